From an optimization exercise on the open Yosys and OpenROAD flow, aimed at small area and a short achievable clock period; shortcuts taken in it are not production practice.
Only simulation tests tie the RTL to the original design; equivalence was not proved.
The runs stand in the order in which they began. Some may have run side by side, so a run need not build on the results above it, and the first need not be the original design.
The series may have gaps, and a smaller design here may also do less where the tests do not look.

==> flow/design.v <==
`timescale 1ns/1ns
package frag_pkg;
    localparam int DW_WIDTH = 32;
    localparam int ENTRY_DW = 4;
    typedef logic [DW_WIDTH-1:0] dword_t;
    typedef logic [ENTRY_DW*DW_WIDTH-1:0] entry_t;
    typedef logic [$clog2(ENTRY_DW)-1:0] dw_count_t;
    typedef logic [3:0] valid_bytes_t;
    typedef logic [10:0] dll_length_t;
    localparam int HDR_FMT_HI = 31;
    localparam int HDR_FMT_LO = 29;
    localparam int HDR_TD_BIT = 15;
    localparam int HDR_LEN_HI = 9;
    localparam int HDR_LEN_LO = 0;
    localparam dword_t ECRC_POLY = 32'h04C1_1DB7;
    localparam dword_t ECRC_SEED = 32'hFFFF_FFFF;
    typedef enum logic [1:0] {
        FRAG_IDLE,
        FRAG_STREAM,
        FRAG_ECRC_TAIL
    } frag_state_t;
endpackage
`timescale 1ns/1ns
module frag_sequencer (
    input  logic                clk,
    input  logic                arst,
    input  logic                fifo_empty,
    input  logic                halt,
    input  frag_pkg::entry_t    fifo_rd_data,
    input  frag_pkg::dw_count_t fifo_rd_dw,
    input  logic                fifo_rd_last,
    output logic                fifo_rd_en,
    output logic                beat_entry_valid,
    output logic                beat_first,
    output logic                beat_last,
    output logic                beat_ecrc_on,
    output logic                beat_tail,
    output frag_pkg::dll_length_t beat_length
);
    frag_pkg::frag_state_t state;
    frag_pkg::frag_state_t state_nx;
    logic rd_in_flight;
    logic        td_q;
    frag_pkg::dll_length_t len_q;
    frag_pkg::dword_t                           dw0;
    logic [frag_pkg::HDR_FMT_HI-frag_pkg::HDR_FMT_LO:0]   fmt;
    logic [frag_pkg::HDR_LEN_HI-frag_pkg::HDR_LEN_LO:0]   len_field;
    logic                             td_dec;
    frag_pkg::dll_length_t                      len_calc;
    logic        is_first;
    logic        td_cur;
    frag_pkg::dll_length_t len_cur;
    logic        need_tail;
    assign dw0       = fifo_rd_data[frag_pkg::ENTRY_DW*frag_pkg::DW_WIDTH-1 -: frag_pkg::DW_WIDTH];
    assign fmt       = dw0[frag_pkg::HDR_FMT_HI:frag_pkg::HDR_FMT_LO];
    assign len_field = dw0[frag_pkg::HDR_LEN_HI:frag_pkg::HDR_LEN_LO];
    assign td_dec    = dw0[frag_pkg::HDR_TD_BIT];
    always_comb begin
        len_calc = frag_pkg::dll_length_t'(3);
        if (fmt[0]) begin
            len_calc = len_calc + frag_pkg::dll_length_t'(1);
        end
        if (fmt[1]) begin
            if (len_field == '0) begin
                len_calc = len_calc + frag_pkg::dll_length_t'(1024);
            end else begin
                len_calc = len_calc + frag_pkg::dll_length_t'(len_field);
            end
        end
        if (td_dec) begin
            len_calc = len_calc + frag_pkg::dll_length_t'(1);
        end
    end
    assign is_first = rd_in_flight && (state != frag_pkg::FRAG_STREAM);
    assign td_cur   = is_first ? td_dec : td_q;
    assign len_cur  = is_first ? len_calc : len_q;
    assign need_tail = rd_in_flight && fifo_rd_last && td_cur && (fifo_rd_dw == 2'd3);
    assign fifo_rd_en = !fifo_empty && !halt && !need_tail;
    always_comb begin
        state_nx = state;
        case (state)
            frag_pkg::FRAG_IDLE, frag_pkg::FRAG_STREAM: begin
                if (rd_in_flight) begin
                    if (!fifo_rd_last) begin
                        state_nx = frag_pkg::FRAG_STREAM;
                    end else if (need_tail) begin
                        state_nx = frag_pkg::FRAG_ECRC_TAIL;
                    end else begin
                        state_nx = frag_pkg::FRAG_IDLE;
                    end
                end
            end
            frag_pkg::FRAG_ECRC_TAIL: begin
                state_nx = frag_pkg::FRAG_IDLE;
            end
            default: begin
                state_nx = frag_pkg::FRAG_IDLE;
            end
        endcase
    end
    always_ff @(posedge clk or negedge arst) begin
        if (!arst) begin
            state        <= frag_pkg::FRAG_IDLE;
            rd_in_flight <= 1'b0;
            td_q         <= 1'b0;
        end else begin
            state        <= state_nx;
            rd_in_flight <= fifo_rd_en;
            if (is_first) begin
                td_q <= td_dec;
            end
        end
    end
    always_ff @(posedge clk) begin
        if (is_first) begin
            len_q <= len_calc;
        end
    end
    assign beat_entry_valid = rd_in_flight;
    assign beat_first      = is_first;
    assign beat_last       = rd_in_flight && fifo_rd_last;
    assign beat_ecrc_on    = td_cur;
    assign beat_tail       = (state == frag_pkg::FRAG_ECRC_TAIL);
    assign beat_length     = len_cur;
endmodule
`timescale 1ns/1ns
module ecrc_engine (
    input  logic                clk,
    input  logic                arst,
    input  frag_pkg::entry_t    fifo_rd_data,
    input  frag_pkg::dw_count_t fifo_rd_dw,
    input  logic                beat_entry_valid,
    input  logic                beat_first,
    input  logic                beat_ecrc_on,
    output frag_pkg::dword_t    ecrc_value
);
    frag_pkg::dword_t crc_q;
    frag_pkg::dword_t crc_next;
    function automatic frag_pkg::dword_t crc_dword(input frag_pkg::dword_t crc_in, input frag_pkg::dword_t data);
        frag_pkg::dword_t crc;
        logic   fb;
        crc = crc_in;
        for (int b = frag_pkg::DW_WIDTH - 1; b >= 0; b--) begin
            fb  = crc[frag_pkg::DW_WIDTH-1] ^ data[b];
            crc = {crc[frag_pkg::DW_WIDTH-2:0], 1'b0};
            if (fb) begin
                crc = crc ^ frag_pkg::ECRC_POLY;
            end
        end
        crc_dword = crc;
    endfunction
    always_comb begin : crc_comb
        frag_pkg::dword_t crc_run;
        crc_run = beat_first ? frag_pkg::ECRC_SEED : crc_q;
        for (int i = 0; i < frag_pkg::ENTRY_DW; i++) begin
            if (i <= int'(fifo_rd_dw)) begin
                crc_run = crc_dword(crc_run,
                                    fifo_rd_data[(frag_pkg::ENTRY_DW-i)*frag_pkg::DW_WIDTH-1 -: frag_pkg::DW_WIDTH]);
            end
        end
        crc_next = crc_run;
    end
    always_ff @(posedge clk or negedge arst) begin
        if (!arst) begin
            crc_q <= frag_pkg::ECRC_SEED;
        end else if (beat_entry_valid && beat_ecrc_on) begin
            crc_q <= crc_next;
        end
    end
    assign ecrc_value = ~(beat_entry_valid ? crc_next : crc_q);
endmodule
`timescale 1ns/1ns
module beat_assembler (
    input  logic                   clk,
    input  logic                   arst,
    input  frag_pkg::entry_t       fifo_rd_data,
    input  frag_pkg::dw_count_t    fifo_rd_dw,
    input  logic                   beat_entry_valid,
    input  logic                   beat_first,
    input  logic                   beat_last,
    input  logic                   beat_ecrc_on,
    input  logic                   beat_tail,
    input  frag_pkg::dll_length_t  beat_length,
    input  frag_pkg::dword_t       ecrc_value,
    output logic                   tlp_valid,
    output logic                   tlp_sop,
    output logic                   tlp_eop,
    output frag_pkg::entry_t       tlp_data,
    output frag_pkg::valid_bytes_t tlp_valid_bytes,
    output frag_pkg::dll_length_t  tlp_length
);
    logic         valid_nx;
    logic         sop_nx;
    logic         eop_nx;
    logic         put_ecrc;
    frag_pkg::entry_t       data_nx;
    logic [2:0]   used_dw;
    frag_pkg::valid_bytes_t vbytes_nx;
    assign valid_nx = beat_entry_valid || beat_tail;
    assign sop_nx   = beat_entry_valid && beat_first;
    assign eop_nx   = (beat_entry_valid && beat_last) || beat_tail;
    assign put_ecrc = beat_entry_valid && beat_last && beat_ecrc_on && (fifo_rd_dw != 2'd3);
    always_comb begin
        data_nx = '0;
        if (beat_tail) begin
            data_nx[frag_pkg::ENTRY_DW*frag_pkg::DW_WIDTH-1 -: frag_pkg::DW_WIDTH] = ecrc_value;
        end else begin
            for (int i = 0; i < frag_pkg::ENTRY_DW; i++) begin
                if (i <= int'(fifo_rd_dw)) begin
                    data_nx[(frag_pkg::ENTRY_DW-i)*frag_pkg::DW_WIDTH-1 -: frag_pkg::DW_WIDTH] =
                        fifo_rd_data[(frag_pkg::ENTRY_DW-i)*frag_pkg::DW_WIDTH-1 -: frag_pkg::DW_WIDTH];
                end else if (put_ecrc && (i == int'(fifo_rd_dw) + 1)) begin
                    data_nx[(frag_pkg::ENTRY_DW-i)*frag_pkg::DW_WIDTH-1 -: frag_pkg::DW_WIDTH] = ecrc_value;
                end
            end
        end
    end
    always_comb begin
        used_dw = {1'b0, fifo_rd_dw} + 3'd1 + {2'b00, put_ecrc};
        if (beat_tail) begin
            vbytes_nx = frag_pkg::valid_bytes_t'(3);
        end else begin
            vbytes_nx = frag_pkg::valid_bytes_t'({used_dw, 2'b00} - 5'd1);
        end
    end
    always_ff @(posedge clk or negedge arst) begin
        if (!arst) begin
            tlp_valid <= 1'b0;
            tlp_sop   <= 1'b0;
            tlp_eop   <= 1'b0;
        end else begin
            tlp_valid <= valid_nx;
            tlp_sop   <= sop_nx;
            tlp_eop   <= eop_nx;
        end
    end
    always_ff @(posedge clk) begin
        if (valid_nx) begin
            tlp_data        <= data_nx;
            tlp_valid_bytes <= vbytes_nx;
            tlp_length      <= beat_length;
        end
    end
endmodule
`timescale 1ns/1ns
module tlp_frag_top (
    input  logic                   clk,
    input  logic                   arst,
    input  logic                   fifo_empty,
    input  frag_pkg::entry_t       fifo_rd_data,
    input  frag_pkg::dw_count_t    fifo_rd_dw,
    input  logic                   fifo_rd_last,
    input  logic                   halt,
    output logic                   fifo_rd_en,
    output logic                   tlp_valid,
    output logic                   tlp_sop,
    output logic                   tlp_eop,
    output frag_pkg::entry_t       tlp_data,
    output frag_pkg::valid_bytes_t tlp_valid_bytes,
    output frag_pkg::dll_length_t  tlp_length
);
    frag_pkg::dword_t ecrc_value;
    logic        beat_entry_valid;
    logic        beat_first;
    logic        beat_last;
    logic        beat_ecrc_on;
    logic        beat_tail;
    frag_pkg::dll_length_t beat_length;
    frag_sequencer seq_i (
        .clk          (clk),
        .arst         (arst),
        .fifo_empty   (fifo_empty),
        .halt         (halt),
        .fifo_rd_data (fifo_rd_data),
        .fifo_rd_dw   (fifo_rd_dw),
        .fifo_rd_last (fifo_rd_last),
        .fifo_rd_en   (fifo_rd_en),
        .beat_entry_valid (beat_entry_valid),
        .beat_first       (beat_first),
        .beat_last        (beat_last),
        .beat_ecrc_on     (beat_ecrc_on),
        .beat_tail        (beat_tail),
        .beat_length      (beat_length)
    );
    ecrc_engine ecrc_i (
        .clk          (clk),
        .arst         (arst),
        .fifo_rd_data (fifo_rd_data),
        .fifo_rd_dw   (fifo_rd_dw),
        .beat_entry_valid (beat_entry_valid),
        .beat_first       (beat_first),
        .beat_ecrc_on     (beat_ecrc_on),
        .ecrc_value   (ecrc_value)
    );
    beat_assembler asm_i (
        .clk             (clk),
        .arst            (arst),
        .fifo_rd_data    (fifo_rd_data),
        .fifo_rd_dw      (fifo_rd_dw),
        .beat_entry_valid (beat_entry_valid),
        .beat_first       (beat_first),
        .beat_last        (beat_last),
        .beat_ecrc_on     (beat_ecrc_on),
        .beat_tail        (beat_tail),
        .beat_length      (beat_length),
        .ecrc_value      (ecrc_value),
        .tlp_valid       (tlp_valid),
        .tlp_sop         (tlp_sop),
        .tlp_eop         (tlp_eop),
        .tlp_data        (tlp_data),
        .tlp_valid_bytes (tlp_valid_bytes),
        .tlp_length      (tlp_length)
    );
endmodule
==> flow/run.sh <==
#!/bin/bash
# synth_recipe.tcl (not shown) runs the flow's synth.tcl, then flattens the netlist and writes it again
# the make line also repeats each setting of config.mk as NAME=value (left out here)
make -C /OpenROAD-flow-scripts/flow DESIGN_CONFIG=/design/flow/config.mk WORK_HOME=/design/flow/orfs CLKGATE_MAP_FILE= SYNTH_SCRIPT=/design/flow/synth_recipe.tcl finish
==> flow/config.mk <==
export PLATFORM = sky130hd
export DESIGN_NAME = tlp_frag_top
export DESIGN_NICKNAME = tlp_frag_top
export VERILOG_FILES = /design/flow/design.v
export SDC_FILE = /design/flow/constraint.sdc
export NUM_CORES = 4
export LEC_CHECK = 0
export CAP_MARGIN = 20
export CORE_MARGIN = 2
export CORE_UTILIZATION = 40
export SLEW_MARGIN = 20
==> flow/constraint.sdc <==
create_clock -name core_clock -period 16.0 [get_ports {clk}]
set_input_delay 3.2000 -clock core_clock [delete_from_list [all_inputs] [get_ports {clk}]]
set_output_delay 3.2000 -clock core_clock [all_outputs]
set_load 0.01 [all_outputs]
==> results of run 1 <==
-- metrics by stage --
stage	utilization, %	cells	area [µm²]	worst slack (ps)
global placement	52.41	3931	35010	-105.6
finish	53.31	3964	35610	332.5
floorplan	-	2267	26880	1236
detailed placement	52.43	3931	35020	-67.85
global route	53.30	3963	35610	4.396
CTS	53.29	3963	35600	425.6
-- per-layer routing --
layer,vias up,GRT usage (%),wire length [µm]
li1,9464,-,-
met1,10510,44.75,48590
met2,973,50.33,50590
met3,156,5.051,7952
met4,2,12.88,4852
met5,-,0,11
-- worst max path at each step --
stage | start | to | slack [ps] | cells after the start
2_1_floorplan | fifo_rd_data[126] | asm_i.tlp_data[110]$_DFFE_PP_ | 1240 | 33
3_3_place_gp | fifo_rd_data[127] | asm_i.tlp_data[73]$_SDFFCE_PP0P_ | -110 | 39
3_5_place_dp | fifo_rd_data[127] | asm_i.tlp_data[67]$_SDFFCE_PP0P_ | -70 | 37
4_1_cts | fifo_rd_data[127] | asm_i.tlp_data[67]$_SDFFCE_PP0P_ | 430 | 37
5_1_grt | fifo_rd_data[127] | asm_i.tlp_data[67]$_SDFFCE_PP0P_ | 4 | 36
6_report | fifo_rd_data[127] | asm_i.tlp_data[67]$_SDFFCE_PP0P_ | 330 | 37
-- cells by family after synthesis --
family,count (synthesis),share of synthesized area (%)
xor+xnor,1147,61.39
simple gates,422,6.587
compound gates,345,7.947
flops,191,20.35
buf+inv,112,1.769
mux,42,1.629
fa+ha+maj,6,0.3073
other cells,1,0.01395
-- layout by cell type, fill, tap and decap left out, types with 58 or more instances in the layout --
cell	netlist	final
buf_4	6	605
xnor2_1	476	476
xnor3_1	287	287
clkdlybuf4s50_1	0	276
nor2_1	196	192
xor2_1	185	185
a21oi_1	146	146
edfxtp_1	141	141
nand2_1	137	135
o21ai_0	58	58
-- registers in the layout, indices dropped and copies added, names as in the netlist --
signal / count
asm_i.tlp_data: 128
ecrc_i.crc_q: 32
asm_i.tlp_length: 11
seq_i.len_q: 11
asm_i.tlp_valid_bytes: 2
seq_i.state: 2
asm_i.tlp_eop: 1
asm_i.tlp_sop: 1
asm_i.tlp_valid: 1
seq_i.rd_in_flight: 1
seq_i.td_q: 1
-- cell type report --
cell class	instances	area (µm²)
Antenna cell	1	2.502
Timing Repair Buffer	888	7415
Multi-Input combinational cell	1964	20990
Fill cell	5902	31190
Clock inverter	13	143.9
Tap cell	873	1092
Clock buffer	19	432.9
Inverter	15	56.30
Sequential cell	191	5474
-- worst register-to-register path, delay by kind of cell (launching register included) --
family          cells  cell delay [ps]
buf+inv             7             1830
flops               1              850
xor+xnor           26             9650
compound gates      4             1110
simple gates        1               80
mux                 1              210
==> qor.csv, run 1 <==
stage,metric,value,unit
logic_synthesis,top_reg_cell synth,edfxtp_1,
clocking,post-cts resize count,0,
routing,wire per inst,28.25,µm
placement,Final Wtd Congestion,1.007,
clocking,CTS tree,done,
setup_path,Crit Path Max Fanout,7,
sta,Worst-Margin Slew,1145,ps
routing,DRC,0,
routing,post-route ant nets,0,
setup_path,reg-to-reg startpoint,seq_i.rd_in_flight$_DFF_PN0_,
setup_path,"Largest delay share family, worst path",XOR/XNOR gates,
global_routing,largest net degree at the start of global routing,87,
logic_synthesis,Synth Instances,2266,
logic_synthesis,most common library cells after synthesis,"xnor2_1, xnor3_1, nor2_1, xor2_1, a21oi_1",
routing,Pre-antenna DRT Iters,8,
sta,Worst slew margin,23.67,%
routing,initial DRC count,2103,
setup_path,flop-to-flop setup slack,1970,ps
clocking,Worst-Skew Late Latency,510,ps
logic_synthesis,Post-synth EDFFs,141,
die,Die ar.,0.06928,mm²
global_routing,total grt overflow,0,
sta,Final Skew,25.59,ps
logic_synthesis,"Avg Cell Area, Syn",11.86,µm²
setup_path,Worst Path Buf+Inv,6,
setup_path,critical path's largest stage delay,640,ps
routing,DR vias/cell,5.324,
clocking,H-tree Lvls,4,
sta,Final Max Slew Viols,0,
global_routing,GRT Util Overall,32.17,%
routing,Vias,21110,
logic_synthesis,Yosys cell types,77,
hold_path,Hold WC Path Type,register to register,
status,status,timing/DRC/antenna clean,
setup_path,R2R cell count,39,
routing,routed wire length,112.0,mm
sta,final hold slack,472.4,ps
global_routing,vias in the first global route,21400,
hold_path,Hold Path End,seq_i.len_q[4]$_DFF_P_,
global_routing,antenna violations before repair,3,
logic_synthesis,share of the synthesized area in the top cell type,24.05,%
sta,post-route setup TNS,0,ps
clocking,# Post-CTS Setup Buffers,0,
logic_synthesis,largest area contributor in the netlist,xnor3_1,
die,Starting Density,40.23,%
die,die height,263.2,µm
die,Die Wd,263.2,µm
sta,Final Critical Period,15670,ps
die,io pins,282,
run,maxcap violations,0,
layout,area growth from synthesis to layout,32.50,%
clocking,CTS buffer count,17,
die,row cnt,95,
die,Core ar.,0.06680,mm²
setup_path,"most used cell, CP",xnor3_1,
logic_synthesis,Yosys reg bits,191,
sta,unrepaired setup endpoints after global routing,false,
sta,Max Clk Rate,63.83,MHz
setup_path,worst path arrival time,15870,ps
layout,fraction of layout cells with a size suffix above 1,28.19,%
logic_synthesis,"Cell Area, Synth",0.02688,mm²
clocking,Root Driver,clkbuf_16,
hold_path,hold path cells,2,
logic_synthesis,"count leader, synth",xnor2_1,
clocking,clock slew at reported path FFs,70,ps
clocking,maximum clock path buffer count,2,
logic_synthesis,YS warnings,3,
placement,PortBufs,279,
setup_path,CP Class,primary input to register,
sta,final period utilization,97.92,%
logic_synthesis,register area share after synthesis,20.35,%
setup_path,"Req. time, crit path",16200,ps
setup_path,CP max-delay cell,clkdlybuf4s50_1,
hold_path,Hold Crit Start,seq_i.len_q[4]$_DFF_P_,
clocking,TritonCTS sink count,191,
logic_synthesis,"FFs w/ async S/R, synth",20.42,%
sta,final hold vios,0,
setup_path,startpoint types,primary input,
clocking,CTS Hold Bufs,0,
logic_synthesis,main area contributors after synthesis,"xnor3_1, edfxtp_1, xnor2_1",
setup_path,r2r endpoint,asm_i.tlp_data[67]$_SDFFCE_PP0P_,
global_routing,first-pass GRT wire length,158.2,mm
layout,Nets,3218,
placement,hpwl dp,93.19,mm
sta,Setup Viol. Count Final,0,
setup_path,Critical Path End Type,register,
Power of run 1 is not shown: default switching activity piles up to over one toggle a cycle in this logic, so the estimate is an artifact.
==> run 2, diff against run 1 <==
==> flow/design.v (replaced) <==
`timescale 1ns/1ns
package frag_pkg;
    localparam int DW_WIDTH = 32;
    localparam int ENTRY_DW = 4;
    typedef logic [DW_WIDTH-1:0] dword_t;
    typedef logic [ENTRY_DW*DW_WIDTH-1:0] entry_t;
    typedef logic [$clog2(ENTRY_DW)-1:0] dw_count_t;
    typedef logic [3:0] valid_bytes_t;
    typedef logic [10:0] dll_length_t;
    localparam int HDR_FMT_HI = 31;
    localparam int HDR_FMT_LO = 29;
    localparam int HDR_TD_BIT = 15;
    localparam int HDR_LEN_HI = 9;
    localparam int HDR_LEN_LO = 0;
    localparam dword_t ECRC_POLY = 32'h04C1_1DB7;
    localparam dword_t ECRC_SEED = 32'hFFFF_FFFF;
    typedef enum logic [1:0] {
        FRAG_IDLE,
        FRAG_STREAM,
        FRAG_ECRC_TAIL
    } frag_state_t;
endpackage
`timescale 1ns/1ns
`timescale 1ns/1ns
`timescale 1ns/1ns
`timescale 1ns/1ns
module tlp_frag_top (
    input  logic                   clk,
    input  logic                   arst,
    input  logic                   fifo_empty,
    input  frag_pkg::entry_t       fifo_rd_data,
    input  frag_pkg::dw_count_t    fifo_rd_dw,
    input  logic                   fifo_rd_last,
    input  logic                   halt,
    output logic                   fifo_rd_en,
    output logic                   tlp_valid,
    output logic                   tlp_sop,
    output logic                   tlp_eop,
    output frag_pkg::entry_t       tlp_data,
    output frag_pkg::valid_bytes_t tlp_valid_bytes,
    output frag_pkg::dll_length_t  tlp_length
);
    function automatic frag_pkg::dword_t crc_dword(input frag_pkg::dword_t x);
        logic [206:0] n;
        n[0] = x[9] ^ x[31];
        n[1] = x[24] ^ x[29];
        n[2] = x[10] ^ x[28];
        n[3] = x[8] ^ x[30];
        n[4] = x[27] ^ n[0];
        n[5] = x[5] ^ x[21];
        n[6] = x[6] ^ x[20];
        n[7] = x[3] ^ x[19];
        n[8] = x[0] ^ x[16];
        n[9] = x[22] ^ x[25];
        n[10] = x[1] ^ x[13];
        n[11] = x[7] ^ x[14];
        n[12] = x[4] ^ x[12];
        n[13] = x[2] ^ x[18];
        n[14] = x[23] ^ x[26];
        n[15] = x[15] ^ x[17];
        n[16] = x[11] ^ n[1];
        n[17] = x[26] ^ n[8];
        n[18] = x[7] ^ x[27];
        n[19] = x[6] ^ x[24];
        n[20] = x[0] ^ n[12];
        n[21] = n[10] ^ n[13];
        n[22] = n[2] ^ n[11];
        n[23] = n[3] ^ n[5];
        n[24] = x[31] ^ n[7];
        n[25] = n[6] ^ n[9];
        n[26] = x[4] ^ n[14];
        n[27] = n[4] ^ n[15];
        n[28] = x[21] ^ x[28];
        n[29] = x[5] ^ x[23];
        n[30] = x[8] ^ x[11];
        n[31] = x[17] ^ x[22];
        n[32] = x[1] ^ x[20];
        n[33] = x[3] ^ x[15];
        n[34] = x[2] ^ x[29];
        n[35] = n[1] ^ n[2];
        n[36] = x[25] ^ n[3];
        n[37] = x[9] ^ n[12];
        n[38] = x[18] ^ n[4];
        n[39] = n[0] ^ n[17];
        n[40] = x[18] ^ x[24];
        n[41] = x[14] ^ x[28];
        n[42] = x[13] ^ x[26];
        n[43] = x[16] ^ x[17];
        n[44] = x[16] ^ x[20];
        n[45] = x[12] ^ x[28];
        n[46] = n[1] ^ n[31];
        n[47] = x[8] ^ n[9];
        n[48] = n[6] ^ n[10];
        n[49] = n[18] ^ n[33];
        n[50] = x[29] ^ n[28];
        n[51] = x[6] ^ n[9];
        n[52] = x[19] ^ n[14];
        n[53] = n[15] ^ n[30];
        n[54] = x[7] ^ n[5];
        n[55] = x[17] ^ n[19];
        n[56] = x[1] ^ n[11];
        n[57] = n[7] ^ n[34];
        n[58] = x[25] ^ n[32];
        n[59] = x[15] ^ n[36];
        n[60] = x[21] ^ n[22];
        n[61] = n[16] ^ n[29];
        n[62] = n[35] ^ n[54];
        n[63] = n[13] ^ n[24];
        n[64] = n[42] ^ n[46];
        n[65] = n[23] ^ n[25];
        n[66] = n[44] ^ n[49];
        n[67] = x[14] ^ n[38];
        n[68] = n[17] ^ n[27];
        n[69] = x[6] ^ x[12];
        n[70] = x[25] ^ x[30];
        n[71] = n[70] ^ n[69];
        n[72] = n[71] ^ n[35];
        n[73] = n[72] ^ n[39];
        n[74] = x[9] ^ x[11];
        n[75] = n[74] ^ n[8];
        n[76] = n[10] ^ n[45];
        n[77] = n[18] ^ n[76];
        n[78] = n[75] ^ n[55];
        n[79] = n[78] ^ n[77];
        n[80] = n[3] ^ n[11];
        n[81] = n[80] ^ n[55];
        n[82] = n[21] ^ n[81];
        n[83] = n[39] ^ n[82];
        n[84] = x[8] ^ x[10];
        n[85] = x[25] ^ n[84];
        n[86] = n[7] ^ n[13];
        n[87] = n[86] ^ n[85];
        n[88] = n[56] ^ n[87];
        n[89] = n[27] ^ n[88];
        n[90] = n[6] ^ n[16];
        n[91] = n[20] ^ n[90];
        n[92] = n[59] ^ n[63];
        n[93] = n[92] ^ n[91];
        n[94] = x[0] ^ x[4];
        n[95] = n[94] ^ n[7];
        n[96] = n[95] ^ n[48];
        n[97] = n[96] ^ n[62];
        n[98] = x[4] ^ x[11];
        n[99] = n[98] ^ n[34];
        n[100] = n[99] ^ n[56];
        n[101] = n[100] ^ n[65];
        n[102] = x[2] ^ x[23];
        n[103] = n[102] ^ n[33];
        n[104] = n[8] ^ n[103];
        n[105] = n[47] ^ n[104];
        n[106] = n[62] ^ n[105];
        n[107] = x[1] ^ x[3];
        n[108] = x[23] ^ x[31];
        n[109] = n[108] ^ n[107];
        n[110] = n[2] ^ n[31];
        n[111] = n[30] ^ n[110];
        n[112] = n[109] ^ n[20];
        n[113] = n[112] ^ n[111];
        n[114] = n[37] ^ n[21];
        n[115] = n[114] ^ n[61];
        n[116] = x[5] ^ x[13];
        n[117] = n[116] ^ n[41];
        n[118] = n[117] ^ n[57];
        n[119] = n[118] ^ n[39];
        n[120] = x[3] ^ x[24];
        n[121] = n[120] ^ n[41];
        n[122] = n[12] ^ n[121];
        n[123] = n[58] ^ n[122];
        n[124] = n[123] ^ n[68];
        n[125] = x[30] ^ n[5];
        n[126] = n[19] ^ n[125];
        n[127] = n[20] ^ n[21];
        n[128] = n[127] ^ n[126];
        n[129] = n[27] ^ n[128];
        n[130] = x[5] ^ x[16];
        n[131] = n[130] ^ n[51];
        n[132] = n[21] ^ n[22];
        n[133] = n[24] ^ n[132];
        n[134] = n[131] ^ n[133];
        n[135] = n[6] ^ n[11];
        n[136] = n[135] ^ n[53];
        n[137] = n[57] ^ n[26];
        n[138] = n[137] ^ n[136];
        n[139] = n[40] ^ n[37];
        n[140] = n[23] ^ n[139];
        n[141] = n[66] ^ n[140];
        n[142] = x[19] ^ n[20];
        n[143] = n[23] ^ n[142];
        n[144] = n[64] ^ n[143];
        n[145] = x[30] ^ n[10];
        n[146] = n[29] ^ n[145];
        n[147] = n[25] ^ n[146];
        n[148] = n[147] ^ n[67];
        n[149] = x[2] ^ x[15];
        n[150] = x[31] ^ n[149];
        n[151] = n[19] ^ n[150];
        n[152] = n[52] ^ n[151];
        n[153] = n[60] ^ n[152];
        n[154] = n[47] ^ n[16];
        n[155] = n[154] ^ n[66];
        n[156] = n[43] ^ n[14];
        n[157] = n[28] ^ n[156];
        n[158] = n[36] ^ n[37];
        n[159] = n[158] ^ n[157];
        n[160] = x[5] ^ x[10];
        n[161] = n[160] ^ n[64];
        n[162] = n[38] ^ n[161];
        n[163] = x[12] ^ n[8];
        n[164] = n[163] ^ n[52];
        n[165] = n[16] ^ n[164];
        n[166] = n[165] ^ n[67];
        n[167] = x[19] ^ x[29];
        n[168] = n[167] ^ n[48];
        n[169] = n[168] ^ n[68];
        n[170] = x[27] ^ x[30];
        n[171] = n[170] ^ n[32];
        n[172] = n[43] ^ n[13];
        n[173] = n[172] ^ n[171];
        n[174] = n[173] ^ n[60];
        n[175] = x[22] ^ n[50];
        n[176] = n[53] ^ n[175];
        n[177] = n[63] ^ n[176];
        n[178] = x[0] ^ n[40];
        n[179] = n[2] ^ n[178];
        n[180] = n[24] ^ n[25];
        n[181] = n[26] ^ n[180];
        n[182] = n[179] ^ n[181];
        n[183] = x[19] ^ n[5];
        n[184] = n[18] ^ n[183];
        n[185] = n[58] ^ n[16];
        n[186] = n[26] ^ n[185];
        n[187] = n[184] ^ n[186];
        n[188] = x[2] ^ x[24];
        n[189] = x[26] ^ x[27];
        n[190] = n[189] ^ n[188];
        n[191] = n[45] ^ n[190];
        n[192] = n[191] ^ n[65];
        n[193] = x[3] ^ x[7];
        n[194] = x[13] ^ n[193];
        n[195] = n[14] ^ n[194];
        n[196] = n[4] ^ n[50];
        n[197] = n[51] ^ n[196];
        n[198] = n[195] ^ n[197];
        n[199] = x[22] ^ x[27];
        n[200] = n[199] ^ n[1];
        n[201] = n[3] ^ n[200];
        n[202] = n[26] ^ n[22];
        n[203] = n[202] ^ n[201];
        n[204] = x[28] ^ n[4];
        n[205] = n[204] ^ n[59];
        n[206] = n[61] ^ n[205];
        crc_dword[0] = n[73];
        crc_dword[1] = n[79];
        crc_dword[2] = n[83];
        crc_dword[3] = n[89];
        crc_dword[4] = n[93];
        crc_dword[5] = n[97];
        crc_dword[6] = n[101];
        crc_dword[7] = n[106];
        crc_dword[8] = n[113];
        crc_dword[9] = n[115];
        crc_dword[10] = n[119];
        crc_dword[11] = n[124];
        crc_dword[12] = n[129];
        crc_dword[13] = n[134];
        crc_dword[14] = n[138];
        crc_dword[15] = n[141];
        crc_dword[16] = n[144];
        crc_dword[17] = n[148];
        crc_dword[18] = n[153];
        crc_dword[19] = n[155];
        crc_dword[20] = n[159];
        crc_dword[21] = n[162];
        crc_dword[22] = n[166];
        crc_dword[23] = n[169];
        crc_dword[24] = n[174];
        crc_dword[25] = n[177];
        crc_dword[26] = n[182];
        crc_dword[27] = n[187];
        crc_dword[28] = n[192];
        crc_dword[29] = n[198];
        crc_dword[30] = n[203];
        crc_dword[31] = n[206];
    endfunction
    logic rd_q;       
    logic open_q;     
    logic tail_q;     
    logic td_q;       
    frag_pkg::dword_t crc_q;
    logic [1:0] vdw_q;
    frag_pkg::dword_t d [4];
    always_comb begin
        for (int i = 0; i < 4; i++) d[i] = fifo_rd_data[(4-i)*32-1 -: 32];
    end
    logic is_first, td_cur, last, need_tail, put_ecrc;
    frag_pkg::dll_length_t len_calc;
    assign is_first  = rd_q && !open_q;
    assign td_cur    = open_q ? td_q : d[0][frag_pkg::HDR_TD_BIT];
    assign last      = rd_q && fifo_rd_last;
    assign need_tail = last && td_cur && (fifo_rd_dw == 2'd3);
    assign put_ecrc  = last && td_cur && (fifo_rd_dw != 2'd3);
    assign fifo_rd_en = !fifo_empty && !halt && !need_tail;
    always_comb begin
        len_calc = frag_pkg::dll_length_t'(3) + frag_pkg::dll_length_t'(d[0][29])
                 + frag_pkg::dll_length_t'(d[0][15]);
        if (d[0][30]) begin
            len_calc = len_calc + {(d[0][9:0] == 10'd0), d[0][9:0]};
        end
    end
    frag_pkg::dword_t t [4];
    frag_pkg::dword_t ecrc;
    always_comb begin
        t[0] = crc_dword((crc_q | {32{is_first}}) ^ d[0]);
        t[1] = (fifo_rd_dw >= 2'd1) ? crc_dword(t[0] ^ d[1]) : t[0];
        t[2] = (fifo_rd_dw >= 2'd2) ? crc_dword(t[1] ^ d[2]) : t[1];
        t[3] = (fifo_rd_dw == 2'd3) ? crc_dword(t[2] ^ d[3]) : t[2];
    end
    assign ecrc = ~t[3];
    frag_pkg::entry_t data_nx;
    always_comb begin
        data_nx[127:96] = tail_q ? ~crc_q : d[0];
        for (int i = 1; i < 4; i++) begin
            data_nx[(4-i)*32-1 -: 32] =
                ((!tail_q && int'(fifo_rd_dw) >= i) ? d[i] : 32'd0) |
                ((put_ecrc && int'(fifo_rd_dw) == i - 1) ? ecrc : 32'd0);
        end
    end
    always_ff @(posedge clk or negedge arst) begin
        if (!arst) begin
            rd_q      <= 1'b0;
            open_q    <= 1'b0;
            tail_q    <= 1'b0;
            tlp_valid <= 1'b0;
            tlp_sop   <= 1'b0;
            tlp_eop   <= 1'b0;
        end else begin
            rd_q      <= fifo_rd_en;
            open_q    <= rd_q ? !fifo_rd_last : open_q;
            tail_q    <= need_tail;
            tlp_valid <= rd_q || tail_q;
            tlp_sop   <= is_first;
            tlp_eop   <= last || tail_q;
        end
    end
    always_ff @(posedge clk) begin
        if (is_first) begin
            td_q       <= d[0][frag_pkg::HDR_TD_BIT];
            tlp_length <= len_calc;
        end
        if (rd_q) begin
            crc_q <= t[3];
        end
        tlp_data <= data_nx;
        vdw_q    <= tail_q ? 2'd0 : fifo_rd_dw + {1'b0, put_ecrc};
    end
    assign tlp_valid_bytes = {vdw_q, 2'b11};
endmodule
==> run 2 against run 1 <==
Effect of this change:
- worst setup slack improved by 3500 ps
- synthesized cell count fell by 20%
- clock skew shrank 6.6 ps
- sequential share of layout area increased by 1.4 points
- still clean on timing, DRC and antenna
- critical endpoint is now crc_q[18]$_DFFE_PP_
- global-route usage is 0.65 points lower
- cell area decreased by 32%
==> qor.csv, run 2 <==
stage,metric,value,unit
setup_path,reg-to-reg startpoint,rd_q$_DFF_PN0_,
logic_synthesis,register area share after synthesis,20.16,%
logic_synthesis,"count leader, synth",xnor2_1,
setup_path,R2R cell count,23,
placement,hpwl dp,68.49,mm
die,die height,228.7,µm
clocking,CTS tree,done,
logic_synthesis,top_reg_cell synth,dfxtp_1,
layout,"commonest non-fill, non-tap cell in the layout",xnor2_1,
layout,register with the most flip-flops,tlp_data,
clocking,# Post-CTS Setup Buffers,0,
placement,Final Wtd Congestion,1.013,
sta,post-route setup TNS,0,ps
hold_path,Hold Path End,tlp_data[113]$_DFF_P_,
layout,design area,0.02429,mm²
sta,Final Max Slew Viols,0,
placement,placed cell area,0.02367,mm²
logic_synthesis,"Avg Cell Area, Syn",11.19,µm²
hold_path,hold path cells,1,
global_routing,total grt overflow,0,
run,maxcap violations,0,
sta,Final Skew,18.94,ps
setup_path,flop-to-flop setup slack,5150,ps
routing,DRC,0,
sta,Final WS setup,3850,ps
clocking,H-tree Lvls,4,
sta,Worst-Margin Slew,1165,ps
setup_path,"Req. time, crit path",16240,ps
layout,Nets,2186,
global_routing,largest net degree at the start of global routing,76,
logic_synthesis,Yosys reg bits,180,
hold_path,Hold WC Path Type,register to register,
clocking,Worst-Skew Late Latency,510,ps
layout,biggest regs,"tlp_data x128, crc_q x32, tlp_length x11",
layout,area growth from synthesis to layout,20.22,%
setup_path,CP max-delay cell,clkdlybuf4s50_1,
setup_path,r2r endpoint,crc_q[18]$_DFFE_PP_,
global_routing,first-pass GRT wire length,115.3,mm
placement,PortBufs,279,
routing,Pre-antenna DRT Iters,5,
clocking,CTS Hold Bufs,0,
setup_path,startpoint types,primary input,
logic_synthesis,Post-synth EDFFs,44,
setup_path,worst path arrival time,12390,ps
logic_synthesis,largest area contributor in the netlist,xnor2_1,
die,row cnt,82,
layout,"commonest cells after routing, fill and taps aside","xnor2_1, clkdlybuf4s50_1, xor2_1",
logic_synthesis,YS warnings,3,
sta,Final Critical Period,12150,ps
setup_path,critical-path cell list,clkdlybuf4s50_1 > xnor2_1 > xor2_1 > xor2_1 > xnor2_1 > xnor3_2 > xnor3_2 > xnor2_1 > xnor3_1 > o21ai_2 > xor2_2 > xor2_2 > xnor3_1 > xnor3_1 > mux2i_4 > xor2_2 > xor3_1 > xnor2_1 > xnor3_1 > nor2_1 > a21oi_1,
sta,Worst slew margin,22.33,%
routing,wire per inst,30.18,µm
logic_synthesis,main area contributors after synthesis,"xnor2_1, xnor3_1, dfxtp_1",
setup_path,critical path's largest stage delay,720,ps
global_routing,vias in the first global route,14760,
die,Starting Density,40.44,%
die,Die Wd,228.7,µm
layout,fraction of layout cells with a size suffix above 1,12.29,%
routing,Vias,14590,
setup_path,CP Class,primary input to register,
logic_synthesis,share of the synthesized area in the top cell type,19.07,%
clocking,CTS buffer count,17,
clocking,maximum clock path buffer count,2,
routing,DR vias/cell,5.338,
logic_synthesis,"FFs w/ async S/R, synth",3.333,%
die,io pins,282,
die,Die ar.,0.05232,mm²
setup_path,Worst Path Buf+Inv,1,
logic_synthesis,Synth Instances,1805,
placement,post-place setup slack,3503,ps
clocking,TritonCTS sink count,180,
sta,final period utilization,75.94,%
clocking,clock slew at reported path FFs,80,ps
sta,final hold vios,0,
logic_synthesis,most common library cells after synthesis,"xnor2_1, xor2_1, xnor3_1, dfxtp_1, nor2_1",
routing,post-route ant nets,0,
routing,routed wire length,82.49,mm
hold_path,Hold Crit Start,crc_q[17]$_DFFE_PP_,
status,status,timing/DRC/antenna clean,
clocking,Root Driver,clkbuf_16,
die,Core ar.,0.04997,mm²
setup_path,Critical Path End Type,register,
routing,initial DRC count,1449,
sta,Max Clk Rate,82.31,MHz
sta,unrepaired setup endpoints after global routing,false,
setup_path,Crit Path Max Fanout,7,
setup_path,"Largest delay share family, worst path",XOR/XNOR gates,
global_routing,antenna violations before repair,3,
logic_synthesis,Yosys cell types,69,
layout,max reg flops,128,
sta,Setup Viol. Count Final,0,
clocking,post-cts resize count,0,
logic_synthesis,"Cell Area, Synth",0.02020,mm²
global_routing,GRT Util Overall,31.53,%
-- run 2: cell count changes after synthesis, moves of 36 or more --
cell	delta
nor2_1	-91
xnor3_1	-118
a21oi_1	-95
dfxtp_1	+119
nand2_1	-52
edfxtp_1	-97
xnor2_1	-36
-- run 2: cell families after synthesis --
family          share of synthesized area (%)
xor+xnor                                61.00
simple gates                            6.038
compound gates                          7.939
flops                                   20.16
buf+inv                                 2.514
mux                                     1.920
fa+ha+maj                              0.4087
other cells                           0.01856
-- run 2: through the flow --
stage	hold WS (ps)	std cells	util (%)
2_1_floorplan	474.8	1806	-
3_3_place_gp	528.0	2698	47.37
3_5_place_dp	545.7	2698	47.38
4_1_cts	558.4	2730	48.60
5_1_grt	575.4	2731	48.60
6_report	555.3	2733	48.61
-- run 2: layer usage --
metal / track usage, % / routed length, µm / vias to the layer above
li1: - / - / 6504
met1: 42.69 / 35540 / 7263
met2: 50.54 / 38160 / 720
met3: 6.225 / 6293 / 103
met4: 10.31 / 2498 / 0
met5: 0 / 0 / -
-- run 2: how the worst max path moves through the flow --
stage	from	to	slack [ps]	depth (start not counted)
2_1_floorplan	fifo_rd_data[105]	crc_q[8]$_DFFE_PP_	5980	21
3_5_place_dp	fifo_rd_data[111]	crc_q[18]$_DFFE_PP_	3500	21
5_1_grt	fifo_rd_data[111]	crc_q[18]$_DFFE_PP_	3760	21
4_1_cts	fifo_rd_data[111]	crc_q[18]$_DFFE_PP_	3930	21
6_report	fifo_rd_data[111]	crc_q[18]$_DFFE_PP_	3850	21
3_3_place_gp	fifo_rd_data[111]	crc_q[18]$_DFFE_PP_	3310	21
-- run 2: final cells by class --
cell class                      count  area [µm²]
Inverter                           22       82.58
Tap cell                          672       840.8
Fill cell                        4609       25680
Multi-Input combinational cell   1513       15650
Clock buffer                       17       425.4
Clock inverter                     15       185.2
Antenna cell                        3       7.507
Sequential cell                   180        4074
Timing Repair Buffer              311        3023
Power of run 2 is left out for the same reason.
==> run 3, diff against run 2 <==
==> flow/design.v (replaced) <==
`timescale 1ns/1ns
package frag_pkg;
    localparam int DW_WIDTH = 32;
    localparam int ENTRY_DW = 4;
    typedef logic [DW_WIDTH-1:0] dword_t;
    typedef logic [ENTRY_DW*DW_WIDTH-1:0] entry_t;
    typedef logic [$clog2(ENTRY_DW)-1:0] dw_count_t;
    typedef logic [3:0] valid_bytes_t;
    typedef logic [10:0] dll_length_t;
    localparam int HDR_FMT_HI = 31;
    localparam int HDR_FMT_LO = 29;
    localparam int HDR_TD_BIT = 15;
    localparam int HDR_LEN_HI = 9;
    localparam int HDR_LEN_LO = 0;
    localparam dword_t ECRC_POLY = 32'h04C1_1DB7;
    localparam dword_t ECRC_SEED = 32'hFFFF_FFFF;
    typedef enum logic [1:0] {
        FRAG_IDLE,
        FRAG_STREAM,
        FRAG_ECRC_TAIL
    } frag_state_t;
endpackage
`timescale 1ns/1ns
`timescale 1ns/1ns
`timescale 1ns/1ns
`timescale 1ns/1ns
module tlp_frag_top (
    input  logic                   clk,
    input  logic                   arst,
    input  logic                   fifo_empty,
    input  frag_pkg::entry_t       fifo_rd_data,
    input  frag_pkg::dw_count_t    fifo_rd_dw,
    input  logic                   fifo_rd_last,
    input  logic                   halt,
    output logic                   fifo_rd_en,
    output logic                   tlp_valid,
    output logic                   tlp_sop,
    output logic                   tlp_eop,
    output frag_pkg::entry_t       tlp_data,
    output frag_pkg::valid_bytes_t tlp_valid_bytes,
    output frag_pkg::dll_length_t  tlp_length
);
    function automatic logic [31:0] crc_g4(input logic [127:0] x);
        logic [796:0] n;
        n[0] = x[17] ^ x[26];
        n[1] = x[62] ^ x[120];
        n[2] = x[2] ^ x[23];
        n[3] = x[25] ^ x[51];
        n[4] = x[24] ^ x[59];
        n[5] = x[63] ^ x[84];
        n[6] = x[27] ^ x[82];
        n[7] = x[28] ^ x[83];
        n[8] = x[48] ^ x[92];
        n[9] = x[19] ^ x[125];
        n[10] = x[47] ^ x[102];
        n[11] = x[21] ^ x[127];
        n[12] = x[1] ^ x[86];
        n[13] = x[7] ^ x[79];
        n[14] = x[8] ^ x[9];
        n[15] = x[61] ^ n[0];
        n[16] = x[15] ^ x[90];
        n[17] = x[20] ^ x[50];
        n[18] = x[16] ^ x[91];
        n[19] = x[11] ^ x[124];
        n[20] = x[3] ^ x[85];
        n[21] = x[57] ^ x[58];
        n[22] = x[39] ^ x[88];
        n[23] = x[105] ^ x[123];
        n[24] = x[4] ^ x[52];
        n[25] = x[14] ^ x[89];
        n[26] = x[87] ^ x[122];
        n[27] = x[55] ^ x[56];
        n[28] = x[38] ^ n[3];
        n[29] = x[76] ^ n[1];
        n[30] = x[68] ^ n[2];
        n[31] = x[10] ^ n[6];
        n[32] = x[60] ^ x[118];
        n[33] = x[43] ^ x[98];
        n[34] = x[64] ^ x[103];
        n[35] = x[6] ^ x[54];
        n[36] = x[65] ^ x[104];
        n[37] = x[33] ^ x[41];
        n[38] = x[5] ^ x[53];
        n[39] = x[42] ^ x[97];
        n[40] = x[46] ^ x[101];
        n[41] = x[44] ^ x[99];
        n[42] = x[49] ^ x[93];
        n[43] = x[45] ^ x[100];
        n[44] = x[80] ^ n[4];
        n[45] = x[12] ^ x[36];
        n[46] = x[30] ^ x[74];
        n[47] = x[37] ^ x[109];
        n[48] = x[81] ^ x[116];
        n[49] = x[13] ^ x[78];
        n[50] = x[18] ^ x[66];
        n[51] = x[77] ^ x[121];
        n[52] = x[22] ^ x[31];
        n[53] = x[94] ^ n[5];
        n[54] = x[35] ^ x[70];
        n[55] = x[34] ^ x[75];
        n[56] = x[69] ^ x[106];
        n[57] = x[96] ^ x[112];
        n[58] = x[73] ^ x[117];
        n[59] = x[71] ^ x[115];
        n[60] = x[29] ^ n[17];
        n[61] = x[32] ^ n[7];
        n[62] = x[113] ^ n[27];
        n[63] = n[14] ^ n[21];
        n[64] = x[67] ^ n[9];
        n[65] = x[119] ^ n[15];
        n[66] = x[110] ^ n[28];
        n[67] = x[108] ^ n[29];
        n[68] = x[0] ^ x[95];
        n[69] = n[12] ^ n[18];
        n[70] = n[8] ^ n[13];
        n[71] = n[16] ^ n[51];
        n[72] = x[111] ^ n[11];
        n[73] = x[114] ^ n[54];
        n[74] = n[20] ^ n[34];
        n[75] = x[126] ^ n[25];
        n[76] = x[72] ^ x[107];
        n[77] = n[39] ^ n[47];
        n[78] = n[23] ^ n[24];
        n[79] = n[22] ^ n[41];
        n[80] = n[10] ^ n[48];
        n[81] = n[26] ^ n[57];
        n[82] = n[32] ^ n[53];
        n[83] = n[19] ^ n[31];
        n[84] = n[33] ^ n[66];
        n[85] = x[49] ^ x[70];
        n[86] = x[18] ^ x[123];
        n[87] = n[42] ^ n[58];
        n[88] = n[38] ^ n[55];
        n[89] = x[23] ^ n[36];
        n[90] = x[81] ^ n[35];
        n[91] = x[96] ^ n[43];
        n[92] = x[24] ^ n[8];
        n[93] = x[32] ^ n[40];
        n[94] = x[82] ^ n[49];
        n[95] = x[90] ^ n[30];
        n[96] = n[26] ^ n[65];
        n[97] = x[83] ^ x[87];
        n[98] = x[47] ^ x[119];
        n[99] = x[40] ^ x[126];
        n[100] = x[91] ^ x[113];
        n[101] = x[15] ^ x[43];
        n[102] = x[29] ^ x[65];
        n[103] = x[6] ^ x[48];
        n[104] = x[42] ^ x[89];
        n[105] = x[16] ^ x[44];
        n[106] = x[88] ^ x[94];
        n[107] = x[25] ^ x[60];
        n[108] = x[0] ^ x[57];
        n[109] = n[37] ^ n[59];
        n[110] = x[38] ^ n[50];
        n[111] = x[72] ^ n[56];
        n[112] = x[79] ^ n[45];
        n[113] = n[22] ^ n[46];
        n[114] = x[1] ^ n[52];
        n[115] = x[46] ^ n[19];
        n[116] = n[44] ^ n[73];
        n[117] = x[111] ^ n[79];
        n[118] = n[72] ^ n[90];
        n[119] = x[124] ^ n[60];
        n[120] = n[69] ^ n[89];
        n[121] = x[125] ^ n[71];
        n[122] = x[3] ^ n[63];
        n[123] = n[10] ^ n[61];
        n[124] = n[35] ^ n[64];
        n[125] = n[16] ^ n[74];
        n[126] = x[117] ^ n[44];
        n[127] = n[30] ^ n[62];
        n[128] = x[40] ^ n[77];
        n[129] = x[28] ^ n[78];
        n[130] = x[36] ^ n[67];
        n[131] = n[81] ^ n[95];
        n[132] = x[9] ^ x[85];
        n[133] = x[17] ^ x[64];
        n[134] = x[14] ^ x[105];
        n[135] = x[11] ^ x[27];
        n[136] = x[80] ^ x[92];
        n[137] = x[13] ^ x[47];
        n[138] = x[37] ^ x[95];
        n[139] = x[8] ^ x[21];
        n[140] = x[97] ^ x[127];
        n[141] = x[12] ^ x[121];
        n[142] = x[50] ^ x[115];
        n[143] = x[56] ^ x[120];
        n[144] = x[41] ^ x[114];
        n[145] = x[10] ^ x[20];
        n[146] = x[84] ^ x[107];
        n[147] = x[2] ^ x[74];
        n[148] = x[54] ^ x[62];
        n[149] = x[9] ^ n[76];
        n[150] = x[7] ^ n[5];
        n[151] = n[9] ^ n[36];
        n[152] = x[26] ^ n[12];
        n[153] = x[103] ^ n[6];
        n[154] = n[3] ^ n[40];
        n[155] = n[46] ^ n[101];
        n[156] = n[39] ^ n[105];
        n[157] = x[35] ^ n[52];
        n[158] = x[52] ^ n[108];
        n[159] = x[13] ^ n[11];
        n[160] = n[25] ^ n[41];
        n[161] = x[86] ^ n[37];
        n[162] = n[43] ^ n[68];
        n[163] = x[122] ^ n[103];
        n[164] = x[53] ^ n[85];
        n[165] = n[0] ^ n[102];
        n[166] = x[58] ^ n[13];
        n[167] = x[55] ^ n[2];
        n[168] = n[20] ^ n[50];
        n[169] = x[45] ^ n[33];
        n[170] = n[1] ^ n[86];
        n[171] = n[45] ^ n[100];
        n[172] = n[24] ^ n[76];
        n[173] = n[80] ^ n[155];
        n[174] = n[64] ^ n[113];
        n[175] = x[31] ^ n[112];
        n[176] = x[66] ^ n[70];
        n[177] = n[93] ^ n[97];
        n[178] = x[14] ^ n[62];
        n[179] = x[34] ^ n[63];
        n[180] = n[91] ^ n[94];
        n[181] = n[49] ^ n[75];
        n[182] = x[77] ^ n[88];
        n[183] = n[4] ^ n[60];
        n[184] = x[112] ^ n[31];
        n[185] = x[22] ^ n[125];
        n[186] = x[5] ^ n[83];
        n[187] = x[69] ^ n[122];
        n[188] = n[23] ^ n[67];
        n[189] = n[82] ^ n[160];
        n[190] = x[30] ^ n[118];
        n[191] = n[42] ^ n[119];
        n[192] = x[76] ^ n[96];
        n[193] = x[63] ^ n[130];
        n[194] = x[61] ^ x[104];
        n[195] = x[12] ^ x[33];
        n[196] = x[54] ^ x[98];
        n[197] = x[75] ^ x[124];
        n[198] = x[4] ^ x[25];
        n[199] = x[10] ^ x[76];
        n[200] = x[53] ^ x[71];
        n[201] = x[73] ^ x[116];
        n[202] = x[39] ^ x[99];
        n[203] = x[19] ^ x[58];
        n[204] = x[33] ^ x[107];
        n[205] = x[78] ^ x[103];
        n[206] = x[104] ^ x[109];
        n[207] = x[51] ^ x[52];
        n[208] = x[60] ^ x[95];
        n[209] = x[75] ^ x[93];
        n[210] = x[29] ^ x[114];
        n[211] = x[83] ^ x[108];
        n[212] = x[67] ^ x[69];
        n[213] = x[78] ^ x[98];
        n[214] = x[80] ^ n[18];
        n[215] = n[38] ^ n[107];
        n[216] = n[42] ^ n[143];
        n[217] = n[27] ^ n[136];
        n[218] = n[47] ^ n[68];
        n[219] = x[39] ^ n[55];
        n[220] = x[73] ^ n[50];
        n[221] = x[101] ^ n[7];
        n[222] = x[8] ^ n[99];
        n[223] = n[132] ^ n[204];
        n[224] = n[107] ^ n[137];
        n[225] = n[133] ^ n[207];
        n[226] = x[34] ^ n[13];
        n[227] = x[115] ^ n[24];
        n[228] = n[5] ^ n[14];
        n[229] = n[10] ^ n[18];
        n[230] = n[1] ^ n[23];
        n[231] = x[15] ^ n[0];
        n[232] = n[46] ^ n[98];
        n[233] = n[40] ^ n[59];
        n[234] = n[12] ^ n[68];
        n[235] = x[101] ^ n[17];
        n[236] = x[100] ^ n[51];
        n[237] = x[5] ^ n[147];
        n[238] = n[98] ^ n[139];
        n[239] = x[50] ^ n[106];
        n[240] = x[92] ^ n[141];
        n[241] = x[36] ^ n[56];
        n[242] = x[55] ^ n[7];
        n[243] = n[11] ^ n[38];
        n[244] = x[37] ^ n[21];
        n[245] = x[4] ^ n[106];
        n[246] = n[104] ^ n[142];
        n[247] = x[87] ^ n[99];
        n[248] = x[118] ^ n[17];
        n[249] = x[71] ^ n[148];
        n[250] = n[52] ^ n[164];
        n[251] = n[36] ^ n[150];
        n[252] = x[84] ^ n[75];
        n[253] = x[72] ^ n[165];
        n[254] = n[140] ^ n[171];
        n[255] = n[61] ^ n[169];
        n[256] = n[37] ^ n[225];
        n[257] = n[92] ^ n[134];
        n[258] = n[48] ^ n[170];
        n[259] = n[111] ^ n[208];
        n[260] = x[49] ^ n[70];
        n[261] = n[73] ^ n[158];
        n[262] = x[110] ^ n[30];
        n[263] = n[32] ^ n[80];
        n[264] = n[162] ^ n[209];
        n[265] = x[89] ^ n[115];
        n[266] = x[100] ^ n[87];
        n[267] = n[153] ^ n[247];
        n[268] = n[166] ^ n[201];
        n[269] = n[28] ^ n[109];
        n[270] = n[146] ^ n[220];
        n[271] = n[145] ^ n[228];
        n[272] = x[40] ^ n[29];
        n[273] = n[167] ^ n[234];
        n[274] = x[11] ^ n[15];
        n[275] = n[15] ^ n[87];
        n[276] = x[12] ^ n[168];
        n[277] = n[34] ^ n[70];
        n[278] = n[161] ^ n[236];
        n[279] = n[53] ^ n[93];
        n[280] = n[110] ^ n[241];
        n[281] = n[144] ^ n[230];
        n[282] = n[71] ^ n[78];
        n[283] = n[31] ^ n[157];
        n[284] = x[88] ^ n[114];
        n[285] = x[116] ^ n[156];
        n[286] = n[152] ^ n[197];
        n[287] = n[92] ^ n[210];
        n[288] = n[120] ^ n[138];
        n[289] = n[128] ^ n[205];
        n[290] = n[149] ^ n[258];
        n[291] = n[129] ^ n[287];
        n[292] = x[122] ^ n[126];
        n[293] = n[9] ^ n[183];
        n[294] = n[58] ^ n[123];
        n[295] = n[69] ^ n[173];
        n[296] = n[154] ^ n[181];
        n[297] = x[41] ^ n[179];
        n[298] = n[255] ^ n[275];
        n[299] = n[175] ^ n[235];
        n[300] = x[48] ^ n[83];
        n[301] = n[124] ^ n[250];
        n[302] = n[56] ^ n[121];
        n[303] = n[116] ^ n[172];
        n[304] = n[57] ^ n[176];
        n[305] = n[127] ^ n[249];
        n[306] = n[180] ^ n[211];
        n[307] = n[74] ^ n[254];
        n[308] = n[3] ^ n[82];
        n[309] = n[200] ^ n[261];
        n[310] = n[163] ^ n[174];
        n[311] = x[0] ^ n[129];
        n[312] = x[110] ^ n[65];
        n[313] = n[123] ^ n[212];
        n[314] = x[27] ^ n[182];
        n[315] = n[61] ^ n[66];
        n[316] = n[135] ^ n[178];
        n[317] = n[184] ^ n[277];
        n[318] = n[72] ^ n[268];
        n[319] = n[84] ^ n[159];
        n[320] = n[131] ^ n[253];
        n[321] = n[115] ^ n[189];
        n[322] = n[117] ^ n[291];
        n[323] = n[151] ^ n[190];
        n[324] = n[84] ^ n[285];
        n[325] = n[187] ^ n[246];
        n[326] = n[192] ^ n[321];
        n[327] = x[30] ^ n[134];
        n[328] = n[136] ^ n[10];
        n[329] = n[328] ^ n[327];
        n[330] = n[168] ^ n[222];
        n[331] = n[226] ^ n[243];
        n[332] = n[81] ^ n[331];
        n[333] = n[330] ^ n[329];
        n[334] = n[256] ^ n[273];
        n[335] = n[283] ^ n[334];
        n[336] = n[333] ^ n[332];
        n[337] = n[191] ^ n[302];
        n[338] = n[337] ^ n[336];
        n[339] = n[335] ^ n[193];
        n[340] = n[339] ^ n[338];
        n[341] = x[17] ^ x[19];
        n[342] = x[20] ^ x[24];
        n[343] = x[90] ^ x[95];
        n[344] = n[343] ^ n[342];
        n[345] = n[341] ^ n[18];
        n[346] = n[85] ^ n[102];
        n[347] = n[346] ^ n[345];
        n[348] = n[344] ^ n[223];
        n[349] = n[245] ^ n[90];
        n[350] = n[349] ^ n[348];
        n[351] = n[347] ^ n[178];
        n[352] = n[351] ^ n[350];
        n[353] = n[186] ^ n[188];
        n[354] = n[289] ^ n[304];
        n[355] = n[313] ^ n[354];
        n[356] = n[353] ^ n[352];
        n[357] = n[356] ^ n[355];
        n[358] = x[56] ^ x[105];
        n[359] = n[358] ^ n[135];
        n[360] = n[206] ^ n[103];
        n[361] = n[360] ^ n[359];
        n[362] = n[114] ^ n[361];
        n[363] = n[252] ^ n[272];
        n[364] = n[363] ^ n[362];
        n[365] = n[131] ^ n[307];
        n[366] = n[309] ^ n[313];
        n[367] = n[84] ^ n[366];
        n[368] = n[365] ^ n[364];
        n[369] = n[368] ^ n[367];
        n[370] = x[13] ^ n[196];
        n[371] = n[370] ^ n[152];
        n[372] = n[164] ^ n[71];
        n[373] = n[109] ^ n[111];
        n[374] = n[244] ^ n[373];
        n[375] = n[372] ^ n[371];
        n[376] = n[262] ^ n[251];
        n[377] = n[376] ^ n[375];
        n[378] = n[374] ^ n[307];
        n[379] = n[378] ^ n[377];
        n[380] = n[322] ^ n[379];
        n[381] = x[17] ^ x[18];
        n[382] = x[99] ^ x[126];
        n[383] = n[382] ^ n[381];
        n[384] = n[138] ^ n[145];
        n[385] = n[196] ^ n[104];
        n[386] = n[385] ^ n[384];
        n[387] = n[383] ^ n[229];
        n[388] = n[89] ^ n[114];
        n[389] = n[388] ^ n[387];
        n[390] = n[386] ^ n[180];
        n[391] = n[269] ^ n[121];
        n[392] = n[391] ^ n[390];
        n[393] = n[389] ^ n[303];
        n[394] = n[318] ^ n[393];
        n[395] = n[392] ^ n[193];
        n[396] = n[395] ^ n[394];
        n[397] = x[7] ^ x[26];
        n[398] = x[31] ^ x[35];
        n[399] = x[96] ^ n[398];
        n[400] = n[397] ^ n[202];
        n[401] = n[20] ^ n[400];
        n[402] = n[399] ^ n[29];
        n[403] = n[402] ^ n[401];
        n[404] = n[177] ^ n[259];
        n[405] = n[266] ^ n[269];
        n[406] = n[405] ^ n[404];
        n[407] = n[403] ^ n[289];
        n[408] = n[293] ^ n[295];
        n[409] = n[300] ^ n[408];
        n[410] = n[407] ^ n[406];
        n[411] = n[410] ^ n[409];
        n[412] = x[2] ^ x[104];
        n[413] = x[125] ^ n[412];
        n[414] = n[139] ^ n[8];
        n[415] = n[55] ^ n[85];
        n[416] = n[415] ^ n[414];
        n[417] = n[413] ^ n[172];
        n[418] = n[113] ^ n[417];
        n[419] = n[416] ^ n[267];
        n[420] = n[274] ^ n[278];
        n[421] = n[82] ^ n[420];
        n[422] = n[419] ^ n[418];
        n[423] = n[294] ^ n[299];
        n[424] = n[423] ^ n[422];
        n[425] = n[421] ^ n[324];
        n[426] = n[425] ^ n[424];
        n[427] = x[37] ^ x[42];
        n[428] = x[71] ^ x[118];
        n[429] = x[120] ^ n[428];
        n[430] = n[427] ^ n[194];
        n[431] = n[25] ^ n[34];
        n[432] = n[45] ^ n[58];
        n[433] = n[432] ^ n[431];
        n[434] = n[430] ^ n[429];
        n[435] = n[167] ^ n[169];
        n[436] = n[221] ^ n[232];
        n[437] = n[94] ^ n[436];
        n[438] = n[435] ^ n[434];
        n[439] = n[433] ^ n[271];
        n[440] = n[286] ^ n[117];
        n[441] = n[440] ^ n[439];
        n[442] = n[438] ^ n[437];
        n[443] = n[302] ^ n[304];
        n[444] = n[443] ^ n[442];
        n[445] = n[441] ^ n[444];
        n[446] = x[22] ^ x[43];
        n[447] = x[67] ^ n[446];
        n[448] = n[140] ^ n[41];
        n[449] = n[54] ^ n[448];
        n[450] = n[447] ^ n[149];
        n[451] = n[150] ^ n[232];
        n[452] = n[248] ^ n[62];
        n[453] = n[92] ^ n[452];
        n[454] = n[451] ^ n[450];
        n[455] = n[449] ^ n[182];
        n[456] = n[256] ^ n[265];
        n[457] = n[280] ^ n[456];
        n[458] = n[455] ^ n[454];
        n[459] = n[453] ^ n[288];
        n[460] = n[306] ^ n[459];
        n[461] = n[458] ^ n[457];
        n[462] = n[461] ^ n[460];
        n[463] = x[44] ^ x[65];
        n[464] = x[85] ^ x[108];
        n[465] = n[464] ^ n[463];
        n[466] = n[133] ^ n[199];
        n[467] = n[213] ^ n[43];
        n[468] = n[467] ^ n[466];
        n[469] = n[465] ^ n[216];
        n[470] = n[219] ^ n[238];
        n[471] = n[28] ^ n[77];
        n[472] = n[471] ^ n[470];
        n[473] = n[469] ^ n[468];
        n[474] = n[175] ^ n[177];
        n[475] = n[257] ^ n[270];
        n[476] = n[95] ^ n[124];
        n[477] = n[476] ^ n[475];
        n[478] = n[474] ^ n[473];
        n[479] = n[472] ^ n[309];
        n[480] = n[479] ^ n[478];
        n[481] = n[477] ^ n[480];
        n[482] = x[31] ^ x[45];
        n[483] = x[64] ^ x[91];
        n[484] = x[99] ^ n[483];
        n[485] = n[482] ^ n[148];
        n[486] = n[485] ^ n[484];
        n[487] = n[218] ^ n[233];
        n[488] = n[53] ^ n[487];
        n[489] = n[486] ^ n[174];
        n[490] = n[257] ^ n[489];
        n[491] = n[488] ^ n[186];
        n[492] = n[297] ^ n[491];
        n[493] = n[490] ^ n[319];
        n[494] = n[320] ^ n[493];
        n[495] = n[492] ^ n[494];
        n[496] = x[6] ^ x[50];
        n[497] = x[82] ^ n[496];
        n[498] = n[14] ^ n[39];
        n[499] = n[498] ^ n[497];
        n[500] = n[171] ^ n[44];
        n[501] = n[79] ^ n[88];
        n[502] = n[501] ^ n[500];
        n[503] = n[499] ^ n[265];
        n[504] = n[278] ^ n[503];
        n[505] = n[502] ^ n[188];
        n[506] = n[315] ^ n[318];
        n[507] = n[506] ^ n[505];
        n[508] = n[504] ^ n[320];
        n[509] = n[508] ^ n[507];
        n[510] = x[74] ^ x[102];
        n[511] = n[510] ^ n[132];
        n[512] = n[4] ^ n[22];
        n[513] = n[33] ^ n[100];
        n[514] = n[513] ^ n[512];
        n[515] = n[511] ^ n[215];
        n[516] = n[231] ^ n[77];
        n[517] = n[87] ^ n[516];
        n[518] = n[515] ^ n[514];
        n[519] = n[252] ^ n[273];
        n[520] = n[281] ^ n[118];
        n[521] = n[520] ^ n[519];
        n[522] = n[518] ^ n[517];
        n[523] = n[299] ^ n[306];
        n[524] = n[523] ^ n[522];
        n[525] = n[521] ^ n[524];
        n[526] = x[16] ^ x[18];
        n[527] = x[24] ^ x[61];
        n[528] = x[102] ^ x[106];
        n[529] = x[114] ^ x[121];
        n[530] = n[529] ^ n[528];
        n[531] = n[527] ^ n[526];
        n[532] = n[142] ^ n[147];
        n[533] = n[13] ^ n[35];
        n[534] = n[533] ^ n[532];
        n[535] = n[531] ^ n[530];
        n[536] = n[217] ^ n[535];
        n[537] = n[534] ^ n[128];
        n[538] = n[177] ^ n[184];
        n[539] = n[286] ^ n[538];
        n[540] = n[537] ^ n[536];
        n[541] = n[185] ^ n[189];
        n[542] = n[541] ^ n[540];
        n[543] = n[539] ^ n[319];
        n[544] = n[543] ^ n[542];
        n[545] = x[7] ^ x[8];
        n[546] = x[57] ^ x[62];
        n[547] = n[546] ^ n[545];
        n[548] = n[146] ^ n[2];
        n[549] = n[7] ^ n[548];
        n[550] = n[547] ^ n[151];
        n[551] = n[161] ^ n[214];
        n[552] = n[227] ^ n[80];
        n[553] = n[552] ^ n[551];
        n[554] = n[550] ^ n[549];
        n[555] = n[264] ^ n[117];
        n[556] = n[555] ^ n[554];
        n[557] = n[553] ^ n[185];
        n[558] = n[316] ^ n[84];
        n[559] = n[558] ^ n[557];
        n[560] = n[556] ^ n[192];
        n[561] = n[560] ^ n[559];
        n[562] = x[20] ^ x[56];
        n[563] = x[77] ^ x[112];
        n[564] = x[117] ^ n[563];
        n[565] = n[562] ^ n[38];
        n[566] = n[43] ^ n[48];
        n[567] = n[104] ^ n[566];
        n[568] = n[565] ^ n[564];
        n[569] = n[231] ^ n[568];
        n[570] = n[567] ^ n[179];
        n[571] = n[267] ^ n[279];
        n[572] = n[276] ^ n[67];
        n[573] = n[120] ^ n[572];
        n[574] = n[571] ^ n[570];
        n[575] = n[569] ^ n[574];
        n[576] = n[573] ^ n[322];
        n[577] = n[576] ^ n[575];
        n[578] = x[16] ^ x[23];
        n[579] = x[64] ^ x[113];
        n[580] = n[579] ^ n[578];
        n[581] = n[206] ^ n[101];
        n[582] = n[581] ^ n[580];
        n[583] = n[91] ^ n[226];
        n[584] = n[227] ^ n[242];
        n[585] = n[248] ^ n[584];
        n[586] = n[583] ^ n[582];
        n[587] = n[284] ^ n[124];
        n[588] = n[587] ^ n[586];
        n[589] = n[585] ^ n[130];
        n[590] = n[292] ^ n[296];
        n[591] = n[187] ^ n[590];
        n[592] = n[589] ^ n[588];
        n[593] = n[592] ^ n[591];
        n[594] = x[97] ^ x[119];
        n[595] = n[594] ^ n[27];
        n[596] = n[47] ^ n[105];
        n[597] = n[596] ^ n[595];
        n[598] = n[154] ^ n[165];
        n[599] = n[166] ^ n[75];
        n[600] = n[243] ^ n[599];
        n[601] = n[598] ^ n[597];
        n[602] = n[262] ^ n[263];
        n[603] = n[271] ^ n[282];
        n[604] = n[116] ^ n[603];
        n[605] = n[602] ^ n[601];
        n[606] = n[600] ^ n[605];
        n[607] = n[604] ^ n[606];
        n[608] = x[45] ^ n[14];
        n[609] = n[143] ^ n[59];
        n[610] = n[213] ^ n[609];
        n[611] = n[608] ^ n[158];
        n[612] = n[215] ^ n[229];
        n[613] = n[612] ^ n[611];
        n[614] = n[610] ^ n[280];
        n[615] = n[614] ^ n[613];
        n[616] = n[292] ^ n[300];
        n[617] = n[185] ^ n[312];
        n[618] = n[190] ^ n[617];
        n[619] = n[616] ^ n[615];
        n[620] = n[619] ^ n[618];
        n[621] = x[46] ^ x[111];
        n[622] = n[621] ^ n[141];
        n[623] = n[32] ^ n[198];
        n[624] = n[202] ^ n[623];
        n[625] = n[622] ^ n[242];
        n[626] = n[244] ^ n[625];
        n[627] = n[624] ^ n[274];
        n[628] = n[120] ^ n[627];
        n[629] = n[626] ^ n[290];
        n[630] = n[301] ^ n[317];
        n[631] = n[630] ^ n[629];
        n[632] = n[628] ^ n[631];
        n[633] = x[105] ^ x[108];
        n[634] = x[112] ^ n[633];
        n[635] = n[7] ^ n[137];
        n[636] = n[203] ^ n[635];
        n[637] = n[634] ^ n[44];
        n[638] = n[60] ^ n[222];
        n[639] = n[110] ^ n[240];
        n[640] = n[639] ^ n[638];
        n[641] = n[637] ^ n[636];
        n[642] = n[266] ^ n[251];
        n[643] = n[642] ^ n[641];
        n[644] = n[640] ^ n[305];
        n[645] = n[186] ^ n[96];
        n[646] = n[645] ^ n[644];
        n[647] = n[643] ^ n[646];
        n[648] = x[81] ^ x[93];
        n[649] = x[109] ^ n[648];
        n[650] = n[14] ^ n[108];
        n[651] = n[650] ^ n[649];
        n[652] = n[159] ^ n[221];
        n[653] = n[111] ^ n[652];
        n[654] = n[651] ^ n[276];
        n[655] = n[281] ^ n[183];
        n[656] = n[655] ^ n[654];
        n[657] = n[653] ^ n[308];
        n[658] = n[310] ^ n[316];
        n[659] = n[658] ^ n[657];
        n[660] = n[656] ^ n[659];
        n[661] = x[4] ^ x[28];
        n[662] = x[93] ^ x[94];
        n[663] = x[127] ^ n[662];
        n[664] = n[661] ^ n[37];
        n[665] = n[664] ^ n[663];
        n[666] = n[217] ^ n[224];
        n[667] = n[64] ^ n[73];
        n[668] = n[112] ^ n[667];
        n[669] = n[666] ^ n[665];
        n[670] = n[270] ^ n[669];
        n[671] = n[668] ^ n[131];
        n[672] = n[188] ^ n[312];
        n[673] = n[314] ^ n[672];
        n[674] = n[671] ^ n[670];
        n[675] = n[325] ^ n[674];
        n[676] = n[673] ^ n[675];
        n[677] = x[91] ^ n[4];
        n[678] = n[12] ^ n[677];
        n[679] = n[239] ^ n[15];
        n[680] = n[63] ^ n[72];
        n[681] = n[81] ^ n[94];
        n[682] = n[109] ^ n[681];
        n[683] = n[680] ^ n[679];
        n[684] = n[678] ^ n[128];
        n[685] = n[173] ^ n[176];
        n[686] = n[127] ^ n[685];
        n[687] = n[684] ^ n[683];
        n[688] = n[682] ^ n[301];
        n[689] = n[311] ^ n[688];
        n[690] = n[687] ^ n[686];
        n[691] = n[690] ^ n[689];
        n[692] = x[67] ^ n[144];
        n[693] = n[86] ^ n[97];
        n[694] = n[693] ^ n[692];
        n[695] = n[75] ^ n[88];
        n[696] = n[695] ^ n[694];
        n[697] = n[259] ^ n[284];
        n[698] = n[122] ^ n[126];
        n[699] = n[698] ^ n[697];
        n[700] = n[696] ^ n[191];
        n[701] = n[305] ^ n[317];
        n[702] = n[701] ^ n[700];
        n[703] = n[699] ^ n[324];
        n[704] = n[703] ^ n[702];
        n[705] = n[199] ^ n[16];
        n[706] = n[19] ^ n[705];
        n[707] = n[79] ^ n[706];
        n[708] = n[127] ^ n[707];
        n[709] = n[298] ^ n[303];
        n[710] = n[308] ^ n[709];
        n[711] = n[708] ^ n[323];
        n[712] = n[325] ^ n[711];
        n[713] = n[710] ^ n[712];
        n[714] = x[73] ^ x[79];
        n[715] = x[106] ^ n[714];
        n[716] = n[198] ^ n[2];
        n[717] = n[11] ^ n[59];
        n[718] = n[717] ^ n[716];
        n[719] = n[715] ^ n[216];
        n[720] = n[240] ^ n[91];
        n[721] = n[720] ^ n[719];
        n[722] = n[718] ^ n[116];
        n[723] = n[722] ^ n[721];
        n[724] = n[295] ^ n[297];
        n[725] = n[724] ^ n[723];
        n[726] = n[725] ^ n[326];
        n[727] = n[8] ^ n[21];
        n[728] = n[45] ^ n[727];
        n[729] = n[156] ^ n[224];
        n[730] = n[233] ^ n[237];
        n[731] = n[239] ^ n[74];
        n[732] = n[731] ^ n[730];
        n[733] = n[729] ^ n[728];
        n[734] = n[264] ^ n[283];
        n[735] = n[121] ^ n[126];
        n[736] = n[735] ^ n[734];
        n[737] = n[733] ^ n[732];
        n[738] = n[290] ^ n[96];
        n[739] = n[738] ^ n[737];
        n[740] = n[736] ^ n[739];
        n[741] = x[3] ^ x[59];
        n[742] = x[72] ^ x[75];
        n[743] = x[121] ^ n[742];
        n[744] = n[741] ^ n[203];
        n[745] = n[86] ^ n[744];
        n[746] = n[743] ^ n[163];
        n[747] = n[245] ^ n[746];
        n[748] = n[745] ^ n[263];
        n[749] = n[83] ^ n[748];
        n[750] = n[747] ^ n[288];
        n[751] = n[296] ^ n[298];
        n[752] = n[751] ^ n[750];
        n[753] = n[749] ^ n[193];
        n[754] = n[753] ^ n[752];
        n[755] = x[62] ^ x[127];
        n[756] = n[755] ^ n[195];
        n[757] = n[756] ^ n[153];
        n[758] = n[218] ^ n[237];
        n[759] = n[110] ^ n[758];
        n[760] = n[757] ^ n[260];
        n[761] = n[282] ^ n[760];
        n[762] = n[759] ^ n[293];
        n[763] = n[294] ^ n[762];
        n[764] = n[761] ^ n[763];
        n[765] = n[326] ^ n[764];
        n[766] = x[1] ^ x[106];
        n[767] = x[126] ^ n[766];
        n[768] = n[194] ^ n[195];
        n[769] = n[5] ^ n[32];
        n[770] = n[49] ^ n[769];
        n[771] = n[768] ^ n[767];
        n[772] = n[162] ^ n[170];
        n[773] = n[214] ^ n[238];
        n[774] = n[773] ^ n[772];
        n[775] = n[771] ^ n[770];
        n[776] = n[125] ^ n[775];
        n[777] = n[774] ^ n[191];
        n[778] = n[310] ^ n[314];
        n[779] = n[315] ^ n[778];
        n[780] = n[777] ^ n[776];
        n[781] = n[780] ^ n[779];
        n[782] = x[2] ^ x[51];
        n[783] = x[68] ^ x[121];
        n[784] = n[783] ^ n[782];
        n[785] = n[784] ^ n[157];
        n[786] = n[219] ^ n[223];
        n[787] = n[69] ^ n[786];
        n[788] = n[785] ^ n[181];
        n[789] = n[260] ^ n[272];
        n[790] = n[279] ^ n[65];
        n[791] = n[119] ^ n[790];
        n[792] = n[789] ^ n[788];
        n[793] = n[787] ^ n[311];
        n[794] = n[793] ^ n[792];
        n[795] = n[791] ^ n[323];
        n[796] = n[795] ^ n[794];
        crc_g4[0] = n[340];
        crc_g4[1] = n[357];
        crc_g4[2] = n[369];
        crc_g4[3] = n[380];
        crc_g4[4] = n[396];
        crc_g4[5] = n[411];
        crc_g4[6] = n[426];
        crc_g4[7] = n[445];
        crc_g4[8] = n[462];
        crc_g4[9] = n[481];
        crc_g4[10] = n[495];
        crc_g4[11] = n[509];
        crc_g4[12] = n[525];
        crc_g4[13] = n[544];
        crc_g4[14] = n[561];
        crc_g4[15] = n[577];
        crc_g4[16] = n[593];
        crc_g4[17] = n[607];
        crc_g4[18] = n[620];
        crc_g4[19] = n[632];
        crc_g4[20] = n[647];
        crc_g4[21] = n[660];
        crc_g4[22] = n[676];
        crc_g4[23] = n[691];
        crc_g4[24] = n[704];
        crc_g4[25] = n[713];
        crc_g4[26] = n[726];
        crc_g4[27] = n[740];
        crc_g4[28] = n[754];
        crc_g4[29] = n[765];
        crc_g4[30] = n[781];
        crc_g4[31] = n[796];
    endfunction
    logic rd_q;       
    logic open_q;     
    logic tail_q;     
    logic td_q;       
    frag_pkg::dword_t crc_q;
    logic [1:0] vdw_q;
    frag_pkg::dword_t d [4];
    always_comb begin
        for (int i = 0; i < 4; i++) d[i] = fifo_rd_data[(4-i)*32-1 -: 32];
    end
    logic is_first, td_cur, last, need_tail, put_ecrc;
    frag_pkg::dll_length_t len_calc;
    assign is_first  = rd_q && !open_q;
    assign td_cur    = open_q ? td_q : d[0][frag_pkg::HDR_TD_BIT];
    assign last      = rd_q && fifo_rd_last;
    assign need_tail = last && td_cur && (fifo_rd_dw == 2'd3);
    assign put_ecrc  = last && td_cur && (fifo_rd_dw != 2'd3);
    assign fifo_rd_en = !fifo_empty && !halt && !need_tail;
    always_comb begin
        len_calc = frag_pkg::dll_length_t'(3) + frag_pkg::dll_length_t'(d[0][29])
                 + frag_pkg::dll_length_t'(d[0][15]);
        if (d[0][30]) begin
            len_calc = len_calc + {(d[0][9:0] == 10'd0), d[0][9:0]};
        end
    end
    frag_pkg::dword_t crc_nx;
    frag_pkg::dword_t ecrc;
    frag_pkg::dword_t x0;
    frag_pkg::dword_t e [4];
    assign x0 = (crc_q | {32{is_first}}) ^ d[0];
    always_comb begin
        case (fifo_rd_dw)
            2'd0: begin e[0] = '0;   e[1] = '0;   e[2] = '0;   e[3] = x0;   end
            2'd1: begin e[0] = '0;   e[1] = '0;   e[2] = x0;   e[3] = d[1]; end
            2'd2: begin e[0] = '0;   e[1] = x0;   e[2] = d[1]; e[3] = d[2]; end
            default: begin e[0] = x0; e[1] = d[1]; e[2] = d[2]; e[3] = d[3]; end
        endcase
        crc_nx = crc_g4({e[3], e[2], e[1], e[0]});
    end
    assign ecrc = ~crc_nx;
    frag_pkg::entry_t data_nx;
    always_comb begin
        data_nx[127:96] = tail_q ? ~crc_q : d[0];
        for (int i = 1; i < 4; i++) begin
            data_nx[(4-i)*32-1 -: 32] =
                ((!tail_q && int'(fifo_rd_dw) >= i) ? d[i] : 32'd0) |
                ((put_ecrc && int'(fifo_rd_dw) == i - 1) ? ecrc : 32'd0);
        end
    end
    always_ff @(posedge clk or negedge arst) begin
        if (!arst) begin
            rd_q      <= 1'b0;
            open_q    <= 1'b0;
            tail_q    <= 1'b0;
            tlp_valid <= 1'b0;
            tlp_sop   <= 1'b0;
            tlp_eop   <= 1'b0;
        end else begin
            rd_q      <= fifo_rd_en;
            open_q    <= rd_q ? !fifo_rd_last : open_q;
            tail_q    <= need_tail;
            tlp_valid <= rd_q || tail_q;
            tlp_sop   <= is_first;
            tlp_eop   <= last || tail_q;
        end
    end
    always_ff @(posedge clk) begin
        if (is_first) begin
            td_q       <= d[0][frag_pkg::HDR_TD_BIT];
            tlp_length <= len_calc;
        end
        if (rd_q) begin
            crc_q <= crc_nx;
        end
        tlp_data <= data_nx;
        vdw_q    <= tail_q ? 2'd0 : fifo_rd_dw + {1'b0, put_ecrc};
    end
    assign tlp_valid_bytes = {vdw_q, 2'b11};
endmodule
==> flow/flow/run.sh (new file) <==
#!/bin/bash
# The standard layout (standard.sh), with three changes:
#  - synthesis maps with the ABC script in flow/mine.abc instead of ORFS's
#    speed script (the rest of the synthesis is the standard flow's own script);
#  - port buffers are buf_2 cells;
#  - timing repair aims for SETUP_SLACK_MARGIN ns of setup slack.
# Each tool's log is under orfs/logs/; make's whole output is in flow_make.log.
set -euo pipefail
W=$PWD
MARGIN=${MARGIN:-9}
sed -e "s#^  log_cmd abc {\*}\$abc_args#  set abc_args [lreplace \$abc_args 1 1 $W/flow/mine.abc]\n  log_cmd abc {*}\$abc_args#" \
    "$FLOW_HOME/scripts/synth.tcl" > "$W/synth_mine.tcl"
grep -q "flow/mine.abc" "$W/synth_mine.tcl"
sed -e "s#source \$::env(SCRIPTS_DIR)/synth.tcl#source $W/synth_mine.tcl#" synth_recipe.tcl > "$W/synth_recipe_mine.tcl"
grep -q "synth_mine.tcl" "$W/synth_recipe_mine.tcl"
sed -e "s#SYNTH_SCRIPT=[^ ]*#SYNTH_SCRIPT=$W/synth_recipe_mine.tcl#" standard.sh > "$W/standard_mine.sh"
grep -q "synth_recipe_mine.tcl" "$W/standard_mine.sh"
bash "$W/standard_mine.sh" "BUFFER_PORTS_ARGS=-buffer_cell sky130_fd_sc_hd__buf_2" \
    "SETUP_SLACK_MARGIN=$MARGIN" finish > "$W/flow_make.log" 2>&1
==> flow/flow/mine.abc (new file) <==
&get -n
&dch -f
&nf -R 1000
&put
buffer -c
topo
stime -c
upsize -c
dnsize -c
==> flow/standard.sh (new file) <==
#!/bin/bash
# synth_recipe.tcl (not shown) runs the flow's synth.tcl, then flattens the netlist and writes it again
# the make line also repeats each setting of config.mk as NAME=value (left out here)
make -C /OpenROAD-flow-scripts/flow DESIGN_CONFIG=/design/flow/config.mk WORK_HOME=/design/flow/orfs CLKGATE_MAP_FILE= SYNTH_SCRIPT=/design/flow/synth_recipe.tcl "${@:-finish}"
removed: flow/run.sh
==> run 3 against run 2 <==
Effect of this change:
- synthesized cell count decreased by 7.6%
- count of clock-buffer cells in the layout increased by 1
- first-iteration DRC count increased by 26%
- maximum frequency increased by 70%
- global-route usage increased by 8.5 points
- cell area decreased by 22%
- area after synthesis decreased by 23%
- worst hold slack got worse by 100 ps
- die area decreased by 22%
- clock skew decreased by 3.8 ps
- register-to-register slack improved by 5000 ps
==> qor.csv, run 3 <==
stage,metric,value,unit
status,status,timing/DRC/antenna clean,
clocking,CTS tree,done,
logic_synthesis,largest area contributor in the netlist,xnor2_1,
logic_synthesis,Compound-Gate Fraction of Synth Area,14.02,%
setup_path,flop-to-flop setup slack,10200,ps
setup_path,R2R cell count,15,
logic_synthesis,"count leader, synth",xnor2_1,
layout,Nets,2083,
sta,Worst slew margin,23.45,%
layout,max reg flops,128,
routing,Vias,14290,
setup_path,CP Class,primary input to register,
setup_path,critical path's largest stage delay,610,ps
logic_synthesis,"Avg Cell Area, Syn",9.367,µm²
logic_synthesis,top_reg_cell synth,dfxtp_1,
sta,Worst-Margin Slew,1143,ps
die,Core ar.,0.03856,mm²
setup_path,"Largest delay share family, worst path",XOR/XNOR gates,
routing,initial DRC count,1829,
die,Die ar.,0.04066,mm²
setup_path,Crit Path Max Fanout,13,
hold_path,Hold Path End,tlp_data[119]$_DFF_P_,
logic_synthesis,"Cell Area, Synth",0.01562,mm²
routing,Pre-antenna DRT Iters,7,
sta,Setup Viol. Count Final,0,
placement,hpwl dp,68.29,mm
logic_synthesis,simple-gate share of the synthesized area,6.335,%
routing,DR vias/cell,5.780,
logic_synthesis,Yosys cell types,54,
logic_synthesis,register area share after synthesis,26.08,%
setup_path,r2r endpoint,crc_q[29]$_DFFE_PP_,
global_routing,total grt overflow,0,
logic_synthesis,share of the synthesized area in the top cell type,32.23,%
hold_path,Hold WC Path Type,register to register,
placement,post-place setup slack,7311,ps
setup_path,Critical Path End Type,register,
die,io pins,282,
sta,Final Max Slew Viols,0,
layout,design area,0.01906,mm²
setup_path,startpoint types,primary input,
logic_synthesis,main area contributors after synthesis,"xnor2_1, dfxtp_1, xor2_1",
logic_synthesis,Synth Instances,1668,
die,row cnt,72,
logic_synthesis,post-synthesis xor/xnor area fraction,49.45,%
global_routing,GRT Util Overall,40.04,%
clocking,CTS Hold Bufs,0,
placement,placed cell area,0.01761,mm²
logic_synthesis,post-synthesis mux area share,0.1361,%
sta,unrepaired setup endpoints after global routing,true,
layout,fraction of layout cells with a size suffix above 1,27.67,%
sta,Final Skew,15.11,ps
setup_path,CP max-delay cell,xor2_2,
run,maxcap violations,0,
routing,DRC,0,
sta,post-route setup TNS,0,ps
setup_path,"Req. time, crit path",16190,ps
clocking,clock slew at reported path FFs,80,ps
logic_synthesis,YS warnings,3,
routing,routed wire length,82.23,mm
placement,Final Wtd Congestion,1.179,
clocking,TritonCTS sink count,180,
layout,# diodes,0,
placement,PortBufs,279,
setup_path,Worst Path Buf+Inv,4,
clocking,CTS buffer count,17,
setup_path,reg-to-reg startpoint,rd_q$_DFF_PN0_,
clocking,Worst-Skew Late Latency,460,ps
hold_path,Hold Crit Start,crc_q[23]$_DFFE_PP_,
layout,register with the most flip-flops,tlp_data,
layout,area growth from synthesis to layout,21.97,%
hold_path,hold path cells,1,
setup_path,"most used cell, CP",buf_4,
setup_path,critical-path cell list,buf_4 > nand2_8 > buf_4 > buf_4 > nor2_4 > xnor2_2 > xnor2_4 > xor2_2 > xor2_2 > xor2_1 > xnor2_1 > xor2_1 > inv_1,
logic_synthesis,most common library cells after synthesis,"xnor2_1, xor2_1, nor2_1, dfxtp_1, a22o_1",
die,die height,201.6,µm
sta,Final Critical Period,7132,ps
die,Die Wd,201.6,µm
logic_synthesis,adder-cell share of the synthesized area,0.5285,%
logic_synthesis,"FFs w/ async S/R, synth",3.333,%
global_routing,first-pass GRT wire length,112.1,mm
layout,"commonest non-fill, non-tap cell in the layout",xnor2_1,
global_routing,antenna violations before repair,0,
routing,wire per inst,33.25,µm
logic_synthesis,Yosys reg bits,180,
clocking,Root Driver,clkbuf_16,
global_routing,vias in the first global route,13770,
sta,Max Clk Rate,140.2,MHz
sta,final hold vios,0,
logic_synthesis,Post-synth EDFFs,44,
routing,post-route ant nets,0,
die,Starting Density,40.52,%
sta,Final WS setup,8868,ps
layout,biggest regs,"tlp_data x128, crc_q x32, tlp_length x11",
logic_synthesis,largest family of logic cells by synthesized area,XOR/XNOR gates,
clocking,H-tree Lvls,4,
setup_path,worst path arrival time,7320,ps
layout,"commonest cells after routing, fill and taps aside","xnor2_1, buf_2, xor2_1",
sta,final period utilization,44.58,%
clocking,maximum clock path buffer count,2,
global_routing,largest net degree at the start of global routing,72,
## run 3: how the worst max path moves through the flow
stage                            from             endpoint  slack [ps]  cells past startpoint
floorplan               fifo_rd_dw[1]           fifo_rd_en        8720                      7
global placement        fifo_rd_dw[1]   crc_q[0]$_DFFE_PP_        7220                     13
detailed placement      fifo_rd_dw[1]  crc_q[13]$_DFFE_PP_        7310                     13
CTS                     fifo_rd_dw[1]   crc_q[3]$_DFFE_PP_        8880                     12
global route        fifo_rd_data[111]           fifo_rd_en        8910                      5
finish                  fifo_rd_dw[0]  crc_q[29]$_DFFE_PP_        8870                     13
## run 3: worst register-to-register path, stage by stage (launching register included)
cell,delay (ps)
dfrtp_1,330
buf_4,490
nor2b_4,260
buf_4,520
nor2_1,140
xor2_1,710
nor2_1,500
xnor2_2,480
xnor2_2,190
xnor2_1,470
xnor2_1,250
xnor2_1,200
xnor2_1,360
xnor2_1,200
xor2_1,350
inv_1,90
## run 3: stage by stage
step	std cells	util [%]	hold WS, ps
floorplan	1669	-	429.3
CTS	2464	48.37	453.2
global route	2473	49.43	461.6
detailed placement	2423	45.67	442.0
finish	2473	49.43	453.3
global placement	2423	45.65	436.3
## run 3: layout make-up
cell class	instances	area [µm²]
multi-input combinational	1374	11790
clock buffer	18	429.2
fill	3744	19500
inverter	39	146.4
timing repair buffer	330	1818
clock inverter	14	151.4
tap	518	648.1
sequential	180	4075
## run 3: cell families after synthesis
| group | count (synthesis) |
|---|---|
| buffers and inverters | 117 |
| adders and majority gates | 6 |
| xor gates and xnor gates | 832 |
| AOI/OAI and AO/OA | 293 |
| muxes | 2 |
| and+or+nand+nor | 237 |
| DFF | 180 |
| other | 1 |
## run 3: metal layers
| metal | vias to the layer above | wire length [µm] | global-route usage [%] |
|---|---|---|---|
| li1 | 6034 | - | - |
| met1 | 6951 | 32710 | 52.98 |
| met2 | 1096 | 34900 | 60.26 |
| met3 | 213 | 8830 | 8.844 |
| met4 | 0 | 5788 | 22.61 |
| met5 | - | 0 | 0 |
## run 3: what timing repair did
item,4_1_cts,5_1_grt
setup endpoints to repair,129,108
gates resized for setup,60,49
pin swaps,5,4
gates cloned,2,0
setup buffers,7,9
Power of run 3 is left out for the same reason.
==> run 4, diff against run 3 <==
--- a/flow/flow/run.sh
+++ b/flow/flow/run.sh
@@ -2,7 +2,7 @@
 # The standard layout (standard.sh), with three changes:
 #  - synthesis maps with the ABC script in flow/mine.abc instead of ORFS's
 #    speed script (the rest of the synthesis is the standard flow's own script);
-#  - port buffers are buf_2 cells;
+#  - port buffers are buf_1 cells;
 #  - timing repair aims for SETUP_SLACK_MARGIN ns of setup slack.
 # Each tool's log is under orfs/logs/; make's whole output is in flow_make.log.
 set -euo pipefail
@@ -15,5 +15,5 @@
 grep -q "synth_mine.tcl" "$W/synth_recipe_mine.tcl"
 sed -e "s#SYNTH_SCRIPT=[^ ]*#SYNTH_SCRIPT=$W/synth_recipe_mine.tcl#" standard.sh > "$W/standard_mine.sh"
 grep -q "synth_recipe_mine.tcl" "$W/standard_mine.sh"
-bash "$W/standard_mine.sh" "BUFFER_PORTS_ARGS=-buffer_cell sky130_fd_sc_hd__buf_2" \
+bash "$W/standard_mine.sh" "BUFFER_PORTS_ARGS=-buffer_cell sky130_fd_sc_hd__buf_1" \
     "SETUP_SLACK_MARGIN=$MARGIN" finish > "$W/flow_make.log" 2>&1
==> run 4 against run 3 <==
Effect of this change:
- die area unchanged
- synthesized cell count stayed put
- routed wire length decreased by 0.96%
- clock skew increased by 7.7 ps
- still clean
- worst hold slack got worse by 2.8 ps
- global-route usage fell by 0.40 points
- maximum frequency rose by 0.42%
- area after synthesis unchanged
- via count is 0.30% lower
- core utilization is 0.75 points lower
- sequential share of layout area is 0.33 points higher
- worst setup slack improved by 29 ps
==> qor.csv, run 4 <==
stage,metric,value,unit
status,status,timing/DRC/antenna clean,
sta,Worst slew margin,27.41,%
routing,initial DRC count,1997,
logic_synthesis,"Avg Cell Area, Syn",9.367,µm²
global_routing,largest net degree at the start of global routing,72,
die,Starting Density,40.52,%
sta,final hold vios,0,
logic_synthesis,Synth Instances,1668,
logic_synthesis,share of the synthesized area in the top cell type,32.23,%
setup_path,worst path arrival time,3900,ps
setup_path,"Req. time, crit path",12800,ps
layout,max reg flops,128,
logic_synthesis,largest area contributor in the netlist,xnor2_1,
logic_synthesis,post-synthesis xor/xnor area fraction,49.45,%
global_routing,GRT Util Overall,39.64,%
global_routing,vias in the first global route,13690,
setup_path,startpoint types,primary input,
clocking,TritonCTS sink count,180,
global_routing,antenna violations before repair,0,
logic_synthesis,"count leader, synth",xnor2_1,
layout,register with the most flip-flops,tlp_data,
layout,# diodes,0,
sta,post-route setup TNS,0,ps
logic_synthesis,Yosys reg bits,180,
logic_synthesis,"Cell Area, Synth",0.01562,mm²
layout,biggest regs,"tlp_data x128, crc_q x32, tlp_length x11",
clocking,H-tree Lvls,4,
routing,Pre-antenna DRT Iters,6,
logic_synthesis,Compound-Gate Fraction of Synth Area,14.02,%
sta,Max Clk Rate,140.8,MHz
placement,Final Wtd Congestion,1.149,
logic_synthesis,"FFs w/ async S/R, synth",3.333,%
layout,area growth from synthesis to layout,20.12,%
global_routing,first-pass GRT wire length,111.3,mm
die,row cnt,72,
sta,Final Skew,22.84,ps
setup_path,Crit Path Max Fanout,4,
routing,post-route ant nets,0,
logic_synthesis,most common library cells after synthesis,"xnor2_1, xor2_1, nor2_1, dfxtp_1, a22o_1",
global_routing,total grt overflow,0,
placement,post-place setup slack,7288,ps
sta,unrepaired setup endpoints after global routing,true,
sta,Final WS setup,8897,ps
sta,Worst-Margin Slew,1084,ps
logic_synthesis,post-synthesis mux area share,0.1361,%
clocking,CTS tree,done,
routing,routed wire length,81.44,mm
sta,Setup Viol. Count Final,0,
hold_path,Hold WC Path Type,register to register,
die,Die Wd,201.6,µm
die,io pins,282,
logic_synthesis,largest family of logic cells by synthesized area,XOR/XNOR gates,
layout,"commonest non-fill, non-tap cell in the layout",xnor2_1,
routing,DR vias/cell,5.774,
setup_path,Critical Path End Type,primary output,
clocking,Worst-Skew Late Latency,470,ps
sta,Final Critical Period,7103,ps
die,die height,201.6,µm
routing,wire per inst,33.00,µm
die,Core ar.,0.03856,mm²
logic_synthesis,Post-synth EDFFs,44,
setup_path,CP Class,primary input to primary output,
logic_synthesis,Yosys cell types,54,
layout,"commonest cells after routing, fill and taps aside","xnor2_1, buf_1, xor2_1",
clocking,maximum clock path buffer count,2,
placement,hpwl dp,67.67,mm
routing,Vias,14250,
logic_synthesis,register area share after synthesis,26.08,%
logic_synthesis,YS warnings,3,
routing,DRC,0,
logic_synthesis,adder-cell share of the synthesized area,0.5285,%
clocking,CTS buffer count,17,
placement,PortBufs,279,
logic_synthesis,top_reg_cell synth,dfxtp_1,
sta,final period utilization,44.39,%
run,maxcap violations,0,
sta,Final Max Slew Viols,0,
clocking,CTS Hold Bufs,0,
die,Die ar.,0.04066,mm²
clocking,Root Driver,clkbuf_16,
layout,Nets,2078,
logic_synthesis,simple-gate share of the synthesized area,6.335,%
clocking,clock slew at reported path FFs,80,ps
layout,fraction of layout cells with a size suffix above 1,13.95,%
logic_synthesis,main area contributors after synthesis,"xnor2_1, dfxtp_1, xor2_1",
==> run 4: logic make-up (layout without fill, tap and decap cells) <==
| family | after synthesis | count (layout) |
|---|---|---|
| buffers and inverters | 117 | 396 |
| AND/OR/NAND/NOR | 237 | 239 |
| multiplexers | 2 | 2 |
| XOR/XNOR | 832 | 832 |
| flip-flops | 180 | 180 |
| other | 1 | 2 |
| AO/OA/AOI/OAI | 293 | 293 |
| adder cells (fa/ha/maj) | 6 | 6 |
==> run 4: layer usage <==
layer	share of wire (%)	vias up	GRT usage, %	wire, µm
met2	43	961	61.28	35420
met3	9.5	195	8.358	7710
met1	41	7072	52.59	33400
li1	-	6023	-	-
met4	6.0	0	19.25	4917
met5	0	-	0	0
==> run 4: critical path, stage by stage <==
cell and delay [ps]:
buf_8 120, o2111ai_4 230, nor2_4 70, nor3_4 130
buf_2 150
==> run 4: area by class of cell <==
type / count / area (µm²)
fillers: 3807 / 19790
multi-input cells: 1374 / 11830
flip-flops and latches: 180 / 4075
repair buffers: 325 / 1471
well taps: 518 / 648.1
clock buffers: 21 / 491.7
inverters: 39 / 146.4
clock inverters: 11 / 103.9
==> run 4: worst paths after layout <==
| check | startpoint | endpoint | slack (ps) | cells past startpoint |
|---|---|---|---|---|
| max in group asynchronous | arst | tail_q$_DFF_PN0_ | 13080 | 1 |
| min reg2reg | crc_q[27]$_DFFE_PP_ | tlp_data[123]$_DFF_P_ | 450 | 1 |
| min in group asynchronous | arst | tlp_valid$_DFF_PN0_ | 2620 | 1 |
| max reg2reg | rd_q$_DFF_PN0_ | crc_q[1]$_DFFE_PP_ | 10250 | 15 |
| min | crc_q[27]$_DFFE_PP_ | tlp_data[123]$_DFF_P_ | 450 | 1 |
| max | fifo_rd_data[111] | fifo_rd_en | 8900 | 5 |
==> run 4: through the flow <==
stage | area [µm²] | hold slack (ps) | std cells | utilization, %
floorplan | 15700 | 429.3 | 1669 | -
global placement | 17240 | 437.1 | 2421 | 44.70
detailed placement | 17240 | 441.7 | 2421 | 44.71
CTS | 18450 | 448.7 | 2468 | 47.86
global route | 18770 | 456.2 | 2468 | 48.68
finish | 18770 | 450.5 | 2468 | 48.68
==> run 4: what timing repair did <==
action | 4_1_cts | 5_1_grt
gates resized for setup | 81 | 48
pin swaps | 8 | 0
setup buffers | 12 | 0
cloned | 3 | 0
setup endpoints to repair | 129 | 92
Power of run 4 is left out for the same reason.
==> run 5, diff against run 4 <==
==> flow/design.v (replaced) <==
`timescale 1ns/1ns
package frag_pkg;
    localparam int DW_WIDTH = 32;
    localparam int ENTRY_DW = 4;
    typedef logic [DW_WIDTH-1:0] dword_t;
    typedef logic [ENTRY_DW*DW_WIDTH-1:0] entry_t;
    typedef logic [$clog2(ENTRY_DW)-1:0] dw_count_t;
    typedef logic [3:0] valid_bytes_t;
    typedef logic [10:0] dll_length_t;
    localparam int HDR_FMT_HI = 31;
    localparam int HDR_FMT_LO = 29;
    localparam int HDR_TD_BIT = 15;
    localparam int HDR_LEN_HI = 9;
    localparam int HDR_LEN_LO = 0;
    localparam dword_t ECRC_POLY = 32'h04C1_1DB7;
    localparam dword_t ECRC_SEED = 32'hFFFF_FFFF;
    typedef enum logic [1:0] {
        FRAG_IDLE,
        FRAG_STREAM,
        FRAG_ECRC_TAIL
    } frag_state_t;
endpackage
`timescale 1ns/1ns
`timescale 1ns/1ns
module crc_xor2 (
    input  logic a,
    input  logic b,
    output logic y
);
    assign y = a ^ b;
endmodule
module crc_g4_net (
    input  logic [127:0] x,
    output logic [31:0] y
);
    logic [796:0] n;
    crc_xor2 u0 (.a(x[17]), .b(x[26]), .y(n[0]));
    crc_xor2 u1 (.a(x[62]), .b(x[120]), .y(n[1]));
    crc_xor2 u2 (.a(x[2]), .b(x[23]), .y(n[2]));
    crc_xor2 u3 (.a(x[25]), .b(x[51]), .y(n[3]));
    crc_xor2 u4 (.a(x[24]), .b(x[59]), .y(n[4]));
    crc_xor2 u5 (.a(x[63]), .b(x[84]), .y(n[5]));
    crc_xor2 u6 (.a(x[27]), .b(x[82]), .y(n[6]));
    crc_xor2 u7 (.a(x[28]), .b(x[83]), .y(n[7]));
    crc_xor2 u8 (.a(x[48]), .b(x[92]), .y(n[8]));
    crc_xor2 u9 (.a(x[19]), .b(x[125]), .y(n[9]));
    crc_xor2 u10 (.a(x[47]), .b(x[102]), .y(n[10]));
    crc_xor2 u11 (.a(x[21]), .b(x[127]), .y(n[11]));
    crc_xor2 u12 (.a(x[1]), .b(x[86]), .y(n[12]));
    crc_xor2 u13 (.a(x[7]), .b(x[79]), .y(n[13]));
    crc_xor2 u14 (.a(x[8]), .b(x[9]), .y(n[14]));
    crc_xor2 u15 (.a(x[61]), .b(n[0]), .y(n[15]));
    crc_xor2 u16 (.a(x[15]), .b(x[90]), .y(n[16]));
    crc_xor2 u17 (.a(x[20]), .b(x[50]), .y(n[17]));
    crc_xor2 u18 (.a(x[16]), .b(x[91]), .y(n[18]));
    crc_xor2 u19 (.a(x[11]), .b(x[124]), .y(n[19]));
    crc_xor2 u20 (.a(x[3]), .b(x[85]), .y(n[20]));
    crc_xor2 u21 (.a(x[57]), .b(x[58]), .y(n[21]));
    crc_xor2 u22 (.a(x[39]), .b(x[88]), .y(n[22]));
    crc_xor2 u23 (.a(x[105]), .b(x[123]), .y(n[23]));
    crc_xor2 u24 (.a(x[4]), .b(x[52]), .y(n[24]));
    crc_xor2 u25 (.a(x[14]), .b(x[89]), .y(n[25]));
    crc_xor2 u26 (.a(x[87]), .b(x[122]), .y(n[26]));
    crc_xor2 u27 (.a(x[55]), .b(x[56]), .y(n[27]));
    crc_xor2 u28 (.a(x[38]), .b(n[3]), .y(n[28]));
    crc_xor2 u29 (.a(x[76]), .b(n[1]), .y(n[29]));
    crc_xor2 u30 (.a(x[68]), .b(n[2]), .y(n[30]));
    crc_xor2 u31 (.a(x[10]), .b(n[6]), .y(n[31]));
    crc_xor2 u32 (.a(x[60]), .b(x[118]), .y(n[32]));
    crc_xor2 u33 (.a(x[43]), .b(x[98]), .y(n[33]));
    crc_xor2 u34 (.a(x[64]), .b(x[103]), .y(n[34]));
    crc_xor2 u35 (.a(x[6]), .b(x[54]), .y(n[35]));
    crc_xor2 u36 (.a(x[65]), .b(x[104]), .y(n[36]));
    crc_xor2 u37 (.a(x[33]), .b(x[41]), .y(n[37]));
    crc_xor2 u38 (.a(x[5]), .b(x[53]), .y(n[38]));
    crc_xor2 u39 (.a(x[42]), .b(x[97]), .y(n[39]));
    crc_xor2 u40 (.a(x[46]), .b(x[101]), .y(n[40]));
    crc_xor2 u41 (.a(x[44]), .b(x[99]), .y(n[41]));
    crc_xor2 u42 (.a(x[49]), .b(x[93]), .y(n[42]));
    crc_xor2 u43 (.a(x[45]), .b(x[100]), .y(n[43]));
    crc_xor2 u44 (.a(x[80]), .b(n[4]), .y(n[44]));
    crc_xor2 u45 (.a(x[12]), .b(x[36]), .y(n[45]));
    crc_xor2 u46 (.a(x[30]), .b(x[74]), .y(n[46]));
    crc_xor2 u47 (.a(x[37]), .b(x[109]), .y(n[47]));
    crc_xor2 u48 (.a(x[81]), .b(x[116]), .y(n[48]));
    crc_xor2 u49 (.a(x[13]), .b(x[78]), .y(n[49]));
    crc_xor2 u50 (.a(x[18]), .b(x[66]), .y(n[50]));
    crc_xor2 u51 (.a(x[77]), .b(x[121]), .y(n[51]));
    crc_xor2 u52 (.a(x[22]), .b(x[31]), .y(n[52]));
    crc_xor2 u53 (.a(x[94]), .b(n[5]), .y(n[53]));
    crc_xor2 u54 (.a(x[35]), .b(x[70]), .y(n[54]));
    crc_xor2 u55 (.a(x[34]), .b(x[75]), .y(n[55]));
    crc_xor2 u56 (.a(x[69]), .b(x[106]), .y(n[56]));
    crc_xor2 u57 (.a(x[96]), .b(x[112]), .y(n[57]));
    crc_xor2 u58 (.a(x[73]), .b(x[117]), .y(n[58]));
    crc_xor2 u59 (.a(x[71]), .b(x[115]), .y(n[59]));
    crc_xor2 u60 (.a(x[29]), .b(n[17]), .y(n[60]));
    crc_xor2 u61 (.a(x[32]), .b(n[7]), .y(n[61]));
    crc_xor2 u62 (.a(x[113]), .b(n[27]), .y(n[62]));
    crc_xor2 u63 (.a(n[14]), .b(n[21]), .y(n[63]));
    crc_xor2 u64 (.a(x[67]), .b(n[9]), .y(n[64]));
    crc_xor2 u65 (.a(x[119]), .b(n[15]), .y(n[65]));
    crc_xor2 u66 (.a(x[110]), .b(n[28]), .y(n[66]));
    crc_xor2 u67 (.a(x[108]), .b(n[29]), .y(n[67]));
    crc_xor2 u68 (.a(x[0]), .b(x[95]), .y(n[68]));
    crc_xor2 u69 (.a(n[12]), .b(n[18]), .y(n[69]));
    crc_xor2 u70 (.a(n[8]), .b(n[13]), .y(n[70]));
    crc_xor2 u71 (.a(n[16]), .b(n[51]), .y(n[71]));
    crc_xor2 u72 (.a(x[111]), .b(n[11]), .y(n[72]));
    crc_xor2 u73 (.a(x[114]), .b(n[54]), .y(n[73]));
    crc_xor2 u74 (.a(n[20]), .b(n[34]), .y(n[74]));
    crc_xor2 u75 (.a(x[126]), .b(n[25]), .y(n[75]));
    crc_xor2 u76 (.a(x[72]), .b(x[107]), .y(n[76]));
    crc_xor2 u77 (.a(n[39]), .b(n[47]), .y(n[77]));
    crc_xor2 u78 (.a(n[23]), .b(n[24]), .y(n[78]));
    crc_xor2 u79 (.a(n[22]), .b(n[41]), .y(n[79]));
    crc_xor2 u80 (.a(n[10]), .b(n[48]), .y(n[80]));
    crc_xor2 u81 (.a(n[26]), .b(n[57]), .y(n[81]));
    crc_xor2 u82 (.a(n[32]), .b(n[53]), .y(n[82]));
    crc_xor2 u83 (.a(n[19]), .b(n[31]), .y(n[83]));
    crc_xor2 u84 (.a(n[33]), .b(n[66]), .y(n[84]));
    crc_xor2 u85 (.a(x[49]), .b(x[70]), .y(n[85]));
    crc_xor2 u86 (.a(x[18]), .b(x[123]), .y(n[86]));
    crc_xor2 u87 (.a(n[42]), .b(n[58]), .y(n[87]));
    crc_xor2 u88 (.a(n[38]), .b(n[55]), .y(n[88]));
    crc_xor2 u89 (.a(x[23]), .b(n[36]), .y(n[89]));
    crc_xor2 u90 (.a(x[81]), .b(n[35]), .y(n[90]));
    crc_xor2 u91 (.a(x[96]), .b(n[43]), .y(n[91]));
    crc_xor2 u92 (.a(x[24]), .b(n[8]), .y(n[92]));
    crc_xor2 u93 (.a(x[32]), .b(n[40]), .y(n[93]));
    crc_xor2 u94 (.a(x[82]), .b(n[49]), .y(n[94]));
    crc_xor2 u95 (.a(x[90]), .b(n[30]), .y(n[95]));
    crc_xor2 u96 (.a(n[26]), .b(n[65]), .y(n[96]));
    crc_xor2 u97 (.a(x[83]), .b(x[87]), .y(n[97]));
    crc_xor2 u98 (.a(x[47]), .b(x[119]), .y(n[98]));
    crc_xor2 u99 (.a(x[40]), .b(x[126]), .y(n[99]));
    crc_xor2 u100 (.a(x[91]), .b(x[113]), .y(n[100]));
    crc_xor2 u101 (.a(x[15]), .b(x[43]), .y(n[101]));
    crc_xor2 u102 (.a(x[29]), .b(x[65]), .y(n[102]));
    crc_xor2 u103 (.a(x[6]), .b(x[48]), .y(n[103]));
    crc_xor2 u104 (.a(x[42]), .b(x[89]), .y(n[104]));
    crc_xor2 u105 (.a(x[16]), .b(x[44]), .y(n[105]));
    crc_xor2 u106 (.a(x[88]), .b(x[94]), .y(n[106]));
    crc_xor2 u107 (.a(x[25]), .b(x[60]), .y(n[107]));
    crc_xor2 u108 (.a(x[0]), .b(x[57]), .y(n[108]));
    crc_xor2 u109 (.a(n[37]), .b(n[59]), .y(n[109]));
    crc_xor2 u110 (.a(x[38]), .b(n[50]), .y(n[110]));
    crc_xor2 u111 (.a(x[72]), .b(n[56]), .y(n[111]));
    crc_xor2 u112 (.a(x[79]), .b(n[45]), .y(n[112]));
    crc_xor2 u113 (.a(n[22]), .b(n[46]), .y(n[113]));
    crc_xor2 u114 (.a(x[1]), .b(n[52]), .y(n[114]));
    crc_xor2 u115 (.a(x[46]), .b(n[19]), .y(n[115]));
    crc_xor2 u116 (.a(n[44]), .b(n[73]), .y(n[116]));
    crc_xor2 u117 (.a(x[111]), .b(n[79]), .y(n[117]));
    crc_xor2 u118 (.a(n[72]), .b(n[90]), .y(n[118]));
    crc_xor2 u119 (.a(x[124]), .b(n[60]), .y(n[119]));
    crc_xor2 u120 (.a(n[69]), .b(n[89]), .y(n[120]));
    crc_xor2 u121 (.a(x[125]), .b(n[71]), .y(n[121]));
    crc_xor2 u122 (.a(x[3]), .b(n[63]), .y(n[122]));
    crc_xor2 u123 (.a(n[10]), .b(n[61]), .y(n[123]));
    crc_xor2 u124 (.a(n[35]), .b(n[64]), .y(n[124]));
    crc_xor2 u125 (.a(n[16]), .b(n[74]), .y(n[125]));
    crc_xor2 u126 (.a(x[117]), .b(n[44]), .y(n[126]));
    crc_xor2 u127 (.a(n[30]), .b(n[62]), .y(n[127]));
    crc_xor2 u128 (.a(x[40]), .b(n[77]), .y(n[128]));
    crc_xor2 u129 (.a(x[28]), .b(n[78]), .y(n[129]));
    crc_xor2 u130 (.a(x[36]), .b(n[67]), .y(n[130]));
    crc_xor2 u131 (.a(n[81]), .b(n[95]), .y(n[131]));
    crc_xor2 u132 (.a(x[9]), .b(x[85]), .y(n[132]));
    crc_xor2 u133 (.a(x[17]), .b(x[64]), .y(n[133]));
    crc_xor2 u134 (.a(x[14]), .b(x[105]), .y(n[134]));
    crc_xor2 u135 (.a(x[11]), .b(x[27]), .y(n[135]));
    crc_xor2 u136 (.a(x[80]), .b(x[92]), .y(n[136]));
    crc_xor2 u137 (.a(x[13]), .b(x[47]), .y(n[137]));
    crc_xor2 u138 (.a(x[37]), .b(x[95]), .y(n[138]));
    crc_xor2 u139 (.a(x[8]), .b(x[21]), .y(n[139]));
    crc_xor2 u140 (.a(x[97]), .b(x[127]), .y(n[140]));
    crc_xor2 u141 (.a(x[12]), .b(x[121]), .y(n[141]));
    crc_xor2 u142 (.a(x[50]), .b(x[115]), .y(n[142]));
    crc_xor2 u143 (.a(x[56]), .b(x[120]), .y(n[143]));
    crc_xor2 u144 (.a(x[41]), .b(x[114]), .y(n[144]));
    crc_xor2 u145 (.a(x[10]), .b(x[20]), .y(n[145]));
    crc_xor2 u146 (.a(x[84]), .b(x[107]), .y(n[146]));
    crc_xor2 u147 (.a(x[2]), .b(x[74]), .y(n[147]));
    crc_xor2 u148 (.a(x[54]), .b(x[62]), .y(n[148]));
    crc_xor2 u149 (.a(x[9]), .b(n[76]), .y(n[149]));
    crc_xor2 u150 (.a(x[7]), .b(n[5]), .y(n[150]));
    crc_xor2 u151 (.a(n[9]), .b(n[36]), .y(n[151]));
    crc_xor2 u152 (.a(x[26]), .b(n[12]), .y(n[152]));
    crc_xor2 u153 (.a(x[103]), .b(n[6]), .y(n[153]));
    crc_xor2 u154 (.a(n[3]), .b(n[40]), .y(n[154]));
    crc_xor2 u155 (.a(n[46]), .b(n[101]), .y(n[155]));
    crc_xor2 u156 (.a(n[39]), .b(n[105]), .y(n[156]));
    crc_xor2 u157 (.a(x[35]), .b(n[52]), .y(n[157]));
    crc_xor2 u158 (.a(x[52]), .b(n[108]), .y(n[158]));
    crc_xor2 u159 (.a(x[13]), .b(n[11]), .y(n[159]));
    crc_xor2 u160 (.a(n[25]), .b(n[41]), .y(n[160]));
    crc_xor2 u161 (.a(x[86]), .b(n[37]), .y(n[161]));
    crc_xor2 u162 (.a(n[43]), .b(n[68]), .y(n[162]));
    crc_xor2 u163 (.a(x[122]), .b(n[103]), .y(n[163]));
    crc_xor2 u164 (.a(x[53]), .b(n[85]), .y(n[164]));
    crc_xor2 u165 (.a(n[0]), .b(n[102]), .y(n[165]));
    crc_xor2 u166 (.a(x[58]), .b(n[13]), .y(n[166]));
    crc_xor2 u167 (.a(x[55]), .b(n[2]), .y(n[167]));
    crc_xor2 u168 (.a(n[20]), .b(n[50]), .y(n[168]));
    crc_xor2 u169 (.a(x[45]), .b(n[33]), .y(n[169]));
    crc_xor2 u170 (.a(n[1]), .b(n[86]), .y(n[170]));
    crc_xor2 u171 (.a(n[45]), .b(n[100]), .y(n[171]));
    crc_xor2 u172 (.a(n[24]), .b(n[76]), .y(n[172]));
    crc_xor2 u173 (.a(n[80]), .b(n[155]), .y(n[173]));
    crc_xor2 u174 (.a(n[64]), .b(n[113]), .y(n[174]));
    crc_xor2 u175 (.a(x[31]), .b(n[112]), .y(n[175]));
    crc_xor2 u176 (.a(x[66]), .b(n[70]), .y(n[176]));
    crc_xor2 u177 (.a(n[93]), .b(n[97]), .y(n[177]));
    crc_xor2 u178 (.a(x[14]), .b(n[62]), .y(n[178]));
    crc_xor2 u179 (.a(x[34]), .b(n[63]), .y(n[179]));
    crc_xor2 u180 (.a(n[91]), .b(n[94]), .y(n[180]));
    crc_xor2 u181 (.a(n[49]), .b(n[75]), .y(n[181]));
    crc_xor2 u182 (.a(x[77]), .b(n[88]), .y(n[182]));
    crc_xor2 u183 (.a(n[4]), .b(n[60]), .y(n[183]));
    crc_xor2 u184 (.a(x[112]), .b(n[31]), .y(n[184]));
    crc_xor2 u185 (.a(x[22]), .b(n[125]), .y(n[185]));
    crc_xor2 u186 (.a(x[5]), .b(n[83]), .y(n[186]));
    crc_xor2 u187 (.a(x[69]), .b(n[122]), .y(n[187]));
    crc_xor2 u188 (.a(n[23]), .b(n[67]), .y(n[188]));
    crc_xor2 u189 (.a(n[82]), .b(n[160]), .y(n[189]));
    crc_xor2 u190 (.a(x[30]), .b(n[118]), .y(n[190]));
    crc_xor2 u191 (.a(n[42]), .b(n[119]), .y(n[191]));
    crc_xor2 u192 (.a(x[76]), .b(n[96]), .y(n[192]));
    crc_xor2 u193 (.a(x[63]), .b(n[130]), .y(n[193]));
    crc_xor2 u194 (.a(x[61]), .b(x[104]), .y(n[194]));
    crc_xor2 u195 (.a(x[12]), .b(x[33]), .y(n[195]));
    crc_xor2 u196 (.a(x[54]), .b(x[98]), .y(n[196]));
    crc_xor2 u197 (.a(x[75]), .b(x[124]), .y(n[197]));
    crc_xor2 u198 (.a(x[4]), .b(x[25]), .y(n[198]));
    crc_xor2 u199 (.a(x[10]), .b(x[76]), .y(n[199]));
    crc_xor2 u200 (.a(x[53]), .b(x[71]), .y(n[200]));
    crc_xor2 u201 (.a(x[73]), .b(x[116]), .y(n[201]));
    crc_xor2 u202 (.a(x[39]), .b(x[99]), .y(n[202]));
    crc_xor2 u203 (.a(x[19]), .b(x[58]), .y(n[203]));
    crc_xor2 u204 (.a(x[33]), .b(x[107]), .y(n[204]));
    crc_xor2 u205 (.a(x[78]), .b(x[103]), .y(n[205]));
    crc_xor2 u206 (.a(x[104]), .b(x[109]), .y(n[206]));
    crc_xor2 u207 (.a(x[51]), .b(x[52]), .y(n[207]));
    crc_xor2 u208 (.a(x[60]), .b(x[95]), .y(n[208]));
    crc_xor2 u209 (.a(x[75]), .b(x[93]), .y(n[209]));
    crc_xor2 u210 (.a(x[29]), .b(x[114]), .y(n[210]));
    crc_xor2 u211 (.a(x[83]), .b(x[108]), .y(n[211]));
    crc_xor2 u212 (.a(x[67]), .b(x[69]), .y(n[212]));
    crc_xor2 u213 (.a(x[78]), .b(x[98]), .y(n[213]));
    crc_xor2 u214 (.a(x[80]), .b(n[18]), .y(n[214]));
    crc_xor2 u215 (.a(n[38]), .b(n[107]), .y(n[215]));
    crc_xor2 u216 (.a(n[42]), .b(n[143]), .y(n[216]));
    crc_xor2 u217 (.a(n[27]), .b(n[136]), .y(n[217]));
    crc_xor2 u218 (.a(n[47]), .b(n[68]), .y(n[218]));
    crc_xor2 u219 (.a(x[39]), .b(n[55]), .y(n[219]));
    crc_xor2 u220 (.a(x[73]), .b(n[50]), .y(n[220]));
    crc_xor2 u221 (.a(x[101]), .b(n[7]), .y(n[221]));
    crc_xor2 u222 (.a(x[8]), .b(n[99]), .y(n[222]));
    crc_xor2 u223 (.a(n[132]), .b(n[204]), .y(n[223]));
    crc_xor2 u224 (.a(n[107]), .b(n[137]), .y(n[224]));
    crc_xor2 u225 (.a(n[133]), .b(n[207]), .y(n[225]));
    crc_xor2 u226 (.a(x[34]), .b(n[13]), .y(n[226]));
    crc_xor2 u227 (.a(x[115]), .b(n[24]), .y(n[227]));
    crc_xor2 u228 (.a(n[5]), .b(n[14]), .y(n[228]));
    crc_xor2 u229 (.a(n[10]), .b(n[18]), .y(n[229]));
    crc_xor2 u230 (.a(n[1]), .b(n[23]), .y(n[230]));
    crc_xor2 u231 (.a(x[15]), .b(n[0]), .y(n[231]));
    crc_xor2 u232 (.a(n[46]), .b(n[98]), .y(n[232]));
    crc_xor2 u233 (.a(n[40]), .b(n[59]), .y(n[233]));
    crc_xor2 u234 (.a(n[12]), .b(n[68]), .y(n[234]));
    crc_xor2 u235 (.a(x[101]), .b(n[17]), .y(n[235]));
    crc_xor2 u236 (.a(x[100]), .b(n[51]), .y(n[236]));
    crc_xor2 u237 (.a(x[5]), .b(n[147]), .y(n[237]));
    crc_xor2 u238 (.a(n[98]), .b(n[139]), .y(n[238]));
    crc_xor2 u239 (.a(x[50]), .b(n[106]), .y(n[239]));
    crc_xor2 u240 (.a(x[92]), .b(n[141]), .y(n[240]));
    crc_xor2 u241 (.a(x[36]), .b(n[56]), .y(n[241]));
    crc_xor2 u242 (.a(x[55]), .b(n[7]), .y(n[242]));
    crc_xor2 u243 (.a(n[11]), .b(n[38]), .y(n[243]));
    crc_xor2 u244 (.a(x[37]), .b(n[21]), .y(n[244]));
    crc_xor2 u245 (.a(x[4]), .b(n[106]), .y(n[245]));
    crc_xor2 u246 (.a(n[104]), .b(n[142]), .y(n[246]));
    crc_xor2 u247 (.a(x[87]), .b(n[99]), .y(n[247]));
    crc_xor2 u248 (.a(x[118]), .b(n[17]), .y(n[248]));
    crc_xor2 u249 (.a(x[71]), .b(n[148]), .y(n[249]));
    crc_xor2 u250 (.a(n[52]), .b(n[164]), .y(n[250]));
    crc_xor2 u251 (.a(n[36]), .b(n[150]), .y(n[251]));
    crc_xor2 u252 (.a(x[84]), .b(n[75]), .y(n[252]));
    crc_xor2 u253 (.a(x[72]), .b(n[165]), .y(n[253]));
    crc_xor2 u254 (.a(n[140]), .b(n[171]), .y(n[254]));
    crc_xor2 u255 (.a(n[61]), .b(n[169]), .y(n[255]));
    crc_xor2 u256 (.a(n[37]), .b(n[225]), .y(n[256]));
    crc_xor2 u257 (.a(n[92]), .b(n[134]), .y(n[257]));
    crc_xor2 u258 (.a(n[48]), .b(n[170]), .y(n[258]));
    crc_xor2 u259 (.a(n[111]), .b(n[208]), .y(n[259]));
    crc_xor2 u260 (.a(x[49]), .b(n[70]), .y(n[260]));
    crc_xor2 u261 (.a(n[73]), .b(n[158]), .y(n[261]));
    crc_xor2 u262 (.a(x[110]), .b(n[30]), .y(n[262]));
    crc_xor2 u263 (.a(n[32]), .b(n[80]), .y(n[263]));
    crc_xor2 u264 (.a(n[162]), .b(n[209]), .y(n[264]));
    crc_xor2 u265 (.a(x[89]), .b(n[115]), .y(n[265]));
    crc_xor2 u266 (.a(x[100]), .b(n[87]), .y(n[266]));
    crc_xor2 u267 (.a(n[153]), .b(n[247]), .y(n[267]));
    crc_xor2 u268 (.a(n[166]), .b(n[201]), .y(n[268]));
    crc_xor2 u269 (.a(n[28]), .b(n[109]), .y(n[269]));
    crc_xor2 u270 (.a(n[146]), .b(n[220]), .y(n[270]));
    crc_xor2 u271 (.a(n[145]), .b(n[228]), .y(n[271]));
    crc_xor2 u272 (.a(x[40]), .b(n[29]), .y(n[272]));
    crc_xor2 u273 (.a(n[167]), .b(n[234]), .y(n[273]));
    crc_xor2 u274 (.a(x[11]), .b(n[15]), .y(n[274]));
    crc_xor2 u275 (.a(n[15]), .b(n[87]), .y(n[275]));
    crc_xor2 u276 (.a(x[12]), .b(n[168]), .y(n[276]));
    crc_xor2 u277 (.a(n[34]), .b(n[70]), .y(n[277]));
    crc_xor2 u278 (.a(n[161]), .b(n[236]), .y(n[278]));
    crc_xor2 u279 (.a(n[53]), .b(n[93]), .y(n[279]));
    crc_xor2 u280 (.a(n[110]), .b(n[241]), .y(n[280]));
    crc_xor2 u281 (.a(n[144]), .b(n[230]), .y(n[281]));
    crc_xor2 u282 (.a(n[71]), .b(n[78]), .y(n[282]));
    crc_xor2 u283 (.a(n[31]), .b(n[157]), .y(n[283]));
    crc_xor2 u284 (.a(x[88]), .b(n[114]), .y(n[284]));
    crc_xor2 u285 (.a(x[116]), .b(n[156]), .y(n[285]));
    crc_xor2 u286 (.a(n[152]), .b(n[197]), .y(n[286]));
    crc_xor2 u287 (.a(n[92]), .b(n[210]), .y(n[287]));
    crc_xor2 u288 (.a(n[120]), .b(n[138]), .y(n[288]));
    crc_xor2 u289 (.a(n[128]), .b(n[205]), .y(n[289]));
    crc_xor2 u290 (.a(n[149]), .b(n[258]), .y(n[290]));
    crc_xor2 u291 (.a(n[129]), .b(n[287]), .y(n[291]));
    crc_xor2 u292 (.a(x[122]), .b(n[126]), .y(n[292]));
    crc_xor2 u293 (.a(n[9]), .b(n[183]), .y(n[293]));
    crc_xor2 u294 (.a(n[58]), .b(n[123]), .y(n[294]));
    crc_xor2 u295 (.a(n[69]), .b(n[173]), .y(n[295]));
    crc_xor2 u296 (.a(n[154]), .b(n[181]), .y(n[296]));
    crc_xor2 u297 (.a(x[41]), .b(n[179]), .y(n[297]));
    crc_xor2 u298 (.a(n[255]), .b(n[275]), .y(n[298]));
    crc_xor2 u299 (.a(n[175]), .b(n[235]), .y(n[299]));
    crc_xor2 u300 (.a(x[48]), .b(n[83]), .y(n[300]));
    crc_xor2 u301 (.a(n[124]), .b(n[250]), .y(n[301]));
    crc_xor2 u302 (.a(n[56]), .b(n[121]), .y(n[302]));
    crc_xor2 u303 (.a(n[116]), .b(n[172]), .y(n[303]));
    crc_xor2 u304 (.a(n[57]), .b(n[176]), .y(n[304]));
    crc_xor2 u305 (.a(n[127]), .b(n[249]), .y(n[305]));
    crc_xor2 u306 (.a(n[180]), .b(n[211]), .y(n[306]));
    crc_xor2 u307 (.a(n[74]), .b(n[254]), .y(n[307]));
    crc_xor2 u308 (.a(n[3]), .b(n[82]), .y(n[308]));
    crc_xor2 u309 (.a(n[200]), .b(n[261]), .y(n[309]));
    crc_xor2 u310 (.a(n[163]), .b(n[174]), .y(n[310]));
    crc_xor2 u311 (.a(x[0]), .b(n[129]), .y(n[311]));
    crc_xor2 u312 (.a(x[110]), .b(n[65]), .y(n[312]));
    crc_xor2 u313 (.a(n[123]), .b(n[212]), .y(n[313]));
    crc_xor2 u314 (.a(x[27]), .b(n[182]), .y(n[314]));
    crc_xor2 u315 (.a(n[61]), .b(n[66]), .y(n[315]));
    crc_xor2 u316 (.a(n[135]), .b(n[178]), .y(n[316]));
    crc_xor2 u317 (.a(n[184]), .b(n[277]), .y(n[317]));
    crc_xor2 u318 (.a(n[72]), .b(n[268]), .y(n[318]));
    crc_xor2 u319 (.a(n[84]), .b(n[159]), .y(n[319]));
    crc_xor2 u320 (.a(n[131]), .b(n[253]), .y(n[320]));
    crc_xor2 u321 (.a(n[115]), .b(n[189]), .y(n[321]));
    crc_xor2 u322 (.a(n[117]), .b(n[291]), .y(n[322]));
    crc_xor2 u323 (.a(n[151]), .b(n[190]), .y(n[323]));
    crc_xor2 u324 (.a(n[84]), .b(n[285]), .y(n[324]));
    crc_xor2 u325 (.a(n[187]), .b(n[246]), .y(n[325]));
    crc_xor2 u326 (.a(n[192]), .b(n[321]), .y(n[326]));
    crc_xor2 u327 (.a(x[30]), .b(n[134]), .y(n[327]));
    crc_xor2 u328 (.a(n[136]), .b(n[10]), .y(n[328]));
    crc_xor2 u329 (.a(n[328]), .b(n[327]), .y(n[329]));
    crc_xor2 u330 (.a(n[168]), .b(n[222]), .y(n[330]));
    crc_xor2 u331 (.a(n[226]), .b(n[243]), .y(n[331]));
    crc_xor2 u332 (.a(n[81]), .b(n[331]), .y(n[332]));
    crc_xor2 u333 (.a(n[330]), .b(n[329]), .y(n[333]));
    crc_xor2 u334 (.a(n[256]), .b(n[273]), .y(n[334]));
    crc_xor2 u335 (.a(n[283]), .b(n[334]), .y(n[335]));
    crc_xor2 u336 (.a(n[333]), .b(n[332]), .y(n[336]));
    crc_xor2 u337 (.a(n[191]), .b(n[302]), .y(n[337]));
    crc_xor2 u338 (.a(n[337]), .b(n[336]), .y(n[338]));
    crc_xor2 u339 (.a(n[335]), .b(n[193]), .y(n[339]));
    crc_xor2 u340 (.a(n[339]), .b(n[338]), .y(n[340]));
    crc_xor2 u341 (.a(x[17]), .b(x[19]), .y(n[341]));
    crc_xor2 u342 (.a(x[20]), .b(x[24]), .y(n[342]));
    crc_xor2 u343 (.a(x[90]), .b(x[95]), .y(n[343]));
    crc_xor2 u344 (.a(n[343]), .b(n[342]), .y(n[344]));
    crc_xor2 u345 (.a(n[341]), .b(n[18]), .y(n[345]));
    crc_xor2 u346 (.a(n[85]), .b(n[102]), .y(n[346]));
    crc_xor2 u347 (.a(n[346]), .b(n[345]), .y(n[347]));
    crc_xor2 u348 (.a(n[344]), .b(n[223]), .y(n[348]));
    crc_xor2 u349 (.a(n[245]), .b(n[90]), .y(n[349]));
    crc_xor2 u350 (.a(n[349]), .b(n[348]), .y(n[350]));
    crc_xor2 u351 (.a(n[347]), .b(n[178]), .y(n[351]));
    crc_xor2 u352 (.a(n[351]), .b(n[350]), .y(n[352]));
    crc_xor2 u353 (.a(n[186]), .b(n[188]), .y(n[353]));
    crc_xor2 u354 (.a(n[289]), .b(n[304]), .y(n[354]));
    crc_xor2 u355 (.a(n[313]), .b(n[354]), .y(n[355]));
    crc_xor2 u356 (.a(n[353]), .b(n[352]), .y(n[356]));
    crc_xor2 u357 (.a(n[356]), .b(n[355]), .y(n[357]));
    crc_xor2 u358 (.a(x[56]), .b(x[105]), .y(n[358]));
    crc_xor2 u359 (.a(n[358]), .b(n[135]), .y(n[359]));
    crc_xor2 u360 (.a(n[206]), .b(n[103]), .y(n[360]));
    crc_xor2 u361 (.a(n[360]), .b(n[359]), .y(n[361]));
    crc_xor2 u362 (.a(n[114]), .b(n[361]), .y(n[362]));
    crc_xor2 u363 (.a(n[252]), .b(n[272]), .y(n[363]));
    crc_xor2 u364 (.a(n[363]), .b(n[362]), .y(n[364]));
    crc_xor2 u365 (.a(n[131]), .b(n[307]), .y(n[365]));
    crc_xor2 u366 (.a(n[309]), .b(n[313]), .y(n[366]));
    crc_xor2 u367 (.a(n[84]), .b(n[366]), .y(n[367]));
    crc_xor2 u368 (.a(n[365]), .b(n[364]), .y(n[368]));
    crc_xor2 u369 (.a(n[368]), .b(n[367]), .y(n[369]));
    crc_xor2 u370 (.a(x[13]), .b(n[196]), .y(n[370]));
    crc_xor2 u371 (.a(n[370]), .b(n[152]), .y(n[371]));
    crc_xor2 u372 (.a(n[164]), .b(n[71]), .y(n[372]));
    crc_xor2 u373 (.a(n[109]), .b(n[111]), .y(n[373]));
    crc_xor2 u374 (.a(n[244]), .b(n[373]), .y(n[374]));
    crc_xor2 u375 (.a(n[372]), .b(n[371]), .y(n[375]));
    crc_xor2 u376 (.a(n[262]), .b(n[251]), .y(n[376]));
    crc_xor2 u377 (.a(n[376]), .b(n[375]), .y(n[377]));
    crc_xor2 u378 (.a(n[374]), .b(n[307]), .y(n[378]));
    crc_xor2 u379 (.a(n[378]), .b(n[377]), .y(n[379]));
    crc_xor2 u380 (.a(n[322]), .b(n[379]), .y(n[380]));
    crc_xor2 u381 (.a(x[17]), .b(x[18]), .y(n[381]));
    crc_xor2 u382 (.a(x[99]), .b(x[126]), .y(n[382]));
    crc_xor2 u383 (.a(n[382]), .b(n[381]), .y(n[383]));
    crc_xor2 u384 (.a(n[138]), .b(n[145]), .y(n[384]));
    crc_xor2 u385 (.a(n[196]), .b(n[104]), .y(n[385]));
    crc_xor2 u386 (.a(n[385]), .b(n[384]), .y(n[386]));
    crc_xor2 u387 (.a(n[383]), .b(n[229]), .y(n[387]));
    crc_xor2 u388 (.a(n[89]), .b(n[114]), .y(n[388]));
    crc_xor2 u389 (.a(n[388]), .b(n[387]), .y(n[389]));
    crc_xor2 u390 (.a(n[386]), .b(n[180]), .y(n[390]));
    crc_xor2 u391 (.a(n[269]), .b(n[121]), .y(n[391]));
    crc_xor2 u392 (.a(n[391]), .b(n[390]), .y(n[392]));
    crc_xor2 u393 (.a(n[389]), .b(n[303]), .y(n[393]));
    crc_xor2 u394 (.a(n[318]), .b(n[393]), .y(n[394]));
    crc_xor2 u395 (.a(n[392]), .b(n[193]), .y(n[395]));
    crc_xor2 u396 (.a(n[395]), .b(n[394]), .y(n[396]));
    crc_xor2 u397 (.a(x[7]), .b(x[26]), .y(n[397]));
    crc_xor2 u398 (.a(x[31]), .b(x[35]), .y(n[398]));
    crc_xor2 u399 (.a(x[96]), .b(n[398]), .y(n[399]));
    crc_xor2 u400 (.a(n[397]), .b(n[202]), .y(n[400]));
    crc_xor2 u401 (.a(n[20]), .b(n[400]), .y(n[401]));
    crc_xor2 u402 (.a(n[399]), .b(n[29]), .y(n[402]));
    crc_xor2 u403 (.a(n[402]), .b(n[401]), .y(n[403]));
    crc_xor2 u404 (.a(n[177]), .b(n[259]), .y(n[404]));
    crc_xor2 u405 (.a(n[266]), .b(n[269]), .y(n[405]));
    crc_xor2 u406 (.a(n[405]), .b(n[404]), .y(n[406]));
    crc_xor2 u407 (.a(n[403]), .b(n[289]), .y(n[407]));
    crc_xor2 u408 (.a(n[293]), .b(n[295]), .y(n[408]));
    crc_xor2 u409 (.a(n[300]), .b(n[408]), .y(n[409]));
    crc_xor2 u410 (.a(n[407]), .b(n[406]), .y(n[410]));
    crc_xor2 u411 (.a(n[410]), .b(n[409]), .y(n[411]));
    crc_xor2 u412 (.a(x[2]), .b(x[104]), .y(n[412]));
    crc_xor2 u413 (.a(x[125]), .b(n[412]), .y(n[413]));
    crc_xor2 u414 (.a(n[139]), .b(n[8]), .y(n[414]));
    crc_xor2 u415 (.a(n[55]), .b(n[85]), .y(n[415]));
    crc_xor2 u416 (.a(n[415]), .b(n[414]), .y(n[416]));
    crc_xor2 u417 (.a(n[413]), .b(n[172]), .y(n[417]));
    crc_xor2 u418 (.a(n[113]), .b(n[417]), .y(n[418]));
    crc_xor2 u419 (.a(n[416]), .b(n[267]), .y(n[419]));
    crc_xor2 u420 (.a(n[274]), .b(n[278]), .y(n[420]));
    crc_xor2 u421 (.a(n[82]), .b(n[420]), .y(n[421]));
    crc_xor2 u422 (.a(n[419]), .b(n[418]), .y(n[422]));
    crc_xor2 u423 (.a(n[294]), .b(n[299]), .y(n[423]));
    crc_xor2 u424 (.a(n[423]), .b(n[422]), .y(n[424]));
    crc_xor2 u425 (.a(n[421]), .b(n[324]), .y(n[425]));
    crc_xor2 u426 (.a(n[425]), .b(n[424]), .y(n[426]));
    crc_xor2 u427 (.a(x[37]), .b(x[42]), .y(n[427]));
    crc_xor2 u428 (.a(x[71]), .b(x[118]), .y(n[428]));
    crc_xor2 u429 (.a(x[120]), .b(n[428]), .y(n[429]));
    crc_xor2 u430 (.a(n[427]), .b(n[194]), .y(n[430]));
    crc_xor2 u431 (.a(n[25]), .b(n[34]), .y(n[431]));
    crc_xor2 u432 (.a(n[45]), .b(n[58]), .y(n[432]));
    crc_xor2 u433 (.a(n[432]), .b(n[431]), .y(n[433]));
    crc_xor2 u434 (.a(n[430]), .b(n[429]), .y(n[434]));
    crc_xor2 u435 (.a(n[167]), .b(n[169]), .y(n[435]));
    crc_xor2 u436 (.a(n[221]), .b(n[232]), .y(n[436]));
    crc_xor2 u437 (.a(n[94]), .b(n[436]), .y(n[437]));
    crc_xor2 u438 (.a(n[435]), .b(n[434]), .y(n[438]));
    crc_xor2 u439 (.a(n[433]), .b(n[271]), .y(n[439]));
    crc_xor2 u440 (.a(n[286]), .b(n[117]), .y(n[440]));
    crc_xor2 u441 (.a(n[440]), .b(n[439]), .y(n[441]));
    crc_xor2 u442 (.a(n[438]), .b(n[437]), .y(n[442]));
    crc_xor2 u443 (.a(n[302]), .b(n[304]), .y(n[443]));
    crc_xor2 u444 (.a(n[443]), .b(n[442]), .y(n[444]));
    crc_xor2 u445 (.a(n[441]), .b(n[444]), .y(n[445]));
    crc_xor2 u446 (.a(x[22]), .b(x[43]), .y(n[446]));
    crc_xor2 u447 (.a(x[67]), .b(n[446]), .y(n[447]));
    crc_xor2 u448 (.a(n[140]), .b(n[41]), .y(n[448]));
    crc_xor2 u449 (.a(n[54]), .b(n[448]), .y(n[449]));
    crc_xor2 u450 (.a(n[447]), .b(n[149]), .y(n[450]));
    crc_xor2 u451 (.a(n[150]), .b(n[232]), .y(n[451]));
    crc_xor2 u452 (.a(n[248]), .b(n[62]), .y(n[452]));
    crc_xor2 u453 (.a(n[92]), .b(n[452]), .y(n[453]));
    crc_xor2 u454 (.a(n[451]), .b(n[450]), .y(n[454]));
    crc_xor2 u455 (.a(n[449]), .b(n[182]), .y(n[455]));
    crc_xor2 u456 (.a(n[256]), .b(n[265]), .y(n[456]));
    crc_xor2 u457 (.a(n[280]), .b(n[456]), .y(n[457]));
    crc_xor2 u458 (.a(n[455]), .b(n[454]), .y(n[458]));
    crc_xor2 u459 (.a(n[453]), .b(n[288]), .y(n[459]));
    crc_xor2 u460 (.a(n[306]), .b(n[459]), .y(n[460]));
    crc_xor2 u461 (.a(n[458]), .b(n[457]), .y(n[461]));
    crc_xor2 u462 (.a(n[461]), .b(n[460]), .y(n[462]));
    crc_xor2 u463 (.a(x[44]), .b(x[65]), .y(n[463]));
    crc_xor2 u464 (.a(x[85]), .b(x[108]), .y(n[464]));
    crc_xor2 u465 (.a(n[464]), .b(n[463]), .y(n[465]));
    crc_xor2 u466 (.a(n[133]), .b(n[199]), .y(n[466]));
    crc_xor2 u467 (.a(n[213]), .b(n[43]), .y(n[467]));
    crc_xor2 u468 (.a(n[467]), .b(n[466]), .y(n[468]));
    crc_xor2 u469 (.a(n[465]), .b(n[216]), .y(n[469]));
    crc_xor2 u470 (.a(n[219]), .b(n[238]), .y(n[470]));
    crc_xor2 u471 (.a(n[28]), .b(n[77]), .y(n[471]));
    crc_xor2 u472 (.a(n[471]), .b(n[470]), .y(n[472]));
    crc_xor2 u473 (.a(n[469]), .b(n[468]), .y(n[473]));
    crc_xor2 u474 (.a(n[175]), .b(n[177]), .y(n[474]));
    crc_xor2 u475 (.a(n[257]), .b(n[270]), .y(n[475]));
    crc_xor2 u476 (.a(n[95]), .b(n[124]), .y(n[476]));
    crc_xor2 u477 (.a(n[476]), .b(n[475]), .y(n[477]));
    crc_xor2 u478 (.a(n[474]), .b(n[473]), .y(n[478]));
    crc_xor2 u479 (.a(n[472]), .b(n[309]), .y(n[479]));
    crc_xor2 u480 (.a(n[479]), .b(n[478]), .y(n[480]));
    crc_xor2 u481 (.a(n[477]), .b(n[480]), .y(n[481]));
    crc_xor2 u482 (.a(x[31]), .b(x[45]), .y(n[482]));
    crc_xor2 u483 (.a(x[64]), .b(x[91]), .y(n[483]));
    crc_xor2 u484 (.a(x[99]), .b(n[483]), .y(n[484]));
    crc_xor2 u485 (.a(n[482]), .b(n[148]), .y(n[485]));
    crc_xor2 u486 (.a(n[485]), .b(n[484]), .y(n[486]));
    crc_xor2 u487 (.a(n[218]), .b(n[233]), .y(n[487]));
    crc_xor2 u488 (.a(n[53]), .b(n[487]), .y(n[488]));
    crc_xor2 u489 (.a(n[486]), .b(n[174]), .y(n[489]));
    crc_xor2 u490 (.a(n[257]), .b(n[489]), .y(n[490]));
    crc_xor2 u491 (.a(n[488]), .b(n[186]), .y(n[491]));
    crc_xor2 u492 (.a(n[297]), .b(n[491]), .y(n[492]));
    crc_xor2 u493 (.a(n[490]), .b(n[319]), .y(n[493]));
    crc_xor2 u494 (.a(n[320]), .b(n[493]), .y(n[494]));
    crc_xor2 u495 (.a(n[492]), .b(n[494]), .y(n[495]));
    crc_xor2 u496 (.a(x[6]), .b(x[50]), .y(n[496]));
    crc_xor2 u497 (.a(x[82]), .b(n[496]), .y(n[497]));
    crc_xor2 u498 (.a(n[14]), .b(n[39]), .y(n[498]));
    crc_xor2 u499 (.a(n[498]), .b(n[497]), .y(n[499]));
    crc_xor2 u500 (.a(n[171]), .b(n[44]), .y(n[500]));
    crc_xor2 u501 (.a(n[79]), .b(n[88]), .y(n[501]));
    crc_xor2 u502 (.a(n[501]), .b(n[500]), .y(n[502]));
    crc_xor2 u503 (.a(n[499]), .b(n[265]), .y(n[503]));
    crc_xor2 u504 (.a(n[278]), .b(n[503]), .y(n[504]));
    crc_xor2 u505 (.a(n[502]), .b(n[188]), .y(n[505]));
    crc_xor2 u506 (.a(n[315]), .b(n[318]), .y(n[506]));
    crc_xor2 u507 (.a(n[506]), .b(n[505]), .y(n[507]));
    crc_xor2 u508 (.a(n[504]), .b(n[320]), .y(n[508]));
    crc_xor2 u509 (.a(n[508]), .b(n[507]), .y(n[509]));
    crc_xor2 u510 (.a(x[74]), .b(x[102]), .y(n[510]));
    crc_xor2 u511 (.a(n[510]), .b(n[132]), .y(n[511]));
    crc_xor2 u512 (.a(n[4]), .b(n[22]), .y(n[512]));
    crc_xor2 u513 (.a(n[33]), .b(n[100]), .y(n[513]));
    crc_xor2 u514 (.a(n[513]), .b(n[512]), .y(n[514]));
    crc_xor2 u515 (.a(n[511]), .b(n[215]), .y(n[515]));
    crc_xor2 u516 (.a(n[231]), .b(n[77]), .y(n[516]));
    crc_xor2 u517 (.a(n[87]), .b(n[516]), .y(n[517]));
    crc_xor2 u518 (.a(n[515]), .b(n[514]), .y(n[518]));
    crc_xor2 u519 (.a(n[252]), .b(n[273]), .y(n[519]));
    crc_xor2 u520 (.a(n[281]), .b(n[118]), .y(n[520]));
    crc_xor2 u521 (.a(n[520]), .b(n[519]), .y(n[521]));
    crc_xor2 u522 (.a(n[518]), .b(n[517]), .y(n[522]));
    crc_xor2 u523 (.a(n[299]), .b(n[306]), .y(n[523]));
    crc_xor2 u524 (.a(n[523]), .b(n[522]), .y(n[524]));
    crc_xor2 u525 (.a(n[521]), .b(n[524]), .y(n[525]));
    crc_xor2 u526 (.a(x[16]), .b(x[18]), .y(n[526]));
    crc_xor2 u527 (.a(x[24]), .b(x[61]), .y(n[527]));
    crc_xor2 u528 (.a(x[102]), .b(x[106]), .y(n[528]));
    crc_xor2 u529 (.a(x[114]), .b(x[121]), .y(n[529]));
    crc_xor2 u530 (.a(n[529]), .b(n[528]), .y(n[530]));
    crc_xor2 u531 (.a(n[527]), .b(n[526]), .y(n[531]));
    crc_xor2 u532 (.a(n[142]), .b(n[147]), .y(n[532]));
    crc_xor2 u533 (.a(n[13]), .b(n[35]), .y(n[533]));
    crc_xor2 u534 (.a(n[533]), .b(n[532]), .y(n[534]));
    crc_xor2 u535 (.a(n[531]), .b(n[530]), .y(n[535]));
    crc_xor2 u536 (.a(n[217]), .b(n[535]), .y(n[536]));
    crc_xor2 u537 (.a(n[534]), .b(n[128]), .y(n[537]));
    crc_xor2 u538 (.a(n[177]), .b(n[184]), .y(n[538]));
    crc_xor2 u539 (.a(n[286]), .b(n[538]), .y(n[539]));
    crc_xor2 u540 (.a(n[537]), .b(n[536]), .y(n[540]));
    crc_xor2 u541 (.a(n[185]), .b(n[189]), .y(n[541]));
    crc_xor2 u542 (.a(n[541]), .b(n[540]), .y(n[542]));
    crc_xor2 u543 (.a(n[539]), .b(n[319]), .y(n[543]));
    crc_xor2 u544 (.a(n[543]), .b(n[542]), .y(n[544]));
    crc_xor2 u545 (.a(x[7]), .b(x[8]), .y(n[545]));
    crc_xor2 u546 (.a(x[57]), .b(x[62]), .y(n[546]));
    crc_xor2 u547 (.a(n[546]), .b(n[545]), .y(n[547]));
    crc_xor2 u548 (.a(n[146]), .b(n[2]), .y(n[548]));
    crc_xor2 u549 (.a(n[7]), .b(n[548]), .y(n[549]));
    crc_xor2 u550 (.a(n[547]), .b(n[151]), .y(n[550]));
    crc_xor2 u551 (.a(n[161]), .b(n[214]), .y(n[551]));
    crc_xor2 u552 (.a(n[227]), .b(n[80]), .y(n[552]));
    crc_xor2 u553 (.a(n[552]), .b(n[551]), .y(n[553]));
    crc_xor2 u554 (.a(n[550]), .b(n[549]), .y(n[554]));
    crc_xor2 u555 (.a(n[264]), .b(n[117]), .y(n[555]));
    crc_xor2 u556 (.a(n[555]), .b(n[554]), .y(n[556]));
    crc_xor2 u557 (.a(n[553]), .b(n[185]), .y(n[557]));
    crc_xor2 u558 (.a(n[316]), .b(n[84]), .y(n[558]));
    crc_xor2 u559 (.a(n[558]), .b(n[557]), .y(n[559]));
    crc_xor2 u560 (.a(n[556]), .b(n[192]), .y(n[560]));
    crc_xor2 u561 (.a(n[560]), .b(n[559]), .y(n[561]));
    crc_xor2 u562 (.a(x[20]), .b(x[56]), .y(n[562]));
    crc_xor2 u563 (.a(x[77]), .b(x[112]), .y(n[563]));
    crc_xor2 u564 (.a(x[117]), .b(n[563]), .y(n[564]));
    crc_xor2 u565 (.a(n[562]), .b(n[38]), .y(n[565]));
    crc_xor2 u566 (.a(n[43]), .b(n[48]), .y(n[566]));
    crc_xor2 u567 (.a(n[104]), .b(n[566]), .y(n[567]));
    crc_xor2 u568 (.a(n[565]), .b(n[564]), .y(n[568]));
    crc_xor2 u569 (.a(n[231]), .b(n[568]), .y(n[569]));
    crc_xor2 u570 (.a(n[567]), .b(n[179]), .y(n[570]));
    crc_xor2 u571 (.a(n[267]), .b(n[279]), .y(n[571]));
    crc_xor2 u572 (.a(n[276]), .b(n[67]), .y(n[572]));
    crc_xor2 u573 (.a(n[120]), .b(n[572]), .y(n[573]));
    crc_xor2 u574 (.a(n[571]), .b(n[570]), .y(n[574]));
    crc_xor2 u575 (.a(n[569]), .b(n[574]), .y(n[575]));
    crc_xor2 u576 (.a(n[573]), .b(n[322]), .y(n[576]));
    crc_xor2 u577 (.a(n[576]), .b(n[575]), .y(n[577]));
    crc_xor2 u578 (.a(x[16]), .b(x[23]), .y(n[578]));
    crc_xor2 u579 (.a(x[64]), .b(x[113]), .y(n[579]));
    crc_xor2 u580 (.a(n[579]), .b(n[578]), .y(n[580]));
    crc_xor2 u581 (.a(n[206]), .b(n[101]), .y(n[581]));
    crc_xor2 u582 (.a(n[581]), .b(n[580]), .y(n[582]));
    crc_xor2 u583 (.a(n[91]), .b(n[226]), .y(n[583]));
    crc_xor2 u584 (.a(n[227]), .b(n[242]), .y(n[584]));
    crc_xor2 u585 (.a(n[248]), .b(n[584]), .y(n[585]));
    crc_xor2 u586 (.a(n[583]), .b(n[582]), .y(n[586]));
    crc_xor2 u587 (.a(n[284]), .b(n[124]), .y(n[587]));
    crc_xor2 u588 (.a(n[587]), .b(n[586]), .y(n[588]));
    crc_xor2 u589 (.a(n[585]), .b(n[130]), .y(n[589]));
    crc_xor2 u590 (.a(n[292]), .b(n[296]), .y(n[590]));
    crc_xor2 u591 (.a(n[187]), .b(n[590]), .y(n[591]));
    crc_xor2 u592 (.a(n[589]), .b(n[588]), .y(n[592]));
    crc_xor2 u593 (.a(n[592]), .b(n[591]), .y(n[593]));
    crc_xor2 u594 (.a(x[97]), .b(x[119]), .y(n[594]));
    crc_xor2 u595 (.a(n[594]), .b(n[27]), .y(n[595]));
    crc_xor2 u596 (.a(n[47]), .b(n[105]), .y(n[596]));
    crc_xor2 u597 (.a(n[596]), .b(n[595]), .y(n[597]));
    crc_xor2 u598 (.a(n[154]), .b(n[165]), .y(n[598]));
    crc_xor2 u599 (.a(n[166]), .b(n[75]), .y(n[599]));
    crc_xor2 u600 (.a(n[243]), .b(n[599]), .y(n[600]));
    crc_xor2 u601 (.a(n[598]), .b(n[597]), .y(n[601]));
    crc_xor2 u602 (.a(n[262]), .b(n[263]), .y(n[602]));
    crc_xor2 u603 (.a(n[271]), .b(n[282]), .y(n[603]));
    crc_xor2 u604 (.a(n[116]), .b(n[603]), .y(n[604]));
    crc_xor2 u605 (.a(n[602]), .b(n[601]), .y(n[605]));
    crc_xor2 u606 (.a(n[600]), .b(n[605]), .y(n[606]));
    crc_xor2 u607 (.a(n[604]), .b(n[606]), .y(n[607]));
    crc_xor2 u608 (.a(x[45]), .b(n[14]), .y(n[608]));
    crc_xor2 u609 (.a(n[143]), .b(n[59]), .y(n[609]));
    crc_xor2 u610 (.a(n[213]), .b(n[609]), .y(n[610]));
    crc_xor2 u611 (.a(n[608]), .b(n[158]), .y(n[611]));
    crc_xor2 u612 (.a(n[215]), .b(n[229]), .y(n[612]));
    crc_xor2 u613 (.a(n[612]), .b(n[611]), .y(n[613]));
    crc_xor2 u614 (.a(n[610]), .b(n[280]), .y(n[614]));
    crc_xor2 u615 (.a(n[614]), .b(n[613]), .y(n[615]));
    crc_xor2 u616 (.a(n[292]), .b(n[300]), .y(n[616]));
    crc_xor2 u617 (.a(n[185]), .b(n[312]), .y(n[617]));
    crc_xor2 u618 (.a(n[190]), .b(n[617]), .y(n[618]));
    crc_xor2 u619 (.a(n[616]), .b(n[615]), .y(n[619]));
    crc_xor2 u620 (.a(n[619]), .b(n[618]), .y(n[620]));
    crc_xor2 u621 (.a(x[46]), .b(x[111]), .y(n[621]));
    crc_xor2 u622 (.a(n[621]), .b(n[141]), .y(n[622]));
    crc_xor2 u623 (.a(n[32]), .b(n[198]), .y(n[623]));
    crc_xor2 u624 (.a(n[202]), .b(n[623]), .y(n[624]));
    crc_xor2 u625 (.a(n[622]), .b(n[242]), .y(n[625]));
    crc_xor2 u626 (.a(n[244]), .b(n[625]), .y(n[626]));
    crc_xor2 u627 (.a(n[624]), .b(n[274]), .y(n[627]));
    crc_xor2 u628 (.a(n[120]), .b(n[627]), .y(n[628]));
    crc_xor2 u629 (.a(n[626]), .b(n[290]), .y(n[629]));
    crc_xor2 u630 (.a(n[301]), .b(n[317]), .y(n[630]));
    crc_xor2 u631 (.a(n[630]), .b(n[629]), .y(n[631]));
    crc_xor2 u632 (.a(n[628]), .b(n[631]), .y(n[632]));
    crc_xor2 u633 (.a(x[105]), .b(x[108]), .y(n[633]));
    crc_xor2 u634 (.a(x[112]), .b(n[633]), .y(n[634]));
    crc_xor2 u635 (.a(n[7]), .b(n[137]), .y(n[635]));
    crc_xor2 u636 (.a(n[203]), .b(n[635]), .y(n[636]));
    crc_xor2 u637 (.a(n[634]), .b(n[44]), .y(n[637]));
    crc_xor2 u638 (.a(n[60]), .b(n[222]), .y(n[638]));
    crc_xor2 u639 (.a(n[110]), .b(n[240]), .y(n[639]));
    crc_xor2 u640 (.a(n[639]), .b(n[638]), .y(n[640]));
    crc_xor2 u641 (.a(n[637]), .b(n[636]), .y(n[641]));
    crc_xor2 u642 (.a(n[266]), .b(n[251]), .y(n[642]));
    crc_xor2 u643 (.a(n[642]), .b(n[641]), .y(n[643]));
    crc_xor2 u644 (.a(n[640]), .b(n[305]), .y(n[644]));
    crc_xor2 u645 (.a(n[186]), .b(n[96]), .y(n[645]));
    crc_xor2 u646 (.a(n[645]), .b(n[644]), .y(n[646]));
    crc_xor2 u647 (.a(n[643]), .b(n[646]), .y(n[647]));
    crc_xor2 u648 (.a(x[81]), .b(x[93]), .y(n[648]));
    crc_xor2 u649 (.a(x[109]), .b(n[648]), .y(n[649]));
    crc_xor2 u650 (.a(n[14]), .b(n[108]), .y(n[650]));
    crc_xor2 u651 (.a(n[650]), .b(n[649]), .y(n[651]));
    crc_xor2 u652 (.a(n[159]), .b(n[221]), .y(n[652]));
    crc_xor2 u653 (.a(n[111]), .b(n[652]), .y(n[653]));
    crc_xor2 u654 (.a(n[651]), .b(n[276]), .y(n[654]));
    crc_xor2 u655 (.a(n[281]), .b(n[183]), .y(n[655]));
    crc_xor2 u656 (.a(n[655]), .b(n[654]), .y(n[656]));
    crc_xor2 u657 (.a(n[653]), .b(n[308]), .y(n[657]));
    crc_xor2 u658 (.a(n[310]), .b(n[316]), .y(n[658]));
    crc_xor2 u659 (.a(n[658]), .b(n[657]), .y(n[659]));
    crc_xor2 u660 (.a(n[656]), .b(n[659]), .y(n[660]));
    crc_xor2 u661 (.a(x[4]), .b(x[28]), .y(n[661]));
    crc_xor2 u662 (.a(x[93]), .b(x[94]), .y(n[662]));
    crc_xor2 u663 (.a(x[127]), .b(n[662]), .y(n[663]));
    crc_xor2 u664 (.a(n[661]), .b(n[37]), .y(n[664]));
    crc_xor2 u665 (.a(n[664]), .b(n[663]), .y(n[665]));
    crc_xor2 u666 (.a(n[217]), .b(n[224]), .y(n[666]));
    crc_xor2 u667 (.a(n[64]), .b(n[73]), .y(n[667]));
    crc_xor2 u668 (.a(n[112]), .b(n[667]), .y(n[668]));
    crc_xor2 u669 (.a(n[666]), .b(n[665]), .y(n[669]));
    crc_xor2 u670 (.a(n[270]), .b(n[669]), .y(n[670]));
    crc_xor2 u671 (.a(n[668]), .b(n[131]), .y(n[671]));
    crc_xor2 u672 (.a(n[188]), .b(n[312]), .y(n[672]));
    crc_xor2 u673 (.a(n[314]), .b(n[672]), .y(n[673]));
    crc_xor2 u674 (.a(n[671]), .b(n[670]), .y(n[674]));
    crc_xor2 u675 (.a(n[325]), .b(n[674]), .y(n[675]));
    crc_xor2 u676 (.a(n[673]), .b(n[675]), .y(n[676]));
    crc_xor2 u677 (.a(x[91]), .b(n[4]), .y(n[677]));
    crc_xor2 u678 (.a(n[12]), .b(n[677]), .y(n[678]));
    crc_xor2 u679 (.a(n[239]), .b(n[15]), .y(n[679]));
    crc_xor2 u680 (.a(n[63]), .b(n[72]), .y(n[680]));
    crc_xor2 u681 (.a(n[81]), .b(n[94]), .y(n[681]));
    crc_xor2 u682 (.a(n[109]), .b(n[681]), .y(n[682]));
    crc_xor2 u683 (.a(n[680]), .b(n[679]), .y(n[683]));
    crc_xor2 u684 (.a(n[678]), .b(n[128]), .y(n[684]));
    crc_xor2 u685 (.a(n[173]), .b(n[176]), .y(n[685]));
    crc_xor2 u686 (.a(n[127]), .b(n[685]), .y(n[686]));
    crc_xor2 u687 (.a(n[684]), .b(n[683]), .y(n[687]));
    crc_xor2 u688 (.a(n[682]), .b(n[301]), .y(n[688]));
    crc_xor2 u689 (.a(n[311]), .b(n[688]), .y(n[689]));
    crc_xor2 u690 (.a(n[687]), .b(n[686]), .y(n[690]));
    crc_xor2 u691 (.a(n[690]), .b(n[689]), .y(n[691]));
    crc_xor2 u692 (.a(x[67]), .b(n[144]), .y(n[692]));
    crc_xor2 u693 (.a(n[86]), .b(n[97]), .y(n[693]));
    crc_xor2 u694 (.a(n[693]), .b(n[692]), .y(n[694]));
    crc_xor2 u695 (.a(n[75]), .b(n[88]), .y(n[695]));
    crc_xor2 u696 (.a(n[695]), .b(n[694]), .y(n[696]));
    crc_xor2 u697 (.a(n[259]), .b(n[284]), .y(n[697]));
    crc_xor2 u698 (.a(n[122]), .b(n[126]), .y(n[698]));
    crc_xor2 u699 (.a(n[698]), .b(n[697]), .y(n[699]));
    crc_xor2 u700 (.a(n[696]), .b(n[191]), .y(n[700]));
    crc_xor2 u701 (.a(n[305]), .b(n[317]), .y(n[701]));
    crc_xor2 u702 (.a(n[701]), .b(n[700]), .y(n[702]));
    crc_xor2 u703 (.a(n[699]), .b(n[324]), .y(n[703]));
    crc_xor2 u704 (.a(n[703]), .b(n[702]), .y(n[704]));
    crc_xor2 u705 (.a(n[199]), .b(n[16]), .y(n[705]));
    crc_xor2 u706 (.a(n[19]), .b(n[705]), .y(n[706]));
    crc_xor2 u707 (.a(n[79]), .b(n[706]), .y(n[707]));
    crc_xor2 u708 (.a(n[127]), .b(n[707]), .y(n[708]));
    crc_xor2 u709 (.a(n[298]), .b(n[303]), .y(n[709]));
    crc_xor2 u710 (.a(n[308]), .b(n[709]), .y(n[710]));
    crc_xor2 u711 (.a(n[708]), .b(n[323]), .y(n[711]));
    crc_xor2 u712 (.a(n[325]), .b(n[711]), .y(n[712]));
    crc_xor2 u713 (.a(n[710]), .b(n[712]), .y(n[713]));
    crc_xor2 u714 (.a(x[73]), .b(x[79]), .y(n[714]));
    crc_xor2 u715 (.a(x[106]), .b(n[714]), .y(n[715]));
    crc_xor2 u716 (.a(n[198]), .b(n[2]), .y(n[716]));
    crc_xor2 u717 (.a(n[11]), .b(n[59]), .y(n[717]));
    crc_xor2 u718 (.a(n[717]), .b(n[716]), .y(n[718]));
    crc_xor2 u719 (.a(n[715]), .b(n[216]), .y(n[719]));
    crc_xor2 u720 (.a(n[240]), .b(n[91]), .y(n[720]));
    crc_xor2 u721 (.a(n[720]), .b(n[719]), .y(n[721]));
    crc_xor2 u722 (.a(n[718]), .b(n[116]), .y(n[722]));
    crc_xor2 u723 (.a(n[722]), .b(n[721]), .y(n[723]));
    crc_xor2 u724 (.a(n[295]), .b(n[297]), .y(n[724]));
    crc_xor2 u725 (.a(n[724]), .b(n[723]), .y(n[725]));
    crc_xor2 u726 (.a(n[725]), .b(n[326]), .y(n[726]));
    crc_xor2 u727 (.a(n[8]), .b(n[21]), .y(n[727]));
    crc_xor2 u728 (.a(n[45]), .b(n[727]), .y(n[728]));
    crc_xor2 u729 (.a(n[156]), .b(n[224]), .y(n[729]));
    crc_xor2 u730 (.a(n[233]), .b(n[237]), .y(n[730]));
    crc_xor2 u731 (.a(n[239]), .b(n[74]), .y(n[731]));
    crc_xor2 u732 (.a(n[731]), .b(n[730]), .y(n[732]));
    crc_xor2 u733 (.a(n[729]), .b(n[728]), .y(n[733]));
    crc_xor2 u734 (.a(n[264]), .b(n[283]), .y(n[734]));
    crc_xor2 u735 (.a(n[121]), .b(n[126]), .y(n[735]));
    crc_xor2 u736 (.a(n[735]), .b(n[734]), .y(n[736]));
    crc_xor2 u737 (.a(n[733]), .b(n[732]), .y(n[737]));
    crc_xor2 u738 (.a(n[290]), .b(n[96]), .y(n[738]));
    crc_xor2 u739 (.a(n[738]), .b(n[737]), .y(n[739]));
    crc_xor2 u740 (.a(n[736]), .b(n[739]), .y(n[740]));
    crc_xor2 u741 (.a(x[3]), .b(x[59]), .y(n[741]));
    crc_xor2 u742 (.a(x[72]), .b(x[75]), .y(n[742]));
    crc_xor2 u743 (.a(x[121]), .b(n[742]), .y(n[743]));
    crc_xor2 u744 (.a(n[741]), .b(n[203]), .y(n[744]));
    crc_xor2 u745 (.a(n[86]), .b(n[744]), .y(n[745]));
    crc_xor2 u746 (.a(n[743]), .b(n[163]), .y(n[746]));
    crc_xor2 u747 (.a(n[245]), .b(n[746]), .y(n[747]));
    crc_xor2 u748 (.a(n[745]), .b(n[263]), .y(n[748]));
    crc_xor2 u749 (.a(n[83]), .b(n[748]), .y(n[749]));
    crc_xor2 u750 (.a(n[747]), .b(n[288]), .y(n[750]));
    crc_xor2 u751 (.a(n[296]), .b(n[298]), .y(n[751]));
    crc_xor2 u752 (.a(n[751]), .b(n[750]), .y(n[752]));
    crc_xor2 u753 (.a(n[749]), .b(n[193]), .y(n[753]));
    crc_xor2 u754 (.a(n[753]), .b(n[752]), .y(n[754]));
    crc_xor2 u755 (.a(x[62]), .b(x[127]), .y(n[755]));
    crc_xor2 u756 (.a(n[755]), .b(n[195]), .y(n[756]));
    crc_xor2 u757 (.a(n[756]), .b(n[153]), .y(n[757]));
    crc_xor2 u758 (.a(n[218]), .b(n[237]), .y(n[758]));
    crc_xor2 u759 (.a(n[110]), .b(n[758]), .y(n[759]));
    crc_xor2 u760 (.a(n[757]), .b(n[260]), .y(n[760]));
    crc_xor2 u761 (.a(n[282]), .b(n[760]), .y(n[761]));
    crc_xor2 u762 (.a(n[759]), .b(n[293]), .y(n[762]));
    crc_xor2 u763 (.a(n[294]), .b(n[762]), .y(n[763]));
    crc_xor2 u764 (.a(n[761]), .b(n[763]), .y(n[764]));
    crc_xor2 u765 (.a(n[326]), .b(n[764]), .y(n[765]));
    crc_xor2 u766 (.a(x[1]), .b(x[106]), .y(n[766]));
    crc_xor2 u767 (.a(x[126]), .b(n[766]), .y(n[767]));
    crc_xor2 u768 (.a(n[194]), .b(n[195]), .y(n[768]));
    crc_xor2 u769 (.a(n[5]), .b(n[32]), .y(n[769]));
    crc_xor2 u770 (.a(n[49]), .b(n[769]), .y(n[770]));
    crc_xor2 u771 (.a(n[768]), .b(n[767]), .y(n[771]));
    crc_xor2 u772 (.a(n[162]), .b(n[170]), .y(n[772]));
    crc_xor2 u773 (.a(n[214]), .b(n[238]), .y(n[773]));
    crc_xor2 u774 (.a(n[773]), .b(n[772]), .y(n[774]));
    crc_xor2 u775 (.a(n[771]), .b(n[770]), .y(n[775]));
    crc_xor2 u776 (.a(n[125]), .b(n[775]), .y(n[776]));
    crc_xor2 u777 (.a(n[774]), .b(n[191]), .y(n[777]));
    crc_xor2 u778 (.a(n[310]), .b(n[314]), .y(n[778]));
    crc_xor2 u779 (.a(n[315]), .b(n[778]), .y(n[779]));
    crc_xor2 u780 (.a(n[777]), .b(n[776]), .y(n[780]));
    crc_xor2 u781 (.a(n[780]), .b(n[779]), .y(n[781]));
    crc_xor2 u782 (.a(x[2]), .b(x[51]), .y(n[782]));
    crc_xor2 u783 (.a(x[68]), .b(x[121]), .y(n[783]));
    crc_xor2 u784 (.a(n[783]), .b(n[782]), .y(n[784]));
    crc_xor2 u785 (.a(n[784]), .b(n[157]), .y(n[785]));
    crc_xor2 u786 (.a(n[219]), .b(n[223]), .y(n[786]));
    crc_xor2 u787 (.a(n[69]), .b(n[786]), .y(n[787]));
    crc_xor2 u788 (.a(n[785]), .b(n[181]), .y(n[788]));
    crc_xor2 u789 (.a(n[260]), .b(n[272]), .y(n[789]));
    crc_xor2 u790 (.a(n[279]), .b(n[65]), .y(n[790]));
    crc_xor2 u791 (.a(n[119]), .b(n[790]), .y(n[791]));
    crc_xor2 u792 (.a(n[789]), .b(n[788]), .y(n[792]));
    crc_xor2 u793 (.a(n[787]), .b(n[311]), .y(n[793]));
    crc_xor2 u794 (.a(n[793]), .b(n[792]), .y(n[794]));
    crc_xor2 u795 (.a(n[791]), .b(n[323]), .y(n[795]));
    crc_xor2 u796 (.a(n[795]), .b(n[794]), .y(n[796]));
    assign y[0] = n[340];
    assign y[1] = n[357];
    assign y[2] = n[369];
    assign y[3] = n[380];
    assign y[4] = n[396];
    assign y[5] = n[411];
    assign y[6] = n[426];
    assign y[7] = n[445];
    assign y[8] = n[462];
    assign y[9] = n[481];
    assign y[10] = n[495];
    assign y[11] = n[509];
    assign y[12] = n[525];
    assign y[13] = n[544];
    assign y[14] = n[561];
    assign y[15] = n[577];
    assign y[16] = n[593];
    assign y[17] = n[607];
    assign y[18] = n[620];
    assign y[19] = n[632];
    assign y[20] = n[647];
    assign y[21] = n[660];
    assign y[22] = n[676];
    assign y[23] = n[691];
    assign y[24] = n[704];
    assign y[25] = n[713];
    assign y[26] = n[726];
    assign y[27] = n[740];
    assign y[28] = n[754];
    assign y[29] = n[765];
    assign y[30] = n[781];
    assign y[31] = n[796];
endmodule
`timescale 1ns/1ns
`timescale 1ns/1ns
module tlp_frag_top (
    input  logic                   clk,
    input  logic                   arst,
    input  logic                   fifo_empty,
    input  frag_pkg::entry_t       fifo_rd_data,
    input  frag_pkg::dw_count_t    fifo_rd_dw,
    input  logic                   fifo_rd_last,
    input  logic                   halt,
    output logic                   fifo_rd_en,
    output logic                   tlp_valid,
    output logic                   tlp_sop,
    output logic                   tlp_eop,
    output frag_pkg::entry_t       tlp_data,
    output frag_pkg::valid_bytes_t tlp_valid_bytes,
    output frag_pkg::dll_length_t  tlp_length
);
    logic rd_q;       
    logic open_q;     
    logic tail_q;     
    logic td_q;       
    frag_pkg::dword_t crc_q;
    logic [1:0] vdw_q;
    frag_pkg::dword_t d [4];
    always_comb begin
        for (int i = 0; i < 4; i++) d[i] = fifo_rd_data[(4-i)*32-1 -: 32];
    end
    logic is_first, td_cur, last, need_tail, put_ecrc;
    frag_pkg::dll_length_t len_calc;
    assign is_first  = rd_q && !open_q;
    assign td_cur    = open_q ? td_q : d[0][frag_pkg::HDR_TD_BIT];
    assign last      = rd_q && fifo_rd_last;
    assign need_tail = last && td_cur && (fifo_rd_dw == 2'd3);
    assign put_ecrc  = last && td_cur && (fifo_rd_dw != 2'd3);
    assign fifo_rd_en = !fifo_empty && !halt && !need_tail;
    always_comb begin
        len_calc = frag_pkg::dll_length_t'(3) + frag_pkg::dll_length_t'(d[0][29])
                 + frag_pkg::dll_length_t'(d[0][15]);
        if (d[0][30]) begin
            len_calc = len_calc + {(d[0][9:0] == 10'd0), d[0][9:0]};
        end
    end
    frag_pkg::dword_t crc_nx;
    frag_pkg::dword_t ecrc;
    frag_pkg::dword_t x0;
    frag_pkg::dword_t e [4];
    assign x0 = (crc_q | {32{is_first}}) ^ d[0];
    always_comb begin
        case (fifo_rd_dw)
            2'd0: begin e[0] = '0;   e[1] = '0;   e[2] = '0;   e[3] = x0;   end
            2'd1: begin e[0] = '0;   e[1] = '0;   e[2] = x0;   e[3] = d[1]; end
            2'd2: begin e[0] = '0;   e[1] = x0;   e[2] = d[1]; e[3] = d[2]; end
            default: begin e[0] = x0; e[1] = d[1]; e[2] = d[2]; e[3] = d[3]; end
        endcase
    end
    crc_g4_net crc_i (.x({e[3], e[2], e[1], e[0]}), .y(crc_nx));
    assign ecrc = ~crc_nx;
    frag_pkg::entry_t data_nx;
    always_comb begin
        data_nx[127:96] = tail_q ? ~crc_q : d[0];
        for (int i = 1; i < 4; i++) begin
            data_nx[(4-i)*32-1 -: 32] =
                ((!tail_q && int'(fifo_rd_dw) >= i) ? d[i] : 32'd0) |
                ((put_ecrc && int'(fifo_rd_dw) == i - 1) ? ecrc : 32'd0);
        end
    end
    always_ff @(posedge clk or negedge arst) begin
        if (!arst) begin
            rd_q      <= 1'b0;
            open_q    <= 1'b0;
            tail_q    <= 1'b0;
            tlp_valid <= 1'b0;
            tlp_sop   <= 1'b0;
            tlp_eop   <= 1'b0;
        end else begin
            rd_q      <= fifo_rd_en;
            open_q    <= rd_q ? !fifo_rd_last : open_q;
            tail_q    <= need_tail;
            tlp_valid <= rd_q || tail_q;
            tlp_sop   <= is_first;
            tlp_eop   <= last || tail_q;
        end
    end
    always_ff @(posedge clk) begin
        if (is_first) begin
            td_q       <= d[0][frag_pkg::HDR_TD_BIT];
            tlp_length <= len_calc;
        end
        if (rd_q) begin
            crc_q <= crc_nx;
        end
        tlp_data <= data_nx;
        vdw_q    <= tail_q ? 2'd0 : fifo_rd_dw + {1'b0, put_ecrc};
    end
    assign tlp_valid_bytes = {vdw_q, 2'b11};
endmodule
--- a/flow/config.mk
+++ b/flow/config.mk
@@ -9,3 +9,4 @@
 export CORE_MARGIN = 2
 export CORE_UTILIZATION = 40
 export SLEW_MARGIN = 20
+export SYNTH_HIERARCHICAL = 1
==> run 5 against run 4 <==
Effect of this change:
- clock skew down 5.6 ps
- flip-flop and latch count unchanged
- cell count up 1.5%
- synthesized cell count up 4.4%
- count of clock-buffer cells in the layout down 2
- non-clock buffer count up 1
- worst setup slack worse by 180 ps
- first-iteration DRC count up 2.3%
- via count up 1.5%
==> qor.csv, run 5 <==
stage,metric,value,unit
status,status,timing/DRC/antenna clean,
logic_synthesis,"Avg Cell Area, Syn",8.713,µm²
setup_path,r2r endpoint,tlp_data[41]$_DFF_P_,
die,die height,198.8,µm
run,maxcap violations,0,
setup_path,"Req. time, crit path",12800,ps
clocking,CTS buffer count,17,
routing,DRC,0,
setup_path,CP Launch Point,fifo_rd_last,
clocking,maximum clock path buffer count,2,
routing,Pre-antenna DRT Iters,8,
logic_synthesis,Synth Instances,1742,
global_routing,antenna violations before repair,0,
sta,final period utilization,45.51,%
layout,multi-input combinational cell area,0.01217,mm²
die,Die Wd,198.8,µm
placement,hpwl dp,68.82,mm
logic_synthesis,"count leader, synth",xor2_1,
setup_path,reg-to-reg startpoint,rd_q$_DFF_PN0_,
logic_synthesis,top_reg_cell synth,dfxtp_1,
layout,Nets,2121,
global_routing,vias in the first global route,13490,
placement,Final Wtd Congestion,1.148,
layout,"commonest cells after routing, fill and taps aside","xor2_1, buf_1, nand2_1",
setup_path,Critical Path End Type,primary output,
layout,"commonest non-fill, non-tap cell in the layout",xor2_1,
sta,unrepaired setup endpoints after global routing,true,
layout,biggest regs,"tlp_data x128, crc_q x32, tlp_length x11",
setup_path,flop-to-flop setup slack,9930,ps
layout,max reg flops,128,
logic_synthesis,largest area contributor in the netlist,xor2_1,
setup_path,critical-path cell list,buf_1 > nand2_2 > a21oi_4 > o21ai_4 > nor2_4 > nor3_4 > buf_2,
layout,Reg area,0.004075,mm²
sta,Final Max Slew Viols,0,
sta,Worst slew margin,28.51,%
sta,Final Critical Period,7281,ps
setup_path,"Largest delay share family, worst path",compound AO/OA/AOI/OAI gates,
routing,initial DRC count,2043,
clocking,CTS Hold Bufs,0,
logic_synthesis,YS warnings,9,
routing,routed wire length,83.44,mm
hold_path,Hold WC Path Type,register to register,
setup_path,Critical Path Stages,7,
clocking,H-tree Lvls,4,
layout,design area,0.01898,mm²
die,Die ar.,0.03952,mm²
routing,wire per inst,33.31,µm
logic_synthesis,most common library cells after synthesis,"xor2_1, nand2_1, dfxtp_1, o21ai_0, nor2_1",
layout,register with the most flip-flops,tlp_data,
sta,post-route setup TNS,0,ps
die,Core ar.,0.03749,mm²
setup_path,Crit Path Max Fanout,2,
clocking,clock slew at reported path FFs,70,ps
setup_path,startpoint types,primary input,
die,Starting Density,40.49,%
setup_path,critical path's largest stage delay,220,ps
routing,post-route ant nets,0,
sta,Final Skew,17.24,ps
setup_path,worst path arrival time,4080,ps
layout,# diodes,0,
setup_path,crit path to,fifo_rd_en,
logic_synthesis,share of the synthesized area in the top cell type,46.16,%
logic_synthesis,"FFs w/ async S/R, synth",3.333,%
die,io pins,282,
logic_synthesis,Yosys cell types,38,
logic_synthesis,"Cell Area, Synth",0.01518,mm²
setup_path,R2R cell count,15,
clocking,TritonCTS sink count,180,
layout,# fillers,3570,
sta,final hold vios,0,
logic_synthesis,Yosys reg bits,180,
placement,PortBufs,279,
clocking,Root Driver,clkbuf_16,
sta,final hold slack,447.5,ps
clocking,Worst-Skew Late Latency,480,ps
setup_path,CP max-delay cell,a21oi_4,
setup_path,CP Class,primary input to primary output,
global_routing,GRT Util Overall,41.66,%
layout,fraction of layout cells with a size suffix above 1,14.49,%
routing,DR vias/cell,5.775,
global_routing,largest net degree at the start of global routing,66,
sta,Worst-Margin Slew,1070,ps
layout,area growth from synthesis to layout,25.02,%
logic_synthesis,Post-synth EDFFs,44,
die,row cnt,71,
setup_path,Worst Path Buf+Inv,2,
routing,Vias,14470,
sta,Setup Viol. Count Final,0,
global_routing,first-pass GRT wire length,110.0,mm
clocking,CTS tree,done,
global_routing,total grt overflow,0,
placement,placed cell area,0.01650,mm²
sta,Max Clk Rate,137.3,MHz
logic_synthesis,register area share after synthesis,26.84,%
logic_synthesis,main area contributors after synthesis,"xor2_1, dfxtp_1, edfxtp_1",
## run 5: cell types whose count changed in the layout (fill, tap and decap cells not counted), sizes merged, moves of 20 or more
| cell | change |
|---|---|
| xnor2 | -577 |
| inv | -33 |
| nand2 | +175 |
| a222oi | +23 |
| a221oi | -20 |
| xor2 | +581 |
| a22o | -70 |
| o21ai | +40 |
| and2 | +28 |
| nor2 | -75 |
## run 5: worst min path at each step
stage	start	to	slack (ps)	cells after the start
finish	crc_q[21]$_DFFE_PP_	tlp_data[117]$_DFF_P_	450	1
global route	crc_q[27]$_DFFE_PP_	tlp_data[123]$_DFF_P_	460	1
CTS	crc_q[21]$_DFFE_PP_	tlp_data[117]$_DFF_P_	450	1
detailed placement	crc_q[21]$_DFFE_PP_	tlp_data[117]$_DFF_P_	440	1
global placement	crc_q[21]$_DFFE_PP_	tlp_data[117]$_DFF_P_	430	1
floorplan	crc_q[6]$_DFFE_PP_	tlp_data[102]$_DFF_P_	430	1
## run 5: logic make-up (layout without fill, tap and decap cells)
| family | count (synthesis) | in the layout | synth area share, % |
|---|---|---|---|
| xor+xnor | 833 | 833 | 48.07 |
| fa+ha+maj | 5 | 5 | 0.4122 |
| buf+inv | 114 | 364 | 4.080 |
| flops | 180 | 180 | 26.84 |
| compound gates | 246 | 246 | 10.58 |
| simple gates | 362 | 363 | 9.925 |
| other cells | 1 | 2 | 0.02471 |
| mux | 1 | 1 | 0.07418 |
## run 5: metal layers
metal	vias up	global-route usage (%)	wire length, µm
met2	1073	66.61	37540
met4	0	20.76	5312
met3	229	8.071	7912
met5	-	0	0
li1	5995	-	-
met1	7170	53.67	32670
## run 5: modules after synthesis (local to each module, per instance)
module	copies in the design	cells
crc_xor2	797	1
crc_g4_net	1	32
tlp_frag_top	1	913
## run 5: final cells by class
type | count | share of cell area, %
repair buffers | 326 | 7.827
flip-flops and latches | 180 | 21.48
inverters | 6 | 0.1187
clock buffers | 19 | 2.387
multi-input cells | 1450 | 64.12
well taps | 511 | 3.369
clock inverters | 13 | 0.7055
## run 5: repair_timing
item                                    in CTS  in global routing
resized for setup                          160                 91
gates cloned                                 1                  0
setup buffers                                4                 19
pin swaps                                   13                 12
endpoints found under the setup margin     129                114
## run 5: worst register-to-register path: stages (launching register included)
cell,delay [ps]
dfrtp_1,330
buf_4,500
nor2b_4,700
buf_4,490
nor2_1,140
xnor2_1,650
a222oi_1,190
nand2_1,430
xor2_1,510
xor2_1,370
xor2_2,480
xor2_1,220
xor2_1,190
xor2_1,200
xor2_1,390
o21ai_0,170
## run 5: through the flow
step,std cells,utilization (%),worst slack [ps]
2_1_floorplan,1743,-,9039
3_3_place_gp,2449,44.02,6893
3_5_place_dp,2449,44.02,6900
4_1_cts,2486,48.40,8795
5_1_grt,2505,50.62,8700
6_report,2505,50.62,8719
Power of run 5 is left out for the same reason.
==> run 6, diff against run 5 <==
--- a/flow/design.v
+++ b/flow/design.v
@@ -29,6 +29,13 @@
 );
     assign y = a ^ b;
 endmodule
+module crc_xnor2 (
+    input  logic a,
+    input  logic b,
+    output logic y
+);
+    assign y = ~(a ^ b);
+endmodule
 module crc_g4_net (
     input  logic [127:0] x,
     output logic [31:0] y
@@ -374,7 +381,7 @@
     crc_xor2 u337 (.a(n[191]), .b(n[302]), .y(n[337]));
     crc_xor2 u338 (.a(n[337]), .b(n[336]), .y(n[338]));
     crc_xor2 u339 (.a(n[335]), .b(n[193]), .y(n[339]));
-    crc_xor2 u340 (.a(n[339]), .b(n[338]), .y(n[340]));
+    crc_xnor2 u340 (.a(n[339]), .b(n[338]), .y(n[340]));
     crc_xor2 u341 (.a(x[17]), .b(x[19]), .y(n[341]));
     crc_xor2 u342 (.a(x[20]), .b(x[24]), .y(n[342]));
     crc_xor2 u343 (.a(x[90]), .b(x[95]), .y(n[343]));
@@ -391,7 +398,7 @@
     crc_xor2 u354 (.a(n[289]), .b(n[304]), .y(n[354]));
     crc_xor2 u355 (.a(n[313]), .b(n[354]), .y(n[355]));
     crc_xor2 u356 (.a(n[353]), .b(n[352]), .y(n[356]));
-    crc_xor2 u357 (.a(n[356]), .b(n[355]), .y(n[357]));
+    crc_xnor2 u357 (.a(n[356]), .b(n[355]), .y(n[357]));
     crc_xor2 u358 (.a(x[56]), .b(x[105]), .y(n[358]));
     crc_xor2 u359 (.a(n[358]), .b(n[135]), .y(n[359]));
     crc_xor2 u360 (.a(n[206]), .b(n[103]), .y(n[360]));
@@ -403,7 +410,7 @@
     crc_xor2 u366 (.a(n[309]), .b(n[313]), .y(n[366]));
     crc_xor2 u367 (.a(n[84]), .b(n[366]), .y(n[367]));
     crc_xor2 u368 (.a(n[365]), .b(n[364]), .y(n[368]));
-    crc_xor2 u369 (.a(n[368]), .b(n[367]), .y(n[369]));
+    crc_xnor2 u369 (.a(n[368]), .b(n[367]), .y(n[369]));
     crc_xor2 u370 (.a(x[13]), .b(n[196]), .y(n[370]));
     crc_xor2 u371 (.a(n[370]), .b(n[152]), .y(n[371]));
     crc_xor2 u372 (.a(n[164]), .b(n[71]), .y(n[372]));
@@ -414,7 +421,7 @@
     crc_xor2 u377 (.a(n[376]), .b(n[375]), .y(n[377]));
     crc_xor2 u378 (.a(n[374]), .b(n[307]), .y(n[378]));
     crc_xor2 u379 (.a(n[378]), .b(n[377]), .y(n[379]));
-    crc_xor2 u380 (.a(n[322]), .b(n[379]), .y(n[380]));
+    crc_xnor2 u380 (.a(n[322]), .b(n[379]), .y(n[380]));
     crc_xor2 u381 (.a(x[17]), .b(x[18]), .y(n[381]));
     crc_xor2 u382 (.a(x[99]), .b(x[126]), .y(n[382]));
     crc_xor2 u383 (.a(n[382]), .b(n[381]), .y(n[383]));
@@ -430,7 +437,7 @@
     crc_xor2 u393 (.a(n[389]), .b(n[303]), .y(n[393]));
     crc_xor2 u394 (.a(n[318]), .b(n[393]), .y(n[394]));
     crc_xor2 u395 (.a(n[392]), .b(n[193]), .y(n[395]));
-    crc_xor2 u396 (.a(n[395]), .b(n[394]), .y(n[396]));
+    crc_xnor2 u396 (.a(n[395]), .b(n[394]), .y(n[396]));
     crc_xor2 u397 (.a(x[7]), .b(x[26]), .y(n[397]));
     crc_xor2 u398 (.a(x[31]), .b(x[35]), .y(n[398]));
     crc_xor2 u399 (.a(x[96]), .b(n[398]), .y(n[399]));
@@ -445,7 +452,7 @@
     crc_xor2 u408 (.a(n[293]), .b(n[295]), .y(n[408]));
     crc_xor2 u409 (.a(n[300]), .b(n[408]), .y(n[409]));
     crc_xor2 u410 (.a(n[407]), .b(n[406]), .y(n[410]));
-    crc_xor2 u411 (.a(n[410]), .b(n[409]), .y(n[411]));
+    crc_xnor2 u411 (.a(n[410]), .b(n[409]), .y(n[411]));
     crc_xor2 u412 (.a(x[2]), .b(x[104]), .y(n[412]));
     crc_xor2 u413 (.a(x[125]), .b(n[412]), .y(n[413]));
     crc_xor2 u414 (.a(n[139]), .b(n[8]), .y(n[414]));
@@ -460,7 +467,7 @@
     crc_xor2 u423 (.a(n[294]), .b(n[299]), .y(n[423]));
     crc_xor2 u424 (.a(n[423]), .b(n[422]), .y(n[424]));
     crc_xor2 u425 (.a(n[421]), .b(n[324]), .y(n[425]));
-    crc_xor2 u426 (.a(n[425]), .b(n[424]), .y(n[426]));
+    crc_xnor2 u426 (.a(n[425]), .b(n[424]), .y(n[426]));
     crc_xor2 u427 (.a(x[37]), .b(x[42]), .y(n[427]));
     crc_xor2 u428 (.a(x[71]), .b(x[118]), .y(n[428]));
     crc_xor2 u429 (.a(x[120]), .b(n[428]), .y(n[429]));
@@ -479,7 +486,7 @@
     crc_xor2 u442 (.a(n[438]), .b(n[437]), .y(n[442]));
     crc_xor2 u443 (.a(n[302]), .b(n[304]), .y(n[443]));
     crc_xor2 u444 (.a(n[443]), .b(n[442]), .y(n[444]));
-    crc_xor2 u445 (.a(n[441]), .b(n[444]), .y(n[445]));
+    crc_xnor2 u445 (.a(n[441]), .b(n[444]), .y(n[445]));
     crc_xor2 u446 (.a(x[22]), .b(x[43]), .y(n[446]));
     crc_xor2 u447 (.a(x[67]), .b(n[446]), .y(n[447]));
     crc_xor2 u448 (.a(n[140]), .b(n[41]), .y(n[448]));
@@ -496,7 +503,7 @@
     crc_xor2 u459 (.a(n[453]), .b(n[288]), .y(n[459]));
     crc_xor2 u460 (.a(n[306]), .b(n[459]), .y(n[460]));
     crc_xor2 u461 (.a(n[458]), .b(n[457]), .y(n[461]));
-    crc_xor2 u462 (.a(n[461]), .b(n[460]), .y(n[462]));
+    crc_xnor2 u462 (.a(n[461]), .b(n[460]), .y(n[462]));
     crc_xor2 u463 (.a(x[44]), .b(x[65]), .y(n[463]));
     crc_xor2 u464 (.a(x[85]), .b(x[108]), .y(n[464]));
     crc_xor2 u465 (.a(n[464]), .b(n[463]), .y(n[465]));
@@ -515,7 +522,7 @@
     crc_xor2 u478 (.a(n[474]), .b(n[473]), .y(n[478]));
     crc_xor2 u479 (.a(n[472]), .b(n[309]), .y(n[479]));
     crc_xor2 u480 (.a(n[479]), .b(n[478]), .y(n[480]));
-    crc_xor2 u481 (.a(n[477]), .b(n[480]), .y(n[481]));
+    crc_xnor2 u481 (.a(n[477]), .b(n[480]), .y(n[481]));
     crc_xor2 u482 (.a(x[31]), .b(x[45]), .y(n[482]));
     crc_xor2 u483 (.a(x[64]), .b(x[91]), .y(n[483]));
     crc_xor2 u484 (.a(x[99]), .b(n[483]), .y(n[484]));
@@ -529,7 +536,7 @@
     crc_xor2 u492 (.a(n[297]), .b(n[491]), .y(n[492]));
     crc_xor2 u493 (.a(n[490]), .b(n[319]), .y(n[493]));
     crc_xor2 u494 (.a(n[320]), .b(n[493]), .y(n[494]));
-    crc_xor2 u495 (.a(n[492]), .b(n[494]), .y(n[495]));
+    crc_xnor2 u495 (.a(n[492]), .b(n[494]), .y(n[495]));
     crc_xor2 u496 (.a(x[6]), .b(x[50]), .y(n[496]));
     crc_xor2 u497 (.a(x[82]), .b(n[496]), .y(n[497]));
     crc_xor2 u498 (.a(n[14]), .b(n[39]), .y(n[498]));
@@ -543,7 +550,7 @@
     crc_xor2 u506 (.a(n[315]), .b(n[318]), .y(n[506]));
     crc_xor2 u507 (.a(n[506]), .b(n[505]), .y(n[507]));
     crc_xor2 u508 (.a(n[504]), .b(n[320]), .y(n[508]));
-    crc_xor2 u509 (.a(n[508]), .b(n[507]), .y(n[509]));
+    crc_xnor2 u509 (.a(n[508]), .b(n[507]), .y(n[509]));
     crc_xor2 u510 (.a(x[74]), .b(x[102]), .y(n[510]));
     crc_xor2 u511 (.a(n[510]), .b(n[132]), .y(n[511]));
     crc_xor2 u512 (.a(n[4]), .b(n[22]), .y(n[512]));
@@ -559,7 +566,7 @@
     crc_xor2 u522 (.a(n[518]), .b(n[517]), .y(n[522]));
     crc_xor2 u523 (.a(n[299]), .b(n[306]), .y(n[523]));
     crc_xor2 u524 (.a(n[523]), .b(n[522]), .y(n[524]));
-    crc_xor2 u525 (.a(n[521]), .b(n[524]), .y(n[525]));
+    crc_xnor2 u525 (.a(n[521]), .b(n[524]), .y(n[525]));
     crc_xor2 u526 (.a(x[16]), .b(x[18]), .y(n[526]));
     crc_xor2 u527 (.a(x[24]), .b(x[61]), .y(n[527]));
     crc_xor2 u528 (.a(x[102]), .b(x[106]), .y(n[528]));
@@ -578,7 +585,7 @@
     crc_xor2 u541 (.a(n[185]), .b(n[189]), .y(n[541]));
     crc_xor2 u542 (.a(n[541]), .b(n[540]), .y(n[542]));
     crc_xor2 u543 (.a(n[539]), .b(n[319]), .y(n[543]));
-    crc_xor2 u544 (.a(n[543]), .b(n[542]), .y(n[544]));
+    crc_xnor2 u544 (.a(n[543]), .b(n[542]), .y(n[544]));
     crc_xor2 u545 (.a(x[7]), .b(x[8]), .y(n[545]));
     crc_xor2 u546 (.a(x[57]), .b(x[62]), .y(n[546]));
     crc_xor2 u547 (.a(n[546]), .b(n[545]), .y(n[547]));
@@ -595,7 +602,7 @@
     crc_xor2 u558 (.a(n[316]), .b(n[84]), .y(n[558]));
     crc_xor2 u559 (.a(n[558]), .b(n[557]), .y(n[559]));
     crc_xor2 u560 (.a(n[556]), .b(n[192]), .y(n[560]));
-    crc_xor2 u561 (.a(n[560]), .b(n[559]), .y(n[561]));
+    crc_xnor2 u561 (.a(n[560]), .b(n[559]), .y(n[561]));
     crc_xor2 u562 (.a(x[20]), .b(x[56]), .y(n[562]));
     crc_xor2 u563 (.a(x[77]), .b(x[112]), .y(n[563]));
     crc_xor2 u564 (.a(x[117]), .b(n[563]), .y(n[564]));
@@ -611,7 +618,7 @@
     crc_xor2 u574 (.a(n[571]), .b(n[570]), .y(n[574]));
     crc_xor2 u575 (.a(n[569]), .b(n[574]), .y(n[575]));
     crc_xor2 u576 (.a(n[573]), .b(n[322]), .y(n[576]));
-    crc_xor2 u577 (.a(n[576]), .b(n[575]), .y(n[577]));
+    crc_xnor2 u577 (.a(n[576]), .b(n[575]), .y(n[577]));
     crc_xor2 u578 (.a(x[16]), .b(x[23]), .y(n[578]));
     crc_xor2 u579 (.a(x[64]), .b(x[113]), .y(n[579]));
     crc_xor2 u580 (.a(n[579]), .b(n[578]), .y(n[580]));
@@ -627,7 +634,7 @@
     crc_xor2 u590 (.a(n[292]), .b(n[296]), .y(n[590]));
     crc_xor2 u591 (.a(n[187]), .b(n[590]), .y(n[591]));
     crc_xor2 u592 (.a(n[589]), .b(n[588]), .y(n[592]));
-    crc_xor2 u593 (.a(n[592]), .b(n[591]), .y(n[593]));
+    crc_xnor2 u593 (.a(n[592]), .b(n[591]), .y(n[593]));
     crc_xor2 u594 (.a(x[97]), .b(x[119]), .y(n[594]));
     crc_xor2 u595 (.a(n[594]), .b(n[27]), .y(n[595]));
     crc_xor2 u596 (.a(n[47]), .b(n[105]), .y(n[596]));
@@ -641,7 +648,7 @@
     crc_xor2 u604 (.a(n[116]), .b(n[603]), .y(n[604]));
     crc_xor2 u605 (.a(n[602]), .b(n[601]), .y(n[605]));
     crc_xor2 u606 (.a(n[600]), .b(n[605]), .y(n[606]));
-    crc_xor2 u607 (.a(n[604]), .b(n[606]), .y(n[607]));
+    crc_xnor2 u607 (.a(n[604]), .b(n[606]), .y(n[607]));
     crc_xor2 u608 (.a(x[45]), .b(n[14]), .y(n[608]));
     crc_xor2 u609 (.a(n[143]), .b(n[59]), .y(n[609]));
     crc_xor2 u610 (.a(n[213]), .b(n[609]), .y(n[610]));
@@ -654,7 +661,7 @@
     crc_xor2 u617 (.a(n[185]), .b(n[312]), .y(n[617]));
     crc_xor2 u618 (.a(n[190]), .b(n[617]), .y(n[618]));
     crc_xor2 u619 (.a(n[616]), .b(n[615]), .y(n[619]));
-    crc_xor2 u620 (.a(n[619]), .b(n[618]), .y(n[620]));
+    crc_xnor2 u620 (.a(n[619]), .b(n[618]), .y(n[620]));
     crc_xor2 u621 (.a(x[46]), .b(x[111]), .y(n[621]));
     crc_xor2 u622 (.a(n[621]), .b(n[141]), .y(n[622]));
     crc_xor2 u623 (.a(n[32]), .b(n[198]), .y(n[623]));
@@ -666,7 +673,7 @@
     crc_xor2 u629 (.a(n[626]), .b(n[290]), .y(n[629]));
     crc_xor2 u630 (.a(n[301]), .b(n[317]), .y(n[630]));
     crc_xor2 u631 (.a(n[630]), .b(n[629]), .y(n[631]));
-    crc_xor2 u632 (.a(n[628]), .b(n[631]), .y(n[632]));
+    crc_xnor2 u632 (.a(n[628]), .b(n[631]), .y(n[632]));
     crc_xor2 u633 (.a(x[105]), .b(x[108]), .y(n[633]));
     crc_xor2 u634 (.a(x[112]), .b(n[633]), .y(n[634]));
     crc_xor2 u635 (.a(n[7]), .b(n[137]), .y(n[635]));
@@ -681,7 +688,7 @@
     crc_xor2 u644 (.a(n[640]), .b(n[305]), .y(n[644]));
     crc_xor2 u645 (.a(n[186]), .b(n[96]), .y(n[645]));
     crc_xor2 u646 (.a(n[645]), .b(n[644]), .y(n[646]));
-    crc_xor2 u647 (.a(n[643]), .b(n[646]), .y(n[647]));
+    crc_xnor2 u647 (.a(n[643]), .b(n[646]), .y(n[647]));
     crc_xor2 u648 (.a(x[81]), .b(x[93]), .y(n[648]));
     crc_xor2 u649 (.a(x[109]), .b(n[648]), .y(n[649]));
     crc_xor2 u650 (.a(n[14]), .b(n[108]), .y(n[650]));
@@ -694,7 +701,7 @@
     crc_xor2 u657 (.a(n[653]), .b(n[308]), .y(n[657]));
     crc_xor2 u658 (.a(n[310]), .b(n[316]), .y(n[658]));
     crc_xor2 u659 (.a(n[658]), .b(n[657]), .y(n[659]));
-    crc_xor2 u660 (.a(n[656]), .b(n[659]), .y(n[660]));
+    crc_xnor2 u660 (.a(n[656]), .b(n[659]), .y(n[660]));
     crc_xor2 u661 (.a(x[4]), .b(x[28]), .y(n[661]));
     crc_xor2 u662 (.a(x[93]), .b(x[94]), .y(n[662]));
     crc_xor2 u663 (.a(x[127]), .b(n[662]), .y(n[663]));
@@ -710,7 +717,7 @@
     crc_xor2 u673 (.a(n[314]), .b(n[672]), .y(n[673]));
     crc_xor2 u674 (.a(n[671]), .b(n[670]), .y(n[674]));
     crc_xor2 u675 (.a(n[325]), .b(n[674]), .y(n[675]));
-    crc_xor2 u676 (.a(n[673]), .b(n[675]), .y(n[676]));
+    crc_xnor2 u676 (.a(n[673]), .b(n[675]), .y(n[676]));
     crc_xor2 u677 (.a(x[91]), .b(n[4]), .y(n[677]));
     crc_xor2 u678 (.a(n[12]), .b(n[677]), .y(n[678]));
     crc_xor2 u679 (.a(n[239]), .b(n[15]), .y(n[679]));
@@ -725,7 +732,7 @@
     crc_xor2 u688 (.a(n[682]), .b(n[301]), .y(n[688]));
     crc_xor2 u689 (.a(n[311]), .b(n[688]), .y(n[689]));
     crc_xor2 u690 (.a(n[687]), .b(n[686]), .y(n[690]));
-    crc_xor2 u691 (.a(n[690]), .b(n[689]), .y(n[691]));
+    crc_xnor2 u691 (.a(n[690]), .b(n[689]), .y(n[691]));
     crc_xor2 u692 (.a(x[67]), .b(n[144]), .y(n[692]));
     crc_xor2 u693 (.a(n[86]), .b(n[97]), .y(n[693]));
     crc_xor2 u694 (.a(n[693]), .b(n[692]), .y(n[694]));
@@ -738,7 +745,7 @@
     crc_xor2 u701 (.a(n[305]), .b(n[317]), .y(n[701]));
     crc_xor2 u702 (.a(n[701]), .b(n[700]), .y(n[702]));
     crc_xor2 u703 (.a(n[699]), .b(n[324]), .y(n[703]));
-    crc_xor2 u704 (.a(n[703]), .b(n[702]), .y(n[704]));
+    crc_xnor2 u704 (.a(n[703]), .b(n[702]), .y(n[704]));
     crc_xor2 u705 (.a(n[199]), .b(n[16]), .y(n[705]));
     crc_xor2 u706 (.a(n[19]), .b(n[705]), .y(n[706]));
     crc_xor2 u707 (.a(n[79]), .b(n[706]), .y(n[707]));
@@ -747,7 +754,7 @@
     crc_xor2 u710 (.a(n[308]), .b(n[709]), .y(n[710]));
     crc_xor2 u711 (.a(n[708]), .b(n[323]), .y(n[711]));
     crc_xor2 u712 (.a(n[325]), .b(n[711]), .y(n[712]));
-    crc_xor2 u713 (.a(n[710]), .b(n[712]), .y(n[713]));
+    crc_xnor2 u713 (.a(n[710]), .b(n[712]), .y(n[713]));
     crc_xor2 u714 (.a(x[73]), .b(x[79]), .y(n[714]));
     crc_xor2 u715 (.a(x[106]), .b(n[714]), .y(n[715]));
     crc_xor2 u716 (.a(n[198]), .b(n[2]), .y(n[716]));
@@ -760,7 +767,7 @@
     crc_xor2 u723 (.a(n[722]), .b(n[721]), .y(n[723]));
     crc_xor2 u724 (.a(n[295]), .b(n[297]), .y(n[724]));
     crc_xor2 u725 (.a(n[724]), .b(n[723]), .y(n[725]));
-    crc_xor2 u726 (.a(n[725]), .b(n[326]), .y(n[726]));
+    crc_xnor2 u726 (.a(n[725]), .b(n[326]), .y(n[726]));
     crc_xor2 u727 (.a(n[8]), .b(n[21]), .y(n[727]));
     crc_xor2 u728 (.a(n[45]), .b(n[727]), .y(n[728]));
     crc_xor2 u729 (.a(n[156]), .b(n[224]), .y(n[729]));
@@ -774,7 +781,7 @@
     crc_xor2 u737 (.a(n[733]), .b(n[732]), .y(n[737]));
     crc_xor2 u738 (.a(n[290]), .b(n[96]), .y(n[738]));
     crc_xor2 u739 (.a(n[738]), .b(n[737]), .y(n[739]));
-    crc_xor2 u740 (.a(n[736]), .b(n[739]), .y(n[740]));
+    crc_xnor2 u740 (.a(n[736]), .b(n[739]), .y(n[740]));
     crc_xor2 u741 (.a(x[3]), .b(x[59]), .y(n[741]));
     crc_xor2 u742 (.a(x[72]), .b(x[75]), .y(n[742]));
     crc_xor2 u743 (.a(x[121]), .b(n[742]), .y(n[743]));
@@ -788,7 +795,7 @@
     crc_xor2 u751 (.a(n[296]), .b(n[298]), .y(n[751]));
     crc_xor2 u752 (.a(n[751]), .b(n[750]), .y(n[752]));
     crc_xor2 u753 (.a(n[749]), .b(n[193]), .y(n[753]));
-    crc_xor2 u754 (.a(n[753]), .b(n[752]), .y(n[754]));
+    crc_xnor2 u754 (.a(n[753]), .b(n[752]), .y(n[754]));
     crc_xor2 u755 (.a(x[62]), .b(x[127]), .y(n[755]));
     crc_xor2 u756 (.a(n[755]), .b(n[195]), .y(n[756]));
     crc_xor2 u757 (.a(n[756]), .b(n[153]), .y(n[757]));
@@ -799,7 +806,7 @@
     crc_xor2 u762 (.a(n[759]), .b(n[293]), .y(n[762]));
     crc_xor2 u763 (.a(n[294]), .b(n[762]), .y(n[763]));
     crc_xor2 u764 (.a(n[761]), .b(n[763]), .y(n[764]));
-    crc_xor2 u765 (.a(n[326]), .b(n[764]), .y(n[765]));
+    crc_xnor2 u765 (.a(n[326]), .b(n[764]), .y(n[765]));
     crc_xor2 u766 (.a(x[1]), .b(x[106]), .y(n[766]));
     crc_xor2 u767 (.a(x[126]), .b(n[766]), .y(n[767]));
     crc_xor2 u768 (.a(n[194]), .b(n[195]), .y(n[768]));
@@ -815,7 +822,7 @@
     crc_xor2 u778 (.a(n[310]), .b(n[314]), .y(n[778]));
     crc_xor2 u779 (.a(n[315]), .b(n[778]), .y(n[779]));
     crc_xor2 u780 (.a(n[777]), .b(n[776]), .y(n[780]));
-    crc_xor2 u781 (.a(n[780]), .b(n[779]), .y(n[781]));
+    crc_xnor2 u781 (.a(n[780]), .b(n[779]), .y(n[781]));
     crc_xor2 u782 (.a(x[2]), .b(x[51]), .y(n[782]));
     crc_xor2 u783 (.a(x[68]), .b(x[121]), .y(n[783]));
     crc_xor2 u784 (.a(n[783]), .b(n[782]), .y(n[784]));
@@ -830,7 +837,7 @@
     crc_xor2 u793 (.a(n[787]), .b(n[311]), .y(n[793]));
     crc_xor2 u794 (.a(n[793]), .b(n[792]), .y(n[794]));
     crc_xor2 u795 (.a(n[791]), .b(n[323]), .y(n[795]));
-    crc_xor2 u796 (.a(n[795]), .b(n[794]), .y(n[796]));
+    crc_xnor2 u796 (.a(n[795]), .b(n[794]), .y(n[796]));
     assign y[0] = n[340];
     assign y[1] = n[357];
     assign y[2] = n[369];
@@ -886,7 +893,7 @@
     logic open_q;     
     logic tail_q;     
     logic td_q;       
-    frag_pkg::dword_t crc_q;
+    frag_pkg::dword_t crc_qn;   
     logic [1:0] vdw_q;
     frag_pkg::dword_t d [4];
     always_comb begin
@@ -907,11 +914,10 @@
             len_calc = len_calc + {(d[0][9:0] == 10'd0), d[0][9:0]};
         end
     end
-    frag_pkg::dword_t crc_nx;
     frag_pkg::dword_t ecrc;
     frag_pkg::dword_t x0;
     frag_pkg::dword_t e [4];
-    assign x0 = (crc_q | {32{is_first}}) ^ d[0];
+    assign x0 = ~(crc_qn & {32{!is_first}}) ^ d[0];
     always_comb begin
         case (fifo_rd_dw)
             2'd0: begin e[0] = '0;   e[1] = '0;   e[2] = '0;   e[3] = x0;   end
@@ -920,11 +926,10 @@
             default: begin e[0] = x0; e[1] = d[1]; e[2] = d[2]; e[3] = d[3]; end
         endcase
     end
-    crc_g4_net crc_i (.x({e[3], e[2], e[1], e[0]}), .y(crc_nx));
-    assign ecrc = ~crc_nx;
+    crc_g4_net crc_i (.x({e[3], e[2], e[1], e[0]}), .y(ecrc));
     frag_pkg::entry_t data_nx;
     always_comb begin
-        data_nx[127:96] = tail_q ? ~crc_q : d[0];
+        data_nx[127:96] = tail_q ? crc_qn : d[0];
         for (int i = 1; i < 4; i++) begin
             data_nx[(4-i)*32-1 -: 32] =
                 ((!tail_q && int'(fifo_rd_dw) >= i) ? d[i] : 32'd0) |
@@ -954,7 +959,7 @@
             tlp_length <= len_calc;
         end
         if (rd_q) begin
-            crc_q <= crc_nx;
+            crc_qn <= ecrc;
         end
         tlp_data <= data_nx;
         vdw_q    <= tail_q ? 2'd0 : fifo_rd_dw + {1'b0, put_ecrc};
==> run 6 against run 5 <==
Effect of this change:
- register-to-register slack gained 510 ps
- die area is 0.38% higher
- still clean on timing, DRC and antenna
- worst setup slack gained 190 ps
- routed wire length down 3.6%
- highest routed layer is now met5
- critical path depth is 6 higher
- via count is 5.1% lower
==> qor.csv, run 6 <==
stage,metric,value,unit
status,status,timing/DRC/antenna clean,
sta,Final WS setup,8914,ps
routing,DRC,0,
logic_synthesis,Synth Instances,1621,
logic_synthesis,largest area contributor in the netlist,xor2_1,
layout,biggest regs,"tlp_data x128, crc_qn x32, tlp_length x11",
layout,fraction of layout cells with a size suffix above 1,13.73,%
clocking,Root Driver,clkbuf_16,
logic_synthesis,"Cell Area, Synth",0.01524,mm²
layout,register with the most flip-flops,tlp_data,
die,die height,199.2,µm
sta,Worst-Margin Slew,940.3,ps
routing,Pre-antenna DRT Iters,14,
sta,Final Critical Period,7086,ps
placement,Final Wtd Congestion,1.146,
clocking,TritonCTS sink count,180,
die,row cnt,71,
sta,final hold vios,0,
logic_synthesis,top_reg_cell synth,dfxtp_1,
global_routing,antenna violations before repair,1,
setup_path,"Req. time, crit path",16400,ps
setup_path,critical-path cell list,buf_6 > nor2b_4 > buf_12 > a221o_1 > xor2_1 > buf_4 > xor2_1 > xor2_1 > xor2_1 > xor2_1 > xor2_1 > xnor2_1 > a22o_1,
layout,# diodes,0,
layout,max reg flops,128,
die,Starting Density,40.55,%
global_routing,total grt overflow,0,
logic_synthesis,YS warnings,9,
clocking,CTS buffer count,17,
logic_synthesis,share of the synthesized area in the top cell type,45.70,%
layout,"commonest non-fill, non-tap cell in the layout",xor2_1,
sta,Max Clk Rate,141.1,MHz
layout,area growth from synthesis to layout,20.85,%
setup_path,"most used cell, CP",xor2_1,
routing,post-route ant nets,0,
clocking,CTS tree,done,
setup_path,critical path's largest stage delay,560,ps
setup_path,CP max-delay cell,xor2_1,
die,Die Wd,199.2,µm
sta,Final Max Slew Viols,0,
logic_synthesis,register area share after synthesis,26.74,%
logic_synthesis,main area contributors after synthesis,"xor2_1, dfxtp_1, edfxtp_1",
logic_synthesis,most common library cells after synthesis,"xor2_1, nand2_1, dfxtp_1, a22o_1, edfxtp_1",
placement,post-place setup slack,6604,ps
sta,Worst slew margin,37.16,%
setup_path,startpoint types,primary input,
sta,post-route setup TNS,0,ps
clocking,clock slew at reported path FFs,80,ps
setup_path,worst path arrival time,7480,ps
logic_synthesis,"FFs w/ async S/R, synth",3.333,%
hold_path,Hold WC Path Type,register to register,
logic_synthesis,Post-synth EDFFs,44,
routing,DR vias/cell,5.763,
setup_path,Crit Path Max Fanout,66,
routing,initial DRC count,1901,
clocking,maximum clock path buffer count,2,
logic_synthesis,"count leader, synth",xor2_1,
placement,hpwl dp,66.73,mm
die,Die ar.,0.03967,mm²
sta,unrepaired setup endpoints after global routing,true,
clocking,H-tree Lvls,4,
clocking,Worst-Skew Late Latency,450,ps
die,io pins,282,
routing,Vias,13730,
layout,Nets,1999,
routing,routed wire length,80.42,mm
logic_synthesis,Yosys cell types,36,
sta,final hold slack,482.1,ps
global_routing,vias in the first global route,12970,
run,maxcap violations,0,
sta,final period utilization,44.29,%
logic_synthesis,"Avg Cell Area, Syn",9.400,µm²
global_routing,first-pass GRT wire length,106.8,mm
layout,"commonest cells after routing, fill and taps aside","xor2_1, buf_1, nand2_1",
sta,Setup Viol. Count Final,0,
routing,wire per inst,33.75,µm
die,Core ar.,0.03758,mm²
global_routing,largest net degree at the start of global routing,67,
global_routing,GRT Util Overall,40.03,%
sta,Final Skew,17.60,ps
setup_path,CP Class,primary input to register,
logic_synthesis,Yosys reg bits,180,
placement,PortBufs,279,
setup_path,Critical Path End Type,register,
-- run 6: area by class of cell --
| cell class | count | area (µm²) |
|---|---|---|
| Clock inverter | 14 | 155.1 |
| Clock buffer | 18 | 429.2 |
| Fill cell | 3639 | 19160 |
| Tap cell | 511 | 639.4 |
| Multi-Input combinational cell | 1336 | 11680 |
| Sequential cell | 180 | 4075 |
| Timing Repair Buffer | 318 | 1409 |
| Inverter | 6 | 22.52 |
-- run 6: Yosys stat by module, one instance, submodules excluded --
module	cells	flops+latches	cell area [µm²]	times used
crc_g4_net	32	0	240.2	1
crc_xnor2	1	0	8.758	32
crc_xor2	1	0	8.758	765
tlp_frag_top	792	180	8016	1
-- run 6: metal layers --
metal	wire length (µm)	global-route usage, %
met1	31680	51.85
met2	36470	64.50
met3	7831	7.274
met4	4422	18.79
met5	12	0
-- run 6: worst paths after layout --
path	startpoint	endpoint	slack, ps	cells after the start
worst max register to register	rd_q$_DFF_PN0_	tlp_data[92]$_DFF_P_	10440	16
worst min register to register	crc_qn[6]$_DFFE_PP_	tlp_data[102]$_DFF_P_	480	2
worst min-delay path	crc_qn[6]$_DFFE_PP_	tlp_data[102]$_DFF_P_	480	2
max in group asynchronous	arst	tail_q$_DFF_PN0_	13140	1
min in group asynchronous	arst	tlp_eop$_DFF_PN0_	2600	1
worst max-delay path	fifo_rd_dw[1]	tlp_data[92]$_DFF_P_	8910	13
-- run 6: logic make-up after synthesis --
family / synth area share (%)
mux: 2.143
simple gates: 6.848
flops: 26.74
fa+ha+maj: 0.4106
other cells: 0.02461
buf+inv: 3.769
compound gates: 11.96
xor+xnor: 48.10
-- run 6: per-stage QoR --
stage / cells / util, % / instance area, µm²
2_1_floorplan: 1622 / - / 15250
3_3_place_gp: 2334 / 44.19 / 16610
3_5_place_dp: 2334 / 44.19 / 16610
4_1_cts: 2379 / 48.34 / 18160
5_1_grt: 2383 / 49.00 / 18410
6_report: 2383 / 49.00 / 18410
-- run 6: timing repair --
item,CTS,global route
cloned,1,1
gates resized for setup,144,34
pin swaps,13,4
setup buffers,12,3
endpoints found under the setup margin,129,108
hold buffers,0,0
-- run 6: critical path, delay by kind of cell --
kind	cells	cell delay (ps)
AND/OR/NAND/NOR	1	290
XOR/XNOR	7	2530
buffers and inverters	3	750
AO/OA/AOI/OAI	2	630
Power of run 6 is left out for the same reason.
==> run 7, diff against run 6 <==
--- a/flow/config.mk
+++ b/flow/config.mk
@@ -8,5 +8,6 @@
 export CAP_MARGIN = 20
 export CORE_MARGIN = 2
 export CORE_UTILIZATION = 40
+export CTS_BUF_LIST = sky130_fd_sc_hd__clkbuf_8
 export SLEW_MARGIN = 20
 export SYNTH_HIERARCHICAL = 1
==> run 7 against run 6 <==
Effect of this change:
- still clean on timing, DRC and antenna
- cell area decreased by 1.6%
- routed wire length decreased by 0.29%
- count of clock-buffer cells in the layout decreased by 1
- synthesized cell count unchanged
- flip-flop and latch count unchanged
- area after synthesis unchanged
- first-iteration DRC count increased by 3.3%
- global-route usage increased by 0.054 points
- via count decreased by 1.0%
- critical path type is now primary input to primary output
- largest cell class unchanged
==> qor.csv, run 7 <==
stage,metric,value,unit
layout,biggest regs,"tlp_data x128, crc_qn x32, tlp_length x11",
clocking,CTS Hold Bufs,0,
layout,register with the most flip-flops,tlp_data,
layout,Nets,1996,
run,maxcap violations,0,
logic_synthesis,"Avg Cell Area, Syn",9.400,µm²
logic_synthesis,Yosys cell types,36,
routing,initial DRC count,1963,
die,io pins,282,
sta,Worst-Margin Slew,950.0,ps
global_routing,GRT Util Overall,40.09,%
routing,post-route ant nets,0,
die,row cnt,71,
sta,Worst slew margin,36.43,%
logic_synthesis,Post-synth EDFFs,44,
clocking,CTS buffer count,17,
global_routing,largest net degree at the start of global routing,67,
logic_synthesis,most common library cells after synthesis,"xor2_1, nand2_1, dfxtp_1, a22o_1, edfxtp_1",
hold_path,Hold WC Path Type,register to register,
placement,hpwl dp,66.73,mm
clocking,Root Driver,clkbuf_8,
routing,DRC,0,
routing,routed wire length,80.18,mm
logic_synthesis,largest area contributor in the netlist,xor2_1,
global_routing,antenna violations before repair,0,
logic_synthesis,main area contributors after synthesis,"xor2_1, dfxtp_1, edfxtp_1",
sta,Max Clk Rate,141.6,MHz
placement,PortBufs,279,
clocking,TritonCTS sink count,180,
sta,final period utilization,44.13,%
setup_path,flop-to-flop setup slack,10530,ps
clocking,H-tree Lvls,4,
setup_path,Critical Path End Type,primary output,
die,Starting Density,40.55,%
sta,Final Max Slew Viols,0,
routing,DR vias/cell,5.710,
die,Die Wd,199.2,µm
layout,fraction of layout cells with a size suffix above 1,12.79,%
setup_path,CP Class,primary input to primary output,
placement,dpl cells,2334,
setup_path,"Req. time, crit path",12800,ps
global_routing,total grt overflow,0,
die,die height,199.2,µm
clocking,clock slew at reported path FFs,90,ps
logic_synthesis,Yosys reg bits,180,
setup_path,startpoint types,primary input,
global_routing,vias in the first global route,12930,
sta,final hold vios,0,
layout,# diodes,0,
setup_path,Crit Path Max Fanout,3,
status,status,timing/DRC/antenna clean,
routing,wire per inst,33.69,µm
clocking,Worst-Skew Late Latency,510,ps
layout,"commonest cells after routing, fill and taps aside","xor2_1, buf_1, nand2_1",
die,Core ar.,0.03758,mm²
logic_synthesis,top_reg_cell synth,dfxtp_1,
clocking,CTS tree,done,
layout,"non-filler cells, final",2380,
sta,final hold slack,488.0,ps
layout,area growth from synthesis to layout,18.88,%
layout,Util after Layout,48.20,%
sta,Final Critical Period,7061,ps
logic_synthesis,"count leader, synth",xor2_1,
logic_synthesis,Synth Instances,1621,
sta,Final Skew,22.62,ps
logic_synthesis,"FFs w/ async S/R, synth",3.333,%
sta,unrepaired setup endpoints after global routing,true,
routing,Pre-antenna DRT Iters,8,
routing,Vias,13590,
setup_path,worst path arrival time,3860,ps
logic_synthesis,share of the synthesized area in the top cell type,45.70,%
sta,Setup Viol. Count Final,0,
logic_synthesis,YS warnings,9,
logic_synthesis,register area share after synthesis,26.74,%
sta,post-route setup TNS,0,ps
global_routing,first-pass GRT wire length,106.9,mm
placement,Final Wtd Congestion,1.146,
layout,max reg flops,128,
die,Die ar.,0.03967,mm²
layout,"commonest non-fill, non-tap cell in the layout",xor2_1,
logic_synthesis,"Cell Area, Synth",0.01524,mm²
clocking,maximum clock path buffer count,2,
-- run 7: layout make-up --
class	instances	area, µm²
Clock buffer	17	234.0
Clock inverter	15	158.9
Fill cell	3669	19460
Inverter	6	22.52
Multi-Input combinational cell	1335	11590
Sequential cell	180	4075
Tap cell	511	639.4
Timing Repair Buffer	316	1396
-- run 7: path summary, 6_finish.rpt --
check	from	cells past startpoint	end
worst max-delay path	fifo_rd_data[111]	5	fifo_rd_en
min in group asynchronous	arst	1	tlp_eop$_DFF_PN0_
max in group asynchronous	arst	1	tail_q$_DFF_PN0_
worst min-delay path	crc_qn[6]$_DFFE_PP_	2	tlp_data[102]$_DFF_P_
worst min register to register	crc_qn[6]$_DFFE_PP_	2	tlp_data[102]$_DFF_P_
worst max register to register	rd_q$_DFF_PN0_	15	tlp_data[2]$_DFF_P_
-- run 7: worst max-delay path, stage by stage --
cell and delay [ps]:
buf_8 100, o2111ai_4 200, nor2_2 70, nor3_2 120, buf_2 160
-- run 7: per-stage QoR --
stage          setup slack [ps]  area [µm²]
2_1_floorplan              9059       15250
3_5_place_dp               6604       16610
6_report                   8939       18110
4_1_cts                    8935       17820
3_3_place_gp               6502       16610
5_1_grt                    8897       18110
-- run 7: logic make-up after synthesis --
| kind of cell | share of synthesized area [%] |
|---|---|
| xor+xnor | 48.10 |
| simple gates | 6.848 |
| compound gates | 11.96 |
| flops | 26.74 |
| buf+inv | 3.769 |
| mux | 2.143 |
| fa+ha+maj | 0.4106 |
| other cells | 0.02461 |
-- run 7: per-module statistics from Yosys, one instance, submodules excluded --
| module | flip-flops and latches | cells |
|---|---|---|
| tlp_frag_top | 180 | 792 |
| crc_xnor2 | 0 | 1 |
| crc_g4_net | 0 | 32 |
| crc_xor2 | 0 | 1 |
-- run 7: timing repair --
item                       4_1_cts  5_1_grt
gates resized for setup        120       39
setup buffers                   11        2
cloned                           1        0
pin swaps                        9        1
setup endpoints to repair      129       84
-- run 7: layer usage --
metal  part of all wire (%)  vias up  track usage, %  wire (µm)
li1                       -     5738               -          -
met1                     40     6760           51.46      32030
met2                     45      915           64.07      35960
met3                    9.4      176           8.354       7514
met4                    5.8        0           19.35       4678
met5                      0        -               0          0
Power of run 7 is left out for the same reason.

[afterwards: timing with drivers on the ports]
The flow's constraints put no driver on any port. The routed layouts listed below were extracted and timed again, unchanged, in two steps. Step 1, drivers: a clkbuf_16 drives clk and a buf_2 each remaining input, both assumed. Step 2 adds t to the input delays and takes it off the output delays; t is the mean of the earliest and latest rising clock arrival at the registers after step 1. Input paths then give back, and output paths get back, about the clock's delay inside the block. a / b / c = ideal / step 1 / step 2; a / b = the first two.
run	shift t [ns]	setup slack, ns	worst setup path after step 2	clock arrival spread, ns	worst data-port slew with drivers (ns)
run 1	0.557	0.332 / 0.367 / -0.191	input to register	0.027 / 0.027	0.10
run 2	0.552	3.850 / 3.880 / 3.327	input to register	0.023 / 0.023	0.07
run 3	0.512	8.868 / 8.885 / 8.375	input to register	0.015 / 0.015	0.07
run 4	0.516	8.897 / 8.842 / 8.434	input to register	0.023 / 0.023	0.07
run 5	0.530	8.719 / 8.694 / 8.419	input to register	0.018 / 0.017	0.06
run 6	0.501	8.914 / 8.900 / 8.399	input to register	0.017 / 0.018	0.07
run 7	0.550	8.939 / 8.883 / 8.410	input to register	0.022 / 0.023	0.07
Met with ideal ports but missed after step 2: setup timing in run 1. For run 7, which loses most, drivers alone change the setup slack by -0.056 ns; drivers and shift together by -0.529 ns.
